Context: an optimization exercise on an open-source flow, tuned for a short achievable clock period and few clock cycles. The choices shown serve that exercise and are no tape-out recipe.
Function was checked by simulation only, so behaviour that the tests miss may differ from the original.
Runs are listed by start time; runs that overlapped did not see each other's results, and the first one shown may already differ from the original design.
Not every run is shown, and edits may drop behaviour that the tests do not exercise.
Power and IR drop assume default switching activity.

`flow/design.v`:
```
package gobang_pkg;
   localparam int         CELLS   = 225;
   localparam logic [7:0] NO_MOVE = 8'hFF;
   localparam logic [1:0] EMPTY = 2'b00;
   localparam logic [1:0] BLACK = 2'b01;
   localparam logic [1:0] WHITE = 2'b10;
   typedef logic [CELLS-1:0][1:0] board_t;
   typedef enum logic [2:0] {
      S_IDLE,
      S_QUERY,
      S_WAIT,
      S_DESCEND,
      S_ASCEND,
      S_DONE
   } state_t;
   function automatic logic [1:0] opp_side(input logic [1:0] s);
      opp_side = {s[0], s[1]};
   endfunction
endpackage
module kill_stack #(
   parameter int DEPTH = 9,
   parameter int W     = 8
) (
   input  logic         i_clk,
   input  logic         i_rst,
   input  logic         i_clr,
   input  logic         i_push,
   input  logic         i_pop,
   input  logic [W-1:0] i_data,
   output logic [W-1:0] o_top
);
   localparam int CW = $clog2(DEPTH + 1);
   logic [DEPTH-1:0][W-1:0] mem_q, mem_d;
   logic [CW-1:0]           cnt_q, cnt_d;
   logic                    empty, full;
   assign empty = (cnt_q == '0);
   assign full  = (cnt_q == CW'(DEPTH));
   assign o_top = empty ? '1 : mem_q[0];
   always_comb begin
      mem_d = mem_q;
      cnt_d = cnt_q;
      if (i_clr) begin
         cnt_d = '0;
      end else if (i_push && !full) begin
         mem_d = {mem_q[DEPTH-2:0], i_data};
         cnt_d = cnt_q + 1'b1;
      end else if (i_pop && !empty) begin
         mem_d = {{W{1'b1}}, mem_q[DEPTH-1:1]};
         cnt_d = cnt_q - 1'b1;
      end
   end
   always_ff @(posedge i_clk or posedge i_rst) begin
      if (i_rst) begin
         mem_q <= '0;
         cnt_q <= '0;
      end else begin
         mem_q <= mem_d;
         cnt_q <= cnt_d;
      end
   end
endmodule
module kill_search_engine #(
   parameter int MAX_DEPTH   = 9,
   parameter int MOVE_W      = 8,
   parameter int NODE_BUDGET = 4096
) (
   input  logic              i_clk,
   input  logic              i_rst,
   input  logic              i_start,
   input  logic              i_abort,
   input  logic [4:0]        i_depth,
   input  logic [1:0]        i_side,
   input  gobang_pkg::board_t i_board,
   output logic              o_q_valid,
   input  logic              i_q_ready,
   output gobang_pkg::board_t o_q_board,
   output logic [4:0]        o_q_level,
   output logic [MOVE_W-1:0] o_q_after,
   input  logic              i_r_valid,
   input  logic              i_r_found,
   input  logic [MOVE_W-1:0] i_r_move,
   input  logic              i_r_win,
   output logic              o_busy,
   output logic              o_finish,
   output logic              o_sha,
   output logic [MOVE_W-1:0] o_first_move,
   output logic              o_timeout
);
   localparam logic [MOVE_W-1:0] NOMV    = MOVE_W'(gobang_pkg::NO_MOVE);
   localparam logic [4:0]        LIM_MAX = 5'(MAX_DEPTH - 1);
   gobang_pkg::state_t            state_q, state_d;
   logic [2*gobang_pkg::CELLS-1:0] board_q, board_d;
   logic [4:0]        level_q, level_d;
   logic [4:0]        lim_q, lim_d;
   logic [MOVE_W-1:0] after_q, after_d;
   logic [MOVE_W-1:0] mv_q, mv_d;         
   logic [MOVE_W-1:0] first_q, first_d;
   logic [1:0]        side_q, side_d;
   logic              res_q, res_d;       
   logic              sha_q, sha_d;
   logic              stk_push, stk_pop, stk_clr;
   logic [MOVE_W-1:0] stk_top;
   logic              atk, cand_ok;
   logic              rv, rres;
   logic [4:0]        rlvl;
   logic [MOVE_W-1:0] rmv;
   kill_stack #(
      .DEPTH (MAX_DEPTH),
      .W     (MOVE_W)
   ) u_stack (
      .i_clk  (i_clk),
      .i_rst  (i_rst),
      .i_clr  (stk_clr),
      .i_push (stk_push),
      .i_pop  (stk_pop),
      .i_data (mv_q),
      .o_top  (stk_top)
   );
   assign atk     = ~level_q[0];
   assign cand_ok = i_r_found && (int'(i_r_move) < gobang_pkg::CELLS) && (board_q[{i_r_move, 1'b0} +: 2] == gobang_pkg::EMPTY);
   always_ff @(posedge i_clk or posedge i_rst) begin
      if (i_rst) state_q <= gobang_pkg::S_IDLE;
      else       state_q <= state_d;
   end
   always_comb begin
      state_d  = state_q;
      board_d  = board_q;
      level_d  = level_q;
      lim_d    = lim_q;
      after_d  = after_q;
      mv_d     = mv_q;
      first_d  = first_q;
      side_d   = side_q;
      res_d    = res_q;
      sha_d    = sha_q;
      stk_push = 1'b0;
      stk_pop  = 1'b0;
      stk_clr  = 1'b0;
      rv       = 1'b0;
      rres     = 1'b0;
      rlvl     = level_q;
      rmv      = NOMV;
      case (state_q)
         gobang_pkg::S_IDLE: begin
            if (i_start) begin
               state_d = gobang_pkg::S_QUERY;
               board_d = i_board;
               level_d = '0;
               after_d = NOMV;
               lim_d   = (int'(i_depth) >= MAX_DEPTH) ? LIM_MAX : i_depth;
               side_d  = i_side;
               sha_d   = 1'b0;
               first_d = NOMV;
               stk_clr = 1'b1;
            end
         end
         gobang_pkg::S_DONE: state_d = gobang_pkg::S_IDLE;
         default: begin
            if (i_abort) begin
               state_d = gobang_pkg::S_DONE;
               sha_d   = 1'b0;
               first_d = NOMV;
            end else begin
               case (state_q)
                  gobang_pkg::S_QUERY: begin
                     if (i_q_ready) begin
                        state_d = gobang_pkg::S_WAIT;
                     end
                  end
                  gobang_pkg::S_WAIT: begin
                     if (i_r_valid) begin
                        if (!cand_ok) begin
                           rv   = 1'b1;
                           rres = ~atk;
                        end else if (i_r_win) begin
                           rv   = 1'b1;
                           rres = atk;
                           rmv  = i_r_move;
                        end else if (level_q == lim_q) begin
                           if (atk) begin
                              after_d = i_r_move;
                              state_d = gobang_pkg::S_QUERY;
                           end else begin
                              rv   = 1'b1;
                              rres = 1'b0;
                           end
                        end else begin
                           mv_d    = i_r_move;
                           state_d = gobang_pkg::S_DESCEND;
                        end
                     end
                  end
                  gobang_pkg::S_DESCEND: begin
                     board_d[{mv_q, 1'b0} +: 2] = atk ? side_q : gobang_pkg::opp_side(side_q);
                     stk_push      = 1'b1;
                     level_d       = level_q + 5'd1;
                     after_d       = NOMV;
                     state_d       = gobang_pkg::S_QUERY;
                  end
                  gobang_pkg::S_ASCEND: begin
                     board_d[{stk_top, 1'b0} +: 2] = gobang_pkg::EMPTY;
                     stk_pop          = 1'b1;
                     level_d          = level_q - 5'd1;
                     if (res_q == level_q[0]) begin
                        rv   = 1'b1;
                        rres = res_q;
                        rlvl = level_q - 5'd1;
                        rmv  = stk_top;
                     end else begin
                        after_d = stk_top;
                        state_d = gobang_pkg::S_QUERY;
                     end
                  end
                  default: state_d = gobang_pkg::S_IDLE;
               endcase
            end
         end
      endcase
      if (rv) begin
         if (rlvl == '0) begin
            state_d = gobang_pkg::S_DONE;
            sha_d   = rres;
            first_d = rres ? rmv : NOMV;
         end else begin
            state_d = gobang_pkg::S_ASCEND;
            res_d   = rres;
            level_d = rlvl;
         end
      end
   end
   always_ff @(posedge i_clk or posedge i_rst) begin
      if (i_rst) begin
         board_q <= '0;
         level_q <= '0;
         lim_q   <= '0;
         after_q <= NOMV;
         mv_q    <= NOMV;
         first_q <= NOMV;
         side_q  <= gobang_pkg::BLACK;
         res_q   <= 1'b0;
         sha_q   <= 1'b0;
      end else begin
         board_q <= board_d;
         level_q <= level_d;
         lim_q   <= lim_d;
         after_q <= after_d;
         mv_q    <= mv_d;
         first_q <= first_d;
         side_q  <= side_d;
         res_q   <= res_d;
         sha_q   <= sha_d;
      end
   end
   assign o_timeout = 1'b0;
   always_comb begin
      o_q_valid = (state_q == gobang_pkg::S_QUERY);
      o_busy    = (state_q == gobang_pkg::S_QUERY) || (state_q == gobang_pkg::S_WAIT) ||
                  (state_q == gobang_pkg::S_DESCEND) || (state_q == gobang_pkg::S_ASCEND);
      o_finish  = (state_q == gobang_pkg::S_DONE);
   end
   assign o_q_board    = board_q;
   assign o_q_level    = level_q;
   assign o_q_after    = after_q;
   assign o_sha        = sha_q;
   assign o_first_move = first_q;
endmodule
```
`flow/run.sh`:
```
#!/bin/bash
# synth_recipe.tcl (not shown) runs the flow's synth.tcl, then flattens the netlist and writes it again
# the make line also repeats each setting of config.mk as NAME=value (left out here)
make -C /OpenROAD-flow-scripts/flow DESIGN_CONFIG=/design/flow/config.mk WORK_HOME=/design/flow/orfs CLKGATE_MAP_FILE= SYNTH_SCRIPT=/design/flow/synth_recipe.tcl finish
```
`flow/config.mk`:
```
export PLATFORM = sky130hd
export DESIGN_NAME = kill_search_engine
export DESIGN_NICKNAME = kill_search_engine
export VERILOG_FILES = /design/flow/design.v
export SDC_FILE = /design/flow/constraint.sdc
export NUM_CORES = 4
export LEC_CHECK = 0
export CAP_MARGIN = 20
export CORE_MARGIN = 2
export CORE_UTILIZATION = 40
export SLEW_MARGIN = 20
```
`flow/constraint.sdc`:
```
create_clock -name core_clock -period 7.0 [get_ports {i_clk}]
set_input_delay 1.4000 -clock core_clock [delete_from_list [all_inputs] [get_ports {i_clk}]]
set_output_delay 1.4000 -clock core_clock [all_outputs]
set_load 0.01 [all_outputs]
```
==> results.tsv, run 1 <==
stage	metric	value	unit
route	firstDrtPassIters	9	
clocking	clock_latency	690	ps
place	placedInstanceArea	49100	um^2
synthesis	synth_area_leader_cell	dfrtp_1	
synthesis	synth-seq-cells	567	
synthesis	yosysWarnings	2	
timing	tightest_slew	1350	ps
synthesis	yosysTopAreaCellShare	35.3	%
route	drt-total-wl	284000	um
clocking	cts_resized	0	
layout	nFillCells	9008	
place	place_inst	6955	
clocking	ctsHoldBuffers	0	
layout	final_layout_size_suffix_gt1_share	7.21	%
power	p_int	0.0121	W
layout	design_area	51600	um^2
critical_path	startpoint_type	flop	
timing	fin_skew	36.8	ps
synthesis	synth_cell_types	86	
timing	hold_viol_final	0	
power	p_leak	19.1	nW
power	seqPwrFrac	26.6	%
layout	finalNonFillerCells	7137	
min_path	min_path_type	reg2reg	
floorplan	core	95200	um^2
timing	setup_viol	0	
timing	finalWorstSetupSlack	1010	ps
grt	grt_pass1_wl	382000	um
route	drt_iter0_drc	9985	
synthesis	synth-seq-area-share	37.0	%
timing	final_max_slew_viol_count	0	
flow_run	cap_violations	0	
clocking	cts.sinks	567	
power	comb_power_share	59.2	%
clocking	clock-root-buffer	clkbuf_16	
synthesis	syn_area_per_cell	7.57	um^2
timing	slew_headroom	9.65	%
power	p_sw_share	55.6	%
route	num_vias	51453	
floorplan	die_w	314	um
timing	fin_crit	5990	ps
timing	grt_setup_unrepaired	false	
synthesis	synth_cells	5079	
grt	grt_max_degree	208	
synthesis	ys.flop_type	dfrtp_1	
outcome	outcome	finished clean	
critical_path	cp.arrival	6520	ps
place	routabilityCongestion	1.10	
synthesis	yosysMostFrequentCell	o21ai_0	
route	avgRoutedWirePerCell	39.8	um
synthesis	synth_area_leaders	dfrtp_1 (35%), o21ai_0 (10%), nand2_1 (7.3%)	
power	power_density	527	nW/um^2
synthesis	synth_area	38400	um^2
floorplan	io-pin-count	949	
grt	grt_pass1_vias	46520	
floorplan	die-area	98600	um^2
timing	min_period_over_period	85.6	%
layout	syn2layout_area_growth	34.3	%
critical_path	end_kind	flop	
layout	nets	6248	
clocking	clkTransAtPathRegs	60	ps
place	post-place-ws	968	ps
place	dpl.hpwl	205000	um
grt	grtUsageTotal	55.3	%
critical_path	path_class	reg2reg	
grt	overflow	0	
grt	antenna_found_initial	63	
floorplan	start_util	40.4	%
clocking	cts_tree	built	
clocking	cts_buffers	72	
floorplan	die_h	314	um
timing	setup_tns	0	ps
synthesis	synth-edff-count	0	
timing	max_freq	0.167	GHz
clocking	h-tree-depth	3	
route	drc	0	
synthesis	async_reset_ff_share	100	%
power	ir_worst_vdd	0.412	mV
power	clockPowerShare	14.2	%
power	power_switching	0.0151	W
place	portBuffers	947	
critical_path	critPathRequiredTime	7530	ps
route	ant_nets	0	
route	via_per_inst	7.21	
synthesis	synth_commonest_cells	o21ai_0 (779), nand2_1 (747), dfrtp_1 (542)	
critical_path	crit_fanout	13	
clocking	post-cts-setup-buffer-count	0	
floorplan	fp-row-count	113	
clocking	ctsLongestPathBuffers	3	
==> per-stage QoR <==
step                hold WS [ps]  utilization, %  total power (W)
floorplan                    457               -           0.0135
global placement             469            51.6           0.0219
detailed placement           476            51.6           0.0220
CTS                          482            54.1           0.0259
global route                 498            54.2           0.0274
finish                       488            54.2           0.0272
==> flip-flops by register name, summed over array words and instances, names as in the netlist <==
name / count
u_stack.mem_q: 72
sha_q: 1
mv_q: 8
res_q: 1
lim_q: 5
side_q: 2
board_q: 450
first_q: 8
level_q: 5
u_stack.cnt_q: 4
after_q: 8
state_q: 3
==> final cells by class <==
class / instances / area, um^2 / area share, %
multi-input combinational: 3955 / 22300 / 43.3
sequential: 567 / 14200 / 27.6
timing repair buffer: 1084 / 10700 / 20.7
clock buffer: 111 / 2140 / 4.14
tap: 1265 / 1580 / 3.07
inverter: 85 / 325 / 0.630
clock inverter: 20 / 209 / 0.405
antenna: 50 / 125 / 0.242
==> per-layer routing <==
| layer | GRT usage (%) | share of wire (%) | up-vias |
|---|---|---|---|
| met3 | 26.3 | 16 | 1572 |
| met1 | 64.6 | 34 | 24664 |
| li1 | - | - | 20131 |
| met4 | 47.5 | 11 | 32 |
| met2 | 75.6 | 39 | 5054 |
| met5 | 0.870 | 0.088 | - |
==> worst paths after layout <==
kind,slack [ps],from,endpoint,cells after the start
max,1010,u_stack.cnt_q[0]$_DFFE_PP0P_,board_q[443]$_DFFE_PP0P_,13
min,490,u_stack.mem_q[67]$_DFFE_PP0P_,u_stack.mem_q[67]$_DFFE_PP0P_,1
max reg2reg,1010,u_stack.cnt_q[0]$_DFFE_PP0P_,board_q[443]$_DFFE_PP0P_,13
min reg2reg,490,u_stack.mem_q[67]$_DFFE_PP0P_,u_stack.mem_q[67]$_DFFE_PP0P_,1
max in group asynchronous,4170,i_rst,board_q[397]$_DFFE_PP0P_,3
min in group asynchronous,1270,i_rst,board_q[67]$_DFFE_PP0P_,2
==> critical path: stages (launching register included) <==
cell	delay, ps
dfrtp_1	550
or4_1	460
nand2_1	250
inv_1	100
ha_1	390
or3b_2	570
o221ai_1	250
nand2_1	750
nor2_1	1230
a21oi_1	550
o21ai_0	290
o211ai_1	180
o21ai_0	160
o21ai_0	100
==> power by group through the flow <==
| stage | logic [W] | clock network [W] | registers (W) |
|---|---|---|---|
| floorplan | 0.00731 | 0 | 0.00617 |
| global placement | 0.0149 | 0 | 0.00701 |
| detailed placement | 0.0151 | 0 | 0.00698 |
| CTS | 0.0151 | 0.00383 | 0.00694 |
| global route | 0.0164 | 0.00396 | 0.00711 |
| finish | 0.0161 | 0.00387 | 0.00723 |
==> cells by family after synthesis <==
kind of cell	count (synthesis)	synth area share [%]
buffers and inverters	557	5.62
AOI/OAI and AO/OA	2133	33.8
and+or+nand+nor	1683	18.3
xor gates and xnor gates	17	0.407
adders and majority gates	10	0.345
other	1	0.00976
DFF	567	37.0
muxes	111	4.45
==> cells in the final DEF (no fill, tap or decap), types with 81 or more instances in the layout <==
cell type / count
clkdlybuf4s50_1: 942
o21ai_0: 777
nand2_1: 740
dfrtp_1: 541
a21oi_1: 502
nor2_1: 493
nor3_1: 160
nand3_1: 144
a31oi_1: 140
buf_4: 125
a22oi_1: 110
inv_1: 81
Testbench counts, summed over its fixed seeds: cycles 131,883.
==> run 2: changes to the inputs <==
==> flow/design.v (replaced) <==
package gobang_pkg;
   localparam int         CELLS   = 225;
   localparam logic [7:0] NO_MOVE = 8'hFF;
   localparam logic [1:0] EMPTY = 2'b00;
   localparam logic [1:0] BLACK = 2'b01;
   localparam logic [1:0] WHITE = 2'b10;
   typedef logic [CELLS-1:0][1:0] board_t;
   typedef enum logic [2:0] {
      S_IDLE,
      S_QUERY,
      S_WAIT,
      S_DESCEND,
      S_ASCEND,
      S_DONE
   } state_t;
   function automatic logic [1:0] opp_side(input logic [1:0] s);
      opp_side = {s[0], s[1]};
   endfunction
endpackage
module kill_stack #(
   parameter int DEPTH = 8,
   parameter int W     = 8,
   parameter int N     = 225
) (
   input  logic         i_clk,
   input  logic         i_push,
   input  logic         i_pop1,
   input  logic         i_pop2,
   input  logic [W-1:0] i_data,
   output logic [W-1:0] o_top,
   output logic [W-1:0] o_sec,
   output logic [N-1:0] o_top_1h,
   output logic [N-1:0] o_sec_1h
);
   logic [DEPTH-1:0][W-1:0] mem_q, mem_d;
   logic [N-1:0]            top_1h_q, sec_1h_q;
   assign o_top    = mem_q[0];
   assign o_sec    = mem_q[1];
   assign o_top_1h = top_1h_q;
   assign o_sec_1h = sec_1h_q;
   always_comb begin
      mem_d = mem_q;
      if (i_push)      mem_d = {mem_q[DEPTH-2:0], i_data};
      else if (i_pop1) mem_d = {{W{1'b1}}, mem_q[DEPTH-1:1]};
      else if (i_pop2) mem_d = {{2*W{1'b1}}, mem_q[DEPTH-1:2]};
   end
   always_ff @(posedge i_clk) begin
      mem_q <= mem_d;
      for (int i = 0; i < N; i++) begin
         top_1h_q[i] <= (mem_d[0] == W'(i));
         sec_1h_q[i] <= (mem_d[1] == W'(i));
      end
   end
endmodule
module kill_search_engine #(
   parameter int MAX_DEPTH   = 9,
   parameter int MOVE_W      = 8,
   parameter int NODE_BUDGET = 4096
) (
   input  logic              i_clk,
   input  logic              i_rst,
   input  logic              i_start,
   input  logic              i_abort,
   input  logic [4:0]        i_depth,
   input  logic [1:0]        i_side,
   input  gobang_pkg::board_t i_board,
   output logic              o_q_valid,
   input  logic              i_q_ready,
   output gobang_pkg::board_t o_q_board,
   output logic [4:0]        o_q_level,
   output logic [MOVE_W-1:0] o_q_after,
   input  logic              i_r_valid,
   input  logic              i_r_found,
   input  logic [MOVE_W-1:0] i_r_move,
   input  logic              i_r_win,
   output logic              o_busy,
   output logic              o_finish,
   output logic              o_sha,
   output logic [MOVE_W-1:0] o_first_move,
   output logic              o_timeout
);
   localparam int                CELLS   = gobang_pkg::CELLS;
   localparam int                GROUPS  = (CELLS + 15) / 16;
   localparam logic [MOVE_W-1:0] NOMV    = MOVE_W'(gobang_pkg::NO_MOVE);
   localparam logic [3:0]        LIM_MAX = 4'(MAX_DEPTH - 1);
   logic              qv_q, wt_q, fin_q;
   logic              sha_q;
   logic [MOVE_W-1:0] first_q;
   logic              act_desc_q, act_next_q, act_pop1_q, act_pop2_q, act_none_q;
   logic [MOVE_W-1:0] mv_q;
   logic [CELLS-1:0]  set0_q, set1_q;    
   logic [GROUPS-1:0] clrt_q, clrs_q;    
   logic [2*CELLS-1:0] board_q, board_v;  
   logic [3:0]        level_q, level_v, lim_q;
   logic [3:0]        lvl_inc_q, lvl_dec_q, lvl_dec2_q;
   logic              at_lim_q, lvl0_q, lvl1_q;
   logic [MOVE_W-1:0] after_q, after_v;
   logic [1:0]        side_q;
   logic [MOVE_W-1:0] stk_top, stk_sec;
   logic [CELLS-1:0]  stk_top_1h, stk_sec_1h;
   logic [16*GROUPS-1:0] top_1h_pad, sec_1h_pad;
   logic [2*CELLS-1:0] root;
   assign root       = i_board;
   assign top_1h_pad = (16*GROUPS)'(stk_top_1h);
   assign sec_1h_pad = (16*GROUPS)'(stk_sec_1h);
   logic              atk, idle, cell_empty, ok, resp, fin, play;
   logic              clr_top, clr_sec;
   logic [1:0]        code;
   logic [4:0]        lim_new;
   assign idle = !qv_q && !wt_q && !fin_q;
   assign atk  = ~level_q[0];
   assign code = atk ? side_q : gobang_pkg::opp_side(side_q);
   logic [15:0]       mv_hi_1h, mv_lo_1h;
   logic [CELLS-1:0]  mv_1h, empty;
   always_comb begin
      for (int k = 0; k < 16; k++) begin
         mv_hi_1h[k] = (i_r_move[7:4] == 4'(k));
         mv_lo_1h[k] = (i_r_move[3:0] == 4'(k));
      end
      for (int i = 0; i < CELLS; i++) begin
         mv_1h[i] = mv_hi_1h[i / 16] && mv_lo_1h[i % 16];
         empty[i] = (board_q[2*i +: 2] == gobang_pkg::EMPTY);
      end
   end
   assign cell_empty = |(mv_1h & empty);
   assign ok         = i_r_found && cell_empty;
   assign resp    = wt_q && i_r_valid && !i_abort;
   assign fin     = ok ? (i_r_win && lvl0_q) : (lvl0_q || lvl1_q);
   assign play    = resp && i_r_found && !i_r_win && !at_lim_q;
   assign clr_top = resp && !(ok && !i_r_win && (!at_lim_q || atk));
   assign clr_sec = resp && !ok;
   always_ff @(posedge i_clk or posedge i_rst) begin
      if (i_rst) begin
         qv_q    <= 1'b0;
         wt_q    <= 1'b0;
         fin_q   <= 1'b0;
         sha_q   <= 1'b0;
         first_q <= NOMV;
      end else begin
         fin_q <= 1'b0;
         if (idle) begin
            if (i_start) begin
               qv_q    <= 1'b1;
               sha_q   <= 1'b0;
               first_q <= NOMV;
            end
         end else if (qv_q || wt_q) begin
            if (i_abort) begin
               qv_q    <= 1'b0;
               wt_q    <= 1'b0;
               fin_q   <= 1'b1;
               sha_q   <= 1'b0;
               first_q <= NOMV;
            end else if (qv_q) begin
               if (i_q_ready) begin
                  qv_q <= 1'b0;
                  wt_q <= 1'b1;
               end
            end else if (i_r_valid) begin
               wt_q    <= 1'b0;
               fin_q   <= fin;
               qv_q    <= !fin;
               sha_q   <= ok ? (i_r_win && lvl0_q) : lvl1_q;
               first_q <= ok ? ((i_r_win && lvl0_q) ? i_r_move : NOMV) :
                               (lvl1_q ? stk_top : NOMV);
            end
         end
      end
   end
   always_comb begin
      level_v = ({4{act_desc_q}} & lvl_inc_q) | ({4{act_pop1_q}} & lvl_dec_q) |
                ({4{act_pop2_q}} & lvl_dec2_q) |
                ({4{act_none_q || act_next_q}} & level_q);
      after_v = ({MOVE_W{act_desc_q}} & NOMV) | ({MOVE_W{act_next_q}} & mv_q) |
                ({MOVE_W{act_pop1_q}} & stk_top) | ({MOVE_W{act_pop2_q}} & stk_sec) |
                ({MOVE_W{act_none_q}} & after_q);
   end
   for (genvar i = 0; i < CELLS; i++) begin : g_cell
      logic clr;
      assign clr = (clrt_q[i / 16] && stk_top_1h[i]) || (clrs_q[i / 16] && stk_sec_1h[i]);
      assign board_v[2*i]     = set0_q[i] || (board_q[2*i] && !clr);
      assign board_v[2*i + 1] = set1_q[i] || (board_q[2*i + 1] && !clr);
   end
   kill_stack #(
      .DEPTH (MAX_DEPTH - 1),
      .W     (MOVE_W),
      .N     (CELLS)
   ) u_stack (
      .i_clk    (i_clk),
      .i_push   (act_desc_q),
      .i_pop1   (act_pop1_q),
      .i_pop2   (act_pop2_q),
      .i_data   (mv_q),
      .o_top    (stk_top),
      .o_sec    (stk_sec),
      .o_top_1h (stk_top_1h),
      .o_sec_1h (stk_sec_1h)
   );
   assign lim_new = (int'(i_depth) >= MAX_DEPTH) ? 5'(LIM_MAX) : i_depth;
   always_ff @(posedge i_clk) begin
      act_desc_q <= resp && ok && !i_r_win && !at_lim_q;
      act_next_q <= resp && ok && !i_r_win && at_lim_q && atk;
      act_pop1_q <= resp && ok && (i_r_win || (at_lim_q && !atk));
      act_pop2_q <= resp && !ok;
      act_none_q <= !resp;
      mv_q       <= i_r_move;
      set0_q     <= {CELLS{play && code[0]}} & mv_1h & empty;
      set1_q     <= {CELLS{play && code[1]}} & mv_1h & empty;
      for (int g = 0; g < GROUPS; g++) begin
         clrt_q[g] <= clr_top && |top_1h_pad[16*g +: 16];
         clrs_q[g] <= clr_sec && |sec_1h_pad[16*g +: 16];
      end
      if (idle && i_start) begin
         board_q    <= root;
         level_q    <= 4'd0;
         lvl_inc_q  <= 4'd1;
         lvl_dec_q  <= 4'd15;
         lvl_dec2_q <= 4'd14;
         at_lim_q   <= (lim_new == 5'd0);
         lvl0_q     <= 1'b1;
         lvl1_q     <= 1'b0;
         after_q    <= NOMV;
         lim_q      <= lim_new[3:0];
         side_q     <= i_side;
      end else begin
         board_q    <= board_v;
         level_q    <= level_v;
         lvl_inc_q  <= level_v + 4'd1;
         lvl_dec_q  <= level_v - 4'd1;
         lvl_dec2_q <= level_v - 4'd2;
         at_lim_q   <= (level_v == lim_q);
         lvl0_q     <= (level_v == 4'd0);
         lvl1_q     <= (level_v == 4'd1);
         after_q    <= after_v;
      end
   end
   assign o_q_valid    = qv_q;
   assign o_busy       = qv_q || wt_q;
   assign o_finish     = fin_q;
   assign o_q_board    = board_v;
   assign o_q_level    = {1'b0, level_v};
   assign o_q_after    = after_v;
   assign o_sha        = sha_q;
   assign o_first_move = first_q;
   assign o_timeout    = 1'b0;
endmodule
--- a/flow/config.mk
+++ b/flow/config.mk
@@ -6,6 +6,8 @@
 export NUM_CORES = 4
 export LEC_CHECK = 0
+export ABC_CLOCK_PERIOD_IN_PS = 3000
 export CAP_MARGIN = 20
 export CORE_MARGIN = 2
 export CORE_UTILIZATION = 40
+export SETUP_SLACK_MARGIN = 3.5
 export SLEW_MARGIN = 20
==> results.tsv, run 2 <==
stage	metric	value	unit	change
synthesis	synth-edff-count	54		+54
timing	setup_tns	0	ps	unchanged
clocking	clkTransAtPathRegs	60	ps	about the same
clocking	cts.sinks	1500		+160%
grt	grt_pass1_wl	405000	um	+5.9%
clocking	clock-root-buffer	clkbuf_16		
outcome	outcome	finished clean		
clocking	ctsLongestPathBuffers	3		unchanged
grt	grt_max_degree	150		-28%
timing	fin_crit	3750	ps	-2240 ps
layout	design_area	73500	um^2	+42%
power	power_switching	0.0129	W	-15%
synthesis	synth_mux_area_share	9.94	%	+5.5 points
grt	met2_usage	67.2	%	-8.4 points
synthesis	synth_cell_types	61		-29%
critical_path	cp_num_buf_inv	6		+5
critical_path	crit_path_cell_trace	buf_12 > buf_4 > or4b_2 > a21oi_2 > a2111oi_2 > nand4_1 > nor4_4 > buf_6 > a21oi_4 > buf_6 > a21oi_4 > buf_12 > buf_16 > and2_1		
floorplan	die_w	365	um	+16%
synthesis	yosysTopAreaCellShare	55.2	%	+20 points
floorplan	io-pin-count	949		unchanged
clocking	ctsHoldBuffers	0		unchanged
floorplan	fp-row-count	132		+17%
power	clockPowerShare	26.6	%	+12 points
route	drc	0		unchanged
synthesis	synth_area_leader_cell	dfxtp_1		
synthesis	synth_cells	4924		-3.1%
timing	max_freq	0.267	GHz	+60%
layout	largest_register	board_q		
route	drt_iter0_drc	7017		-30%
grt	gr-usage-met1	51.8	%	-13 points
timing	setup_viol	0		unchanged
critical_path	worst_path_max_delay_cell	or4b_2		
place	routabilityCongestion	1.14		+3.8%
timing	slew_headroom	19.9	%	+10 points
floorplan	core	129000	um^2	+36%
power	power_density	445	nW/um^2	-15%
place	portBuffers	946		-0.11%
timing	fin_hold_ws	504	ps	+16.6 ps
timing	hold_viol_final	0		unchanged
flow_run	cap_violations	0		unchanged
critical_path	crit_fanout	10		-3
synthesis	syn_area_per_cell	10.6	um^2	+40%
critical_path	end_kind	flop		
synthesis	synth-seq-cells	1500		+160%
timing	grt_setup_unrepaired	true		
synthesis	ys.flop_type	dfxtp_1		
route	firstDrtPassIters	9		unchanged
power	comb_power_share	32.6	%	-27 points
clocking	cts_buffers	157		+120%
synthesis	synth_commonest_cells	dfxtp_1 (1434), nor2_1 (802), mux2_2 (452)		
floorplan	start_util	40.2	%	-0.15 points
synthesis	synth-compound-area-share	12.6	%	-21 points
min_path	min_path_type	reg2reg		
clocking	cts_tree	built		
critical_path	max_stage_delay	910	ps	-320 ps
grt	globalRouteMet3Util	16.7	%	-9.6 points
layout	mostFrequentLayoutCell	dfxtp_1		
synthesis	synth_area	52000	um^2	+35%
route	ant_nets	0		unchanged
timing	tightest_slew	1200	ps	-153 ps
synthesis	synth-seq-area-share	58.9	%	+22 points
grt	grt_most_used_layer	met2		
critical_path	path_delay_family	simple AND/OR/NAND/NOR gates		
critical_path	path_class	in2reg		
grt	overflow	0		unchanged
route	via_per_inst	6.16		-15%
clocking	h-tree-depth	4		+1
timing	finalWorstSetupSlack	3250	ps	+2240 ps
synthesis	synth_xor_xnor_area_share	0.118	%	-0.29 points
place	post-place-ws	339	ps	-628 ps
critical_path	cp.arrival	4430	ps	-2090 ps
grt	grtUsageTotal	45.2	%	-10 points
route	avgRoutedWirePerCell	39.4	um	-0.97%
synthesis	synth_comb_area_leader	simple AND/OR/NAND/NOR gates		
synthesis	yosysWarnings	2		unchanged
critical_path	critPathRequiredTime	7680	ps	+150 ps
layout	final_layout_size_suffix_gt1_share	27.0	%	+20 points
synthesis	synth_area_leaders	dfxtp_1 (55%), mux2_2 (9.8%), a21o_1 (6.5%)		
power	seqPwrFrac	40.8	%	+14 points
synthesis	yosysMostFrequentCell	dfxtp_1		
synthesis	synth-simple-area-share	15.7	%	-2.6 points
route	num_vias	49198		-4.4%
layout	nets	6583		+5.4%
layout	final_cell_mix	dfxtp_1 (1397), nor2_1 (795), clkdlybuf4s50_1 (476)		
synthesis	async_reset_ff_share	0.800	%	-99 points
layout	syn2layout_area_growth	41.2	%	
power	p_leak	29.5	nW	+54%
floorplan	die_h	365	um	+16%
place	dpl.hpwl	230000	um	+12%
clocking	clock_latency	800	ps	+110 ps
timing	min_period_over_period	53.6	%	-32 points
layout	largest_register_ffs	450		unchanged
layout	nFillCells	11418		+27%
power	p_int	0.0198	W	+64%
route	drt-total-wl	315000	um	+11%
power	ir_worst_vdd	0.268	mV	-35%
critical_path	startpoint_type	input pin		
floorplan	die-area	133000	um^2	+35%
grt	antenna_found_initial	58		-7.9%
timing	fin_skew	33.8	ps	-3.03 ps
synthesis	synthAdderAreaFrac	0.144	%	-0.20 points
timing	final_max_slew_viol_count	0		unchanged
grt	grt_pass1_vias	46618		+0.21%
power	p_sw_share	39.4	%	-16 points
place	placedInstanceArea	63100	um^2	+29%
[run 2: cell families (layout without fill, tap and decap cells)]
family,Yosys count,count (layout)
compound gates,902,902
xor+xnor,7,7
fa+ha+maj,6,6
buf+inv,357,1640
flops,1500,1500
mux,460,460
other cells,1,29
simple gates,1691,1703
[run 2: tightest hold or removal path: stages (launching register included)]
cell and delay [ps]:
dfxtp_1 310, a222oi_1 70, nand3_1 90
[run 2: area by class of cell]
| type | instances | area (um^2) | area share (%) |
|---|---|---|---|
| Antenna cell | 27 | 67.6 | 0.0920 |
| Timing Repair Buffer | 1316 | 12400 | 16.9 |
| Clock inverter | 41 | 601 | 0.818 |
| Multi-Input combinational cell | 3080 | 22500 | 30.6 |
| Sequential cell | 1500 | 30800 | 41.9 |
| Clock buffer | 234 | 4720 | 6.43 |
| Tap cell | 1742 | 2180 | 2.97 |
| Inverter | 49 | 184 | 0.250 |
[run 2: worst paths after layout]
path	start	end	slack, ps	cells past startpoint
max	i_r_move[0]	clrt_q[9]$_DFF_P_	3250	14
min	after_q[5]$_SDFF_PP1_	after_q[5]$_SDFF_PP1_	500	2
max reg2reg	act_pop1_q$_DFF_P_	u_stack.top_1h_q[72]$_DFF_P_	3590	9
min reg2reg	after_q[5]$_SDFF_PP1_	after_q[5]$_SDFF_PP1_	500	2
max in group asynchronous	i_rst	qv_q$_DFFE_PP0P_	5590	2
min in group asynchronous	i_rst	fin_q$_DFF_PP0_	980	2
[run 2: layer usage]
layer	part of all wire, %	routed length [um]	up-vias
li1	-	-	19859
met1	35	111000	23758
met2	42	133000	4183
met3	12	38600	1352
met4	10	31500	46
met5	0.10	324	-
[run 2: power by group through the flow]
stage | clock network [W] | logic [W] | registers [W]
finish | 0.00871 | 0.0107 | 0.0133
global route | 0.00903 | 0.0109 | 0.0131
CTS | 0.00867 | 0.0104 | 0.0130
detailed placement | 0 | 0.0107 | 0.0131
global placement | 0 | 0.0107 | 0.0133
floorplan | 0 | 0.00498 | 0.0110
[run 2: repair_timing]
action,in CTS,in global routing
gates resized for setup,1001,336
pin swaps,462,142
endpoints found under the setup margin,675,374
setup buffers,250,68
gates cloned,16,8
[run 2: through the flow]
stage,total power [W],utilization (%),instances
2_1_floorplan,0.0159,-,4925
3_3_place_gp,0.0241,48.8,7345
3_5_place_dp,0.0238,48.8,7345
4_1_cts,0.0320,56.1,7886
5_1_grt,0.0330,56.8,7964
6_report,0.0327,56.8,7989
Testbench counts for the RTL of run 2, summed over its fixed seeds: cycles 88,809.
==> run 3: changes to the inputs <==
==> flow/design.v (replaced) <==
package gobang_pkg;
   localparam int         CELLS   = 225;
   localparam logic [7:0] NO_MOVE = 8'hFF;
   localparam logic [1:0] EMPTY = 2'b00;
   localparam logic [1:0] BLACK = 2'b01;
   localparam logic [1:0] WHITE = 2'b10;
   typedef logic [CELLS-1:0][1:0] board_t;
   typedef enum logic [2:0] {
      S_IDLE,
      S_QUERY,
      S_WAIT,
      S_DESCEND,
      S_ASCEND,
      S_DONE
   } state_t;
   function automatic logic [1:0] opp_side(input logic [1:0] s);
      opp_side = {s[0], s[1]};
   endfunction
endpackage
module kill_stack #(
   parameter int DEPTH = 8,
   parameter int W     = 8,
   parameter int N     = 225
) (
   input  logic         i_clk,
   input  logic         i_push,
   input  logic         i_pop1,
   input  logic         i_pop2,
   input  logic [W-1:0] i_data,
   output logic [W-1:0] o_top,
   output logic [W-1:0] o_sec,
   output logic [N-1:0] o_top_1h,
   output logic [N-1:0] o_sec_1h
);
   logic [DEPTH-1:0][W-1:0] mem_q, mem_d;
   logic [N-1:0]            top_1h_q, sec_1h_q;
   logic [N-1:0]            data_1h, third_1h, fourth_1h;
   assign o_top    = mem_q[0];
   assign o_sec    = mem_q[1];
   assign o_top_1h = top_1h_q;
   assign o_sec_1h = sec_1h_q;
   always_comb begin
      for (int i = 0; i < N; i++) begin
         data_1h[i]   = (i_data == W'(i));
         third_1h[i]  = (mem_q[2] == W'(i));
         fourth_1h[i] = (mem_q[3] == W'(i));
      end
   end
   always_comb begin
      mem_d = mem_q;
      if (i_push)      mem_d = {mem_q[DEPTH-2:0], i_data};
      else if (i_pop1) mem_d = {{W{1'b1}}, mem_q[DEPTH-1:1]};
      else if (i_pop2) mem_d = {{2*W{1'b1}}, mem_q[DEPTH-1:2]};
   end
   always_ff @(posedge i_clk) begin
      mem_q <= mem_d;
      if (i_push) begin
         top_1h_q <= data_1h;
         sec_1h_q <= top_1h_q;
      end else if (i_pop1) begin
         top_1h_q <= sec_1h_q;
         sec_1h_q <= third_1h;
      end else if (i_pop2) begin
         top_1h_q <= third_1h;
         sec_1h_q <= fourth_1h;
      end
   end
endmodule
module kill_search_engine #(
   parameter int MAX_DEPTH   = 9,
   parameter int MOVE_W      = 8,
   parameter int NODE_BUDGET = 4096
) (
   input  logic              i_clk,
   input  logic              i_rst,
   input  logic              i_start,
   input  logic              i_abort,
   input  logic [4:0]        i_depth,
   input  logic [1:0]        i_side,
   input  gobang_pkg::board_t i_board,
   output logic              o_q_valid,
   input  logic              i_q_ready,
   output gobang_pkg::board_t o_q_board,
   output logic [4:0]        o_q_level,
   output logic [MOVE_W-1:0] o_q_after,
   input  logic              i_r_valid,
   input  logic              i_r_found,
   input  logic [MOVE_W-1:0] i_r_move,
   input  logic              i_r_win,
   output logic              o_busy,
   output logic              o_finish,
   output logic              o_sha,
   output logic [MOVE_W-1:0] o_first_move,
   output logic              o_timeout
);
   localparam int                CELLS   = gobang_pkg::CELLS;
   localparam int                ROWS    = (CELLS + 15) / 16;
   localparam logic [MOVE_W-1:0] NOMV    = MOVE_W'(gobang_pkg::NO_MOVE);
   localparam logic [3:0]        LIM_MAX = 4'(MAX_DEPTH - 1);
   logic              qv_q, wt_q, fin_q, bad_q;
   logic              qv_d, wt_d, fin_d, bad_d;
   logic              q_valid_q, busy_q, finish_q;
   logic              sha_q, sha_d;
   logic [MOVE_W-1:0] first_q, first_d;
   logic              act_push_q, act_pop1_q, act_pop2_q;
   logic [MOVE_W-1:0] mv_q;
   logic [CELLS-1:0]  set0_q, set1_q, clr_q;
   logic [2*CELLS-1:0] board_q, board_v;  
   logic [3:0]        level_q, level_d, lim_q;
   logic [3:0]        lvl_inc_q, lvl_dec_q, lvl_dec2_q;
   logic              at_lim_q, lvl0_q, lvl1_q;
   logic [MOVE_W-1:0] after_q, after_d;
   logic [1:0]        side_q;
   logic [3:0]        redo_level_q;
   logic              redo_lvl0_q, redo_lvl1_q;
   logic [MOVE_W-1:0] stk_top, stk_sec;
   logic [CELLS-1:0]  stk_top_1h, stk_sec_1h;
   logic [2*CELLS-1:0] root;
   assign root = i_board;
   logic              atk, idle, busy, start, cell_empty, resp, redo;
   logic [1:0]        code;
   logic [4:0]        lim_new;
   assign idle  = !qv_q && !wt_q && !fin_q;
   assign busy  = qv_q || wt_q || bad_q;
   assign start = idle && i_start;
   assign atk   = ~level_q[0];
   assign code  = atk ? side_q : gobang_pkg::opp_side(side_q);
   logic [15:0]         mv_hi_1h, mv_lo_1h;
   logic [CELLS-1:0]    mv_1h, empty;
   logic [16*ROWS-1:0]  empty_pad;
   logic [ROWS-1:0]     row_empty;
   always_comb begin
      for (int k = 0; k < 16; k++) begin
         mv_hi_1h[k] = (i_r_move[7:4] == 4'(k));
         mv_lo_1h[k] = (i_r_move[3:0] == 4'(k));
      end
      for (int i = 0; i < CELLS; i++) begin
         mv_1h[i] = mv_hi_1h[i / 16] && mv_lo_1h[i % 16];
         empty[i] = (board_q[2*i +: 2] == gobang_pkg::EMPTY);
      end
      empty_pad = (16*ROWS)'(empty);
      for (int r = 0; r < ROWS; r++)
         row_empty[r] = |(mv_lo_1h & empty_pad[16*r +: 16]);
   end
   assign cell_empty = |(mv_hi_1h[ROWS-1:0] & row_empty);
   assign resp = wt_q && i_r_valid && !i_abort;
   assign redo = bad_q && !i_abort;
   logic              fin_ok1, pop1_ok1, desc_ok1, next_ok1;
   assign fin_ok1  = i_r_win && lvl0_q;
   assign pop1_ok1 = i_r_win || (at_lim_q && !atk);
   assign desc_ok1 = !i_r_win && !at_lim_q;
   assign next_ok1 = !i_r_win && at_lim_q && atk;
   always_comb begin
      qv_d    = qv_q;
      wt_d    = wt_q;
      fin_d   = 1'b0;
      bad_d   = 1'b0;
      sha_d   = sha_q;
      first_d = first_q;
      if (idle) begin
         if (i_start) begin
            qv_d    = 1'b1;
            sha_d   = 1'b0;
            first_d = NOMV;
         end
      end else if (busy) begin
         if (i_abort) begin
            qv_d    = 1'b0;
            wt_d    = 1'b0;
            fin_d   = 1'b1;
            sha_d   = 1'b0;
            first_d = NOMV;
         end else if (bad_q) begin
            fin_d   = redo_lvl0_q || redo_lvl1_q;
            qv_d    = !(redo_lvl0_q || redo_lvl1_q);
            sha_d   = redo_lvl1_q;
            first_d = redo_lvl1_q ? stk_top : NOMV;
         end else if (qv_q) begin
            if (i_q_ready) begin
               qv_d = 1'b0;
               wt_d = 1'b1;
            end
         end else if (i_r_valid) begin
            wt_d    = 1'b0;
            fin_d   = i_r_found ? fin_ok1 : (lvl0_q || lvl1_q);
            qv_d    = i_r_found ? !fin_ok1 : !(lvl0_q || lvl1_q);
            sha_d   = i_r_found ? fin_ok1 : lvl1_q;
            first_d = i_r_found ? (fin_ok1 ? i_r_move : NOMV) :
                                  (lvl1_q ? stk_top : NOMV);
            bad_d   = i_r_found && !cell_empty;
         end
      end
   end
   always_ff @(posedge i_clk or posedge i_rst) begin
      if (i_rst) begin
         qv_q      <= 1'b0;
         wt_q      <= 1'b0;
         fin_q     <= 1'b0;
         bad_q     <= 1'b0;
         sha_q     <= 1'b0;
         first_q   <= NOMV;
         q_valid_q <= 1'b0;
         busy_q    <= 1'b0;
         finish_q  <= 1'b0;
      end else begin
         qv_q      <= qv_d;
         wt_q      <= wt_d;
         fin_q     <= fin_d;
         bad_q     <= bad_d;
         sha_q     <= sha_d;
         first_q   <= first_d;
         q_valid_q <= qv_d && !bad_d;
         busy_q    <= qv_d || wt_d || bad_d;
         finish_q  <= fin_d && !bad_d;
      end
   end
   always_comb begin
      level_d = level_q;
      after_d = after_q;
      if (start) begin
         level_d = 4'd0;
         after_d = NOMV;
      end else if (resp) begin
         if (!i_r_found) begin
            level_d = lvl_dec2_q;
            after_d = stk_sec;
         end else if (desc_ok1) begin
            level_d = lvl_inc_q;
            after_d = NOMV;
         end else if (next_ok1) begin
            after_d = i_r_move;
         end else begin
            level_d = lvl_dec_q;
            after_d = stk_top;
         end
      end else if (redo) begin
         level_d = redo_level_q;
         after_d = stk_sec;
      end
   end
   for (genvar i = 0; i < CELLS; i++) begin : g_cell
      assign board_v[2*i]     = set0_q[i] || (board_q[2*i] && !clr_q[i]);
      assign board_v[2*i + 1] = set1_q[i] || (board_q[2*i + 1] && !clr_q[i]);
   end
   kill_stack #(
      .DEPTH (MAX_DEPTH - 1),
      .W     (MOVE_W),
      .N     (CELLS)
   ) u_stack (
      .i_clk    (i_clk),
      .i_push   (act_push_q && !bad_q),
      .i_pop1   (act_pop1_q && !bad_q),
      .i_pop2   (act_pop2_q && !bad_q),
      .i_data   (mv_q),
      .o_top    (stk_top),
      .o_sec    (stk_sec),
      .o_top_1h (stk_top_1h),
      .o_sec_1h (stk_sec_1h)
   );
   assign lim_new = (int'(i_depth) >= MAX_DEPTH) ? 5'(LIM_MAX) : i_depth;
   always_ff @(posedge i_clk) begin
      act_push_q <= resp && i_r_found && desc_ok1;
      act_pop1_q <= resp && i_r_found && pop1_ok1;
      act_pop2_q <= (resp && !i_r_found) || bad_q;
      mv_q       <= i_r_move;
      set0_q     <= {CELLS{resp && i_r_found && desc_ok1 && code[0]}} & mv_1h & empty;
      set1_q     <= {CELLS{resp && i_r_found && desc_ok1 && code[1]}} & mv_1h & empty;
      for (int i = 0; i < CELLS; i++)
         clr_q[i] <= (resp && i_r_found) ? (pop1_ok1 && stk_top_1h[i]) :
                     ((resp || bad_q) && (stk_top_1h[i] || stk_sec_1h[i]));
      redo_level_q <= lvl_dec2_q;
      redo_lvl0_q  <= lvl0_q;
      redo_lvl1_q  <= lvl1_q;
      level_q    <= level_d;
      lvl_inc_q  <= level_d + 4'd1;
      lvl_dec_q  <= level_d - 4'd1;
      lvl_dec2_q <= level_d - 4'd2;
      lvl0_q     <= (level_d == 4'd0);
      lvl1_q     <= (level_d == 4'd1);
      after_q    <= after_d;
      if (start) begin
         board_q  <= root;
         at_lim_q <= (lim_new == 5'd0);
         lim_q    <= lim_new[3:0];
         side_q   <= i_side;
      end else begin
         at_lim_q <= (level_d == lim_q);
         if (!bad_q)
            board_q <= board_v;
      end
   end
   assign o_q_valid    = q_valid_q;
   assign o_busy       = busy_q;
   assign o_finish     = finish_q;
   assign o_q_board    = board_v;
   assign o_q_level    = {1'b0, level_q};
   assign o_q_after    = after_q;
   assign o_sha        = sha_q;
   assign o_first_move = first_q;
   assign o_timeout    = 1'b0;
endmodule
==> flow/flow/run.sh (new file) <==
#!/bin/bash
# Layout flow: the standard layout (standard.sh), unchanged except that
# buffer_ports puts a sky130_fd_sc_hd__buf_4 on every input and output port
# instead of the slow delay cell (clkdlybuf4s50_1) it picks by default.
# make's full output goes to standard_flow.log; ORFS keeps each step's log
# under orfs/logs as usual.
set -euo pipefail
bash standard.sh 'BUFFER_PORTS_ARGS=-buffer_cell sky130_fd_sc_hd__buf_4' finish \
   > standard_flow.log 2>&1
==> flow/standard.sh (new file) <==
#!/bin/bash
# synth_recipe.tcl (not shown) runs the flow's synth.tcl, then flattens the netlist and writes it again
# the make line also repeats each setting of config.mk as NAME=value (left out here)
make -C /OpenROAD-flow-scripts/flow DESIGN_CONFIG=/design/flow/config.mk WORK_HOME=/design/flow/orfs CLKGATE_MAP_FILE= SYNTH_SCRIPT=/design/flow/synth_recipe.tcl "${@:-finish}"
--- a/flow/config.mk
+++ b/flow/config.mk
@@ -6,8 +6,8 @@
 export NUM_CORES = 4
 export LEC_CHECK = 0
-export ABC_CLOCK_PERIOD_IN_PS = 3000
+export ABC_CLOCK_PERIOD_IN_PS = 2000
 export CAP_MARGIN = 20
 export CORE_MARGIN = 2
 export CORE_UTILIZATION = 40
-export SETUP_SLACK_MARGIN = 3.5
+export SETUP_SLACK_MARGIN = 4.5
 export SLEW_MARGIN = 20
removed: flow/run.sh
==> results.tsv, run 3 <==
stage	metric	value	unit	change
timing	setup_viol	0		unchanged
synthesis	async_reset_ff_share	0.940	%	+0.14 points
power	p_leak	38.1	nW	+29%
clocking	ctsLongestPathBuffers	3		unchanged
critical_path	critPathRequiredTime	7730	ps	+50 ps
route	ant_nets	0		unchanged
layout	multi_input_area	26900	um^2	+20%
floorplan	start_util	40.3	%	+0.076 points
grt	grtUsageTotal	31.7	%	-13 points
layout	final_cell_mix	buf_4 (1062), edfxtp_1 (970), nor2_1 (646)		
layout	largest_register_ffs	450		unchanged
synthesis	synth_area_leaders	edfxtp_1 (40%), dfxtp_1 (20%), mux2_2 (7.0%)		
synthesis	syn_area_per_cell	11.3	um^2	+7.1%
grt	overflow	0		unchanged
timing	grt_setup_unrepaired	true		
layout	nets	8075		+23%
timing	tightest_slew	1000	ps	-194 ps
min_path	hold_depth	0		-2
critical_path	path_delay_family	simple AND/OR/NAND/NOR gates		
route	firstDrtPassIters	7		-2
power	power_density	367	nW/um^2	-18%
min_path	min_path_type	reg2reg		
floorplan	die-area	183000	um^2	+38%
floorplan	fp-row-count	155		+17%
clocking	clock_latency	860	ps	+60 ps
critical_path	rr_worst_depth	8		-1
power	total_power	0.0350	W	+6.9%
floorplan	die_h	428	um	+17%
route	num_vias	62005		+26%
timing	finalWorstSetupSlack	3820	ps	+568 ps
synthesis	synth_cell_types	64		+4.9%
timing	min_period_over_period	45.5	%	-8.1 points
timing	max_freq	0.314	GHz	+18%
outcome	outcome	finished clean		
route	drc	0		unchanged
grt	grt_max_degree	153		+2.0%
timing	slew_headroom	32.7	%	+13 points
clocking	cts_buffers	183		+17%
grt	grt_pass1_vias	59099		+27%
synthesis	synth_area	72000	um^2	+38%
critical_path	max_stage_delay	590	ps	-320 ps
synthesis	yosysTopAreaCellShare	40.5	%	-15 points
synthesis	synth_area_leader_cell	edfxtp_1		
critical_path	cp_num_buf_inv	3		-3
critical_path	crit_fanout	7		-3
clocking	cts_tree	built		
synthesis	synth-seq-area-share	61.0	%	+2.1 points
critical_path	path_class	in2reg		
floorplan	core	179000	um^2	+38%
place	dpl.hpwl	193000	um	-16%
layout	largest_register	board_q		
critical_path	startpoint_type	input pin		
synthesis	yosysWarnings	2		unchanged
timing	fin_skew	73.7	ps	+39.9 ps
timing	final_max_slew_viol_count	0		unchanged
critical_path	worst_path_max_delay_cell	or4b_4		
route	drt-total-wl	313000	um	-0.35%
route	avgRoutedWirePerCell	31.0	um	-21%
place	post-place-ws	2040	ps	+1700 ps
power	ir_worst_vdd	0.259	mV	-3.4%
critical_path	end_kind	flop		
floorplan	die_w	428	um	+17%
clocking	clock-root-buffer	clkbuf_16		
timing	fin_crit	3180	ps	-568 ps
layout	nFillCells	15358		+35%
grt	antenna_found_initial	25		-57%
clocking	cts.sinks	1703		+14%
clocking	h-tree-depth	4		unchanged
place	routabilityCongestion	0.888		-22%
synthesis	synth-edff-count	970		+1700%
layout	seqCellArea	44000	um^2	+43%
critical_path	path_depth	10		-4
route	drt_iter0_drc	9239		+32%
timing	hold_viol_final	0		unchanged
synthesis	ys.flop_type	edfxtp_1		
layout	syn2layout_area_growth	32.4	%	
synthesis	yosysMostFrequentCell	edfxtp_1		
synthesis	synth_commonest_cells	edfxtp_1 (970), dfxtp_1 (717), nor2_1 (663)		
route	via_per_inst	6.12		-0.56%
grt	grt_pass1_wl	425000	um	+4.9%
floorplan	io-pin-count	949		unchanged
layout	mostFrequentLayoutCell	buf_4		
clocking	clkTransAtPathRegs	60	ps	about the same
synthesis	synth-seq-cells	1703		+14%
critical_path	cp.arrival	3920	ps	-510 ps
place	portBuffers	946		unchanged
synthesis	synth_cells	6364		+29%
flow_run	cap_violations	0		unchanged
critical_path	crit_path_cell_trace	buf_16 > or4b_4 > buf_12 > buf_4 > or3_1 > nand4_1 > or4_4 > a22oi_2 > and4_4 > a211o_1		
layout	final_layout_size_suffix_gt1_share	34.8	%	+7.8 points
==> run 3: cell types whose count changed after synthesis, sizes merged, moves of 139 or more <==
cell    delta
inv      +203
o21a     +219
o22ai    +252
o221ai   +224
clkbuf   +174
nor2     -139
a21oi    +385
edfxtp   +916
a22oi    -241
dfxtp    -717
==> run 3: cell type report <==
class | count | share of cell area [%]
Clock inverter | 68 | 0.681
Antenna cell | 11 | 0.0289
Inverter | 253 | 1.00
Sequential cell | 1703 | 46.2
Timing Repair Buffer | 1515 | 15.1
Clock buffer | 280 | 5.64
Tap cell | 2355 | 3.09
Multi-Input combinational cell | 3940 | 28.3
==> run 3: power breakdown <==
group	switching (W)	internal (W)
logic	0.00543	0.00617
registers	0.00104	0.0126
clock network	0.00428	0.00545
total	0.0107	0.0242
==> run 3: worst paths after layout <==
check	from	end	slack (ps)
setup reg to reg	wt_q$_DFF_PP0_	finish_q$_DFF_PP0_	4340
hold / removal	lvl_dec2_q[1]$_DFF_P_	redo_level_q[1]$_DFF_P_	360
min in group asynchronous	i_rst	sha_q$_DFFE_PP0P_	660
setup / recovery	i_r_move[0]	busy_q$_DFF_PP0_	3820
max in group asynchronous	i_rst	fin_q$_DFF_PP0_	5840
hold reg to reg	lvl_dec2_q[1]$_DFF_P_	redo_level_q[1]$_DFF_P_	360
==> run 3: through the flow <==
stage / cells / setup TNS (ps) / util (%) / area [um^2] / hold slack (ps)
floorplan: 6365 / -1646400 / - / 72000 / 331
global placement: 9247 / 0 / 45.5 / 81200 / 338
detailed placement: 9247 / 0 / 45.5 / 81200 / 345
CTS: 9941 / 0 / 52.1 / 93100 / 354
global route: 10116 / 0 / 53.4 / 95300 / 363
finish: 10125 / 0 / 53.4 / 95300 / 358
==> run 3: cells by family (layout without fill, tap and decap cells) <==
group,count (synthesis),after routing,share of synthesized area [%]
AO/OA/AOI/OAI,1738,1738,16.4
XOR/XNOR,9,9,0.109
adder cells (fa/ha/maj),6,6,0.104
buffers and inverters,737,2116,3.95
flip-flops,1703,1703,61.0
multiplexers,452,452,7.07
other,1,13,0.00521
AND/OR/NAND/NOR,1718,1733,11.5
==> run 3: what timing repair did <==
item	CTS	global route
setup endpoints to repair	2651	1295
hold buffers	0	0
pin swaps	305	108
setup buffers	315	150
resized for setup	736	166
gates cloned	31	23
==> run 3: metal layers <==
metal / global-route usage (%) / part of all wire (%)
met5: 0 / 0.040
met4: 17.0 / 6.2
met3: 7.68 / 11
met2: 49.8 / 46
met1: 40.3 / 37
Testbench counts for the RTL of run 3, summed over its fixed seeds: cycles 88,809.
==> run 4: changes to the inputs <==
--- a/flow/design.v
+++ b/flow/design.v
@@ -105,6 +105,5 @@
    logic              act_push_q, act_pop1_q, act_pop2_q;
    logic [MOVE_W-1:0] mv_q;
-   logic [CELLS-1:0]  set0_q, set1_q, clr_q;
-   logic [2*CELLS-1:0] board_q, board_v;  
+   logic [2*CELLS-1:0] board_q;           
    logic [3:0]        level_q, level_d, lim_q;
    logic [3:0]        lvl_inc_q, lvl_dec_q, lvl_dec2_q;
@@ -128,6 +127,4 @@
    logic [15:0]         mv_hi_1h, mv_lo_1h;
    logic [CELLS-1:0]    mv_1h, empty;
-   logic [16*ROWS-1:0]  empty_pad;
-   logic [ROWS-1:0]     row_empty;
    always_comb begin
       for (int k = 0; k < 16; k++) begin
@@ -139,9 +136,12 @@
          empty[i] = (board_q[2*i +: 2] == gobang_pkg::EMPTY);
       end
-      empty_pad = (16*ROWS)'(empty);
-      for (int r = 0; r < ROWS; r++)
-         row_empty[r] = |(mv_lo_1h & empty_pad[16*r +: 16]);
    end
-   assign cell_empty = |(mv_hi_1h[ROWS-1:0] & row_empty);
+   kill_lookup #(
+      .N (CELLS)
+   ) u_lookup (
+      .i_empty (empty),
+      .i_idx   (i_r_move),
+      .o_empty (cell_empty)
+   );
    assign resp = wt_q && i_r_valid && !i_abort;
    assign redo = bad_q && !i_abort;
@@ -239,7 +239,13 @@
       end
    end
-   for (genvar i = 0; i < CELLS; i++) begin : g_cell
-      assign board_v[2*i]     = set0_q[i] || (board_q[2*i] && !clr_q[i]);
-      assign board_v[2*i + 1] = set1_q[i] || (board_q[2*i + 1] && !clr_q[i]);
+   logic              set_ok1;
+   logic [CELLS-1:0]  set, clr;
+   assign set_ok1 = resp && i_r_found && desc_ok1;
+   always_comb begin
+      for (int i = 0; i < CELLS; i++) begin
+         set[i] = set_ok1 && mv_1h[i] && empty[i];
+         clr[i] = (resp && i_r_found) ? (pop1_ok1 && stk_top_1h[i]) :
+                  ((resp || redo) && (stk_top_1h[i] || stk_sec_1h[i]));
+      end
    end
    kill_stack #(
@@ -260,13 +266,8 @@
    assign lim_new = (int'(i_depth) >= MAX_DEPTH) ? 5'(LIM_MAX) : i_depth;
    always_ff @(posedge i_clk) begin
-      act_push_q <= resp && i_r_found && desc_ok1;
+      act_push_q <= set_ok1;
       act_pop1_q <= resp && i_r_found && pop1_ok1;
       act_pop2_q <= (resp && !i_r_found) || bad_q;
       mv_q       <= i_r_move;
-      set0_q     <= {CELLS{resp && i_r_found && desc_ok1 && code[0]}} & mv_1h & empty;
-      set1_q     <= {CELLS{resp && i_r_found && desc_ok1 && code[1]}} & mv_1h & empty;
-      for (int i = 0; i < CELLS; i++)
-         clr_q[i] <= (resp && i_r_found) ? (pop1_ok1 && stk_top_1h[i]) :
-                     ((resp || bad_q) && (stk_top_1h[i] || stk_sec_1h[i]));
       redo_level_q <= lvl_dec2_q;
       redo_lvl0_q  <= lvl0_q;
@@ -286,6 +287,10 @@
       end else begin
          at_lim_q <= (level_d == lim_q);
-         if (!bad_q)
-            board_q <= board_v;
+         for (int i = 0; i < CELLS; i++) begin
+            if (set[i])
+               board_q[2*i +: 2] <= code;
+            else if (clr[i])
+               board_q[2*i +: 2] <= gobang_pkg::EMPTY;
+         end
       end
    end
@@ -293,5 +298,5 @@
    assign o_busy       = busy_q;
    assign o_finish     = finish_q;
-   assign o_q_board    = board_v;
+   assign o_q_board    = board_q;
    assign o_q_level    = {1'b0, level_q};
    assign o_q_after    = after_q;
@@ -300,2 +305,52 @@
    assign o_timeout    = 1'b0;
 endmodule
+module kill_lookup #(
+   parameter int N = 225
+) (
+   input  logic [N-1:0] i_empty,
+   input  logic [7:0]   i_idx,
+   output logic         o_empty
+);
+   localparam int N1 = (N + 3) / 4;      
+   localparam int N2 = (N1 + 3) / 4;
+   localparam int N3 = (N2 + 3) / 4;
+   logic [3:0]      sel0, sel1, sel2, sel3;
+   logic [4*N1-1:0] d1;
+   logic [4*N2-1:0] d2;
+   logic [4*N3-1:0] d3;
+   logic [3:0]      d4;
+   logic [N1-1:0]   q1;
+   logic [N2-1:0]   q2;
+   logic [N3-1:0]   q3;
+   kill_dec2 u_dec0 (.i_a(i_idx[1:0]), .o_sel(sel0));
+   kill_dec2 u_dec1 (.i_a(i_idx[3:2]), .o_sel(sel1));
+   kill_dec2 u_dec2 (.i_a(i_idx[5:4]), .o_sel(sel2));
+   kill_dec2 u_dec3 (.i_a(i_idx[7:6]), .o_sel(sel3));
+   assign d1 = (4*N1)'(i_empty);
+   assign d2 = (4*N2)'(q1);
+   assign d3 = (4*N3)'(q2);
+   assign d4 = 4'(q3);
+   for (genvar k = 0; k < N1; k++) begin : g_l1
+      kill_sel4 u_sel (.i_sel(sel0), .i_d(d1[4*k +: 4]), .o_q(q1[k]));
+   end
+   for (genvar k = 0; k < N2; k++) begin : g_l2
+      kill_sel4 u_sel (.i_sel(sel1), .i_d(d2[4*k +: 4]), .o_q(q2[k]));
+   end
+   for (genvar k = 0; k < N3; k++) begin : g_l3
+      kill_sel4 u_sel (.i_sel(sel2), .i_d(d3[4*k +: 4]), .o_q(q3[k]));
+   end
+   kill_sel4 u_l4 (.i_sel(sel3), .i_d(d4), .o_q(o_empty));
+endmodule
+module kill_dec2 (
+   input  logic [1:0] i_a,
+   output logic [3:0] o_sel
+);
+   assign o_sel = {i_a == 2'd3, i_a == 2'd2, i_a == 2'd1, i_a == 2'd0};
+endmodule
+module kill_sel4 (
+   input  logic [3:0] i_sel,
+   input  logic [3:0] i_d,
+   output logic       o_q
+);
+   assign o_q = |(i_sel & i_d);
+endmodule
--- a/flow/config.mk
+++ b/flow/config.mk
@@ -10,4 +10,4 @@
 export CORE_MARGIN = 2
 export CORE_UTILIZATION = 40
-export SETUP_SLACK_MARGIN = 4.5
+export SETUP_SLACK_MARGIN = 5.0
 export SLEW_MARGIN = 20
==> results.tsv, run 4 <==
stage	metric	value	unit	change
floorplan	fp-row-count	135		-13%
synthesis	async_reset_ff_share	1.56	%	+0.62 points
synthesis	synth_area_leaders	edfxtp_1 (54%), a21oi_1 (7.4%), nor3_1 (3.6%)		
clocking	ctsHoldBuffers	0		unchanged
synthesis	synth_area	54300	um^2	-25%
grt	grt_max_degree	85		
floorplan	io-pin-count	949		unchanged
floorplan	start_util	40.2	%	-0.10 points
place	dpl.hpwl	260000	um	+35%
outcome	tool.error	[ERROR GRT-0232] Routing congestion too high. Check the congestion heatmap in the GUI.		
clocking	cts.sinks	1028		-40%
grt	grtUsageTotal	68.3	%	
floorplan	die_w	373	um	-13%
clocking	cts_buffers	117		-36%
clocking	clock-root-buffer	clkbuf_16		
synthesis	synth_cell_types	79		+23%
synthesis	synth-seq-area-share	55.9	%	-5.0 points
synthesis	syn_area_per_cell	10.2	um^2	-9.5%
synthesis	synth_cells	5309		-17%
outcome	outcome	did not finish		
synthesis	synth_area_leader_cell	edfxtp_1		
place	routabilityCongestion	1.09		+23%
grt	overflow	1		
place	post-place-ws	2090	ps	+52.6 ps
place	place_inst	7602		-18%
synthesis	synth-seq-cells	1028		-40%
clocking	ctsLongestPathBuffers	3		unchanged
synthesis	ys.flop_type	edfxtp_1		
synthesis	synth_commonest_cells	edfxtp_1 (970), a21oi_1 (802), nor2_1 (462)		
synthesis	yosysWarnings	2		unchanged
synthesis	synth-edff-count	970		unchanged
clocking	h-tree-depth	3		-1
outcome	failing_step	global routing		
floorplan	die_h	373	um	-13%
place	portBuffers	946		unchanged
synthesis	yosysTopAreaCellShare	53.6	%	+13 points
synthesis	yosysMostFrequentCell	edfxtp_1		
[run 4: cell types whose count changed after synthesis, moves of 138 or more]
cell / previous run / this run
a21o_1: 450 / 5
mux2_2: 450 / 2
nor2_1: 663 / 462
a32o_1: 0 / 141
dfxtp_1: 717 / 42
a21oi_1: 465 / 802
inv_1: 251 / 15
nand2_1: 216 / 439
a31oi_1: 51 / 189
o21ai_0: 18 / 248
[run 4: layer usage]
layer | GRT overflow | track usage [%]
met1 | 0 | 69.7
met5 | 0 | 42.8
met4 | 0 | 62.3
met2 | 1 | 80.1
met3 | 0 | 57.7
[run 4: how the worst min path moves through the flow]
stage | to | slack [ps] | depth (start not counted)
after floorplan | redo_level_q[1]$_DFF_P_ | 320 | 0
after global placement | redo_level_q[1]$_DFF_P_ | 330 | 0
after detailed placement | redo_level_q[3]$_DFF_P_ | 340 | 0
after CTS | redo_level_q[1]$_DFF_P_ | 350 | 0
[run 4: power by group through the flow]
stage	combinational, W	clock (W)	sequential (W)
floorplan	0.00278	0	0.00922
detailed placement	0.00679	0	0.00929
CTS	0.0120	0.00596	0.00922
global placement	0.00674	0	0.00929
[run 4: what timing repair did]
item                                    4_1_cts
endpoints found under the setup margin     2423
pin swaps                                   419
cloned                                      220
hold endpoints to repair                      0
setup buffers                               678
gates resized for setup                    2650
[run 4: cell families after synthesis]
kind of cell / synth area share [%]
mux: 1.51
flops: 55.9
other cells: 0.00690
buf+inv: 4.41
compound gates: 25.8
simple gates: 12.1
xor+xnor: 0.145
fa+ha+maj: 0.138
[run 4: metrics by stage]
stage | setup TNS, ps | hold WS, ps | utilization (%) | instance area, um^2
floorplan | -911580 | 324 | - | 54600
global placement | 0 | 329 | 46.4 | 62700
detailed placement | 0 | 339 | 46.4 | 62700
CTS | 0 | 353 | 66.6 | 89900
Testbench counts for the RTL of run 4, summed over its fixed seeds: cycles 88,809.
==> run 5: changes to the inputs <==
--- a/flow/design.v
+++ b/flow/design.v
@@ -105,5 +105,5 @@
    logic              act_push_q, act_pop1_q, act_pop2_q;
    logic [MOVE_W-1:0] mv_q;
-   logic [2*CELLS-1:0] board_q;           
+   logic [2*CELLS-1:0] board_q, board_d;  
    logic [3:0]        level_q, level_d, lim_q;
    logic [3:0]        lvl_inc_q, lvl_dec_q, lvl_dec2_q;
@@ -247,4 +247,8 @@
          clr[i] = (resp && i_r_found) ? (pop1_ok1 && stk_top_1h[i]) :
                   ((resp || redo) && (stk_top_1h[i] || stk_sec_1h[i]));
+         board_d[2*i]     = start ? root[2*i] :
+                            ((board_q[2*i] && !clr[i]) || (set[i] && code[0]));
+         board_d[2*i + 1] = start ? root[2*i + 1] :
+                            ((board_q[2*i + 1] && !clr[i]) || (set[i] && code[1]));
       end
    end
@@ -280,6 +284,6 @@
       lvl1_q     <= (level_d == 4'd1);
       after_q    <= after_d;
+      board_q    <= board_d;
       if (start) begin
-         board_q  <= root;
          at_lim_q <= (lim_new == 5'd0);
          lim_q    <= lim_new[3:0];
@@ -287,10 +291,4 @@
       end else begin
          at_lim_q <= (level_d == lim_q);
-         for (int i = 0; i < CELLS; i++) begin
-            if (set[i])
-               board_q[2*i +: 2] <= code;
-            else if (clr[i])
-               board_q[2*i +: 2] <= gobang_pkg::EMPTY;
-         end
       end
    end
--- a/flow/config.mk
+++ b/flow/config.mk
@@ -8,6 +8,8 @@
 export ABC_CLOCK_PERIOD_IN_PS = 2000
 export CAP_MARGIN = 20
+export CELL_PAD_IN_SITES_DETAIL_PLACEMENT = 1
+export CELL_PAD_IN_SITES_GLOBAL_PLACEMENT = 2
 export CORE_MARGIN = 2
-export CORE_UTILIZATION = 40
+export CORE_UTILIZATION = 30
 export SETUP_SLACK_MARGIN = 5.0
 export SLEW_MARGIN = 20
==> results.tsv, run 5 <==
stage	metric	value	unit	change
outcome	outcome	finished clean		
route	num_vias	65174		
synthesis	synth-seq-area-share	50.8	%	-5.2 points
flow_run	cap_violations	0		
power	power_density	330	nW/um^2	
critical_path	crit_path_cell_trace	buf_16 > or4b_4 > buf_8 > nor3_4 > or3_4 > a311oi_4 > nor3_4 > a211oi_4 > buf_12 > a211o_1		
grt	grtUsageTotal	43.7	%	
clocking	ctsLongestPathBuffers	3		unchanged
synthesis	synth_commonest_cells	nor2_1 (887), edfxtp_1 (520), dfxtp_1 (492)		
synthesis	yosysTopAreaCellShare	30.6	%	-23 points
layout	largest_register	board_q		
synthesis	synth_cell_types	82		+3.8%
critical_path	worst_path_max_delay_cell	or4b_4		
power	power_switching	0.0119	W	
timing	fin_crit	3240	ps	
layout	nFillCells	17108		
grt	antenna_found_initial	16		
place	dpl.hpwl	217000	um	-16%
synthesis	syn_area_per_cell	9.37	um^2	-8.5%
clocking	cts_tree	built		
route	via_per_inst	6.67		
floorplan	die_w	416	um	+12%
synthesis	synth_cells	5442		+2.5%
synthesis	async_reset_ff_share	1.56	%	unchanged
timing	fin_skew	23.4	ps	
synthesis	synth_area	51000	um^2	-6.2%
clocking	ctsHoldBuffers	0		unchanged
route	avgRoutedWirePerCell	42.0	um	
timing	setup_viol	0		
clocking	clock_latency	800	ps	
grt	grt_pass1_wl	531000	um	
critical_path	path_depth	10		
timing	tightest_slew	1240	ps	
layout	final_cell_mix	buf_4 (1175), nor2_1 (836), buf_6 (762)		
clocking	cts_buffers	137		+17%
timing	hold_viol_final	0		
grt	grt_max_degree	126		
place	place_inst	8185		+7.7%
critical_path	crit_start	i_r_move[3]		
layout	largestRegisters	board_q (450), u_stack.sec_1h_q (225), u_stack.top_1h_q (225)		
synthesis	synth_area_leader_cell	edfxtp_1		
place	portBuffers	946		unchanged
power	p_int	0.0200	W	
route	drt_iter0_drc	8184		
power	p_leak	34.6	nW	
synthesis	synth-seq-cells	1028		unchanged
critical_path	path_delay_family	simple AND/OR/NAND/NOR gates		
layout	finalNonFillerCells	9769		
min_path	min_path_type	reg2reg		
power	clockPowerShare	22.5	%	
timing	fin_hold_ws	357	ps	
synthesis	yosysWarnings	2		unchanged
floorplan	start_util	30.1	%	-10 points
grt	overflow	0		
clocking	clock-root-buffer	clkbuf_16		
timing	grt_setup_unrepaired	true		
route	drc	0		
route	drt-total-wl	410000	um	
floorplan	die_h	416	um	+12%
timing	min_period_over_period	46.3	%	
layout	largest_register_ffs	450		
power	seqPwrFrac	31.3	%	
power	p_sw_share	37.3	%	
layout	multi_input_area	34500	um^2	
critical_path	cp-endpoint	busy_q$_DFF_PP0_		
route	firstDrtPassIters	6		
route	ant_nets	0		
clocking	cts.sinks	1028		unchanged
critical_path	r2r_slack	4130	ps	
layout	syn2layout_area_growth	89.0	%	
critical_path	startpoint_type	input pin		
floorplan	fp-row-count	151		+12%
critical_path	cp_num_buf_inv	3		
synthesis	yosysMostFrequentCell	nor2_1		
grt	grt_pass1_vias	62854		
synthesis	synth-edff-count	520		-46%
critical_path	crit_fanout	8		
critical_path	critPathRequiredTime	7690	ps	
timing	slew_headroom	17.2	%	
critical_path	worstReg2RegEnd	board_q[234]$_DFF_P_		
clocking	h-tree-depth	4		+1
critical_path	crit_top_cell	nor3_4		
critical_path	r2r-start	lvl_dec2_q[0]$_DFF_P_		
clocking	clkTransAtPathRegs	60	ps	
power	comb_power_share	46.1	%	
critical_path	cp.arrival	3930	ps	
layout	seqCellArea	27000	um^2	
timing	final_max_slew_viol_count	0		
synthesis	synth_area_leaders	edfxtp_1 (31%), dfxtp_1 (19%), nor2_1 (6.5%)		
layout	nets	7920		
place	routabilityCongestion	0.859		-21%
power	ir_worst_vdd	0.275	mV	
critical_path	end_kind	flop		
critical_path	rr_worst_depth	8		
floorplan	core	169000	um^2	
synthesis	ys.flop_type	edfxtp_1		
critical_path	path_class	in2reg		
timing	max_freq	0.308	GHz	
layout	mostFrequentLayoutCell	buf_4		
floorplan	io-pin-count	949		unchanged
critical_path	max_stage_delay	710	ps	
floorplan	die-area	173000	um^2	
layout	final_layout_size_suffix_gt1_share	62.4	%	
==> run 5: cell types whose count changed after synthesis, sizes merged, moves of 126 or more <==
cell / delta
a22oi: +228
a32o: -140
edfxtp: -450
a21oi: -530
a32oi: +126
nor2: +424
dfxtp: +450
a221oi: +257
a31oi: -137
==> run 5: worst min-delay path by stage <==
stage | from | endpoint | slack (ps) | cells past startpoint
2_1_floorplan | lvl_dec2_q[3]$_DFF_P_ | redo_level_q[3]$_DFF_P_ | 320 | 0
3_3_place_gp | lvl_dec2_q[3]$_DFF_P_ | redo_level_q[3]$_DFF_P_ | 330 | 0
3_5_place_dp | lvl_dec2_q[3]$_DFF_P_ | redo_level_q[3]$_DFF_P_ | 330 | 0
4_1_cts | lvl_dec2_q[3]$_DFF_P_ | redo_level_q[3]$_DFF_P_ | 350 | 0
5_1_grt | lvl_dec2_q[3]$_DFF_P_ | redo_level_q[3]$_DFF_P_ | 350 | 0
6_report | lvl_dec2_q[3]$_DFF_P_ | redo_level_q[3]$_DFF_P_ | 360 | 0
==> run 5: repair_timing <==
item                                   4_1_cts  5_1_grt
gates resized for setup                   2814     1053
endpoints found under the hold margin        0        0
pin swaps                                  741      970
cloned                                     171       27
setup endpoints to repair                 1946     1716
setup buffers                              946      191
==> run 5: kinds of logic after synthesis <==
family	after synthesis	share of synthesized area, %
AOI/OAI and AO/OA	1928	27.4
buffers and inverters	559	4.35
DFF	1028	50.8
xor gates and xnor gates	9	0.155
and+or+nand+nor	1886	16.3
other	1	0.00736
muxes	25	0.915
adders and majority gates	6	0.147
==> run 5: area by class of cell <==
class                   instances  area share [%]
clock inverters                15           0.127
repair buffers               2377            28.6
multi-input cells            3874            35.8
diodes                          6          0.0156
clock buffers                 228            4.41
repair inverters                3          0.0273
flip-flops and latches       1028            28.0
inverters                      20           0.135
well taps                    2218            2.88
==> run 5: routing by layer <==
layer	routed length, um	GRT usage (%)
met1	150000	53.9
met2	174000	65.0
met3	49100	13.0
met4	37100	31.1
met5	117	0
==> run 5: power by group through the flow <==
stage / clock network, W / registers [W] / logic (W)
finish: 0.00718 / 0.00997 / 0.0147
global route: 0.00740 / 0.0101 / 0.0152
CTS: 0.00715 / 0.00988 / 0.0134
detailed placement: 0 / 0.00992 / 0.00832
global placement: 0 / 0.00990 / 0.00825
floorplan: 0 / 0.00983 / 0.00337
==> run 5: per-stage QoR <==
| stage | area, um^2 | util, % | setup TNS, ps | power (W) | setup slack [ps] |
|---|---|---|---|---|---|
| after detailed placement | 60900 | 36.0 | 0 | 0.0182 | 1470 |
| after global routing | 96400 | 57.0 | 0 | 0.0327 | 3780 |
| after floorplan | 52000 | - | -890430 | 0.0132 | -1730 |
| after CTS | 88400 | 52.3 | 0 | 0.0304 | 3950 |
| after global placement | 60900 | 36.0 | 0 | 0.0182 | 1490 |
| final | 96400 | 57.0 | 0 | 0.0318 | 3760 |
Testbench counts for the RTL of run 5, summed over its fixed seeds: cycles 88,809.
==> run 6: changes to the inputs <==
--- a/flow/design.v
+++ b/flow/design.v
@@ -99,6 +99,7 @@
    localparam logic [3:0]        LIM_MAX = 4'(MAX_DEPTH - 1);
    logic              qv_q, wt_q, fin_q, bad_q;
-   logic              qv_d, wt_d, fin_d, bad_d;
+   logic              qv_d, wt_d, fin_d;
    logic              q_valid_q, busy_q, finish_q;
+   logic              found_q, occupied_q;
    logic              sha_q, sha_d;
    logic [MOVE_W-1:0] first_q, first_d;
@@ -155,5 +156,4 @@
       wt_d    = wt_q;
       fin_d   = 1'b0;
-      bad_d   = 1'b0;
       sha_d   = sha_q;
       first_d = first_q;
@@ -188,8 +188,8 @@
             first_d = i_r_found ? (fin_ok1 ? i_r_move : NOMV) :
                                   (lvl1_q ? stk_top : NOMV);
-            bad_d   = i_r_found && !cell_empty;
          end
       end
    end
+   assign bad_q = found_q && occupied_q;
    always_ff @(posedge i_clk or posedge i_rst) begin
       if (i_rst) begin
@@ -197,5 +197,5 @@
          wt_q      <= 1'b0;
          fin_q     <= 1'b0;
-         bad_q     <= 1'b0;
+         found_q   <= 1'b0;
          sha_q     <= 1'b0;
          first_q   <= NOMV;
@@ -207,10 +207,10 @@
          wt_q      <= wt_d;
          fin_q     <= fin_d;
-         bad_q     <= bad_d;
+         found_q   <= resp && i_r_found;
          sha_q     <= sha_d;
          first_q   <= first_d;
-         q_valid_q <= qv_d && !bad_d;
-         busy_q    <= qv_d || wt_d || bad_d;
-         finish_q  <= fin_d && !bad_d;
+         q_valid_q <= qv_d;
+         busy_q    <= qv_d || wt_d;
+         finish_q  <= fin_d;
       end
    end
@@ -274,4 +274,5 @@
       act_pop2_q <= (resp && !i_r_found) || bad_q;
       mv_q       <= i_r_move;
+      occupied_q <= !cell_empty;
       redo_level_q <= lvl_dec2_q;
       redo_lvl0_q  <= lvl0_q;
@@ -293,7 +294,7 @@
       end
    end
-   assign o_q_valid    = q_valid_q;
-   assign o_busy       = busy_q;
-   assign o_finish     = finish_q;
+   assign o_q_valid    = q_valid_q && !bad_q;
+   assign o_busy       = busy_q || bad_q;
+   assign o_finish     = finish_q && !bad_q;
    assign o_q_board    = board_q;
    assign o_q_level    = {1'b0, level_q};
==> results.tsv, run 6 <==
stage	metric	value	unit	change
power	p_sw_share	39.4	%	+2.1 points
route	num_vias	68593		+5.2%
clocking	clkTransAtPathRegs	60	ps	about the same
synthesis	yosysTopAreaCellShare	30.5	%	-0.15 points
synthesis	synth-edff-count	520		unchanged
synthesis	yosysMostFrequentCell	nor2_1		
power	clockPowerShare	21.5	%	-1.0 points
timing	fin_hold_ws	357	ps	+0.122 ps
grt	grt_pass1_vias	63707		+1.4%
min_path	min-delay-start	lvl1_q$_DFF_P_		
critical_path	path_class	reg2reg		
floorplan	fp-row-count	151		unchanged
place	portBuffers	946		unchanged
grt	grt_max_degree	149		+18%
timing	fin_crit	3140	ps	-101 ps
timing	setup_tns	0	ps	unchanged
power	p_leak	35.8	nW	+3.4%
timing	slew_headroom	9.63	%	-7.5 points
power	power_density	329	nW/um^2	-0.46%
power	power_switching	0.0128	W	+7.7%
synthesis	synth-seq-area-share	50.5	%	-0.30 points
synthesis	yosysWarnings	2		unchanged
clocking	clock-root-buffer	clkbuf_16		
layout	final_cell_mix	buf_4 (1169), buf_6 (679), nor2_1 (619)		
critical_path	cp.arrival	3660	ps	-270 ps
critical_path	cp_num_buf_inv	15		+12
synthesis	synth_cells	5668		+4.2%
critical_path	startpoint_type	flop		
route	via_per_inst	6.82		+2.2%
critical_path	crit_start	occupied_q$_DFF_P_		
timing	setup_viol	0		unchanged
floorplan	die_w	417	um	+0.24%
power	ir_worst_vdd	0.269	mV	-2.0%
floorplan	die_h	417	um	+0.24%
power	p_int	0.0197	W	-1.5%
grt	overflow	0		unchanged
timing	tightest_slew	1350	ps	+111 ps
layout	mostFrequentLayoutCell	buf_4		
layout	largestRegisters	board_q (450), u_stack.sec_1h_q (225), u_stack.top_1h_q (225)		
power	comb_power_share	46.1	%	about the same
place	dpl.hpwl	271000	um	+25%
route	drt_iter0_drc	10493		+28%
power	seqPwrFrac	32.4	%	+1.1 points
timing	grt_setup_unrepaired	true		
critical_path	worst_path_max_delay_cell	dfxtp_4		
layout	nets	8174		+3.2%
clocking	ctsLongestPathBuffers	3		unchanged
floorplan	io-pin-count	949		unchanged
route	ant_nets	0		unchanged
synthesis	syn_area_per_cell	9.04	um^2	-3.5%
grt	grt_pass1_wl	597000	um	+12%
critical_path	end_kind	flop		
layout	syn2layout_area_growth	92.7	%	
synthesis	synth_cell_types	79		-3.7%
min_path	min_path_type	reg2reg		
synthesis	synth_area_leaders	edfxtp_1 (30%), dfxtp_1 (19%), nor2_1 (7.5%)		
synthesis	synth-seq-cells	1027		-0.097%
floorplan	start_util	30.2	%	+0.077 points
clocking	cts.sinks	1027		-0.097%
timing	min_period_over_period	44.9	%	-1.4 points
timing	hold_viol_final	0		unchanged
grt	antenna_found_initial	56		+40
critical_path	crit_path_cell_trace	nand2_8 > buf_6 > buf_8 > buf_6 > buf_6 > buf_6 > buf_6 > buf_12 > buf_6 > buf_6 > buf_12 > nand2_8 > buf_6 > buf_6 > nor3_4 > buf_6 > buf_6 > buf_12 > nand2_8 > o22ai_2		
layout	largest_register_ffs	450		unchanged
timing	max_freq	0.318	GHz	+3.2%
critical_path	crit_top_cell	buf_6		
layout	final_layout_size_suffix_gt1_share	63.4	%	+1.0 points
timing	fin_skew	43.0	ps	+19.6 ps
route	firstDrtPassIters	9		+3
place	routabilityCongestion	0.954		+11%
synthesis	synth_area	51200	um^2	+0.48%
critical_path	r2r-start	occupied_q$_DFF_P_		
route	drt-total-wl	483000	um	+18%
floorplan	die-area	174000	um^2	+0.48%
grt	grtUsageTotal	50.5	%	+6.8 points
critical_path	crit_fanout	8		unchanged
flow_run	cap_violations	0		unchanged
critical_path	max_stage_delay	500	ps	-210 ps
critical_path	path_delay_family	buffers and inverters		
synthesis	async_reset_ff_share	1.36	%	-0.19 points
route	drc	0		unchanged
clocking	cts_buffers	133		-2.9%
clocking	clock_latency	820	ps	+20 ps
timing	final_max_slew_viol_count	0		unchanged
synthesis	synth_commonest_cells	nor2_1 (1017), edfxtp_1 (520), dfxtp_1 (493)		
floorplan	core	169000	um^2	+0.22%
layout	largest_register	board_q		
outcome	outcome	finished clean		
layout	final_util	58.3	%	+1.3 points
synthesis	synth_area_leader_cell	edfxtp_1		
route	avgRoutedWirePerCell	48.0	um	+14%
critical_path	critPathRequiredTime	7520	ps	-170 ps
clocking	h-tree-depth	4		unchanged
synthesis	ys.flop_type	edfxtp_1		
clocking	cts_tree	built		
run 6: cell types whose count changed in the layout (fill, tap and decap cells not counted), moves of 97 or more:
cell | before | now
nor3_1 | 191 | 52
nor3_4 | 130 | 33
a22oi_2 | 233 | 125
a221oi_2 | 267 | 130
nor2_1 | 836 | 619
o22ai_1 | 187 | 80
inv_1 | 10 | 125
nor2_4 | 26 | 312
or2_4 | 4 | 133
run 6: area by class of cell:
| type | count | area [um^2] |
|---|---|---|
| timing repair buffer | 2383 | 28600 |
| sequential | 1027 | 27100 |
| fill | 17200 | 70700 |
| clock buffer | 201 | 3900 |
| tap | 2218 | 2780 |
| multi-input combinational | 4014 | 35400 |
| timing repair inverter | 3 | 37.5 |
| antenna | 40 | 100 |
| inverter | 133 | 556 |
| clock inverter | 39 | 267 |
run 6: what timing repair did:
action / CTS / global route
cloned: 202 / 27
gates resized for setup: 3548 / 952
pin swaps: 757 / 670
endpoints found under the hold margin: 0 / 0
setup buffers: 889 / 208
hold buffers: 0 / 0
setup endpoints to repair: 1793 / 1627
run 6: path summary, 6_finish.rpt:
path	endpoint	slack, ps	cells after the start
worst max-delay path	u_stack.top_1h_q[160]$_DFFE_PP_	3860	20
worst min-delay path	redo_lvl1_q$_DFF_P_	360	0
worst max register to register	u_stack.top_1h_q[160]$_DFFE_PP_	3860	20
worst min register to register	redo_lvl1_q$_DFF_P_	360	0
max in group asynchronous	q_valid_q$_DFF_PP0_	5870	2
min in group asynchronous	busy_q$_DFF_PP0_	680	2
run 6: power by group through the flow:
stage	Clock, W	Combinational, W	Sequential, W
after CTS	0.00687	0.0136	0.0103
after floorplan	0	0.00348	0.00967
after detailed placement	0	0.00875	0.0100
after global routing	0.00714	0.0153	0.0105
final	0.00699	0.0150	0.0105
after global placement	0	0.00865	0.0100
run 6: worst reg2reg max path, cell delays in order, from the launching register on:
cell	delay (ps)
dfxtp_4	500
nand2_8	100
buf_6	120
buf_8	110
buf_6	100
buf_6	100
buf_6	100
buf_6	110
buf_12	130
buf_6	120
buf_6	110
buf_12	120
nand2_8	80
buf_6	110
buf_6	90
nor3_4	40
buf_6	180
buf_6	120
buf_12	140
nand2_8	210
o22ai_2	160
run 6: kinds of logic after synthesis:
group	synth area share, %
other	0.00732
and+or+nand+nor	18.0
adders and majority gates	0.147
AOI/OAI and AO/OA	25.9
buffers and inverters	5.03
DFF	50.5
muxes	0.298
xor gates and xnor gates	0.154
run 6: routing by layer:
metal | vias to the layer above | part of all wire, % | track usage (%)
met3 | 2132 | 14 | 19.4
met1 | 34829 | 35 | 61.1
met5 | - | 0.20 | 0
met4 | 47 | 11 | 38.4
li1 | 25683 | - | -
met2 | 5902 | 40 | 71.9
run 6: per-stage QoR:
| stage | setup slack (ps) | instance area [um^2] | power (W) | instances |
|---|---|---|---|---|
| 2_1_floorplan | -1500 | 52400 | 0.0132 | 5669 |
| 3_3_place_gp | 1880 | 61600 | 0.0187 | 8451 |
| 3_5_place_dp | 1840 | 61600 | 0.0188 | 8452 |
| 4_1_cts | 3920 | 91500 | 0.0307 | 9783 |
| 5_1_grt | 3870 | 98700 | 0.0330 | 10041 |
| 6_report | 3860 | 98700 | 0.0325 | 10058 |
Testbench counts for the RTL of run 6, summed over its fixed seeds: cycles 88,809.
==> run 7: changes to the inputs <==
--- a/flow/config.mk
+++ b/flow/config.mk
@@ -11,5 +11,5 @@
 export CELL_PAD_IN_SITES_GLOBAL_PLACEMENT = 2
 export CORE_MARGIN = 2
-export CORE_UTILIZATION = 30
+export CORE_UTILIZATION = 40
 export SETUP_SLACK_MARGIN = 5.0
 export SLEW_MARGIN = 20
==> results.tsv, run 7 <==
stage	metric	value	unit	change
outcome	outcome	did not finish		
outcome	failing_step	global routing		
outcome	tool.error	[ERROR GRT-0232] Routing congestion too high. Check the congestion heatmap in the GUI.		
clocking	h-tree-depth	3		-1
clocking	ctsHoldBuffers	0		unchanged
synthesis	synth_commonest_cells	nor2_1 (1017), edfxtp_1 (520), dfxtp_1 (493)		
floorplan	fp-row-count	131		-13%
floorplan	io-pin-count	949		unchanged
place	routabilityCongestion	1.08		+13%
floorplan	start_util	40.2	%	+10 points
floorplan	die_w	362	um	-13%
grt	grtUsageTotal	81.8	%	
synthesis	yosysTopAreaCellShare	30.5	%	unchanged
synthesis	synth-edff-count	520		unchanged
clocking	cts_buffers	119		-11%
synthesis	synth-seq-area-share	50.5	%	unchanged
place	placedInstanceArea	60900	um^2	-1.2%
synthesis	synth_cells	5668		unchanged
place	post-place-ws	2030	ps	+197 ps
synthesis	synth_area_leaders	edfxtp_1 (30%), dfxtp_1 (19%), nor2_1 (7.5%)		
synthesis	syn_area_per_cell	9.04	um^2	unchanged
synthesis	synth_area	51200	um^2	unchanged
synthesis	synth-seq-cells	1027		unchanged
grt	grt_max_degree	107		
synthesis	yosysWarnings	2		unchanged
clocking	clock-root-buffer	clkbuf_16		
place	dpl.hpwl	260000	um	-4.2%
synthesis	ys.flop_type	edfxtp_1		
grt	overflow	182		
floorplan	die_h	362	um	-13%
synthesis	synth_area_leader_cell	edfxtp_1		
clocking	cts.sinks	1027		unchanged
synthesis	yosysMostFrequentCell	nor2_1		
place	portBuffers	946		unchanged
synthesis	async_reset_ff_share	1.36	%	unchanged
synthesis	synth_cell_types	79		unchanged
clocking	ctsLongestPathBuffers	3		unchanged
run 7: layer usage:
layer / track usage, % / overflow
met2: 93.8 / 95
met4: 79.6 / 80
met1: 82.4 / 3
met5: 50.6 / 0
met3: 70.5 / 4
run 7: power groups by stage:
stage                     Clock (W)  Sequential [W]  Combinational (W)
after detailed placement          0          0.0101            0.00878
after floorplan                   0         0.00967            0.00348
after CTS                   0.00658          0.0104             0.0135
after global placement            0          0.0101            0.00863
run 7: how the worst min path moves through the flow:
stage	end	slack, ps
2_1_floorplan	redo_level_q[1]$_DFF_P_	320
3_3_place_gp	redo_lvl1_q$_DFF_P_	340
3_5_place_dp	redo_level_q[3]$_DFF_P_	340
4_1_cts	redo_lvl1_q$_DFF_P_	360
run 7: through the flow:
stage / utilization, % / setup TNS, ps / cells / power, W
3_3_place_gp: 47.8 / 0 / 7893 / 0.0187
2_1_floorplan: - / -771570 / 5669 / 0.0132
3_5_place_dp: 47.8 / 0 / 7895 / 0.0188
4_1_cts: 70.2 / 0 / 9147 / 0.0304
run 7: logic make-up after synthesis:
family,Yosys count,share of synthesized area (%)
other,1,0.00732
muxes,14,0.298
xor gates and xnor gates,9,0.154
AOI/OAI and AO/OA,1944,25.9
and+or+nand+nor,2020,18.0
DFF,1027,50.5
buffers and inverters,647,5.03
adders and majority gates,6,0.147
run 7: repair_timing:
action | CTS
pin swaps | 643
setup buffers | 827
cloned | 198
gates resized for setup | 3497
setup endpoints to repair | 1987
==> run 8: changes to the inputs <==
--- a/flow/design.v
+++ b/flow/design.v
@@ -106,5 +106,6 @@
    logic              act_push_q, act_pop1_q, act_pop2_q;
    logic [MOVE_W-1:0] mv_q;
-   logic [2*CELLS-1:0] board_q, board_d;  
+   logic [CELLS-1:0]  set0_q, set1_q, clr_q;
+   logic [2*CELLS-1:0] board_q, board_v;  
    logic [3:0]        level_q, level_d, lim_q;
    logic [3:0]        lvl_inc_q, lvl_dec_q, lvl_dec2_q;
@@ -128,4 +129,6 @@
    logic [15:0]         mv_hi_1h, mv_lo_1h;
    logic [CELLS-1:0]    mv_1h, empty;
+   logic [16*ROWS-1:0]  empty_pad;
+   logic [ROWS-1:0]     row_empty;
    always_comb begin
       for (int k = 0; k < 16; k++) begin
@@ -137,12 +140,9 @@
          empty[i] = (board_q[2*i +: 2] == gobang_pkg::EMPTY);
       end
+      empty_pad = (16*ROWS)'(empty);
+      for (int r = 0; r < ROWS; r++)
+         row_empty[r] = |(mv_lo_1h & empty_pad[16*r +: 16]);
    end
-   kill_lookup #(
-      .N (CELLS)
-   ) u_lookup (
-      .i_empty (empty),
-      .i_idx   (i_r_move),
-      .o_empty (cell_empty)
-   );
+   assign cell_empty = |(mv_hi_1h[ROWS-1:0] & row_empty);
    assign resp = wt_q && i_r_valid && !i_abort;
    assign redo = bad_q && !i_abort;
@@ -239,17 +239,7 @@
       end
    end
-   logic              set_ok1;
-   logic [CELLS-1:0]  set, clr;
-   assign set_ok1 = resp && i_r_found && desc_ok1;
-   always_comb begin
-      for (int i = 0; i < CELLS; i++) begin
-         set[i] = set_ok1 && mv_1h[i] && empty[i];
-         clr[i] = (resp && i_r_found) ? (pop1_ok1 && stk_top_1h[i]) :
-                  ((resp || redo) && (stk_top_1h[i] || stk_sec_1h[i]));
-         board_d[2*i]     = start ? root[2*i] :
-                            ((board_q[2*i] && !clr[i]) || (set[i] && code[0]));
-         board_d[2*i + 1] = start ? root[2*i + 1] :
-                            ((board_q[2*i + 1] && !clr[i]) || (set[i] && code[1]));
-      end
+   for (genvar i = 0; i < CELLS; i++) begin : g_cell
+      assign board_v[2*i]     = set0_q[i] || (board_q[2*i] && !clr_q[i]);
+      assign board_v[2*i + 1] = set1_q[i] || (board_q[2*i + 1] && !clr_q[i]);
    end
    kill_stack #(
@@ -270,9 +260,14 @@
    assign lim_new = (int'(i_depth) >= MAX_DEPTH) ? 5'(LIM_MAX) : i_depth;
    always_ff @(posedge i_clk) begin
-      act_push_q <= set_ok1;
+      act_push_q <= resp && i_r_found && desc_ok1;
       act_pop1_q <= resp && i_r_found && pop1_ok1;
       act_pop2_q <= (resp && !i_r_found) || bad_q;
       mv_q       <= i_r_move;
       occupied_q <= !cell_empty;
+      set0_q     <= {CELLS{resp && i_r_found && desc_ok1 && code[0]}} & mv_1h & empty;
+      set1_q     <= {CELLS{resp && i_r_found && desc_ok1 && code[1]}} & mv_1h & empty;
+      for (int i = 0; i < CELLS; i++)
+         clr_q[i] <= (resp && i_r_found) ? (pop1_ok1 && stk_top_1h[i]) :
+                     ((resp || bad_q) && (stk_top_1h[i] || stk_sec_1h[i]));
       redo_level_q <= lvl_dec2_q;
       redo_lvl0_q  <= lvl0_q;
@@ -285,6 +280,6 @@
       lvl1_q     <= (level_d == 4'd1);
       after_q    <= after_d;
-      board_q    <= board_d;
       if (start) begin
+         board_q  <= root;
          at_lim_q <= (lim_new == 5'd0);
          lim_q    <= lim_new[3:0];
@@ -292,4 +287,6 @@
       end else begin
          at_lim_q <= (level_d == lim_q);
+         if (!bad_q)
+            board_q <= board_v;
       end
    end
@@ -297,5 +294,5 @@
    assign o_busy       = busy_q || bad_q;
    assign o_finish     = finish_q && !bad_q;
-   assign o_q_board    = board_q;
+   assign o_q_board    = board_v;
    assign o_q_level    = {1'b0, level_q};
    assign o_q_after    = after_q;
@@ -304,52 +301,2 @@
    assign o_timeout    = 1'b0;
 endmodule
-module kill_lookup #(
-   parameter int N = 225
-) (
-   input  logic [N-1:0] i_empty,
-   input  logic [7:0]   i_idx,
-   output logic         o_empty
-);
-   localparam int N1 = (N + 3) / 4;      
-   localparam int N2 = (N1 + 3) / 4;
-   localparam int N3 = (N2 + 3) / 4;
-   logic [3:0]      sel0, sel1, sel2, sel3;
-   logic [4*N1-1:0] d1;
-   logic [4*N2-1:0] d2;
-   logic [4*N3-1:0] d3;
-   logic [3:0]      d4;
-   logic [N1-1:0]   q1;
-   logic [N2-1:0]   q2;
-   logic [N3-1:0]   q3;
-   kill_dec2 u_dec0 (.i_a(i_idx[1:0]), .o_sel(sel0));
-   kill_dec2 u_dec1 (.i_a(i_idx[3:2]), .o_sel(sel1));
-   kill_dec2 u_dec2 (.i_a(i_idx[5:4]), .o_sel(sel2));
-   kill_dec2 u_dec3 (.i_a(i_idx[7:6]), .o_sel(sel3));
-   assign d1 = (4*N1)'(i_empty);
-   assign d2 = (4*N2)'(q1);
-   assign d3 = (4*N3)'(q2);
-   assign d4 = 4'(q3);
-   for (genvar k = 0; k < N1; k++) begin : g_l1
-      kill_sel4 u_sel (.i_sel(sel0), .i_d(d1[4*k +: 4]), .o_q(q1[k]));
-   end
-   for (genvar k = 0; k < N2; k++) begin : g_l2
-      kill_sel4 u_sel (.i_sel(sel1), .i_d(d2[4*k +: 4]), .o_q(q2[k]));
-   end
-   for (genvar k = 0; k < N3; k++) begin : g_l3
-      kill_sel4 u_sel (.i_sel(sel2), .i_d(d3[4*k +: 4]), .o_q(q3[k]));
-   end
-   kill_sel4 u_l4 (.i_sel(sel3), .i_d(d4), .o_q(o_empty));
-endmodule
-module kill_dec2 (
-   input  logic [1:0] i_a,
-   output logic [3:0] o_sel
-);
-   assign o_sel = {i_a == 2'd3, i_a == 2'd2, i_a == 2'd1, i_a == 2'd0};
-endmodule
-module kill_sel4 (
-   input  logic [3:0] i_sel,
-   input  logic [3:0] i_d,
-   output logic       o_q
-);
-   assign o_q = |(i_sel & i_d);
-endmodule
--- a/flow/config.mk
+++ b/flow/config.mk
@@ -8,8 +8,6 @@
 export ABC_CLOCK_PERIOD_IN_PS = 2000
 export CAP_MARGIN = 20
-export CELL_PAD_IN_SITES_DETAIL_PLACEMENT = 1
-export CELL_PAD_IN_SITES_GLOBAL_PLACEMENT = 2
 export CORE_MARGIN = 2
 export CORE_UTILIZATION = 40
-export SETUP_SLACK_MARGIN = 5.0
+export SETUP_SLACK_MARGIN = 4.5
 export SLEW_MARGIN = 20
==> results.tsv, run 8 <==
stage	metric	value	unit	change
outcome	outcome	finished clean		
grt	grt_max_degree	195		
synthesis	yosysTopAreaCellShare	41.1	%	+11 points
floorplan	die_h	425	um	+17%
clocking	cts.sinks	1702		+66%
synthesis	synth_cells	6244		+10%
route	drc	0		
place	portBuffers	946		unchanged
timing	fin_crit	3310	ps	
clocking	h-tree-depth	4		+1
critical_path	worst_path_max_delay_cell	o41ai_4		
floorplan	io-pin-count	949		unchanged
critical_path	crit_fanout	11		
place	placedInstanceArea	80900	um^2	+33%
synthesis	async_reset_ff_share	0.823	%	-0.54 points
critical_path	startpoint_type	input pin		
timing	min_period_over_period	47.2	%	
timing	slew_headroom	16.7	%	
power	total_power	0.0353	W	
layout	largest_register	board_q		
power	power_density	372	nW/um^2	
clocking	cts_buffers	179		+50%
layout	nets	8051		
synthesis	synth_area	70900	um^2	+38%
place	routabilityCongestion	0.950		-12%
route	drt-total-wl	312000	um	
clocking	clock_latency	890	ps	
timing	setup_viol	0		
synthesis	ys.flop_type	edfxtp_1		
synthesis	synth-edff-count	970		+87%
timing	tightest_slew	1250	ps	
floorplan	start_util	40.2	%	about the same
critical_path	path_class	in2reg		
route	num_vias	61001		
route	avgRoutedWirePerCell	31.0	um	
route	drt_iter0_drc	8930		
critical_path	cp_num_buf_inv	4		
layout	syn2layout_area_growth	33.9	%	
synthesis	synth_commonest_cells	nor2_1 (1096), edfxtp_1 (970), dfxtp_1 (718)		
grt	grt_pass1_wl	423000	um	
layout	final_layout_size_suffix_gt1_share	35.6	%	
critical_path	critPathRequiredTime	7800	ps	
layout	largest_register_ffs	450		
critical_path	crit_path_cell_trace	buf_16 > or4b_4 > buf_12 > buf_8 > nor3_1 > or4_4 > o41ai_4 > a2111oi_2 > buf_4 > or4_4 > nor3_2		
timing	max_freq	0.302	GHz	
critical_path	cp.arrival	4110	ps	
synthesis	yosysWarnings	2		unchanged
flow_run	cap_violations	0		
place	place_inst	9218		+17%
synthesis	synth_cell_types	63		-20%
synthesis	synth_area_leader_cell	edfxtp_1		
power	p_leak	37.7	nW	
route	firstDrtPassIters	8		
timing	hold_viol_final	0		
critical_path	path_delay_family	simple AND/OR/NAND/NOR gates		
clocking	cts_tree	built		
floorplan	fp-row-count	154		+18%
layout	final_cell_mix	buf_4 (1126), nor2_1 (1049), edfxtp_1 (970)		
place	dpl.hpwl	196000	um	-25%
clocking	ctsLongestPathBuffers	3		unchanged
synthesis	synth-seq-area-share	61.9	%	+11 points
timing	fin_skew	76.7	ps	
floorplan	die-area	181000	um^2	
critical_path	crit_top_cell	or4_4		
layout	finalNonFillerCells	10076		
clocking	clkTransAtPathRegs	60	ps	
route	via_per_inst	6.05		
clocking	clock-root-buffer	clkbuf_16		
min_path	min_path_type	reg2reg		
floorplan	die_w	425	um	+17%
synthesis	yosysMostFrequentCell	nor2_1		
timing	setup_tns	0	ps	
grt	antenna_found_initial	21		
critical_path	end_kind	flop		
route	ant_nets	0		
synthesis	syn_area_per_cell	11.3	um^2	+26%
layout	design_area	94900	um^2	
layout	mostFrequentLayoutCell	buf_4		
grt	grtUsageTotal	32.5	%	
power	ir_worst_vdd	0.215	mV	
critical_path	max_stage_delay	570	ps	
timing	final_max_slew_viol_count	0		
synthesis	synth-seq-cells	1702		+66%
synthesis	synth_area_leaders	edfxtp_1 (41%), dfxtp_1 (20%), mux2_2 (7.2%)		
grt	overflow	0		
timing	grt_setup_unrepaired	true		
grt	grt_pass1_vias	57915		
floorplan	core	176000	um^2	
## run 8: cell types whose count changed after synthesis, moves of 94 or more
cell / delta
a21o_1: +451
edfxtp_1: +450
or2_2: -154
a21oi_1: -126
dfxtp_1: +225
inv_1: +111
nand2_1: -147
a221oi_1: -94
o21a_1: -171
o21ai_0: -236
mux2_2: +445
o221ai_1: -125
## run 8: timing repair
item / 4_1_cts / 5_1_grt
pin swaps: 344 / 110
setup endpoints to repair: 2963 / 1396
setup buffers: 348 / 125
gates cloned: 25 / 15
hold buffers: 0 / 0
gates resized for setup: 755 / 130
## run 8: cell families after synthesis
kind of cell | after synthesis | share of synthesized area (%)
and+or+nand+nor | 1901 | 12.1
DFF | 1702 | 61.9
AOI/OAI and AO/OA | 1475 | 14.7
buffers and inverters | 690 | 3.72
muxes | 460 | 7.30
xor gates and xnor gates | 9 | 0.111
adders and majority gates | 6 | 0.106
other | 1 | 0.00529
## run 8: final timing paths
path / from / endpoint / slack [ps] / depth (start not counted)
min in group asynchronous: i_rst / busy_q$_DFF_PP0_ / 730 / 2
min: lvl_dec2_q[1]$_DFF_P_ / redo_level_q[1]$_DFF_P_ / 360 / 0
max in group asynchronous: i_rst / found_q$_DFF_PP0_ / 5690 / 2
min reg2reg: lvl_dec2_q[1]$_DFF_P_ / redo_level_q[1]$_DFF_P_ / 360 / 0
max: i_r_move[1] / occupied_q$_DFF_P_ / 3690 / 11
max reg2reg: board_q[8]$_DFFE_PP_ / occupied_q$_DFF_P_ / 4180 / 9
## run 8: power breakdown
group	switching (W)	internal [W]	total, W
Combinational	0.00558	0.00619	0.0118
Clock	0.00426	0.00537	0.00962
Sequential	0.00114	0.0128	0.0139
## run 8: metal layers
layer  vias up  share of wire [%]  routed length, um  GRT usage (%)
li1      25646                  -                  -              -
met1     30162                 38             119000           42.9
met2      4429                 44             139000           49.3
met3       760                 12              37200           8.39
met4         4                5.5              17200           16.2
met5         -              0.074                230          0.820
## run 8: through the flow
stage / util (%) / hold slack, ps / setup WS (ps)
after global placement: 45.9 / 337 / 1690
after CTS: 52.8 / 356 / 3780
after detailed placement: 46.0 / 352 / 1660
after global routing: 53.9 / 361 / 3730
after floorplan: - / 332 / -1640
final: 53.9 / 362 / 3690
## run 8: final cells by class
type	count	area (um^2)
multi-input combinational	3868	26300
timing repair buffer	1579	14800
sequential	1702	44000
clock inverter	70	840
inverter	242	923
tap	2340	2930
clock buffer	263	5060
antenna	12	30.0
fill	15300	81200
## run 8: worst reg2reg max path, cell delays in order, from the launching register on
cell and delay [ps]:
edfxtp_1 420, buf_4 140, buf_4 110, nor3_1 60
or4_4 550, o41ai_4 580, a2111oi_4 160, buf_4 180
or4_4 500, nor3_2 110
Testbench counts for the RTL of run 8, summed over its fixed seeds: cycles 88,809.
==> run 9: changes to the inputs <==
--- a/flow/design.v
+++ b/flow/design.v
@@ -34,15 +34,10 @@
 );
    logic [DEPTH-1:0][W-1:0] mem_q, mem_d;
-   logic [N-1:0]            top_1h_q, sec_1h_q;
-   logic [N-1:0]            data_1h, third_1h, fourth_1h;
-   assign o_top    = mem_q[0];
-   assign o_sec    = mem_q[1];
-   assign o_top_1h = top_1h_q;
-   assign o_sec_1h = sec_1h_q;
+   assign o_top = mem_q[0];
+   assign o_sec = mem_q[1];
    always_comb begin
       for (int i = 0; i < N; i++) begin
-         data_1h[i]   = (i_data == W'(i));
-         third_1h[i]  = (mem_q[2] == W'(i));
-         fourth_1h[i] = (mem_q[3] == W'(i));
+         o_top_1h[i] = (mem_q[0] == W'(i));
+         o_sec_1h[i] = (mem_q[1] == W'(i));
       end
    end
@@ -53,17 +48,5 @@
       else if (i_pop2) mem_d = {{2*W{1'b1}}, mem_q[DEPTH-1:2]};
    end
-   always_ff @(posedge i_clk) begin
-      mem_q <= mem_d;
-      if (i_push) begin
-         top_1h_q <= data_1h;
-         sec_1h_q <= top_1h_q;
-      end else if (i_pop1) begin
-         top_1h_q <= sec_1h_q;
-         sec_1h_q <= third_1h;
-      end else if (i_pop2) begin
-         top_1h_q <= third_1h;
-         sec_1h_q <= fourth_1h;
-      end
-   end
+   always_ff @(posedge i_clk) mem_q <= mem_d;
 endmodule
 module kill_search_engine #(
@@ -106,6 +89,5 @@
    logic              act_push_q, act_pop1_q, act_pop2_q;
    logic [MOVE_W-1:0] mv_q;
-   logic [CELLS-1:0]  set0_q, set1_q, clr_q;
-   logic [2*CELLS-1:0] board_q, board_v;  
+   logic [2*CELLS-1:0] board_q, board_d;  
    logic [3:0]        level_q, level_d, lim_q;
    logic [3:0]        lvl_inc_q, lvl_dec_q, lvl_dec2_q;
@@ -129,6 +111,4 @@
    logic [15:0]         mv_hi_1h, mv_lo_1h;
    logic [CELLS-1:0]    mv_1h, empty;
-   logic [16*ROWS-1:0]  empty_pad;
-   logic [ROWS-1:0]     row_empty;
    always_comb begin
       for (int k = 0; k < 16; k++) begin
@@ -140,9 +120,12 @@
          empty[i] = (board_q[2*i +: 2] == gobang_pkg::EMPTY);
       end
-      empty_pad = (16*ROWS)'(empty);
-      for (int r = 0; r < ROWS; r++)
-         row_empty[r] = |(mv_lo_1h & empty_pad[16*r +: 16]);
    end
-   assign cell_empty = |(mv_hi_1h[ROWS-1:0] & row_empty);
+   kill_lookup #(
+      .N (CELLS)
+   ) u_lookup (
+      .i_empty (empty),
+      .i_idx   (i_r_move),
+      .o_empty (cell_empty)
+   );
    assign resp = wt_q && i_r_valid && !i_abort;
    assign redo = bad_q && !i_abort;
@@ -239,7 +222,17 @@
       end
    end
-   for (genvar i = 0; i < CELLS; i++) begin : g_cell
-      assign board_v[2*i]     = set0_q[i] || (board_q[2*i] && !clr_q[i]);
-      assign board_v[2*i + 1] = set1_q[i] || (board_q[2*i + 1] && !clr_q[i]);
+   logic              set_ok1;
+   logic [CELLS-1:0]  set, clr;
+   assign set_ok1 = resp && i_r_found && desc_ok1;
+   always_comb begin
+      for (int i = 0; i < CELLS; i++) begin
+         set[i] = set_ok1 && mv_1h[i] && empty[i];
+         clr[i] = (resp && i_r_found) ? (pop1_ok1 && stk_top_1h[i]) :
+                  ((resp || redo) && (stk_top_1h[i] || stk_sec_1h[i]));
+         board_d[2*i]     = start ? root[2*i] :
+                            ((board_q[2*i] && !clr[i]) || (set[i] && code[0]));
+         board_d[2*i + 1] = start ? root[2*i + 1] :
+                            ((board_q[2*i + 1] && !clr[i]) || (set[i] && code[1]));
+      end
    end
    kill_stack #(
@@ -260,14 +253,9 @@
    assign lim_new = (int'(i_depth) >= MAX_DEPTH) ? 5'(LIM_MAX) : i_depth;
    always_ff @(posedge i_clk) begin
-      act_push_q <= resp && i_r_found && desc_ok1;
+      act_push_q <= set_ok1;
       act_pop1_q <= resp && i_r_found && pop1_ok1;
       act_pop2_q <= (resp && !i_r_found) || bad_q;
       mv_q       <= i_r_move;
       occupied_q <= !cell_empty;
-      set0_q     <= {CELLS{resp && i_r_found && desc_ok1 && code[0]}} & mv_1h & empty;
-      set1_q     <= {CELLS{resp && i_r_found && desc_ok1 && code[1]}} & mv_1h & empty;
-      for (int i = 0; i < CELLS; i++)
-         clr_q[i] <= (resp && i_r_found) ? (pop1_ok1 && stk_top_1h[i]) :
-                     ((resp || bad_q) && (stk_top_1h[i] || stk_sec_1h[i]));
       redo_level_q <= lvl_dec2_q;
       redo_lvl0_q  <= lvl0_q;
@@ -280,6 +268,6 @@
       lvl1_q     <= (level_d == 4'd1);
       after_q    <= after_d;
+      board_q    <= board_d;
       if (start) begin
-         board_q  <= root;
          at_lim_q <= (lim_new == 5'd0);
          lim_q    <= lim_new[3:0];
@@ -287,6 +275,4 @@
       end else begin
          at_lim_q <= (level_d == lim_q);
-         if (!bad_q)
-            board_q <= board_v;
       end
    end
@@ -294,5 +280,5 @@
    assign o_busy       = busy_q || bad_q;
    assign o_finish     = finish_q && !bad_q;
-   assign o_q_board    = board_v;
+   assign o_q_board    = board_q;
    assign o_q_level    = {1'b0, level_q};
    assign o_q_after    = after_q;
@@ -301,2 +287,52 @@
    assign o_timeout    = 1'b0;
 endmodule
+module kill_lookup #(
+   parameter int N = 225
+) (
+   input  logic [N-1:0] i_empty,
+   input  logic [7:0]   i_idx,
+   output logic         o_empty
+);
+   localparam int N1 = (N + 3) / 4;      
+   localparam int N2 = (N1 + 3) / 4;
+   localparam int N3 = (N2 + 3) / 4;
+   logic [3:0]      sel0, sel1, sel2, sel3;
+   logic [4*N1-1:0] d1;
+   logic [4*N2-1:0] d2;
+   logic [4*N3-1:0] d3;
+   logic [3:0]      d4;
+   logic [N1-1:0]   q1;
+   logic [N2-1:0]   q2;
+   logic [N3-1:0]   q3;
+   kill_dec2 u_dec0 (.i_a(i_idx[1:0]), .o_sel(sel0));
+   kill_dec2 u_dec1 (.i_a(i_idx[3:2]), .o_sel(sel1));
+   kill_dec2 u_dec2 (.i_a(i_idx[5:4]), .o_sel(sel2));
+   kill_dec2 u_dec3 (.i_a(i_idx[7:6]), .o_sel(sel3));
+   assign d1 = (4*N1)'(i_empty);
+   assign d2 = (4*N2)'(q1);
+   assign d3 = (4*N3)'(q2);
+   assign d4 = 4'(q3);
+   for (genvar k = 0; k < N1; k++) begin : g_l1
+      kill_sel4 u_sel (.i_sel(sel0), .i_d(d1[4*k +: 4]), .o_q(q1[k]));
+   end
+   for (genvar k = 0; k < N2; k++) begin : g_l2
+      kill_sel4 u_sel (.i_sel(sel1), .i_d(d2[4*k +: 4]), .o_q(q2[k]));
+   end
+   for (genvar k = 0; k < N3; k++) begin : g_l3
+      kill_sel4 u_sel (.i_sel(sel2), .i_d(d3[4*k +: 4]), .o_q(q3[k]));
+   end
+   kill_sel4 u_l4 (.i_sel(sel3), .i_d(d4), .o_q(o_empty));
+endmodule
+module kill_dec2 (
+   input  logic [1:0] i_a,
+   output logic [3:0] o_sel
+);
+   assign o_sel = {i_a == 2'd3, i_a == 2'd2, i_a == 2'd1, i_a == 2'd0};
+endmodule
+module kill_sel4 (
+   input  logic [3:0] i_sel,
+   input  logic [3:0] i_d,
+   output logic       o_q
+);
+   assign o_q = |(i_sel & i_d);
+endmodule
--- a/flow/config.mk
+++ b/flow/config.mk
@@ -8,6 +8,8 @@
 export ABC_CLOCK_PERIOD_IN_PS = 2000
 export CAP_MARGIN = 20
+export CELL_PAD_IN_SITES_DETAIL_PLACEMENT = 1
+export CELL_PAD_IN_SITES_GLOBAL_PLACEMENT = 2
 export CORE_MARGIN = 2
-export CORE_UTILIZATION = 40
-export SETUP_SLACK_MARGIN = 4.5
+export CORE_UTILIZATION = 30
+export SETUP_SLACK_MARGIN = 5.0
 export SLEW_MARGIN = 20
==> results.tsv, run 9 <==
stage	metric	value	unit	change
outcome	outcome	finished clean		
timing	final_max_slew_viol_count	0		unchanged
power	seqPwrFrac	28.7	%	-11 points
grt	grt_pass1_vias	40486		-30%
grt	grt_max_degree	93		-52%
power	power_density	410	nW/um^2	+10%
critical_path	critPathRequiredTime	7530	ps	-270 ps
layout	final_layout_size_suffix_gt1_share	66.0	%	+30 points
power	p_sw_share	40.2	%	+9.1 points
grt	grt_pass1_wl	315000	um	-25%
synthesis	synth_area_leaders	dfxtp_1 (35%), nor2_1 (12%), a221oi_1 (11%)		
floorplan	die-area	97500	um^2	-46%
flow_run	cap_violations	0		unchanged
min_path	min_path_type	reg2reg		
synthesis	async_reset_ff_share	2.43	%	+1.6 points
timing	hold_viol_final	0		unchanged
critical_path	startpoint_type	input pin		
critical_path	crit_fanout	13		+2
floorplan	fp-row-count	113		-27%
power	p_int	0.0140	W	-42%
place	routabilityCongestion	0.937		-1.3%
layout	syn2layout_area_growth	101	%	
layout	nets	5667		-30%
layout	largest_register_ffs	450		unchanged
route	num_vias	40537		-34%
clocking	cts_tree	built		
power	comb_power_share	54.3	%	+21 points
synthesis	yosysTopAreaCellShare	34.6	%	-6.5 points
synthesis	synth-edff-count	70		-93%
clocking	cts_buffers	73		-59%
layout	largestRegisters	board_q (450), u_stack.mem_q (64)		
clocking	clock_latency	650	ps	-240 ps
floorplan	start_util	30.1	%	-10 points
clocking	cts.sinks	577		-66%
place	portBuffers	946		unchanged
synthesis	synth_area_leader_cell	dfxtp_1		
synthesis	synth_commonest_cells	nor2_1 (877), dfxtp_1 (493), a221oi_1 (356)		
layout	final_cell_mix	buf_4 (1195), nor2_1 (805), buf_6 (603)		
power	p_leak	21.9	nW	-42%
floorplan	die_w	312	um	-27%
route	drc	0		unchanged
synthesis	yosysWarnings	2		unchanged
clocking	clkTransAtPathRegs	70	ps	about the same
grt	overflow	0		unchanged
synthesis	synth_cell_types	86		+37%
floorplan	die_h	312	um	-27%
timing	max_freq	0.291	GHz	-3.7%
timing	min_period_over_period	49.1	%	+1.8 points
floorplan	io-pin-count	949		unchanged
synthesis	synth_cells	3431		-45%
place	dpl.hpwl	152000	um	-23%
route	firstDrtPassIters	5		-3
clocking	ctsLongestPathBuffers	3		unchanged
timing	fin_crit	3430	ps	+128 ps
floorplan	core	94600	um^2	-46%
layout	largest_register	board_q		
clocking	clock-root-buffer	clkbuf_16		
layout	nFillCells	10148		-34%
route	ant_nets	0		unchanged
route	avgRoutedWirePerCell	36.1	um	+16%
power	ir_worst_vdd	0.288	mV	+34%
grt	grtUsageTotal	45.1	%	+13 points
synthesis	synth-seq-area-share	43.3	%	-19 points
timing	fin_skew	25.0	ps	-51.7 ps
power	clockPowerShare	16.9	%	-10 points
synthesis	ys.flop_type	dfxtp_1		
grt	antenna_found_initial	11		-48%
synthesis	yosysMostFrequentCell	nor2_1		
critical_path	path_class	in2reg		
timing	setup_tns	0	ps	unchanged
timing	grt_setup_unrepaired	true		
timing	slew_headroom	26.8	%	+10 points
clocking	ctsHoldBuffers	0		unchanged
timing	tightest_slew	1100	ps	-153 ps
synthesis	synth-seq-cells	577		-66%
critical_path	cp.arrival	3960	ps	-150 ps
clocking	h-tree-depth	3		-1
route	via_per_inst	6.22		+2.7%
layout	mostFrequentLayoutCell	buf_4		
route	drt_iter0_drc	4347		-51%
timing	setup_viol	0		unchanged
route	drt-total-wl	235000	um	-25%
synthesis	synth_area	28500	um^2	-60%
critical_path	end_kind	flop		
power	total_power	0.0235	W	-34%
power	power_switching	0.00943	W	-14%
synthesis	syn_area_per_cell	8.30	um^2	-27%
==> run 9: changes by cell type after synthesis, sizes merged, moves of 225 or more <==
cell    delta
a21o     -451
clkbuf   -242
dfxtp    -225
edfxtp   -900
inv      -225
mux2     -449
==> run 9: kinds of logic (layout without fill, tap and decap cells) <==
| kind of cell | Yosys count | in the layout | share of synthesized area [%] |
|---|---|---|---|
| flops | 577 | 577 | 43.3 |
| fa+ha+maj | 6 | 6 | 0.263 |
| xor+xnor | 8 | 8 | 0.246 |
| compound gates | 979 | 980 | 26.0 |
| simple gates | 1500 | 1515 | 23.4 |
| buf+inv | 298 | 2097 | 4.55 |
| other cells | 1 | 10 | 0.0132 |
| mux | 62 | 62 | 2.31 |
==> run 9: per-layer routing <==
| metal | global-route usage (%) | part of all wire [%] | vias to the layer above |
|---|---|---|---|
| met5 | 0 | 0.020 | - |
| met4 | 30.7 | 8.3 | 6 |
| met3 | 12.2 | 10 | 806 |
| met2 | 70.3 | 45 | 2747 |
| met1 | 54.1 | 37 | 20389 |
| li1 | - | - | 16589 |
==> run 9: what timing repair did <==
action | CTS | global route
pin swaps | 287 | 250
resized for setup | 1600 | 207
setup buffers | 779 | 125
endpoints found under the setup margin | 1017 | 1090
cloned | 33 | 7
==> run 9: final timing paths <==
check	startpoint	end	slack, ps	cells past startpoint
worst max register to register	u_stack.mem_q[0]$_DFFE_PP_	board_q[10]$_DFF_P_	4040	5
worst min register to register	lvl1_q$_DFF_P_	redo_lvl1_q$_DFF_P_	370	0
min in group asynchronous	i_rst	found_q$_DFF_PP0_	820	2
worst max-delay path	i_r_move[2]	occupied_q$_DFF_P_	3570	8
worst min-delay path	lvl1_q$_DFF_P_	redo_lvl1_q$_DFF_P_	370	0
max in group asynchronous	i_rst	q_valid_q$_DFF_PP0_	5770	2
==> run 9: worst max-delay path: stages <==
cell,delay [ps]
bufbuf_16,290
nor2b_1,530
nand2_2,380
o22ai_1,400
nor2_1,140
a311oi_4,450
o311ai_1,160
o2111a_1,200
==> run 9: stage by stage <==
step,utilization (%),instances,worst slack (ps),hold slack [ps],cell area (um^2)
final,60.5,6520,3570,366,57200
after global routing,60.5,6519,3590,370,57200
after CTS,58.3,6380,3800,353,55200
after detailed placement,42.7,5434,2050,339,40400
after global placement,42.6,5433,2110,344,40300
after floorplan,-,3432,3830,323,32700
==> run 9: final cells by class <==
| class | count | area, um^2 | area share (%) |
|---|---|---|---|
| Clock inverter | 21 | 180 | 0.315 |
| Antenna cell | 8 | 20.0 | 0.0350 |
| Multi-Input combinational cell | 2573 | 20900 | 36.4 |
| Timing Repair Buffer | 1939 | 18700 | 32.6 |
| Timing Repair inverter | 6 | 153 | 0.267 |
| Clock buffer | 113 | 2230 | 3.89 |
| Inverter | 18 | 119 | 0.208 |
| Tap cell | 1265 | 1580 | 2.76 |
| Sequential cell | 577 | 13500 | 23.5 |
==> run 9: power groups by stage <==
stage	sequential (W)	clock, W	combinational [W]
6_report	0.00674	0.00397	0.0127
5_1_grt	0.00681	0.00410	0.0132
4_1_cts	0.00661	0.00395	0.0119
3_5_place_dp	0.00669	0	0.00783
3_3_place_gp	0.00668	0	0.00774
2_1_floorplan	0.00664	0	0.00338
Testbench counts for the RTL of run 9, summed over its fixed seeds: cycles 88,809.
==> run 10: changes to the inputs <==
--- a/flow/design.v
+++ b/flow/design.v
@@ -34,10 +34,15 @@
 );
    logic [DEPTH-1:0][W-1:0] mem_q, mem_d;
-   assign o_top = mem_q[0];
-   assign o_sec = mem_q[1];
+   logic [N-1:0]            top_1h_q, sec_1h_q;
+   logic [N-1:0]            data_1h, third_1h, fourth_1h;
+   assign o_top    = mem_q[0];
+   assign o_sec    = mem_q[1];
+   assign o_top_1h = top_1h_q;
+   assign o_sec_1h = sec_1h_q;
    always_comb begin
       for (int i = 0; i < N; i++) begin
-         o_top_1h[i] = (mem_q[0] == W'(i));
-         o_sec_1h[i] = (mem_q[1] == W'(i));
+         data_1h[i]   = (i_data == W'(i));
+         third_1h[i]  = (mem_q[2] == W'(i));
+         fourth_1h[i] = (mem_q[3] == W'(i));
       end
    end
@@ -48,5 +53,17 @@
       else if (i_pop2) mem_d = {{2*W{1'b1}}, mem_q[DEPTH-1:2]};
    end
-   always_ff @(posedge i_clk) mem_q <= mem_d;
+   always_ff @(posedge i_clk) begin
+      mem_q <= mem_d;
+      if (i_push) begin
+         top_1h_q <= data_1h;
+         sec_1h_q <= top_1h_q;
+      end else if (i_pop1) begin
+         top_1h_q <= sec_1h_q;
+         sec_1h_q <= third_1h;
+      end else if (i_pop2) begin
+         top_1h_q <= third_1h;
+         sec_1h_q <= fourth_1h;
+      end
+   end
 endmodule
 module kill_search_engine #(
@@ -297,42 +314,17 @@
    localparam int N2 = (N1 + 3) / 4;
    localparam int N3 = (N2 + 3) / 4;
-   logic [3:0]      sel0, sel1, sel2, sel3;
    logic [4*N1-1:0] d1;
    logic [4*N2-1:0] d2;
    logic [4*N3-1:0] d3;
    logic [3:0]      d4;
-   logic [N1-1:0]   q1;
-   logic [N2-1:0]   q2;
-   logic [N3-1:0]   q3;
-   kill_dec2 u_dec0 (.i_a(i_idx[1:0]), .o_sel(sel0));
-   kill_dec2 u_dec1 (.i_a(i_idx[3:2]), .o_sel(sel1));
-   kill_dec2 u_dec2 (.i_a(i_idx[5:4]), .o_sel(sel2));
-   kill_dec2 u_dec3 (.i_a(i_idx[7:6]), .o_sel(sel3));
-   assign d1 = (4*N1)'(i_empty);
-   assign d2 = (4*N2)'(q1);
-   assign d3 = (4*N3)'(q2);
-   assign d4 = 4'(q3);
-   for (genvar k = 0; k < N1; k++) begin : g_l1
-      kill_sel4 u_sel (.i_sel(sel0), .i_d(d1[4*k +: 4]), .o_q(q1[k]));
-   end
-   for (genvar k = 0; k < N2; k++) begin : g_l2
-      kill_sel4 u_sel (.i_sel(sel1), .i_d(d2[4*k +: 4]), .o_q(q2[k]));
-   end
-   for (genvar k = 0; k < N3; k++) begin : g_l3
-      kill_sel4 u_sel (.i_sel(sel2), .i_d(d3[4*k +: 4]), .o_q(q3[k]));
+   always_comb begin
+      d1 = (4*N1)'(i_empty);
+      d2 = '0;
+      for (int k = 0; k < N1; k++) d2[k] = d1[4*k + i_idx[1:0]];
+      d3 = '0;
+      for (int k = 0; k < N2; k++) d3[k] = d2[4*k + i_idx[3:2]];
+      d4 = '0;
+      for (int k = 0; k < N3; k++) d4[k] = d3[4*k + i_idx[5:4]];
+      o_empty = d4[i_idx[7:6]];
    end
-   kill_sel4 u_l4 (.i_sel(sel3), .i_d(d4), .o_q(o_empty));
-endmodule
-module kill_dec2 (
-   input  logic [1:0] i_a,
-   output logic [3:0] o_sel
-);
-   assign o_sel = {i_a == 2'd3, i_a == 2'd2, i_a == 2'd1, i_a == 2'd0};
-endmodule
-module kill_sel4 (
-   input  logic [3:0] i_sel,
-   input  logic [3:0] i_d,
-   output logic       o_q
-);
-   assign o_q = |(i_sel & i_d);
 endmodule
--- a/flow/config.mk
+++ b/flow/config.mk
@@ -14,2 +14,3 @@
 export SETUP_SLACK_MARGIN = 5.0
 export SLEW_MARGIN = 20
+export SYNTH_HIERARCHICAL = 1
==> results.tsv, run 10 <==
stage	metric	value	unit	change
timing	setup_viol	0		unchanged
synthesis	yosysMostFrequentCell	nor2_1		
timing	max_freq	0.302	GHz	+3.6%
timing	setup_tns	0	ps	unchanged
min_path	min_path_type	reg2reg		
critical_path	crit_fanout	7		-6
synthesis	synth-seq-area-share	49.8	%	+6.5 points
synthesis	synth-seq-cells	1027		+78%
synthesis	synth_area	51900	um^2	+82%
grt	grt_pass1_vias	65317		+61%
floorplan	die-area	176000	um^2	+81%
flow_run	cap_violations	0		unchanged
min_path	min-delay-start	lvl_dec2_q[2]$_DFF_P_		
timing	fin_skew	86.6	ps	+61.6 ps
route	ant_nets	0		unchanged
layout	seqCellArea	27200	um^2	+100%
clocking	cts_tree	built		
critical_path	startpoint_type	flop		
timing	tightest_slew	1250	ps	+154 ps
power	ir_worst_vdd	0.264	mV	-8.1%
grt	grtUsageTotal	49.6	%	+4.6 points
place	placedInstanceArea	62100	um^2	+54%
clocking	ctsLongestPathBuffers	3		unchanged
clocking	clock_latency	850	ps	+200 ps
route	drt_iter0_drc	10808		+150%
grt	grt_pass1_wl	596000	um	+89%
layout	final_layout_size_suffix_gt1_share	64.1	%	-1.9 points
synthesis	synth_area_leader_cell	edfxtp_1		
layout	final_cell_mix	buf_4 (1232), nor2_1 (853), buf_6 (804)		
place	routabilityCongestion	0.904		-3.6%
route	num_vias	70633		+74%
synthesis	synth_cells	5506		+60%
layout	nets	8296		+46%
timing	hold_viol_final	0		unchanged
critical_path	critPathRequiredTime	7600	ps	+70 ps
timing	slew_headroom	16.6	%	-10 points
timing	fin_hold_ws	371	ps	+5.61 ps
route	via_per_inst	6.89		+11%
layout	nFillCells	17024		+68%
grt	overflow	0		unchanged
layout	final_util	60.1	%	-0.45 points
synthesis	synth_cell_types	90		+4.7%
power	p_leak	39.0	nW	+78%
grt	grt_max_degree	79		-15%
floorplan	start_util	30.2	%	+0.11 points
power	power_density	262	nW/um^2	-36%
floorplan	io-pin-count	949		unchanged
place	portBuffers	946		unchanged
floorplan	fp-row-count	152		+35%
clocking	ctsHoldBuffers	0		unchanged
layout	largest_register_ffs	450		unchanged
route	drc	0		unchanged
clocking	clock-root-buffer	clkbuf_16		
timing	fin_crit	3320	ps	-119 ps
grt	antenna_found_initial	46		+35
floorplan	die_w	420	um	+35%
clocking	cts.sinks	1027		+78%
layout	multi_input_area	35700	um^2	+71%
route	avgRoutedWirePerCell	47.7	um	+32%
synthesis	synth_area_leaders	edfxtp_1 (30%), dfxtp_1 (19%), nor2_1 (6.4%)		
critical_path	path_class	reg2reg		
layout	mostFrequentLayoutCell	buf_4		
floorplan	core	172000	um^2	+82%
synthesis	synth_commonest_cells	nor2_1 (885), nand2_1 (620), edfxtp_1 (520)		
route	drt-total-wl	490000	um	+110%
timing	final_max_slew_viol_count	0		unchanged
clocking	h-tree-depth	4		+1
critical_path	end_kind	flop		
clocking	cts_buffers	137		+88%
layout	largest_register	board_q		
critical_path	cp.arrival	3910	ps	-50 ps
synthesis	yosysWarnings	9		+7
critical_path	r2r-start	occupied_q$_DFF_P_		
synthesis	syn_area_per_cell	9.43	um^2	+14%
layout	syn2layout_area_growth	98.7	%	
timing	min_period_over_period	47.4	%	-1.7 points
synthesis	synth-edff-count	520		+640%
layout	design_area	103000	um^2	+80%
clocking	clkTransAtPathRegs	60	ps	about the same
route	firstDrtPassIters	9		+4
outcome	outcome	finished clean		
place	dpl.hpwl	255000	um	+68%
critical_path	crit_start	occupied_q$_DFF_P_		
synthesis	yosysTopAreaCellShare	30.1	%	-4.6 points
synthesis	async_reset_ff_share	1.36	%	-1.1 points
synthesis	ys.flop_type	edfxtp_1		
floorplan	die_h	420	um	+35%
power	total_power	0.0270	W	+15%
layout	largestRegisters	board_q (450), u_stack.sec_1h_q (225), u_stack.top_1h_q (225)		
timing	grt_setup_unrepaired	true		
==> run 10: changes by cell type in the layout (fill, tap and decap cells not counted), sizes merged, moves of 36 or more <==
cell	delta
buf	+703
edfxtp	+450
nand2	+435
o221ai	+342
a21oi	+332
or3	+136
clkbuf	+112
nor3	-90
a32oi	+71
o21ai	+61
a221oi	-60
mux2i	+38
mux4	+36
==> run 10: through the flow <==
stage          instances  setup slack (ps)
5_1_grt            10238              3680
2_1_floorplan       5507              1780
3_5_place_dp        8383              2410
3_3_place_gp        8373               925
4_1_cts             9947              3890
6_report           10256              3680
==> run 10: what timing repair did <==
action                      CTS  global route
setup buffers              1067           260
gates cloned                253            25
gates resized for setup    3468           745
pin swaps                   784           599
setup endpoints to repair  1996          1994
==> run 10: kinds of logic after synthesis <==
family | after synthesis | synth area share [%]
adders and majority gates | 6 | 0.145
xor gates and xnor gates | 6 | 0.101
muxes | 134 | 3.49
other | 1 | 0.00722
and+or+nand+nor | 2052 | 17.9
buffers and inverters | 574 | 4.86
AOI/OAI and AO/OA | 1706 | 23.7
DFF | 1027 | 49.8
==> run 10: layer usage <==
| metal | up-vias | global-route usage [%] | wire, um |
|---|---|---|---|
| li1 | 26132 | - | - |
| met2 | 6537 | 70.5 | 194000 |
| met5 | - | 0.500 | 1090 |
| met1 | 35356 | 58.6 | 164000 |
| met4 | 48 | 38.4 | 54400 |
| met3 | 2560 | 21.4 | 75500 |
==> run 10: path summary, 6_finish.rpt <==
check / endpoint / slack, ps / depth (start not counted)
max: u_stack.sec_1h_q[26]$_DFFE_PP_ / 3680 / 17
min: redo_level_q[2]$_DFF_P_ / 370 / 0
max reg2reg: u_stack.sec_1h_q[26]$_DFFE_PP_ / 3680 / 17
min reg2reg: redo_level_q[2]$_DFF_P_ / 370 / 0
max in group asynchronous: found_q$_DFF_PP0_ / 5920 / 2
min in group asynchronous: wt_q$_DFF_PP0_ / 640 / 2
==> run 10: final cells by class <==
class	instances	share of cell area (%)
clock inverter	36	0.378
timing repair buffer	2673	31.7
sequential	1027	26.3
clock buffer	208	3.86
inverter	25	0.150
antenna	24	0.0582
multi-input combinational	3947	34.6
timing repair inverter	6	0.0728
tap	2310	2.80
==> run 10: critical path, stage by stage (launching register included) <==
cell,delay [ps]
dfxtp_4,600
nand2_8,100
buf_6,140
buf_6,110
buf_6,110
and2_4,180
buf_6,120
buf_6,100
buf_6,110
buf_12,120
buf_8,120
buf_6,110
nor3b_4,240
buf_6,150
buf_6,120
nand2_8,130
buf_16,290
o221ai_2,210
==> run 10: power by group <==
part	total, W	internal [W]	switching [W]	leakage (nW)
Combinational	0.0108	0.00519	0.00559	27.6
Sequential	0.00887	0.00785	0.00102	9.30
Clock	0.00738	0.00418	0.00321	2.13
Testbench counts for the RTL of run 10, summed over its fixed seeds: cycles 88,809.
==> run 11: changes to the inputs <==
--- a/flow/design.v
+++ b/flow/design.v
@@ -259,7 +259,7 @@
    ) u_stack (
       .i_clk    (i_clk),
-      .i_push   (act_push_q && !bad_q),
-      .i_pop1   (act_pop1_q && !bad_q),
-      .i_pop2   (act_pop2_q && !bad_q),
+      .i_push   (act_push_q),
+      .i_pop1   (act_pop1_q),
+      .i_pop2   (act_pop2_q),
       .i_data   (mv_q),
       .o_top    (stk_top),
@@ -270,6 +270,6 @@
    assign lim_new = (int'(i_depth) >= MAX_DEPTH) ? 5'(LIM_MAX) : i_depth;
    always_ff @(posedge i_clk) begin
-      act_push_q <= set_ok1;
-      act_pop1_q <= resp && i_r_found && pop1_ok1;
+      act_push_q <= set_ok1 && cell_empty;
+      act_pop1_q <= resp && i_r_found && pop1_ok1 && cell_empty;
       act_pop2_q <= (resp && !i_r_found) || bad_q;
       mv_q       <= i_r_move;
==> results.tsv, run 11 <==
stage	metric	value	unit	change
outcome	outcome	finished clean		
critical_path	crit_fanout	33		+26
synthesis	synth_area	51700	um^2	-0.51%
route	ant_nets	0		unchanged
synthesis	synth_commonest_cells	nand2_1 (767), nor2_1 (583), edfxtp_1 (520)		
clocking	clock-root-buffer	clkbuf_16		
critical_path	crit_top_cell	buf_12		
synthesis	synth_cells	5424		-1.5%
floorplan	die_h	419	um	-0.25%
route	via_per_inst	6.68		-3.0%
floorplan	io-pin-count	949		unchanged
clocking	ctsHoldBuffers	0		unchanged
layout	largestRegisters	board_q (450), u_stack.sec_1h_q (225), u_stack.top_1h_q (225)		
critical_path	cp_num_buf_inv	3		-9
critical_path	r2r_slack	4050	ps	+370 ps
power	power_density	306	nW/um^2	+17%
layout	final_util	54.3	%	-5.8 points
timing	final_max_slew_viol_count	0		unchanged
layout	final_cell_mix	buf_4 (1217), nand2_1 (731), buf_6 (704)		
timing	slew_headroom	28.1	%	+12 points
timing	fin_skew	37.3	ps	-49.3 ps
critical_path	critPathRequiredTime	7690	ps	+90 ps
synthesis	yosysTopAreaCellShare	30.2	%	+0.15 points
floorplan	fp-row-count	152		unchanged
synthesis	async_reset_ff_share	1.36	%	unchanged
layout	syn2layout_area_growth	80.2	%	
power	total_power	0.0285	W	+5.5%
clocking	cts_buffers	135		-1.5%
critical_path	path_class	in2reg		
timing	max_freq	0.317	GHz	+5.0%
place	portBuffers	946		unchanged
route	firstDrtPassIters	8		-1
grt	grtUsageTotal	48.1	%	-1.5 points
power	ir_worst_vdd	0.246	mV	-6.9%
timing	grt_setup_unrepaired	true		
route	drt-total-wl	463000	um	-5.5%
synthesis	yosysWarnings	9		unchanged
synthesis	synth_area_leaders	edfxtp_1 (30%), dfxtp_1 (19%), o221ai_1 (5.9%)		
route	drc	0		unchanged
layout	mostFrequentLayoutCell	buf_4		
clocking	ctsLongestPathBuffers	3		unchanged
grt	grt_max_degree	144		+82%
timing	finalWorstSetupSlack	3840	ps	+157 ps
power	p_leak	34.2	nW	-12%
clocking	clock_latency	810	ps	-40 ps
synthesis	ys.flop_type	edfxtp_1		
grt	grt_pass1_wl	570000	um	-4.3%
clocking	cts_tree	built		
critical_path	worst_path_max_delay_cell	a221oi_4		
floorplan	start_util	30.1	%	-0.086 points
clocking	h-tree-depth	4		unchanged
clocking	clkTransAtPathRegs	60	ps	about the same
grt	overflow	0		unchanged
synthesis	synth_cell_types	90		unchanged
timing	min_period_over_period	45.1	%	-2.2 points
route	num_vias	65926		-6.7%
route	avgRoutedWirePerCell	46.9	um	-1.8%
min_path	min_path_type	reg2reg		
critical_path	end_kind	flop		
clocking	cts.sinks	1027		unchanged
floorplan	die-area	176000	um^2	-0.50%
critical_path	max_stage_delay	490	ps	-110 ps
flow_run	cap_violations	0		unchanged
floorplan	die_w	419	um	-0.25%
synthesis	synth_area_leader_cell	edfxtp_1		
grt	antenna_found_initial	53		+15%
timing	tightest_slew	1070	ps	-175 ps
timing	setup_viol	0		unchanged
timing	hold_viol_final	0		unchanged
synthesis	yosysMostFrequentCell	nand2_1		
layout	largest_register_ffs	450		unchanged
critical_path	crit_path_cell_trace	buf_12 > buf_12 > mux4_2 > mux2i_1 > mux2_4 > o32ai_2 > a221oi_4 > nor4_2 > buf_4 > and3_4		
route	drt_iter0_drc	10127		-6.3%
place	routabilityCongestion	1.01		+12%
critical_path	startpoint_type	input pin		
floorplan	core	171000	um^2	-0.22%
timing	setup_tns	0	ps	unchanged
timing	fin_hold_ws	365	ps	-6.05 ps
layout	nets	7898		-4.8%
synthesis	syn_area_per_cell	9.52	um^2	+1.0%
synthesis	synth-seq-area-share	50.0	%	+0.25 points
layout	largest_register	board_q		
grt	grt_pass1_vias	60782		-6.9%
synthesis	synth-edff-count	520		unchanged
place	dpl.hpwl	273000	um	+6.7%
timing	fin_crit	3160	ps	-157 ps
layout	final_layout_size_suffix_gt1_share	57.5	%	-6.6 points
critical_path	cp.arrival	3850	ps	-60 ps
place	post-place-ws	2170	ps	-241 ps
critical_path	path_delay_family	multiplexers		
synthesis	synth-seq-cells	1027		unchanged
-- run 11: power by group --
| group | switching [W] | leakage, nW | total [W] | internal (W) |
|---|---|---|---|---|
| clock network | 0.00306 | 2.12 | 0.00712 | 0.00406 |
| registers | 0.00123 | 9.30 | 0.00921 | 0.00798 |
| logic | 0.00644 | 22.8 | 0.0122 | 0.00573 |
| total | 0.0107 | 34.2 | 0.0285 | 0.0178 |
-- run 11: cell type report --
cell class | count | area [um^2]
clock buffer | 208 | 4020
antenna | 34 | 85.1
timing repair inverter | 10 | 124
clock inverter | 36 | 299
timing repair buffer | 2380 | 27300
sequential | 1027 | 26900
multi-input combinational | 3843 | 31300
tap | 2310 | 2890
fill | 17624 | 78300
inverter | 22 | 150
-- run 11: layer usage --
metal  vias up  track usage, %  routed length [um]
met1     33754            59.9              166000
met2      5361            67.7              184000
met5         -               0                 317
met4        42            32.1               42300
met3      1624            19.8               69800
li1      25145               -                   -
-- run 11: through the flow --
step | cells | cell area (um^2)
CTS | 9572 | 85900
finish | 9870 | 93100
floorplan | 5425 | 52400
global route | 9844 | 93000
detailed placement | 8292 | 61300
global placement | 8289 | 61300
-- run 11: logic make-up (layout without fill, tap and decap cells) --
kind of cell	after synthesis	count (layout)	synth area share, %
AOI/OAI and AO/OA	1852	1858	25.2
and+or+nand+nor	1816	1830	15.9
DFF	1027	1027	50.0
buffers and inverters	575	2656	4.93
muxes	139	139	3.61
xor gates and xnor gates	8	8	0.136
adders and majority gates	6	6	0.145
other	1	36	0.00726
-- run 11: worst register-to-register path: cells and delay by family, from the launching register on --
family                 cells  cell delay (ps)
buffers and inverters      1              240
muxes                      1              610
AOI/OAI and AO/OA          2              240
and+or+nand+nor            4             1460
DFF                        1              360
-- run 11: path summary, 6_finish.rpt --
kind	startpoint	to	depth (start not counted)
worst max-delay path	i_r_move[1]	act_pop1_q$_DFF_P_	10
worst min-delay path	lvl_dec2_q[1]$_DFF_P_	redo_level_q[1]$_DFF_P_	0
worst max register to register	board_q[281]$_DFF_P_	act_pop1_q$_DFF_P_	8
worst min register to register	lvl_dec2_q[1]$_DFF_P_	redo_level_q[1]$_DFF_P_	0
max in group asynchronous	i_rst	wt_q$_DFF_PP0_	2
min in group asynchronous	i_rst	sha_q$_DFFE_PP0P_	2
-- run 11: timing repair --
action | 4_1_cts | 5_1_grt
gates cloned | 122 | 38
endpoints found under the setup margin | 1959 | 1606
pin swaps | 454 | 475
resized for setup | 2391 | 749
setup buffers | 914 | 226
Testbench counts for the RTL of run 11, summed over its fixed seeds: cycles 88,809.
==> run 12: changes to the inputs <==
--- a/flow/design.v
+++ b/flow/design.v
@@ -314,17 +314,42 @@
    localparam int N2 = (N1 + 3) / 4;
    localparam int N3 = (N2 + 3) / 4;
+   logic [3:0]      sel0, sel1, sel2, sel3;
    logic [4*N1-1:0] d1;
    logic [4*N2-1:0] d2;
    logic [4*N3-1:0] d3;
    logic [3:0]      d4;
-   always_comb begin
-      d1 = (4*N1)'(i_empty);
-      d2 = '0;
-      for (int k = 0; k < N1; k++) d2[k] = d1[4*k + i_idx[1:0]];
-      d3 = '0;
-      for (int k = 0; k < N2; k++) d3[k] = d2[4*k + i_idx[3:2]];
-      d4 = '0;
-      for (int k = 0; k < N3; k++) d4[k] = d3[4*k + i_idx[5:4]];
-      o_empty = d4[i_idx[7:6]];
+   logic [N1-1:0]   q1;
+   logic [N2-1:0]   q2;
+   logic [N3-1:0]   q3;
+   kill_dec2 u_dec0 (.i_a(i_idx[1:0]), .o_sel(sel0));
+   kill_dec2 u_dec1 (.i_a(i_idx[3:2]), .o_sel(sel1));
+   kill_dec2 u_dec2 (.i_a(i_idx[5:4]), .o_sel(sel2));
+   kill_dec2 u_dec3 (.i_a(i_idx[7:6]), .o_sel(sel3));
+   assign d1 = (4*N1)'(i_empty);
+   assign d2 = (4*N2)'(q1);
+   assign d3 = (4*N3)'(q2);
+   assign d4 = 4'(q3);
+   for (genvar k = 0; k < N1; k++) begin : g_l1
+      kill_sel4 u_sel (.i_sel(sel0), .i_d(d1[4*k +: 4]), .o_q(q1[k]));
    end
+   for (genvar k = 0; k < N2; k++) begin : g_l2
+      kill_sel4 u_sel (.i_sel(sel1), .i_d(d2[4*k +: 4]), .o_q(q2[k]));
+   end
+   for (genvar k = 0; k < N3; k++) begin : g_l3
+      kill_sel4 u_sel (.i_sel(sel2), .i_d(d3[4*k +: 4]), .o_q(q3[k]));
+   end
+   kill_sel4 u_l4 (.i_sel(sel3), .i_d(d4), .o_q(o_empty));
+endmodule
+module kill_dec2 (
+   input  logic [1:0] i_a,
+   output logic [3:0] o_sel
+);
+   assign o_sel = {i_a == 2'd3, i_a == 2'd2, i_a == 2'd1, i_a == 2'd0};
+endmodule
+module kill_sel4 (
+   input  logic [3:0] i_sel,
+   input  logic [3:0] i_d,
+   output logic       o_q
+);
+   assign o_q = |(i_sel & i_d);
 endmodule
--- a/flow/config.mk
+++ b/flow/config.mk
@@ -14,3 +14,2 @@
 export SETUP_SLACK_MARGIN = 5.0
 export SLEW_MARGIN = 20
-export SYNTH_HIERARCHICAL = 1
==> results.tsv, run 12 <==
stage	metric	value	unit	change
outcome	outcome	finished clean		
critical_path	critPathRequiredTime	5600	ps	-2090 ps
route	drt-total-wl	454000	um	-1.9%
timing	slew_headroom	16.4	%	-12 points
grt	grt_pass1_wl	571000	um	+0.23%
timing	fin_skew	30.1	ps	-7.18 ps
clocking	h-tree-depth	4		unchanged
floorplan	die-area	175000	um^2	-0.34%
route	ant_nets	0		unchanged
floorplan	fp-row-count	152		unchanged
power	ir_worst_vdd	0.280	mV	+14%
synthesis	synth_area	51500	um^2	-0.35%
route	num_vias	66619		+1.1%
clocking	cts_tree	built		
critical_path	rr_worst_depth	16		+8
synthesis	synth_cell_types	71		-21%
grt	grtUsageTotal	48.0	%	-0.095 points
route	drt_iter0_drc	9200		-9.2%
timing	hold_viol_final	0		unchanged
timing	min_period_over_period	46.0	%	+0.88 points
grt	overflow	0		unchanged
timing	final_max_slew_viol_count	0		unchanged
grt	grt_max_degree	151		+4.9%
min_path	hold_depth	0		unchanged
layout	largest_register_ffs	450		unchanged
clocking	ctsLongestPathBuffers	3		unchanged
clocking	ctsHoldBuffers	0		unchanged
layout	final_layout_size_suffix_gt1_share	55.6	%	-1.9 points
layout	mostFrequentLayoutCell	buf_4		
flow_run	cap_violations	0		unchanged
timing	max_freq	0.311	GHz	-1.9%
power	power_density	373	nW/um^2	+22%
route	drc	0		unchanged
place	portBuffers	946		unchanged
synthesis	synth-seq-cells	1027		unchanged
timing	tightest_slew	1240	ps	+161 ps
layout	syn2layout_area_growth	81.3	%	
critical_path	r2r_slack	4060	ps	about the same
clocking	clock_latency	820	ps	about the same
power	p_leak	32.8	nW	-4.2%
critical_path	startpoint_type	flop		
min_path	hold_end	redo_level_q[1]$_DFF_P_		
timing	setup_viol	0		unchanged
critical_path	path_class	reg2out		
synthesis	synth_commonest_cells	nor2_1 (1078), edfxtp_1 (520), dfxtp_1 (493)		
layout	largest_register	board_q		
critical_path	worst_path_max_delay_cell	dfrtp_1		
critical_path	crit_path_cell_trace	and2_4 > nor2_4 > buf_6		
synthesis	synth-seq-area-share	50.2	%	+0.17 points
floorplan	core	171000	um^2	-0.22%
timing	setup_tns	0	ps	unchanged
critical_path	end_kind	primary output		
floorplan	start_util	30.1	%	-0.038 points
synthesis	async_reset_ff_share	1.36	%	unchanged
synthesis	syn_area_per_cell	9.01	um^2	-5.4%
synthesis	synth_cells	5711		+5.3%
min_path	min-delay-start	lvl_dec2_q[1]$_DFF_P_		
floorplan	die_h	418	um	-0.17%
timing	fin_crit	3220	ps	+61.9 ps
grt	antenna_found_initial	50		-5.7%
synthesis	yosysTopAreaCellShare	30.3	%	+0.11 points
clocking	cts_buffers	135		unchanged
synthesis	ys.flop_type	edfxtp_1		
layout	final_util	54.6	%	+0.28 points
route	firstDrtPassIters	6		-2
route	avgRoutedWirePerCell	45.4	um	-3.2%
place	dpl.hpwl	292000	um	+6.9%
critical_path	cp.arrival	1820	ps	-2030 ps
synthesis	yosysMostFrequentCell	nor2_1		
floorplan	die_w	418	um	-0.17%
critical_path	r2r-start	found_q$_DFF_PP0_		
floorplan	io-pin-count	949		unchanged
synthesis	synth_area_leader_cell	edfxtp_1		
synthesis	synth-edff-count	520		unchanged
layout	nets	8103		+2.6%
clocking	clkTransAtPathRegs	60	ps	about the same
place	routabilityCongestion	1.04		+2.4%
min_path	min_path_type	reg2reg		
clocking	cts.sinks	1027		unchanged
grt	grt_pass1_vias	61539		+1.2%
layout	largestRegisters	board_q (450), u_stack.sec_1h_q (225), u_stack.top_1h_q (225)		
timing	grt_setup_unrepaired	true		
critical_path	worstReg2RegEnd	board_q[365]$_DFF_P_		
clocking	clock-root-buffer	clkbuf_16		
synthesis	synth_area_leaders	edfxtp_1 (30%), dfxtp_1 (19%), nor2_1 (7.9%)		
layout	final_cell_mix	buf_4 (1208), nor2_1 (998), buf_6 (647)		
critical_path	max_stage_delay	380	ps	-110 ps
critical_path	crit_fanout	2		-94%
synthesis	yosysWarnings	2		-7
route	via_per_inst	6.66		-0.31%
-- run 12: timing repair --
action / 4_1_cts / 5_1_grt
gates cloned: 83 / 32
resized for setup: 2692 / 729
pin swaps: 443 / 379
setup buffers: 879 / 240
setup endpoints to repair: 1931 / 1514
-- run 12: layout make-up --
cell class / count / area, um^2
fill: 17911 / 77600
multi-input combinational: 4110 / 32600
sequential: 1027 / 27300
timing repair buffer: 2324 / 26300
clock buffer: 217 / 3990
tap: 2233 / 2790
clock inverter: 33 / 203
inverter: 23 / 130
antenna: 35 / 87.6
timing repair inverter: 3 / 26.3
-- run 12: worst max-delay path, delay by kind of cell (launching register included) --
| family | cells | cell delay (ps) |
|---|---|---|
| buffers and inverters | 1 | 160 |
| DFF | 1 | 380 |
| and+or+nand+nor | 2 | 470 |
-- run 12: cells by family (layout without fill, tap and decap cells) --
group           count (synthesis)  count (layout)  share of synthesized area (%)
flops                        1027            1027                           50.2
other cells                     1              37                        0.00728
buf+inv                       585            2600                           4.59
simple gates                 2195            2200                           19.0
fa+ha+maj                       6               6                          0.146
xor+xnor                        6               6                          0.102
mux                            69              74                           1.61
compound gates               1822            1822                           24.4
-- run 12: power by group --
part	internal, W	switching [W]	total (W)	leakage [nW]
combinational	0.00795	0.00935	0.0173	21.6
sequential	0.00863	0.00191	0.0105	9.15
clock	0.00390	0.00306	0.00696	2.05
-- run 12: per-stage QoR --
| stage | hold slack, ps | setup WS (ps) | cell area, um^2 | total power, W | cells |
|---|---|---|---|---|---|
| floorplan | 324 | 2220 | 52900 | 0.0134 | 5712 |
| global placement | 344 | 1690 | 62100 | 0.0196 | 8485 |
| detailed placement | 347 | 1910 | 62100 | 0.0198 | 8486 |
| CTS | 357 | 3770 | 86700 | 0.0327 | 9698 |
| global route | 372 | 3780 | 93300 | 0.0352 | 9983 |
| finish | 357 | 3780 | 93300 | 0.0348 | 10005 |
-- run 12: per-layer routing --
metal	track usage, %	part of all wire, %
met3	18.1	14
met2	67.5	41
met5	0	0.067
met4	31.8	8.2
met1	60.9	37
-- run 12: worst max path at each step --
stage                             from                    endpoint  depth (start not counted)
finish               found_q$_DFF_PP0_                   o_q_valid                          3
global placement           i_r_move[0]          act_push_q$_DFF_P_                          8
CTS                  found_q$_DFF_PP0_                   o_q_valid                          3
floorplan           act_pop1_q$_DFF_P_  u_stack.mem_q[0]$_DFFE_PP_                          4
global route         found_q$_DFF_PP0_                   o_q_valid                          3
detailed placement         i_r_move[0]          act_pop1_q$_DFF_P_                         10
Testbench counts for the RTL of run 12, summed over its fixed seeds: cycles 88,809.

==> static timing again, ports no longer ideal <==
How much do the figures lean on ideal ports? The routed layouts below were timed once more, with nothing changed but the port constraints. Step 1, drivers: a clkbuf_16 drives i_clk and a buf_2 each remaining input, both assumed. Step 2 times the ports against the registers' clock, not the clock port: input delays grow and output delays shrink by t, the midpoint of the rising clock arrivals with the driver on. a / b / c = ideal / step 1 / step 2; a / b = the first two.
run | t (ns) | slack for setup (ns) | latest minus earliest clock arrival (ns)
run 1 | 0.760 | 1.007 / 1.007 / 0.596 | 0.037 / 0.037
run 2 | 0.859 | 3.248 / 3.110 / 2.251 | 0.034 / 0.035
run 3 | 0.919 | 3.816 / 3.600 / 2.681 | 0.074 / 0.074
run 5 | 0.891 | 3.758 / 3.389 / 2.499 | 0.029 / 0.029
run 6 | 0.889 | 3.859 / 3.728 / 2.838 | 0.045 / 0.045
run 8 | 0.933 | 3.694 / 3.555 / 2.621 | 0.077 / 0.077
run 9 | 0.720 | 3.566 / 3.409 / 2.689 | 0.026 / 0.026
run 10 | 0.903 | 3.685 / 3.611 / 3.030 | 0.091 / 0.091
run 11 | 0.887 | 3.842 / 3.730 / 2.843 | 0.038 / 0.038
run 12 | 0.890 | 3.780 / 3.693 / 2.810 | 0.031 / 0.032
After both steps every run listed still meets setup and hold. The setup slack of run 5, which loses most, moves by -0.369 ns with the drivers and by -1.259 ns with both steps.
